Source: an optimization exercise on an open RTL-to-GDS flow (aim: small area, a short achievable clock period and few clock cycles). Production flows keep margins and buffers that such runs may drop.
Function was checked by simulation only, so behaviour that the tests miss may differ from the original.
Runs are listed by start time; runs that overlapped did not see each other's results, and the first one shown may already differ from the original design.
Some runs may be left out. An edit can pass the tests and still lose a function that they never use.

**flow/run.sh**
```bash
#!/bin/bash
# synth_recipe.tcl (not shown) runs the flow's synth.tcl, then flattens the netlist and writes it again
# the make line also repeats each setting of config.mk as NAME=value (left out here)
make -C /OpenROAD-flow-scripts/flow DESIGN_CONFIG=/design/flow/config.mk WORK_HOME=/design/flow/orfs CLKGATE_MAP_FILE= SYNTH_SCRIPT=/design/flow/synth_recipe.tcl finish
```
**flow/config.mk**
```make
export PLATFORM = sky130hd
export DESIGN_NAME = sobelEdgeTop
export DESIGN_NICKNAME = sobelEdgeTop
export VERILOG_FILES = /design/flow/design.v
export SDC_FILE = /design/flow/constraint.sdc
export NUM_CORES = 4
export LEC_CHECK = 0
export CAP_MARGIN = 20
export CORE_MARGIN = 2
export CORE_UTILIZATION = 40
export SLEW_MARGIN = 20
```
**flow/constraint.sdc**
```tcl
create_clock -name core_clock -period 6.5 [get_ports {clock}]
set_input_delay 1.3000 -clock core_clock [delete_from_list [all_inputs] [get_ports {clock}]]
set_output_delay 1.3000 -clock core_clock [all_outputs]
set_load 0.01 [all_outputs]
```
**flow/design.v**
```verilog
package sobelPkg;
	typedef logic [7:0]  grayT;  
	typedef logic [15:0] rgbT;   
	typedef enum logic [1:0] {
		viewGray,       
		viewEdge,       
		viewThreshold   
	} viewModeT;
	typedef enum logic [1:0] {
		pixelOutside,   
		pixelBorder,    
		pixelInterior   
	} pixelClassT;
	localparam int thresholdCount = 7;  
	function automatic grayT thresholdTable(input logic [2:0] index);
		case (index)
			3'd0:    thresholdTable = 8'd50;
			3'd1:    thresholdTable = 8'd100;
			3'd2:    thresholdTable = 8'd120;
			3'd3:    thresholdTable = 8'd140;
			3'd4:    thresholdTable = 8'd160;
			3'd5:    thresholdTable = 8'd180;
			3'd6:    thresholdTable = 8'd200;
			default: thresholdTable = 8'd220;
		endcase
	endfunction
	function automatic rgbT toRgb565(input grayT gray);
		toRgb565 = {gray[7:3], gray[7:2], gray[7:3]};  
	endfunction
endpackage
`timescale 1ns/1ps
module frameScanner #(
	parameter int imageWidth   = 16,
	parameter int imageHeight  = 12,
	parameter int screenWidth  = 20,
	parameter int screenHeight = 14,
	localparam int depth     = imageWidth * imageHeight,
	localparam int addrWidth = $clog2(depth),
	localparam int xWidth    = $clog2(screenWidth),
	localparam int yWidth    = $clog2(screenHeight)
) (
	input  logic                 clock,
	input  logic                 resetApp,
	input  logic                 loadValid,
	input  logic [addrWidth-1:0] loadAddr,
	input  sobelPkg::grayT       loadData,
	input  logic                 modeGray,    
	input  logic                 pixelValid,
	input  logic                 pixelReady,
	input  logic                 skidValid,
	input  logic                 lastPixel,   
	input  logic                 s2Valid,
	output logic                 rotate,
	output logic                 wrValid,
	output logic [addrWidth-1:0] wrPlace,
	output sobelPkg::grayT       wrData,
	output logic                 go,          
	output logic                 cmdIssue,    
	output logic                 cmdOutside,  
	output logic                 cmdBorder    
);
	localparam int centre = imageWidth + 1;  
	logic [addrWidth-1:0] sAfter;
	logic                 started;  
	logic [xWidth-1:0]    fx;       
	logic [yWidth-1:0]    fy;
	logic [2:0]           lag;      
	logic                 hold;     
	logic                 ldValid1;
	logic [addrWidth-1:0] ldAddr1;
	sobelPkg::grayT       ldData1;
	logic inImage, onBorder, needsWindow, aligned, startedNext, goNext, rotateOk;
	logic pixelOk, issueNext, rotateIssue, rotateNext, pop, push;
	logic [1:0] occupancy;
	logic [3:0] owed;
	assign inImage  = (fx < xWidth'(imageWidth)) && (fy < yWidth'(imageHeight));
	assign onBorder = (fx == '0) || (fx == xWidth'(imageWidth - 1)) ||
	                  (fy == '0) || (fy == yWidth'(imageHeight - 1));
	assign needsWindow = inImage && (modeGray || !onBorder || !started);
	assign aligned     = (sAfter == addrWidth'(centre));
	assign startedNext = !resetApp && (started || (aligned && !ldValid1));
	assign pop  = pixelValid && pixelReady;
	assign push = go && s2Valid;
	always_comb begin
		occupancy = 2'(pixelValid) + 2'(skidValid) + 2'(push) - 2'(pop);
	end
	assign goNext = !resetApp && (occupancy <= 2'd1);
	assign rotateOk = !hold;
	assign pixelOk  = needsWindow ? (lag == 3'd0 && rotateOk)
	                              : (!inImage || rotateOk || lag != 3'd7);
	assign issueNext   = startedNext && goNext && pixelOk;
	assign owed        = 4'(lag) + 4'(issueNext && inImage);
	assign rotateIssue = startedNext && rotateOk && (owed != 4'd0);
	assign rotateNext  = startedNext ? rotateIssue : !aligned;
	logic [addrWidth-1:0] sNorm;
	assign sNorm = (sAfter >= addrWidth'(depth)) ? sAfter - addrWidth'(depth) : sAfter;
	always_ff @(posedge clock) begin
		rotate <= rotateNext;
		if (rotateNext) sAfter <= (sNorm == '0) ? addrWidth'(depth - 1) : sNorm - 1'b1;
		else            sAfter <= sNorm;
	end
	logic [addrWidth:0]   placeSum;
	logic [addrWidth-1:0] place0, place1;
	always_comb begin
		placeSum = {1'b0, ldAddr1} + {1'b0, sAfter};
		place0   = (placeSum >= (addrWidth+1)'(depth)) ? addrWidth'(placeSum - (addrWidth+1)'(depth))
		                                               : placeSum[addrWidth-1:0];
		place1   = (place0 == '0) ? addrWidth'(depth - 1) : place0 - 1'b1;
	end
	always_ff @(posedge clock) begin
		ldValid1 <= loadValid;
		ldAddr1  <= loadAddr;
		ldData1  <= loadData;
		wrValid  <= ldValid1;
		wrPlace  <= rotateNext ? place1 : place0;
		wrData   <= ldData1;
	end
	always_ff @(posedge clock or posedge resetApp) begin
		if (resetApp) begin
			started    <= 1'b0;
			fx         <= '0;
			fy         <= '0;
			lag        <= '0;
			hold       <= 1'b0;
			go         <= 1'b0;
			cmdIssue   <= 1'b0;
			cmdOutside <= 1'b0;
			cmdBorder  <= 1'b0;
		end else begin
			started    <= startedNext;
			go         <= goNext;
			cmdIssue   <= issueNext;
			cmdOutside <= !inImage;
			cmdBorder  <= onBorder;
			lag        <= 3'(owed - 4'(rotateIssue));
			hold       <= (hold && !(pop && lastPixel)) ||
			              (rotateIssue && sAfter == addrWidth'(centre + 1));
			if (issueNext) begin
				if (fx == xWidth'(screenWidth - 1)) begin
					fx <= '0;
					fy <= (fy == yWidth'(screenHeight - 1)) ? '0 : fy + 1'b1;
				end else begin
					fx <= fx + 1'b1;
				end
			end
		end
	end
endmodule
`timescale 1ns/1ps
module imageMemory #(
	parameter int imageWidth  = 16,
	parameter int imageHeight = 12,
	localparam int depth     = imageWidth * imageHeight,
	localparam int addrWidth = $clog2(depth)
) (
	input  logic                 clock,
	input  logic                 rotate,    
	input  logic                 wrValid,   
	input  logic [addrWidth-1:0] wrPlace,
	input  sobelPkg::grayT       wrData,
	output sobelPkg::grayT       tapP1, tapP2, tapP3, tapP4, tapP5,
	output sobelPkg::grayT       tapP6, tapP7, tapP8, tapP9
);
	logic [depth*8-1:0] ring;  
	genvar k;
	generate
		for (k = 0; k < depth; k++) begin : g_place
			logic wen;
			assign wen = wrValid && (wrPlace == addrWidth'(k));
			always_ff @(posedge clock) begin
				if (rotate || wen) begin
					if (wen) ring[8*k +: 8] <= (k % 2 == 1) ? ~wrData : wrData;
					else     ring[8*k +: 8] <= ~ring[8*((k + 1) % depth) +: 8];
				end
			end
		end
	endgenerate
	assign tapP1 =  ring[8*0 +: 8];
	assign tapP2 = ~ring[8*1 +: 8];
	assign tapP3 =  ring[8*2 +: 8];
	assign tapP4 =  ring[8*imageWidth +: 8];
	assign tapP5 = ~ring[8*(imageWidth + 1) +: 8];
	assign tapP6 =  ring[8*(imageWidth + 2) +: 8];
	assign tapP7 =  ring[8*(2*imageWidth) +: 8];
	assign tapP8 = ~ring[8*(2*imageWidth + 1) +: 8];
	assign tapP9 =  ring[8*(2*imageWidth + 2) +: 8];
endmodule
`timescale 1ns/1ps
module sobelKernel (
	input  logic           clock,
	input  logic           resetApp,
	input  logic           go,
	input  logic           cmdIssue,
	input  logic           cmdOutside,
	input  logic           cmdBorder,
	input  logic           modeGray,
	input  sobelPkg::grayT tapP1, tapP2, tapP3, tapP4, tapP5,
	input  sobelPkg::grayT tapP6, tapP7, tapP8, tapP9,
	output logic           s2Valid,
	output sobelPkg::grayT gradX, gradY
);
	function automatic sobelPkg::grayT sum121(input sobelPkg::grayT a, b, c);
		logic [9:0] sum;
		sum = 10'(a) + {1'b0, b, 1'b0} + 10'(c);
		sum121 = (sum > 10'd255) ? 8'hFF : sum[7:0];
	endfunction
	logic           s1Valid;
	sobelPkg::grayT s1Top, s1Bottom, s1Left, s1Right;
	sobelPkg::grayT top, bottom, left, right;
	always_comb begin
		top    = '0;
		bottom = '0;
		left   = '0;
		right  = '0;
		if (cmdOutside) begin
		end else if (modeGray) begin
			top = tapP5;
		end else if (cmdBorder) begin
			top = 8'hFF;
		end else begin
			top    = sum121(tapP1, tapP2, tapP3);
			bottom = sum121(tapP7, tapP8, tapP9);
			left   = sum121(tapP1, tapP4, tapP7);
			right  = sum121(tapP3, tapP6, tapP9);
		end
	end
	always_ff @(posedge clock or posedge resetApp) begin
		if (resetApp) begin
			s1Valid <= 1'b0;
			s2Valid <= 1'b0;
		end else if (go) begin
			s1Valid <= cmdIssue;
			s2Valid <= s1Valid;
		end
	end
	always_ff @(posedge clock) begin
		if (go) begin
			s1Top    <= top;
			s1Bottom <= bottom;
			s1Left   <= left;
			s1Right  <= right;
			gradY    <= (s1Top > s1Bottom) ? s1Top - s1Bottom : 8'd0;
			gradX    <= (s1Right > s1Left) ? s1Right - s1Left : 8'd0;
		end
	end
endmodule
`timescale 1ns/1ps
module pixelFormatter #(
	parameter int screenWidth  = 20,
	parameter int screenHeight = 14,
	localparam int xWidth = $clog2(screenWidth),
	localparam int yWidth = $clog2(screenHeight)
) (
	input  logic              clock,
	input  logic              resetApp,
	input  logic              push,       
	input  sobelPkg::grayT    gradX,
	input  sobelPkg::grayT    gradY,
	input  sobelPkg::grayT    threshold,  
	output logic              skidValid,
	output logic              lastPixel,
	output logic              pixelValid,
	input  logic              pixelReady,
	output logic [xWidth-1:0] pixelX,
	output logic [yWidth-1:0] pixelY,
	output sobelPkg::rgbT     pixelData
);
	logic [8:0]     gradSum;
	sobelPkg::grayT magnitude, gray, skidGray;
	logic           pop;
	always_comb begin
		gradSum   = {1'b0, gradY} + {1'b0, gradX};
		magnitude = gradSum[8] ? 8'hFF : gradSum[7:0];
		if (magnitude < threshold) magnitude = 8'd0;
	end
	assign pop       = pixelValid && pixelReady;
	assign lastPixel = (pixelX == xWidth'(screenWidth - 1)) && (pixelY == yWidth'(screenHeight - 1));
	assign pixelData = sobelPkg::toRgb565(gray);
	always_ff @(posedge clock or posedge resetApp) begin
		if (resetApp) begin
			pixelValid <= 1'b0;
			skidValid  <= 1'b0;
			pixelX     <= '0;
			pixelY     <= '0;
		end else begin
			if (skidValid) begin
				if (pop) skidValid <= push;
			end else if (pixelValid && !pop) begin
				skidValid <= push;
			end else begin
				pixelValid <= push;
			end
			if (pop) begin
				if (pixelX == xWidth'(screenWidth - 1)) begin
					pixelX <= '0;
					pixelY <= (pixelY == yWidth'(screenHeight - 1)) ? '0 : pixelY + 1'b1;
				end else begin
					pixelX <= pixelX + 1'b1;
				end
			end
		end
	end
	always_ff @(posedge clock) begin
		if (skidValid) begin
			if (pop) begin
				gray     <= skidGray;
				skidGray <= magnitude;
			end
		end else if (pixelValid && !pop) begin
			skidGray <= magnitude;
		end else begin
			gray <= magnitude;
		end
	end
endmodule
`timescale 1ns/1ps
module sobelEdgeTop #(
	parameter int imageWidth   = 16,
	parameter int imageHeight  = 12,
	parameter int screenWidth  = 20,
	parameter int screenHeight = 14,
	localparam int addrWidth = $clog2(imageWidth * imageHeight),
	localparam int xWidth    = $clog2(screenWidth),
	localparam int yWidth    = $clog2(screenHeight)
) (
	input  logic                      clock,
	input  logic                      resetApp,
	input  logic                      loadValid,
	input  logic [addrWidth-1:0]      loadAddr,
	input  sobelPkg::grayT                      loadData,
	input  sobelPkg::viewModeT                  viewMode,
	input  logic [sobelPkg::thresholdCount-1:0] thresholdSelect,
	output logic                      pixelValid,
	input  logic                      pixelReady,
	output logic [xWidth-1:0]         pixelX,
	output logic [yWidth-1:0]         pixelY,
	output sobelPkg::rgbT                       pixelData
);
	logic                 rotate, wrValid, go, cmdIssue, cmdOutside, cmdBorder;
	logic                 s2Valid, skidValid, lastPixel, modeGray;
	logic [addrWidth-1:0] wrPlace;
	logic [2:0]           thresholdIndex;
	sobelPkg::grayT       wrData, gradX, gradY, threshold;
	sobelPkg::grayT       tapP1, tapP2, tapP3, tapP4, tapP5, tapP6, tapP7, tapP8, tapP9;
	always_comb begin
		thresholdIndex = 3'd0;
		if ($onehot(thresholdSelect)) begin
			for (int i = 0; i < sobelPkg::thresholdCount; i++)
				if (thresholdSelect[i]) thresholdIndex = 3'(i + 1);
		end
	end
	always_ff @(posedge clock) begin
		modeGray  <= (viewMode == sobelPkg::viewGray);
		threshold <= (viewMode == sobelPkg::viewThreshold) ? sobelPkg::thresholdTable(thresholdIndex)
		                                                   : 8'd0;
	end
	frameScanner #(
		.imageWidth(imageWidth), .imageHeight(imageHeight),
		.screenWidth(screenWidth), .screenHeight(screenHeight)
	) u_frameScanner (
		.clock, .resetApp, .loadValid, .loadAddr, .loadData, .modeGray,
		.pixelValid, .pixelReady, .skidValid, .lastPixel, .s2Valid,
		.rotate, .wrValid, .wrPlace, .wrData, .go, .cmdIssue, .cmdOutside, .cmdBorder
	);
	imageMemory #(.imageWidth(imageWidth), .imageHeight(imageHeight)) u_imageMemory (
		.clock, .rotate, .wrValid, .wrPlace, .wrData,
		.tapP1, .tapP2, .tapP3, .tapP4, .tapP5, .tapP6, .tapP7, .tapP8, .tapP9
	);
	sobelKernel u_sobelKernel (
		.clock, .resetApp, .go, .cmdIssue, .cmdOutside, .cmdBorder, .modeGray,
		.tapP1, .tapP2, .tapP3, .tapP4, .tapP5, .tapP6, .tapP7, .tapP8, .tapP9,
		.s2Valid, .gradX, .gradY
	);
	pixelFormatter #(.screenWidth(screenWidth), .screenHeight(screenHeight)) u_pixelFormatter (
		.clock, .resetApp, .push(go && s2Valid), .gradX, .gradY, .threshold,
		.skidValid, .lastPixel, .pixelValid, .pixelReady, .pixelX, .pixelY, .pixelData
	);
endmodule
```
==> results of run 1 <==
## cells by family after synthesis
logic type | after synthesis | synth area share (%)
AO/OA/AOI/OAI | 963 | 6.97
XOR/XNOR | 48 | 0.574
adder cells (fa/ha/maj) | 130 | 2.63
buffers and inverters | 472 | 2.48
flip-flops | 1678 | 68.0
multiplexers | 790 | 10.8
AND/OR/NAND/NOR | 1423 | 8.55
## final timing paths
path | from | endpoint | cells past startpoint
hold / removal | u_frameScanner.ldData1[7] | u_frameScanner.wrData[7] | 0
setup reg to reg | u_pixelFormatter.pixelValid | u_frameScanner.wrPlace[6] | 17
max in group asynchronous | resetApp | u_frameScanner.go | 3
setup / recovery | pixelReady | u_frameScanner.wrPlace[6] | 17
hold reg to reg | u_frameScanner.ldData1[7] | u_frameScanner.wrData[7] | 0
min in group asynchronous | resetApp | u_pixelFormatter.pixelX[0] | 3
## routing by layer
layer / share of wire [%] / vias to the layer above / global-route usage, %
li1: - / 19862 / -
met5: 0.0081 / - / 0
met4: 1.9 / 2 / 4.10
met1: 45 / 20758 / 23.3
met3: 5.0 / 194 / 2.95
met2: 48 / 920 / 28.0
## placed cells by master (no fill, tap or decap), types with 6 or more instances in the layout
cell type,Yosys,final
clkbuf_1,321,36
o21ai_0,40,40
o21a_1,36,36
clkinv_1,0,46
a21oi_1,826,826
nor2b_1,22,22
nor3_1,35,28
and3_1,8,8
a21o_1,13,13
buf_4,10,32
dfxtp_4,0,9
nor2_2,20,20
nor4_1,8,6
and2_1,10,10
edfxtp_1,1602,1602
xor2_1,13,13
nor2_1,863,859
mux2i_1,776,776
xnor2_1,35,35
dfrtp_1,31,30
clkbuf_16,0,183
ha_1,90,90
nand3_1,12,12
buf_12,0,7
or2_2,75,75
inv_1,122,122
nand2b_1,144,144
fa_1,40,40
nand2_1,190,188
bufinv_16,0,6
clkinv_2,0,28
clkdlybuf4s50_1,0,54
nand4_1,9,9
nor3_2,0,7
dfxtp_1,45,36
mux2_2,13,13
## per-stage QoR
| step | hold slack, ns | area [um^2] | instances | setup WS [ns] |
|---|---|---|---|---|
| floorplan | 0.310 | 73200 | 5504 | 2.01 |
| global placement | 0.312 | 75900 | 7632 | 0.713 |
| detailed placement | 0.312 | 75900 | 7632 | 0.608 |
| CTS | 0.326 | 81400 | 7955 | 1.44 |
| global route | 0.329 | 81400 | 7955 | 1.02 |
| finish | 0.324 | 81400 | 7956 | 1.40 |
## final cells by class
cell class,count,area [um^2]
Clock buffer,227,4800
Fill cell,16074,101000
Timing Repair Buffer,93,921
Antenna cell,1,2.50
Tap cell,2385,2980
Multi-Input combinational cell,3354,21700
Clock inverter,96,707
Inverter,122,458
Sequential cell,1678,49800
## worst reg2reg max path: cells and delay by family, from the launching register on
| kind | cells | cell delay [ns] |
|---|---|---|
| AOI/OAI and AO/OA | 4 | 1.48 |
| and+or+nand+nor | 6 | 1.23 |
| adders and majority gates | 3 | 0.67 |
| DFF | 1 | 0.42 |
| buffers and inverters | 2 | 0.37 |
| muxes | 2 | 0.37 |
==> reports/summary.md, run 1 <==
After global routing the overflow that remains totals 0. On the critical path, the stage with the largest delay is an instance of a21oi_1. Quantity of I/O buffers inserted on ports: 54.

Clock-pin slew was measured on the worst setup and hold paths at 0.06 ns. By area the synthesized netlist is led by edfxtp_1 66%, mux2i_1 11%, a21oi_1 5.6%. At the end of the flow, the number of nets in the layout was 5,584.

The sequential-to-total area share from yosys stat is 68.0%, and the async set or reset register ratio after synthesis is 1.85%. For the required arrival time at the worst endpoint, the log shows 7.22 ns. The pin count of the biggest net entering global routing came out at 173.

After the first detailed-routing iteration, the DRC count stood at 3,565. Compared with the post-synthesis result, the final layout area differs by 11.2%. Setup violations remaining at the end of the flow were counted as 0. For this design, the sink count on the clock tree is 1,678.

In this run the worst hold path is classified as flop to flop. Synthesis produced 5,504 cells. Counting flops per register, the top entry is u_imageMemory.ring. The clock arrives with 0.0381 ns of skew. The die covers 187,000 um^2. The synthesized design contains 1,602 enable-type register cells. After synthesis the netlist holds a flip-flop and latch count of 1,678. The worst setup path is launched from an input port.

The setup check on the worst reg-to-reg path leaves a slack of 1.88 ns. The run gives 72 as the count of distinct cell types in the synthesized netlist. The run gives 44.6% as the final standard cell utilization of the core.

Library cell with the highest instance count after synthesis: edfxtp_1. After detailed routing, the number of vias per cell comes to 5.25. Global routing used 17.0% of the available tracks across all layers. The initialized floorplan defines 157 standard-cell rows.

Together, buffers and inverters on the worst path number 2. The layout cell share with drive strength beyond 1 is 7.63%, and the fraction of the cycle the final worst path needs is 78.4%. The number of remaining DRC errors is 0. The kind of cell with the highest combined delay along the critical path is compound AO/OA/AOI/OAI gates. The run gives 0 as the number of max-slew violations in the final report. The flow ran to the end and the layout has no timing, DRC or antenna violations. STA classifies the critical path endpoint as a flop. The tools report the initial antenna violation count as 3. Buffers inserted during clock tree synthesis total 176. On the worst path, the slowest cell contributes a delay of 0.60 ns. The cell that appears most often on the critical path is ha_1. After legalization and detailed placement, the total HPWL measured 93.8 mm. For the worst-skew pair, the clock arrives at the later sink with an insertion delay of 0.81 ns. In the final timing run, aggregate negative setup slack is 0 ns. For this run, the detailed router's first-pass iteration total came to 5.

Of all nets on the critical path, the largest fanout is 9. Max-cap violations in this run came to 0. For the effective utilization at floorplan, the log shows 40.1%. TritonCTS built the clock tree. The logs give 182,000 um^2 for the area of the core and 0 for the number of gates resized after CTS. The width of the die was 432 um. Static timing analysis puts the maximum clock frequency at 196 MHz. The worst relative slew slack came out at 26.8%.

For this block, the via count after detailed routing is 41,736. Clock tree synthesis selected as its root buffer the cell clkbuf_16. At the pin with the least slew margin, the transition time is 1.10 ns.

The signal on the critical path passes through clkdlybuf4s50_1 > nor2_1 > ha_1 > a311oi_1 > nor2b_1 > a21boi_2 > and2_1 > ha_1 > ha_1 > nor4bb_1 > a211oi_1 > a21oi_1 > buf_4 > nor3_1 > and2_2 > mux2_2 > mux2i_1. In this run the count of I/O pins placed on the die edge is 55. Setup repair after global routing left no endpoint under its margin.

In this run the vertical extent of the chip is 432 um. Routability-driven placement finished with a final weighted congestion of 0.797. The post-detailed-route count of antenna-violating nets was 0. The mean area per synthesized cell is 13.3 um^2.

The commonest cells after synthesis are 1,602 x edfxtp_1, 863 x nor2_1, 826 x a21oi_1. The post-CTS setup-driven buffer insertion count came out at 0. The first global-routing pass estimated 247 mm of wire. After detailed routing, the average wire length per cell comes to 20.1 um. For this block, the routed nets add up to 160 mm of wire.

The H-tree was split into 4 levels. The arrival time of the worst setup path was 5.82 ns; the net count after synthesis was 5,663. The top cell type by area accounts for 65.7% of the synthesized area. The logs give 0 for the hold violation count in the final report and 5 for the total number of yosys warnings. The longest clock path from root to sink contains 3 buffers.

The number of hold buffers added after CTS was 0. The predominant post-synthesis flop cell was edfxtp_1. For the combined area of all synthesized cells, the log shows 73,200 um^2. The via count of the first global-routing pass was 41,511. Type of the setup path with the least slack: input port to flop. edfxtp_1 takes more of the synthesized area than any other cell. The register with the most flip-flops in the layout has 1,536 of them. The post-route minimum period works out to 5.10 ns.
Testbench counts, summed over its fixed seeds: cycles 38,640.
Power of run 1 is not shown: the default activity estimate is doubtful for this run.
==> run 2: changes to the inputs <==
--- a/flow/design.v
+++ b/flow/design.v
@@ -112,7 +112,7 @@
 		ldAddr1  <= loadAddr;
 		ldData1  <= loadData;
 		wrValid  <= ldValid1;
-		wrPlace  <= rotateNext ? place1 : place0;
+		wrPlace  <= aligned ? place0 : place1;  
 		wrData   <= ldData1;
 	end
 	always_ff @(posedge clock or posedge resetApp) begin
@@ -161,29 +161,72 @@
 	output sobelPkg::grayT       tapP1, tapP2, tapP3, tapP4, tapP5,
 	output sobelPkg::grayT       tapP6, tapP7, tapP8, tapP9
 );
-	logic [depth*8-1:0] ring;  
-	genvar k;
+	logic               phase;  
+	logic [depth*8-1:0] ring;   
+	sobelPkg::grayT     wrStored;
+	logic [2:0]         selHigh;  
+	logic [7:0]         selMid, selLow;
+	always_ff @(posedge clock) phase <= !phase;
+	assign wrStored = wrData ^ {8{phase}};
+	always_comb begin
+		selHigh = '0;
+		selMid  = '0;
+		selLow  = '0;
+		selHigh[wrPlace[7:6]] = wrValid;
+		selMid[wrPlace[5:3]]  = 1'b1;
+		selLow[wrPlace[2:0]]  = 1'b1;
+	end
+	genvar k, b;
 	generate
 		for (k = 0; k < depth; k++) begin : g_place
-			logic wen;
-			assign wen = wrValid && (wrPlace == addrWidth'(k));
-			always_ff @(posedge clock) begin
-				if (rotate || wen) begin
-					if (wen) ring[8*k +: 8] <= (k % 2 == 1) ? ~wrData : wrData;
-					else     ring[8*k +: 8] <= ~ring[8*((k + 1) % depth) +: 8];
-				end
+			logic keep, shift, write;
+			ringSelect u_select (
+				.rotate, .selHigh(selHigh[k / 64]), .selMid(selMid[(k / 8) % 8]),
+				.selLow(selLow[k % 8]), .keep, .shift, .write
+			);
+			for (b = 0; b < 8; b++) begin : g_bit
+				ringBit u_bit (
+					.clock, .keep, .shift, .write, .next(ring[8*((k + 1) % depth) + b]),
+					.data(wrStored[b]), .stored(ring[8*k + b])
+				);
 			end
 		end
 	endgenerate
-	assign tapP1 =  ring[8*0 +: 8];
-	assign tapP2 = ~ring[8*1 +: 8];
-	assign tapP3 =  ring[8*2 +: 8];
-	assign tapP4 =  ring[8*imageWidth +: 8];
-	assign tapP5 = ~ring[8*(imageWidth + 1) +: 8];
-	assign tapP6 =  ring[8*(imageWidth + 2) +: 8];
-	assign tapP7 =  ring[8*(2*imageWidth) +: 8];
-	assign tapP8 = ~ring[8*(2*imageWidth + 1) +: 8];
-	assign tapP9 =  ring[8*(2*imageWidth + 2) +: 8];
+	assign tapP1 = ring[8*0 +: 8] ^ {8{phase}};
+	assign tapP2 = ring[8*1 +: 8] ^ {8{phase}};
+	assign tapP3 = ring[8*2 +: 8] ^ {8{phase}};
+	assign tapP4 = ring[8*imageWidth +: 8] ^ {8{phase}};
+	assign tapP5 = ring[8*(imageWidth + 1) +: 8] ^ {8{phase}};
+	assign tapP6 = ring[8*(imageWidth + 2) +: 8] ^ {8{phase}};
+	assign tapP7 = ring[8*(2*imageWidth) +: 8] ^ {8{phase}};
+	assign tapP8 = ring[8*(2*imageWidth + 1) +: 8] ^ {8{phase}};
+	assign tapP9 = ring[8*(2*imageWidth + 2) +: 8] ^ {8{phase}};
+endmodule
+module ringSelect (
+	input  logic rotate,
+	input  logic selHigh,
+	input  logic selMid,
+	input  logic selLow,
+	output logic keep,
+	output logic shift,
+	output logic write
+);
+	assign write = selHigh && selMid && selLow;
+	assign keep  = !rotate && !write;
+	assign shift = rotate && !write;
+endmodule
+module ringBit (
+	input  logic clock,
+	input  logic keep,
+	input  logic shift,
+	input  logic write,
+	input  logic next,    
+	input  logic data,
+	output logic stored
+);
+	always_ff @(posedge clock) begin
+		stored <= !((stored && keep) || (next && shift) || (data && write));
+	end
 endmodule
 `timescale 1ns/1ps
 module sobelKernel (
--- a/flow/config.mk
+++ b/flow/config.mk
@@ -7,5 +7,7 @@
 export LEC_CHECK = 0
 export CAP_MARGIN = 20
 export CORE_MARGIN = 2
-export CORE_UTILIZATION = 40
+export CORE_UTILIZATION = 60
+export SETUP_SLACK_MARGIN = 3.7
 export SLEW_MARGIN = 20
+export SYNTH_HIERARCHICAL = 1
==> run 2 against run 1 <==
- synthesized cell count decreased by 14%
- largest cell class unchanged
- non-clock buffer count increased by 134
- critical endpoint is now u_frameScanner.sAfter[6]
- flip-flop and latch count increased by 1
- sequential share of layout area decreased by 14 points
- highest routed layer is now met4
- clock skew decreased by 0.0085 ns
- design area decreased by 11%
- final cell count decreased by 17%
- via count increased by 19%
- synthesized area decreased by 16%
==> reports/summary.md, run 2 <==
For the final number of setup-violating endpoints, the log shows 0 (unchanged). The post-route minimum period works out to 3.72 ns (-1.38 ns). The iteration-0 DRC count of the detailed router was 12,102 (+240%); the number of max-slew violations in the final report was 0 (unchanged). STA classifies the critical path endpoint as a flop. The largest fanout on the critical path is 6 (-3), and the number of flip-flops in the largest register is 1,536 (unchanged). STA classifies the critical path startpoint as an input port. The tools report the maximum level of the CTS H-tree as 4 (unchanged). The highest achievable clock rate came out at 269 MHz (+37%).

Arrival time of the worst setup path: 4.42 ns (-1.40 ns). The largest incremental delay on the critical path is 0.47 ns (-0.13 ns), and the clock transition at the registers of the reported paths is 0.06 ns (about the same). The library cell used most frequently in the layout, excluding fill and tap cells, is dfxtp_1. By area the synthesized netlist is led by dfxtp_1 52%, a222oi_1 25%, and3_4 3.5%.

Width of the die: 324 um (-25%). The dominant combinational cell family by area after synthesis was compound AO/OA/AOI/OAI gates. The layout cell share with drive strength beyond 1 was 20.8% (+13 points); the pre-CTS setup slack was 1.27 ns (+0.664 ns).

Predominant post-synthesis flop cell: dfxtp_1. The wire length reported by the detailed router came out at 171 mm (+7.2%). Leaving out fill and tap cells, the most frequent cells in the layout are 1,575 x dfxtp_1, 1,536 x a222oi_1, 235 x nor2_1, 193 x nor2b_2, 192 x and3_4. The number of vias per cell works out to 7.55 (+44%). Worst relative slew slack: 29.8% (+2.9 points). The via count came out at 49,685 (+19%).

Area fraction of the dominant cell type after synthesis: 51.5% (-14 points). The setup TNS is 0 ns (unchanged). The tools report the post-detailed-route count of antenna-violating nets as 0 (unchanged). The cell taking the most area after synthesis was dfxtp_1.

The count of pins on the block boundary was 55 (unchanged). The count of flip-flops with a built-in enable after synthesis is 66 (-96%), and the count of cell instances traversed by the critical path is 19 (+2). The buffer levels on the longest clock path was 3 (unchanged); the pin count of the biggest net entering global routing was 195 (+13%). The sink count of the clock tree was 1,679 (+0.060%). TritonCTS built the clock tree. The post-synthesis mux area share came out at 0.311% (-11 points). The tools report the sequential-to-total area share from yosys stat as 56.0% (-12 points). The slowest stage cell on the critical path was or4b_1.

Setup repair after global routing could not meet its margin everywhere. Mean area per synthesized cell: 13.0 um^2 (-2.0%). Number of filler instances in the final layout: 7,148 (-56%).

The cell family contributing the most delay on the critical path is simple AND/OR/NAND/NOR gates. The total buffers and inverters traversed by the critical path was 2 (unchanged); the hold violation count in the final report was 0 (unchanged). The layout overhead on the synthesized area is 17.8%, and the xor/xnor cell area share of the yosys netlist is 1.77% (+1.2 points). The final weighted congestion of routability-driven global placement was 0.828 (+3.8%); the worst clock skew on the final layout was 0.0296 ns (-0.00848 ns). Ranked by flip-flop count, first place goes to u_imageMemory.g_place.g_bit.u_bit.stored. The initial antenna violation count is 1 (-2), and the die height is 324 um (-25%). The post-synthesis sequential element count came out at 1,679 (+0.060%). The logs give 12 (+7) for the total number of yosys warnings and 102,000 um^2 (-44%) for the area of the core.

Overall die area: 105,000 um^2 (-44%). The via count of the first global-routing pass is 46,596 (+12%), and the combined area of all synthesized cells is 61,500 um^2 (-16%). The run gives 0 (-1) as the count of antenna diodes in the layout. Counting instances in the post-synthesis netlist gives the leading cell types as 1,582 x dfxtp_1, 1,536 x a222oi_1, 253 x nor2_1. The library cell with the highest instance count after synthesis was dfxtp_1.

Traced cell by cell, the critical path runs through buf_8 > and2_4 > ha_4 > inv_2 > ha_4 > a21oi_4 > xnor2_2 > nor2_2 > and2_4 > a21boi_4 > and2_4 > ha_4 > ha_4 > nor2_1 > o211ai_1 > and3b_4 > a21oi_4 > or4b_1 > nand2_1. The routed wirelength normalized by instance count was 26.1 um (+30%). The detailed-routing iteration count for the pre-antenna-repair pass is 17 (+12), and the CTS buffer count is 166 (-5.7%). The cell sitting at the root of the clock tree is a clkbuf_16.

The run gives 2.78 ns (+1.38 ns) as the worst path setup slack after routing. The worst reg2reg path depth works out to 18 (+1). The fraction of the mapped netlist area in compound gates was 27.8% (+21 points). The tools report the half-perimeter wire length after detailed placement as 94.8 mm (+1.0%). The flow ran to the end and the layout has no timing, DRC or antenna violations. The gate count of the mapped netlist came out at 4,713 (-14%). The required arrival time at the worst endpoint was 7.20 ns (-0.02 ns). The fraction of the cycle the final worst path needs is 57.2% (-21 points), and the effective utilization at floorplan is 60.4% (+20 points). Simple-gate share of the synthesized area: 9.74% (+1.2 points). The critical path in this run is classified as input port to flop. The run gives 4,883 (-14%) as the net count after synthesis. The number of standard-cell rows in the floorplan came out at 117 (-25%). Counting stages on the worst path, the most repeated cell is ha_4. The cell depth of the worst hold path works out to 0 (unchanged).

The async set or reset register ratio after synthesis was 1.85% (about the same); the final net count was 5,250 (-6.0%). The final standard cell utilization of the core was 71.2% (+27 points); the global-route wire length before repair was 261 mm (+5.7%). The class of the tightest hold or removal check is flop to flop. The quantity of I/O buffers inserted on ports is 54 (unchanged). The area share of fa/ha/maj cells after synthesis was 3.36% (+0.73 points). The max-capacitance violation count was 0 (unchanged); the number of remaining DRC errors was 0 (unchanged).

The count of distinct cell types in the synthesized netlist is 98 (+36%), and the actual transition at the worst max-transition pin is 1.05 ns (-0.0439 ns). The run gives 30.6% (+14 points) as the combined global-route utilization of all metal layers. The latest clock arrival within the worst-skew pair was 0.78 ns (-0.03 ns).

The run gives 0 (unchanged) as the remaining global-route overflow.
run 2: cell types whose count changed after synthesis, moves of 134 or more:
cell / delta
clkbuf_1: -314
and3_4: +192
mux2i_1: -767
nor2b_2: +193
nand2b_1: -134
dfxtp_1: +1537
a222oi_1: +1536
nand2_1: -144
edfxtp_1: -1536
a21oi_1: -764
nor2_1: -610
run 2: logic make-up after synthesis:
group | after synthesis
compound gates | 1776
flops | 1679
simple gates | 832
buf+inv | 142
fa+ha+maj | 141
xor+xnor | 124
mux | 18
other cells | 1
run 2: final timing paths:
path                                       startpoint                         end  slack (ns)
min                         u_frameScanner.ldData1[3]    u_frameScanner.wrData[3]        0.31
min reg2reg                 u_frameScanner.ldData1[3]    u_frameScanner.wrData[3]        0.31
max in group asynchronous                    resetApp  u_pixelFormatter.skidValid        5.16
max reg2reg                u_pixelFormatter.skidValid    u_frameScanner.sAfter[6]        2.85
min in group asynchronous                    resetApp       u_sobelKernel.s1Valid        0.83
max                                        pixelReady    u_frameScanner.sAfter[6]        2.78
run 2: timing repair:
action,CTS,global route
cloned,10,6
gates resized for setup,298,120
endpoints found under the setup margin,1568,1116
setup buffers,82,36
endpoints found under the hold margin,0,0
hold buffers,0,0
pin swaps,98,66
run 2: modules after synthesis, one instance, submodules excluded, excerpt:
module | cells inside | cell area [um^2] | flip-flops and latches | copies in the design
ringBit | 2 | 30.0 | 1 | 1536
ringSelect | 3 | 23.8 | 0 | 192
sobelEdgeTop | 47 | 432 | 8 | 1
sobelKernel | 422 | 4580 | 50 | 1
run 2: cell type report:
class	count	area, um^2	area share [%]
tap	1368	1710	2.36
timing repair buffer	227	2570	3.55
clock buffer	251	4890	6.75
sequential	1679	34500	47.6
clock inverter	50	379	0.523
multi-input combinational	2896	28000	38.7
inverter	110	420	0.581
run 2: routing by layer:
metal  GRT usage [%]  share of wire [%]
met1            43.7                 43
met4            8.78                2.3
met2            48.8                 46
met3            4.07                8.9
met5               0                  0
run 2: metrics by stage:
step,instances,hold WS (ns),instance area (um^2)
2_1_floorplan,4713,0.310,61800
3_3_place_gp,6146,0.310,64300
3_5_place_dp,6146,0.312,64300
4_1_cts,6539,0.312,71500
5_1_grt,6581,0.323,72400
6_report,6581,0.314,72400
Testbench counts for the RTL of run 2, summed over its fixed seeds: cycles 38,640.
Power of run 2 is not shown: the default activity estimate is doubtful for this run.
==> run 3: changes to the inputs <==
--- a/flow/design.v
+++ b/flow/design.v
@@ -64,62 +64,61 @@
 	logic                 started;  
 	logic [xWidth-1:0]    fx;       
 	logic [yWidth-1:0]    fy;
+	logic                 fImage;   
+	logic                 fBorder;  
 	logic [2:0]           lag;      
 	logic                 hold;     
-	logic                 ldValid1;
-	logic [addrWidth-1:0] ldAddr1;
-	sobelPkg::grayT       ldData1;
-	logic inImage, onBorder, needsWindow, aligned, startedNext, goNext, rotateOk;
+	logic needsWindow, aligned, startedNext, goNext, rotateOk;
 	logic pixelOk, issueNext, rotateIssue, rotateNext, pop, push;
-	logic [1:0] occupancy;
-	logic [3:0] owed;
-	assign inImage  = (fx < xWidth'(imageWidth)) && (fy < yWidth'(imageHeight));
-	assign onBorder = (fx == '0) || (fx == xWidth'(imageWidth - 1)) ||
-	                  (fy == '0) || (fy == yWidth'(imageHeight - 1));
-	assign needsWindow = inImage && (modeGray || !onBorder || !started);
+	logic [xWidth-1:0] nx;
+	logic [yWidth-1:0] ny;
+	assign needsWindow = fImage && (modeGray || !fBorder || !started);
 	assign aligned     = (sAfter == addrWidth'(centre));
-	assign startedNext = !resetApp && (started || (aligned && !ldValid1));
+	assign startedNext = !resetApp && (started || aligned);
 	assign pop  = pixelValid && pixelReady;
 	assign push = go && s2Valid;
-	always_comb begin
-		occupancy = 2'(pixelValid) + 2'(skidValid) + 2'(push) - 2'(pop);
-	end
-	assign goNext = !resetApp && (occupancy <= 2'd1);
+	assign goNext = !resetApp && (skidValid ? (pop && !push) : (!pixelValid || pop || !push));
 	assign rotateOk = !hold;
 	assign pixelOk  = needsWindow ? (lag == 3'd0 && rotateOk)
-	                              : (!inImage || rotateOk || lag != 3'd7);
+	                              : (!fImage || rotateOk || lag != 3'd7);
 	assign issueNext   = startedNext && goNext && pixelOk;
-	assign owed        = 4'(lag) + 4'(issueNext && inImage);
-	assign rotateIssue = startedNext && rotateOk && (owed != 4'd0);
+	assign rotateIssue = startedNext && rotateOk && (lag != 3'd0 || (issueNext && fImage));
 	assign rotateNext  = startedNext ? rotateIssue : !aligned;
-	logic [addrWidth-1:0] sNorm;
+	logic [addrWidth-1:0] sNorm, sDec;
 	assign sNorm = (sAfter >= addrWidth'(depth)) ? sAfter - addrWidth'(depth) : sAfter;
+	assign sDec  = (sNorm == '0) ? addrWidth'(depth - 1) : sNorm - 1'b1;
 	always_ff @(posedge clock) begin
 		rotate <= rotateNext;
-		if (rotateNext) sAfter <= (sNorm == '0) ? addrWidth'(depth - 1) : sNorm - 1'b1;
-		else            sAfter <= sNorm;
+		sAfter <= rotateNext ? sDec : sNorm;
 	end
 	logic [addrWidth:0]   placeSum;
 	logic [addrWidth-1:0] place0, place1;
 	always_comb begin
-		placeSum = {1'b0, ldAddr1} + {1'b0, sAfter};
+		placeSum = {1'b0, loadAddr} + {1'b0, sAfter};
 		place0   = (placeSum >= (addrWidth+1)'(depth)) ? addrWidth'(placeSum - (addrWidth+1)'(depth))
 		                                               : placeSum[addrWidth-1:0];
 		place1   = (place0 == '0) ? addrWidth'(depth - 1) : place0 - 1'b1;
 	end
 	always_ff @(posedge clock) begin
-		ldValid1 <= loadValid;
-		ldAddr1  <= loadAddr;
-		ldData1  <= loadData;
-		wrValid  <= ldValid1;
-		wrPlace  <= aligned ? place0 : place1;  
-		wrData   <= ldData1;
+		wrValid  <= loadValid;
+		wrPlace  <= aligned ? place0 : place1;
+		wrData   <= loadData;
+	end
+	always_comb begin
+		nx = fx + 1'b1;
+		ny = fy;
+		if (fx == xWidth'(screenWidth - 1)) begin
+			nx = '0;
+			ny = (fy == yWidth'(screenHeight - 1)) ? '0 : fy + 1'b1;
+		end
 	end
 	always_ff @(posedge clock or posedge resetApp) begin
 		if (resetApp) begin
 			started    <= 1'b0;
 			fx         <= '0;
 			fy         <= '0;
+			fImage     <= 1'b1;
+			fBorder    <= 1'b1;
 			lag        <= '0;
 			hold       <= 1'b0;
 			go         <= 1'b0;
@@ -130,18 +129,17 @@
 			started    <= startedNext;
 			go         <= goNext;
 			cmdIssue   <= issueNext;
-			cmdOutside <= !inImage;
-			cmdBorder  <= onBorder;
-			lag        <= 3'(owed - 4'(rotateIssue));
+			cmdOutside <= !fImage;
+			cmdBorder  <= fBorder;
+			lag        <= lag + 3'(issueNext && fImage) - 3'(rotateIssue);
 			hold       <= (hold && !(pop && lastPixel)) ||
 			              (rotateIssue && sAfter == addrWidth'(centre + 1));
 			if (issueNext) begin
-				if (fx == xWidth'(screenWidth - 1)) begin
-					fx <= '0;
-					fy <= (fy == yWidth'(screenHeight - 1)) ? '0 : fy + 1'b1;
-				end else begin
-					fx <= fx + 1'b1;
-				end
+				fx      <= nx;
+				fy      <= ny;
+				fImage  <= (nx < xWidth'(imageWidth)) && (ny < yWidth'(imageHeight));
+				fBorder <= (nx == '0) || (nx == xWidth'(imageWidth - 1)) ||
+				           (ny == '0) || (ny == yWidth'(imageHeight - 1));
 			end
 		end
 	end
@@ -240,33 +238,22 @@
 	input  sobelPkg::grayT tapP1, tapP2, tapP3, tapP4, tapP5,
 	input  sobelPkg::grayT tapP6, tapP7, tapP8, tapP9,
 	output logic           s2Valid,
-	output sobelPkg::grayT gradX, gradY
+	output sobelPkg::grayT s2Magnitude
 );
 	function automatic sobelPkg::grayT sum121(input sobelPkg::grayT a, b, c);
 		logic [9:0] sum;
 		sum = 10'(a) + {1'b0, b, 1'b0} + 10'(c);
-		sum121 = (sum > 10'd255) ? 8'hFF : sum[7:0];
+		sum121 = (sum[9:8] != 2'b00) ? 8'hFF : sum[7:0];
 	endfunction
-	logic           s1Valid;
+	function automatic logic [8:0] posDiff(input sobelPkg::grayT a, b);
+		logic [8:0] diff;
+		diff = {1'b0, a} - {1'b0, b};
+		posDiff = diff[8] ? 9'd0 : diff;
+	endfunction
+	logic           s1Valid, s1Outside, s1Border;
 	sobelPkg::grayT s1Top, s1Bottom, s1Left, s1Right;
-	sobelPkg::grayT top, bottom, left, right;
-	always_comb begin
-		top    = '0;
-		bottom = '0;
-		left   = '0;
-		right  = '0;
-		if (cmdOutside) begin
-		end else if (modeGray) begin
-			top = tapP5;
-		end else if (cmdBorder) begin
-			top = 8'hFF;
-		end else begin
-			top    = sum121(tapP1, tapP2, tapP3);
-			bottom = sum121(tapP7, tapP8, tapP9);
-			left   = sum121(tapP1, tapP4, tapP7);
-			right  = sum121(tapP3, tapP6, tapP9);
-		end
-	end
+	logic [8:0]     gradSum;
+	sobelPkg::grayT magnitude;
 	always_ff @(posedge clock or posedge resetApp) begin
 		if (resetApp) begin
 			s1Valid <= 1'b0;
@@ -276,14 +263,23 @@
 			s2Valid <= s1Valid;
 		end
 	end
+	always_comb begin
+		gradSum = posDiff(s1Top, s1Bottom) + posDiff(s1Right, s1Left);
+		if (s1Outside)      magnitude = 8'd0;
+		else if (modeGray)  magnitude = s1Top;
+		else if (s1Border)  magnitude = 8'hFF;
+		else if (gradSum[8]) magnitude = 8'hFF;
+		else                magnitude = gradSum[7:0];
+	end
 	always_ff @(posedge clock) begin
 		if (go) begin
-			s1Top    <= top;
-			s1Bottom <= bottom;
-			s1Left   <= left;
-			s1Right  <= right;
-			gradY    <= (s1Top > s1Bottom) ? s1Top - s1Bottom : 8'd0;
-			gradX    <= (s1Right > s1Left) ? s1Right - s1Left : 8'd0;
+			s1Outside   <= cmdOutside;
+			s1Border    <= cmdBorder;
+			s1Top       <= modeGray ? tapP5 : sum121(tapP1, tapP2, tapP3);
+			s1Bottom    <= sum121(tapP7, tapP8, tapP9);
+			s1Left      <= sum121(tapP1, tapP4, tapP7);
+			s1Right     <= sum121(tapP3, tapP6, tapP9);
+			s2Magnitude <= magnitude;
 		end
 	end
 endmodule
@@ -297,8 +293,7 @@
 	input  logic              clock,
 	input  logic              resetApp,
 	input  logic              push,       
-	input  sobelPkg::grayT    gradX,
-	input  sobelPkg::grayT    gradY,
+	input  sobelPkg::grayT    magnitude,
 	input  sobelPkg::grayT    threshold,  
 	output logic              skidValid,
 	output logic              lastPixel,
@@ -308,14 +303,9 @@
 	output logic [yWidth-1:0] pixelY,
 	output sobelPkg::rgbT     pixelData
 );
-	logic [8:0]     gradSum;
-	sobelPkg::grayT magnitude, gray, skidGray;
+	sobelPkg::grayT value, gray, skidGray;
 	logic           pop;
-	always_comb begin
-		gradSum   = {1'b0, gradY} + {1'b0, gradX};
-		magnitude = gradSum[8] ? 8'hFF : gradSum[7:0];
-		if (magnitude < threshold) magnitude = 8'd0;
-	end
+	assign value = (magnitude < threshold) ? 8'd0 : magnitude;
 	assign pop       = pixelValid && pixelReady;
 	assign lastPixel = (pixelX == xWidth'(screenWidth - 1)) && (pixelY == yWidth'(screenHeight - 1));
 	assign pixelData = sobelPkg::toRgb565(gray);
@@ -347,12 +337,12 @@
 		if (skidValid) begin
 			if (pop) begin
 				gray     <= skidGray;
-				skidGray <= magnitude;
+				skidGray <= value;
 			end
 		end else if (pixelValid && !pop) begin
-			skidGray <= magnitude;
+			skidGray <= value;
 		end else begin
-			gray <= magnitude;
+			gray <= value;
 		end
 	end
 endmodule
@@ -383,7 +373,7 @@
 	logic                 s2Valid, skidValid, lastPixel, modeGray;
 	logic [addrWidth-1:0] wrPlace;
 	logic [2:0]           thresholdIndex;
-	sobelPkg::grayT       wrData, gradX, gradY, threshold;
+	sobelPkg::grayT       wrData, magnitude, threshold;
 	sobelPkg::grayT       tapP1, tapP2, tapP3, tapP4, tapP5, tapP6, tapP7, tapP8, tapP9;
 	always_comb begin
 		thresholdIndex = 3'd0;
@@ -412,10 +402,10 @@
 	sobelKernel u_sobelKernel (
 		.clock, .resetApp, .go, .cmdIssue, .cmdOutside, .cmdBorder, .modeGray,
 		.tapP1, .tapP2, .tapP3, .tapP4, .tapP5, .tapP6, .tapP7, .tapP8, .tapP9,
-		.s2Valid, .gradX, .gradY
+		.s2Valid, .s2Magnitude(magnitude)
 	);
 	pixelFormatter #(.screenWidth(screenWidth), .screenHeight(screenHeight)) u_pixelFormatter (
-		.clock, .resetApp, .push(go && s2Valid), .gradX, .gradY, .threshold,
+		.clock, .resetApp, .push(go && s2Valid), .magnitude, .threshold,
 		.skidValid, .lastPixel, .pixelValid, .pixelReady, .pixelX, .pixelY, .pixelData
 	);
 endmodule
==> run 3 against run 2 <==
- still clean on timing, DRC and antenna
- clock skew fell by 0.0049 ns
- register-to-register slack got worse by 0.05 ns
- flip-flop and latch count fell by 21
- global-route usage rose by 0.19 points
- critical path depth fell by 4
- synthesized cell count fell by 0.57%
- first-iteration DRC count fell by 3.4%
- fmax rose by 0.44%
- die area fell by 0.77%
- non-clock buffer count rose by 6
- sequential share of layout area fell by 0.63 points
- routed wire length fell by 0.96%
- critical endpoint is now u_sobelKernel.s2Magnitude[5]
- largest cell class unchanged
- highest routed layer unchanged
==> reports/summary.md, run 3 <==
The flow ran to the end and the layout has no timing, DRC or antenna violations. The number of non-filler instances in the completed layout was 6,537 (-0.67%); the largest fanout on the critical path was 4 (-2). The most used flip-flop cell after synthesis is dfxtp_1.

The number of remaining DRC errors was 0 (unchanged). The number of filler instances in the final layout was 6,864 (-4.0%). The run gives 4,686 (-0.57%) as the gate count of the mapped netlist. The run gives 0.0247 ns (-0.00487 ns) as the worst clock skew on the final layout.

The library cell with the highest instance count after synthesis is dfxtp_1. The sequential-to-total area share from yosys stat is 55.7% (-0.33 points). Start point of the worst hold path: u_frameScanner.fBorder.

The fraction of the cycle the final worst path needs works out to 56.9% (-0.25 points). The final weighted congestion of routability-driven global placement came out at 0.875 (+5.7%). The type of the setup path with the least slack is flop to flop. The worst reg2reg path depth was 15 (-3); the worst path setup slack after routing was 2.80 ns (+0.0163 ns).

The run gives 2.80 ns (-0.05 ns) as the internal reg-to-reg setup slack. The tools report the pin count of the biggest net entering global routing as 207 (+6.2%). The number of instances in the placed design came out at 6,101 (-0.73%). TritonCTS built the clock tree. The count of distinct cell types in the synthesized netlist came out at 96 (-2.0%). Of all cell types, the one taking the most synthesized area is dfxtp_1.

The global-route wire length before repair is 262 mm (+0.18%), and the CTS buffer count is 162 (-2.4%). The run gives 0 ns (unchanged) as the setup TNS. The mean area per synthesized cell came out at 13.0 um^2 (-0.21%). For the total number of yosys warnings, the log shows 12 (unchanged). The run gives 4,853 (-0.61%) as the net count after synthesis. The leading cell type in the layout, fill and taps excluded is dfxtp_1.

The layout cell share with drive strength beyond 1 was 21.5% (+0.74 points); the area of the core was 100,000 um^2 (-1.3%). The actual transition at the worst max-transition pin came out at 1.35 ns (+0.302 ns). u_imageMemory.g_place.g_bit.u_bit.stored holds more flip-flops than any other register. The library cell used as clock root buffer was clkbuf_16. The logs give 0 (unchanged) for the final number of setup-violating endpoints and 1,658 (-1.3%) for the sink count of the clock tree. The tools report the worst hold path endpoint as u_frameScanner.cmdBorder. The startpoint identified for the worst register-to-register timing path is u_sobelKernel.s1Bottom[0]. The initial antenna violation count was 0 (-1); the post-detailed-route count of antenna-violating nets was 0 (unchanged). The via count of the first global-routing pass came out at 47,001 (+0.87%).

The min-delay analysis places its worst path in the category flop to flop. STA classifies the critical path startpoint as a flop. Highest achievable clock rate: 270 MHz (+0.44%). The clock transition at the registers of the reported paths was 0.06 ns (about the same).

After synthesis, the cell types taking the most area are dfxtp_1 51%, a222oi_1 25%, and3_4 3.5%. The die height is 323 um (-0.39%). The latest clock arrival within the worst-skew pair is 0.76 ns (-0.02 ns), and the width of the die is 323 um (-0.39%).

The logs give 0.424 ns (+0.111 ns) for the worst hold slack after final layout and 5,219 (-0.59%) for the final net count. For the half-perimeter wire length after detailed placement, the log shows 93.3 mm (-1.6%). Setup repair after global routing could not meet its margin everywhere.

Routed wirelength normalized by instance count: 26.0 um (-0.29%). The run gives 3 (unchanged) as the buffer levels on the longest clock path. The tools report the endpoint class of the critical path as a flop. The effective utilization at floorplan was 60.7% (+0.31 points); the pre-CTS setup slack was 2.06 ns (+0.791 ns). Wire length reported by the detailed router: 170 mm (-0.96%). The required arrival time at the worst endpoint came out at 6.98 ns (-0.22 ns). The maximum level of the CTS H-tree is 4 (unchanged). The iteration-0 DRC count of the detailed router is 11,693 (-3.4%), and the worst relative slew slack is 9.67% (-20 points).

The tools report the hold violation count in the final report as 0 (unchanged). The post-route minimum period was 3.70 ns (-0.0163 ns); the area fraction of the dominant cell type after synthesis was 51.4% (-0.15 points). For the combined global-route utilization of all metal layers, the log shows 30.8% (+0.19 points). Sorting the synthesized cells by how often they occur yields 1,565 x dfxtp_1, 1,536 x a222oi_1, 244 x nor2_1.

Leaving out fill and tap cells, the most frequent cells in the layout are 1,558 x dfxtp_1, 1,536 x a222oi_1, 230 x nor2_1, 196 x nor2b_2, 194 x and3_4. The async set or reset register ratio after synthesis is 1.99% (+0.14 points). The overall die area was 104,000 um^2 (-0.77%).

The number of buffers added to fix hold violations after cts is 0 (unchanged), and the cell depth of the worst hold path is 0 (unchanged). The max-capacitance violation count is 0 (unchanged), and the layout overhead on the synthesized area is 18.7%. The detailed-routing iteration count for the pre-antenna-repair pass came out at 22 (+5). The tools report the arrival time of the worst setup path as 4.18 ns (-0.24 ns). The number of vias per cell is 7.56 (about the same), and the count of flip-flops with a built-in enable after synthesis is 60 (-9.1%).

The number of max-slew violations in the final report was 0 (unchanged). The remaining global-route overflow was 0 (unchanged). Combined area of all synthesized cells: 61,000 um^2 (-0.78%). The number of flip-flops in the largest register is 1,536 (unchanged), and the via count is 49,390 (-0.59%). Count of pins on the block boundary: 55 (unchanged).

The quantity of I/O buffers inserted on ports was 54 (unchanged). The post-synthesis sequential element count is 1,658 (-1.3%), and the number of standard-cell rows in the floorplan is 116 (-0.85%). The endpoint identified for the worst register-to-register timing path is u_sobelKernel.s2Magnitude[5].
==> run 3: changes by cell type after synthesis, sizes merged, moves of 13 or more <==
| cell | change |
|---|---|
| o21a | -22 |
| inv | -13 |
| o21ai | +20 |
| nand2b | +16 |
| a221oi | +13 |
| nor2b | +13 |
| dfxtp | -17 |
==> run 3: metal layers <==
| metal | share of wire, % | global-route usage (%) |
|---|---|---|
| met5 | 0 | 0 |
| met4 | 2.5 | 9.90 |
| met3 | 8.5 | 4.37 |
| met2 | 46 | 49.4 |
| met1 | 43 | 43.2 |
==> run 3: cell families (layout without fill, tap and decap cells) <==
family | after synthesis | after routing | share of synthesized area (%)
AO/OA/AOI/OAI | 1772 | 1772 | 27.9
flip-flops | 1658 | 1658 | 55.7
AND/OR/NAND/NOR | 850 | 851 | 10.0
adder cells (fa/ha/maj) | 138 | 138 | 3.33
buffers and inverters | 129 | 621 | 0.960
XOR/XNOR | 119 | 119 | 1.71
multiplexers | 19 | 19 | 0.332
other | 1 | 2 | 0.00615
==> run 3: critical path, cell delays in order (launching register included) <==
cell and delay, ns:
edfxtp_1 0.43, ha_4 0.19, fa_2 0.36, nor2b_2 0.14, o31a_1 0.16, o21a_1 0.21
o21ai_4 0.08, buf_4 0.16, a221oi_4 0.27, ha_1 0.30, o21ai_1 0.15, nor2_1 0.08
or3_4 0.38, a221oi_4 0.27, buf_6 0.17, a221oi_2 0.07
==> run 3: layout make-up <==
| class | count | area, um^2 | share of cell area [%] |
|---|---|---|---|
| timing repair buffer | 233 | 2470 | 3.41 |
| clock buffer | 247 | 5000 | 6.91 |
| sequential | 1658 | 34000 | 46.9 |
| antenna | 1 | 2.50 | 0.00346 |
| clock inverter | 44 | 556 | 0.767 |
| tap | 1357 | 1700 | 2.34 |
| multi-input combinational | 2900 | 28300 | 39.1 |
| inverter | 97 | 369 | 0.510 |
==> run 3: worst max path at each step <==
stage	startpoint	slack, ns	depth (start not counted)	endpoint
after CTS	u_sobelKernel.s1Top[0]	2.81	16	u_sobelKernel.s2Magnitude[4]
after global placement	thresholdSelect[4]	2.14	10	threshold[7]
after global routing	u_sobelKernel.s1Right[0]	2.67	16	u_sobelKernel.s2Magnitude[4]
after floorplan	loadAddr[0]	2.78	11	u_frameScanner.wrPlace[7]
final	u_sobelKernel.s1Bottom[0]	2.80	15	u_sobelKernel.s2Magnitude[5]
after detailed placement	thresholdSelect[4]	2.06	10	threshold[7]
==> run 3: modules after synthesis, one instance, submodules excluded, excerpt <==
module	flip-flops and latches	times used
ringBit	1	1536
ringSelect	0	192
sobelEdgeTop	8	1
sobelKernel	44	1
==> run 3: per-stage QoR <==
stage          cell area, um^2  util (%)
2_1_floorplan            61300         -
4_1_cts                  71300      71.0
6_report                 72400      72.1
5_1_grt                  72400      72.1
3_3_place_gp             63700      63.4
3_5_place_dp             63700      63.5
==> run 3: timing repair <==
action | 4_1_cts | 5_1_grt
setup endpoints to repair | 1618 | 897
resized for setup | 326 | 123
pin swaps | 88 | 97
setup buffers | 82 | 57
cloned | 3 | 2
Testbench counts for the RTL of run 3, summed over its fixed seeds: cycles 38,640.
Power of run 3 is not shown: the default activity estimate is doubtful for this run.
==> run 4: changes to the inputs <==
--- a/flow/config.mk
+++ b/flow/config.mk
@@ -8,6 +8,7 @@
 export CAP_MARGIN = 20
 export CORE_MARGIN = 2
 export CORE_UTILIZATION = 60
-export SETUP_SLACK_MARGIN = 3.7
+export CTS_BUF_LIST = sky130_fd_sc_hd__clkbuf_4 sky130_fd_sc_hd__clkbuf_8
+export SETUP_SLACK_MARGIN = 3.9
 export SLEW_MARGIN = 20
 export SYNTH_HIERARCHICAL = 1
==> run 4 against run 3 <==
- clock skew increased by 0.020 ns
- largest cell class unchanged
- still clean on timing, DRC and antenna
- setup slack worse by 0.031 ns
- synthesized area did not move
==> reports/summary.md, run 4 <==
The area fraction of the dominant cell type after synthesis was 51.4% (unchanged). The post-synthesis sequential element count came out at 1,658 (unchanged). The net count after synthesis was 4,853 (unchanged). In this run the critical register-to-register path is captured at u_sobelKernel.s2Magnitude[5].

Ranked by instance count, the synthesized netlist is headed by 1,565 x dfxtp_1, 1,536 x a222oi_1, 244 x nor2_1. The clock transition at the registers of the reported paths was 0.06 ns (about the same). The routed wirelength normalized by instance count is 26.2 um (+1.0%), and the max-capacitance violation count is 0 (unchanged). The launch instance of the worst register-to-register path was u_sobelKernel.s1Left[0]. The run finished with no timing, DRC or antenna violations. Latest clock arrival within the worst-skew pair: 0.94 ns (+0.18 ns).

Number of flip-flops in the largest register: 1,536 (unchanged). The gate count of the mapped netlist was 4,686 (unchanged); the number of vias per cell was 7.52 (-0.49%). Arrival time of the worst setup path: 4.36 ns (+0.18 ns). Leaving out fill and tap cells, the most frequent cell in the layout is dfxtp_1. The highest achievable clock rate is 268 MHz (-0.84%).

The tightest min-delay check is of the flop to flop type. The tools report the count of pins on the block boundary as 55 (unchanged). The run gives 5 (+1) as the maximum level of the CTS H-tree.

The fraction of the cycle the final worst path needs was 57.4% (+0.48 points); the number of standard-cell rows in the floorplan was 116 (unchanged). The cell depth of the worst hold path is 1 (+1). The peak-usage layer in the global routing report was met2. The run gives 17.7% (+8.0 points) as the worst relative slew slack. The start point of the worst hold path is u_imageMemory.g_place[166].g_bit[5].u_bit.stored. The actual transition at the worst max-transition pin is 1.24 ns (-0.120 ns), and the area of combinational cells with multiple inputs is 28,500 um^2 (+0.71%).

For the post-detailed-route count of antenna-violating nets, the log shows 0 (unchanged). The tools report the hold violation count in the final report as 0 (unchanged). The tools report the final net count as 5,437 (+4.2%). The instance area at placement is 63,700 um^2 (unchanged), and the layout overhead on the synthesized area is 20.4%. The final number of setup-violating endpoints is 0 (unchanged), and the CTS buffer count is 277 (+71%). The combined global-route utilization of all metal layers is 32.0% (+1.1 points), and the cell area after layout is 73,500 um^2 (+1.4%).

Worst reg2reg path depth: 16 (+1). The die height was 323 um (unchanged); the initial antenna violation count was 5 (+5). The tools report the combined area of all synthesized cells as 61,000 um^2 (unchanged). The setup path with the least slack is of type flop to flop. The startpoint class of the critical path is a flop.

The mean area per synthesized cell was 13.0 um^2 (unchanged). The library cell with the highest instance count after synthesis was dfxtp_1. The tools report the global-route wire length before repair as 270 mm (+3.2%). The sink count of the clock tree is 1,658 (unchanged). The worst hold path terminates at u_imageMemory.g_place[165].g_bit[5].u_bit.stored.

The register containing the most flip-flops in the final layout is u_imageMemory.g_place.g_bit.u_bit.stored. For the remaining global-route overflow, the log shows 0 (unchanged). The met1 track demand over resource in global routing was 43.8% (+0.61 points). The predominant post-synthesis flop cell is dfxtp_1. The met3 track demand over resource came out at 5.28% (+0.91 points). Setup repair after global routing could not meet its margin everywhere.

The run gives 100,000 um^2 (unchanged) as the area of the core. Pin count of the biggest net entering global routing: 207 (unchanged). The number of buffers added to fix hold violations after cts was 0 (unchanged). The via count was 51,140 (+3.5%). The overall die area was 104,000 um^2 (unchanged). Sorting the synthesized cells by area gives the leading types as dfxtp_1 51%, a222oi_1 25%, and3_4 3.5%. The wire length reported by the detailed router came out at 178 mm (+5.1%). The run gives 0 ns (unchanged) as the setup TNS.

The required arrival time at the worst endpoint was 7.13 ns (+0.15 ns); the number of max-slew violations in the final report was 0 (unchanged). The run gives 6,779 (-1.2%) as the number of filler instances in the final layout. Of all cell types, the one taking the most synthesized area is dfxtp_1. The iteration-0 DRC count of the detailed router is 12,229 (+4.6%), and the count of flip-flops with a built-in enable after synthesis is 60 (unchanged). The half-perimeter wire length after detailed placement was 93.3 mm (unchanged); the number of remaining DRC errors was 0 (unchanged). Internal reg-to-reg setup slack: 2.77 ns (-0.03 ns). TritonCTS built the clock tree. The largest fanout on the critical path was 4 (unchanged); the async set or reset register ratio after synthesis was 1.99% (unchanged). The library cells used most frequently in the layout, excluding fill and tap cells, are 1,557 x dfxtp_1, 1,536 x a222oi_1, 325 x clkbuf_8, 219 x nor2_1, 203 x buf_4.

Effective utilization at floorplan: 60.7% (unchanged). The layout cell share with drive strength beyond 1 was 26.6% (+5.1 points). The worst setup path is captured at a flop. The total number of yosys warnings came out at 12 (unchanged). Sequential-to-total area share from yosys stat: 55.7% (unchanged).

The run gives 48,962 (+4.2%) as the via count of the first global-routing pass. Post-route minimum period: 3.73 ns (+0.0313 ns). The quantity of I/O buffers inserted on ports is 54 (unchanged). The final weighted congestion of routability-driven global placement came out at 0.875 (unchanged).

The tools report the worst path setup slack after routing as 2.77 ns (-0.0313 ns). The width of the die is 323 um (unchanged), and the worst clock skew on the final layout is 0.0447 ns (+0.0199 ns). The tools report the detailed-routing iteration count for the pre-antenna-repair pass as 22 (unchanged).

For the area used by sequential logic in the layout, the log shows 34,000 um^2 (about the same). The tools report the pre-CTS setup slack as 2.06 ns (unchanged). The buffer levels on the longest clock path was 4 (+1). The library cell used as clock root buffer was clkbuf_8.

The count of distinct cell types in the synthesized netlist is 96 (unchanged). The run gives 50.4% (+1.0 points) as the global-route met2 utilization.
-- run 4: how the worst max path moves through the flow --
stage / to / slack (ns) / startpoint / cells past startpoint
after detailed placement: threshold[7] / 2.06 / thresholdSelect[4] / 10
after CTS: u_sobelKernel.s2Magnitude[6] / 2.79 / u_sobelKernel.s1Top[0] / 16
after global routing: u_sobelKernel.s2Magnitude[4] / 2.70 / u_sobelKernel.s1Left[0] / 16
after floorplan: u_frameScanner.wrPlace[7] / 2.78 / loadAddr[0] / 11
final: u_sobelKernel.s2Magnitude[5] / 2.77 / u_sobelKernel.s1Left[0] / 16
after global placement: threshold[7] / 2.14 / thresholdSelect[4] / 10
-- run 4: cell families after synthesis --
| group | Yosys count | synth area share, % |
|---|---|---|
| AO/OA/AOI/OAI | 1772 | 27.9 |
| flip-flops | 1658 | 55.7 |
| AND/OR/NAND/NOR | 850 | 10.0 |
| adder cells (fa/ha/maj) | 138 | 3.33 |
| buffers and inverters | 129 | 0.960 |
| XOR/XNOR | 119 | 1.71 |
| multiplexers | 19 | 0.332 |
| other | 1 | 0.00615 |
-- run 4: per-layer routing --
layer  vias up  part of all wire, %  wire length (um)
li1      22596                    -                 -
met1     25442                   41             73900
met2      2676                   46             82800
met3       424                  9.0             16000
met4         2                  3.2              5710
met5         -               0.0073                13
-- run 4: worst max-delay path, cell delays in order (launching register included) --
cell	delay, ns
edfxtp_1	0.37
ha_1	0.24
fa_2	0.36
nor2b_1	0.13
o21a_1	0.17
o21a_1	0.18
o211ai_1	0.15
buf_4	0.19
buf_4	0.14
a211oi_4	0.25
ha_4	0.25
o21ai_1	0.09
nor2_1	0.08
or3_4	0.36
a221oi_4	0.25
buf_4	0.18
a221oi_2	0.06
-- run 4: area by class of cell --
class	instances	share of cell area [%]
antenna	5	0.0170
multi-input combinational	2901	38.8
inverter	97	0.506
clock buffer	409	6.95
clock inverter	40	0.583
timing repair buffer	335	4.54
tap	1357	2.31
sequential	1658	46.3
-- run 4: metrics by stage --
| step | std cells | hold slack (ns) | utilization, % |
|---|---|---|---|
| after floorplan | 4686 | 0.396 | - |
| after global placement | 6100 | 0.411 | 63.4 |
| after detailed placement | 6101 | 0.412 | 63.5 |
| after CTS | 6727 | 0.400 | 71.8 |
| after global routing | 6799 | 0.421 | 73.1 |
| final | 6802 | 0.406 | 73.1 |
-- run 4: what timing repair did --
item	in CTS	in global routing
setup endpoints to repair	1631	1115
pin swaps	113	111
setup buffers	171	67
resized for setup	404	152
endpoints found under the hold margin	0	0
gates cloned	6	3
-- run 4: Yosys stat by module, one instance, submodules excluded, excerpt --
module | cells inside | flops+latches | copies in the design | cell area, um^2
sobelKernel | 458 | 44 | 1 | 4760
sobelEdgeTop | 47 | 8 | 1 | 432
ringBit | 2 | 1 | 1536 | 30.0
ringSelect | 3 | 0 | 192 | 23.8
Power of run 4 is not shown: the default activity estimate is doubtful for this run.
==> run 5: changes to the inputs <==
--- a/flow/design.v
+++ b/flow/design.v
@@ -91,17 +91,19 @@
 		rotate <= rotateNext;
 		sAfter <= rotateNext ? sDec : sNorm;
 	end
+	logic [addrWidth-1:0] sLoad;
 	logic [addrWidth:0]   placeSum;
-	logic [addrWidth-1:0] place0, place1;
+	logic [2:0]           placeHigh;
+	logic [addrWidth-1:0] place;
+	assign sLoad = aligned ? sNorm : sDec;
 	always_comb begin
-		placeSum = {1'b0, loadAddr} + {1'b0, sAfter};
-		place0   = (placeSum >= (addrWidth+1)'(depth)) ? addrWidth'(placeSum - (addrWidth+1)'(depth))
-		                                               : placeSum[addrWidth-1:0];
-		place1   = (place0 == '0) ? addrWidth'(depth - 1) : place0 - 1'b1;
+		placeSum  = {1'b0, loadAddr} + {1'b0, sLoad};
+		placeHigh = (placeSum[8:6] >= 3'd3) ? placeSum[8:6] - 3'd3 : placeSum[8:6];
+		place     = {placeHigh[1:0], placeSum[5:0]};
 	end
 	always_ff @(posedge clock) begin
 		wrValid  <= loadValid;
-		wrPlace  <= aligned ? place0 : place1;
+		wrPlace  <= place;
 		wrData   <= loadData;
 	end
 	always_comb begin
@@ -237,49 +239,58 @@
 	input  logic           modeGray,
 	input  sobelPkg::grayT tapP1, tapP2, tapP3, tapP4, tapP5,
 	input  sobelPkg::grayT tapP6, tapP7, tapP8, tapP9,
-	output logic           s2Valid,
-	output sobelPkg::grayT s2Magnitude
+	output logic           s3Valid,
+	output sobelPkg::grayT s3Magnitude
 );
-	function automatic sobelPkg::grayT sum121(input sobelPkg::grayT a, b, c);
-		logic [9:0] sum;
-		sum = 10'(a) + {1'b0, b, 1'b0} + 10'(c);
-		sum121 = (sum[9:8] != 2'b00) ? 8'hFF : sum[7:0];
+	function automatic logic [9:0] sum121(input sobelPkg::grayT a, b, c);
+		sum121 = 10'(a) + {1'b0, b, 1'b0} + 10'(c);
 	endfunction
-	function automatic logic [8:0] posDiff(input sobelPkg::grayT a, b);
+	function automatic sobelPkg::grayT sat8(input logic [9:0] sum);
+		sat8 = (sum[9:8] != 2'b00) ? 8'hFF : sum[7:0];
+	endfunction
+	function automatic sobelPkg::grayT posDiff(input sobelPkg::grayT a, b);
 		logic [8:0] diff;
 		diff = {1'b0, a} - {1'b0, b};
-		posDiff = diff[8] ? 9'd0 : diff;
+		posDiff = diff[8] ? 8'd0 : diff[7:0];
 	endfunction
-	logic           s1Valid, s1Outside, s1Border;
-	sobelPkg::grayT s1Top, s1Bottom, s1Left, s1Right;
+	logic           s1Valid, s2Valid, s1Outside, s1Border;
+	logic [9:0]     s1Top, s1Bottom, s1Left, s1Right;
+	sobelPkg::grayT s2GradX, s2GradY;
 	logic [8:0]     gradSum;
-	sobelPkg::grayT magnitude;
 	always_ff @(posedge clock or posedge resetApp) begin
 		if (resetApp) begin
 			s1Valid <= 1'b0;
 			s2Valid <= 1'b0;
+			s3Valid <= 1'b0;
 		end else if (go) begin
 			s1Valid <= cmdIssue;
 			s2Valid <= s1Valid;
+			s3Valid <= s2Valid;
 		end
 	end
-	always_comb begin
-		gradSum = posDiff(s1Top, s1Bottom) + posDiff(s1Right, s1Left);
-		if (s1Outside)      magnitude = 8'd0;
-		else if (modeGray)  magnitude = s1Top;
-		else if (s1Border)  magnitude = 8'hFF;
-		else if (gradSum[8]) magnitude = 8'hFF;
-		else                magnitude = gradSum[7:0];
-	end
+	assign gradSum = {1'b0, s2GradY} + {1'b0, s2GradX};
 	always_ff @(posedge clock) begin
 		if (go) begin
-			s1Outside   <= cmdOutside;
-			s1Border    <= cmdBorder;
-			s1Top       <= modeGray ? tapP5 : sum121(tapP1, tapP2, tapP3);
-			s1Bottom    <= sum121(tapP7, tapP8, tapP9);
-			s1Left      <= sum121(tapP1, tapP4, tapP7);
-			s1Right     <= sum121(tapP3, tapP6, tapP9);
-			s2Magnitude <= magnitude;
+			s1Outside <= cmdOutside;
+			s1Border  <= cmdBorder;
+			s1Top     <= modeGray ? 10'(tapP5) : sum121(tapP1, tapP2, tapP3);
+			s1Bottom  <= sum121(tapP7, tapP8, tapP9);
+			s1Left    <= sum121(tapP1, tapP4, tapP7);
+			s1Right   <= sum121(tapP3, tapP6, tapP9);
+			if (s1Outside) begin
+				s2GradY <= 8'd0;
+				s2GradX <= 8'd0;
+			end else if (modeGray) begin
+				s2GradY <= s1Top[7:0];
+				s2GradX <= 8'd0;
+			end else if (s1Border) begin
+				s2GradY <= 8'hFF;
+				s2GradX <= 8'd0;
+			end else begin
+				s2GradY <= posDiff(sat8(s1Top), sat8(s1Bottom));
+				s2GradX <= posDiff(sat8(s1Right), sat8(s1Left));
+			end
+			s3Magnitude <= gradSum[8] ? 8'hFF : gradSum[7:0];
 		end
 	end
 endmodule
@@ -370,29 +381,33 @@
 	output sobelPkg::rgbT                       pixelData
 );
 	logic                 rotate, wrValid, go, cmdIssue, cmdOutside, cmdBorder;
-	logic                 s2Valid, skidValid, lastPixel, modeGray;
+	logic                 s3Valid, skidValid, lastPixel, modeGray;
 	logic [addrWidth-1:0] wrPlace;
 	logic [2:0]           thresholdIndex;
 	sobelPkg::grayT       wrData, magnitude, threshold;
 	sobelPkg::grayT       tapP1, tapP2, tapP3, tapP4, tapP5, tapP6, tapP7, tapP8, tapP9;
 	always_comb begin
 		thresholdIndex = 3'd0;
-		if ($onehot(thresholdSelect)) begin
+		if ($onehot(selectReg)) begin
 			for (int i = 0; i < sobelPkg::thresholdCount; i++)
-				if (thresholdSelect[i]) thresholdIndex = 3'(i + 1);
+				if (selectReg[i]) thresholdIndex = 3'(i + 1);
 		end
 	end
+	sobelPkg::viewModeT                  modeReg;
+	logic [sobelPkg::thresholdCount-1:0] selectReg;
 	always_ff @(posedge clock) begin
-		modeGray  <= (viewMode == sobelPkg::viewGray);
-		threshold <= (viewMode == sobelPkg::viewThreshold) ? sobelPkg::thresholdTable(thresholdIndex)
-		                                                   : 8'd0;
+		modeReg   <= viewMode;
+		selectReg <= thresholdSelect;
 	end
+	assign modeGray  = (modeReg == sobelPkg::viewGray);
+	assign threshold = (modeReg == sobelPkg::viewThreshold) ? sobelPkg::thresholdTable(thresholdIndex)
+	                                                        : 8'd0;
 	frameScanner #(
 		.imageWidth(imageWidth), .imageHeight(imageHeight),
 		.screenWidth(screenWidth), .screenHeight(screenHeight)
 	) u_frameScanner (
 		.clock, .resetApp, .loadValid, .loadAddr, .loadData, .modeGray,
-		.pixelValid, .pixelReady, .skidValid, .lastPixel, .s2Valid,
+		.pixelValid, .pixelReady, .skidValid, .lastPixel, .s2Valid(s3Valid),
 		.rotate, .wrValid, .wrPlace, .wrData, .go, .cmdIssue, .cmdOutside, .cmdBorder
 	);
 	imageMemory #(.imageWidth(imageWidth), .imageHeight(imageHeight)) u_imageMemory (
@@ -402,10 +417,10 @@
 	sobelKernel u_sobelKernel (
 		.clock, .resetApp, .go, .cmdIssue, .cmdOutside, .cmdBorder, .modeGray,
 		.tapP1, .tapP2, .tapP3, .tapP4, .tapP5, .tapP6, .tapP7, .tapP8, .tapP9,
-		.s2Valid, .s2Magnitude(magnitude)
+		.s3Valid, .s3Magnitude(magnitude)
 	);
 	pixelFormatter #(.screenWidth(screenWidth), .screenHeight(screenHeight)) u_pixelFormatter (
-		.clock, .resetApp, .push(go && s2Valid), .magnitude, .threshold,
+		.clock, .resetApp, .push(go && s3Valid), .magnitude, .threshold,
 		.skidValid, .lastPixel, .pixelValid, .pixelReady, .pixelX, .pixelY, .pixelData
 	);
 endmodule
--- a/flow/config.mk
+++ b/flow/config.mk
@@ -7,8 +7,7 @@
 export LEC_CHECK = 0
 export CAP_MARGIN = 20
 export CORE_MARGIN = 2
-export CORE_UTILIZATION = 60
-export CTS_BUF_LIST = sky130_fd_sc_hd__clkbuf_4 sky130_fd_sc_hd__clkbuf_8
+export CORE_UTILIZATION = 50
 export SETUP_SLACK_MARGIN = 3.9
 export SLEW_MARGIN = 20
 export SYNTH_HIERARCHICAL = 1
==> run 5 against run 4 <==
- first-iteration DRC count down 8.4%
- clock skew shrank 0.020 ns
- routed wire length increased by 1.8%
- sequential share of layout area barely moved
- die area is 21% higher
- design area rose by 2.2%
- fmax is 9.3% lower
- synthesized area is 0.84% higher
- global-route usage shrank 5.1 points
- still clean
- via count shrank 2.6%
- final cell count grew 1.9%
- highest routed layer is now met4
==> reports/summary.md, run 5 <==
The run finished with no timing, DRC or antenna violations. The highest achievable clock rate was 243 MHz (-9.3%). dfxtp_1 takes more of the synthesized area than any other cell. The fraction of the cycle the final worst path needs came out at 63.3% (+5.9 points). The tools report the remaining global-route overflow as 0 (unchanged). The number of instances in the placed design came out at 6,364 (+4.3%). The run gives 90 (-6.3%) as the count of distinct cell types in the synthesized netlist. Count of flip-flops with a built-in enable after synthesis: 84 (+40%). The number of vias per cell came out at 7.19 (-4.4%).

For the count of pins on the block boundary, the log shows 55 (unchanged). For the effective utilization at floorplan, the log shows 50.5% (-10 points). The leading cell type in the layout, fill and taps excluded was dfxtp_1. Final number of setup-violating endpoints: 0 (unchanged). The final net count is 5,343 (-1.7%), and the post-route minimum period is 4.12 ns (+0.385 ns). The buffer levels on the longest clock path came out at 3 (-1).

The die height is 355 um (+9.9%), and the number of max-slew violations in the final report is 0 (unchanged). By area the synthesized netlist is led by dfxtp_1 51%, a222oi_1 25%, edfxtp_1 4.1%. The run gives 0.79 ns (-0.15 ns) as the latest clock arrival within the worst-skew pair. Among all flip-flop cells after synthesis, the most frequent one is dfxtp_1. The logs give 0 ns (unchanged) for the setup TNS and 47,711 (-2.6%) for the via count of the first global-routing pass.

The worst hold path begins at u_frameScanner.fBorder. The largest incremental delay on the critical path works out to 0.54 ns (+0.17 ns). The tree is rooted in a clkbuf_16. The number of flip-flops in the largest register is 1,536 (unchanged), and the arrival time of the worst setup path is 4.64 ns (+0.28 ns). The signal on the critical path passes through inv_4 > fa_1 > fa_1 > fa_2 > inv_2 > fa_1 > nor3_2 > buf_4 > buf_6 > buf_6 > buf_6 > a21oi_2 > inv_2 > ha_4 > a211oi_4 > o21ai_2 > a211oi_4 > buf_6 > o21ai_2. The path class of the tightest hold or removal check is flop to flop. The run gives 0 (unchanged) as the hold violation count in the final report. For the total number of yosys warnings, the log shows 12 (unchanged).

Number of non-filler instances in the completed layout: 6,932 (+1.9%). The tools report the initial antenna violation count as 2 (-3). Register containing the most flip-flops in the final layout: u_imageMemory.g_place.g_bit.u_bit.stored. TritonCTS built the clock tree. Quantity of I/O buffers inserted on ports: 54 (unchanged). The tools report the launch instance of the worst register-to-register path as selectReg[5]. The maximum level of the CTS H-tree was 4 (-1).

The sequential-to-total area share from yosys stat was 56.4% (+0.78 points). The mean area per synthesized cell was 13.2 um^2 (+1.1%); the number of standard-cell rows in the floorplan was 128 (+10%). The routed wirelength normalized by instance count came out at 26.2 um (about the same).

The final weighted congestion of routability-driven global placement was 0.829 (-5.2%). The via count came out at 49,812 (-2.6%). For the net count after synthesis, the log shows 4,842 (-0.23%). The slowest stage of the critical path is the fa_1 cell. In this design, the critical path's most frequently occurring cell is buf_6.

The area fraction of the dominant cell type after synthesis is 51.0% (-0.40 points), and the gate count of the mapped netlist is 4,673 (-0.28%). The detailed-routing iteration count for the pre-antenna-repair pass is 17 (-23%), and the width of the die is 355 um (+9.9%). The logs give 172 (-38%) for the CTS buffer count and 31.1% (+13 points) for the worst relative slew slack.

The tools report the startpoint class of the critical path as a flop. In the layout the commonest cells are 1,555 x dfxtp_1, 1,536 x a222oi_1, 214 x nor2_1, 200 x buf_4, 194 x and3_4. For the wire length reported by the detailed router, the log shows 182 mm (+1.8%). Setup repair after global routing could not meet its margin everywhere. Endpoint class of the critical path: a flop. The worst clock skew on the final layout was 0.0250 ns (-0.0197 ns); the area of the core was 122,000 um^2 (+21%). The layout cell share with drive strength beyond 1 is 24.7% (-1.9 points), and the post-detailed-route count of antenna-violating nets is 0 (unchanged). The layout overhead on the synthesized area came out at 22.1%. The actual transition at the worst max-transition pin was 1.03 ns (-0.201 ns); the iteration-0 DRC count of the detailed router was 11,198 (-8.4%).

For the combined global-route utilization of all metal layers, the log shows 26.9% (-5.1 points). The commonest cells after synthesis are 1,566 x dfxtp_1, 1,536 x a222oi_1, 258 x nor2_1. The global-route wire length before repair is 275 mm (+1.7%). The library cell with the highest instance count after synthesis was dfxtp_1. The number of remaining DRC errors was 0 (unchanged); the post-synthesis sequential element count was 1,684 (+1.6%).

For the combined area of all synthesized cells, the log shows 61,500 um^2 (+0.84%). The critical path starts at selectReg[5]. Largest fanout on the critical path: 5 (+1).

The run gives 0 (unchanged) as the number of buffers added to fix hold violations after cts. The sink count of the clock tree was 1,684 (+1.6%); the pin count of the biggest net entering global routing was 161 (-22%). The overall die area came out at 126,000 um^2 (+21%).

The clock transition at the registers of the reported paths works out to 0.06 ns (about the same). The cell class contributing the biggest share of worst-path delay is adder cells. The required arrival time at the worst endpoint is 7.03 ns (-0.10 ns), and the half-perimeter wire length after detailed placement is 95.8 mm (+2.7%).

The async set or reset register ratio after synthesis works out to 2.02% (+0.029 points). The total buffers and inverters traversed by the critical path works out to 8 (+5). The max-capacitance violation count was 0 (unchanged). The count of antenna diodes in the layout was 0 (-5).

Type of the setup path with the least slack: flop to flop.
run 5: per-module statistics from Yosys, one instance, submodules excluded, a selection:
module,cells inside,flops+latches,times used
ringBit,2,1,1536
ringSelect,3,0,192
sobelKernel,480,69,1
sobelEdgeTop,49,9,1
run 5: repair_timing:
item,4_1_cts,5_1_grt
cloned,13,7
setup buffers,173,68
setup endpoints to repair,1652,1357
resized for setup,409,162
hold endpoints to repair,0,0
pin swaps,124,130
run 5: path summary, 6_finish.rpt:
| check | end | depth (start not counted) | slack, ns |
|---|---|---|---|
| hold reg to reg | u_frameScanner.cmdBorder | 0 | 0.43 |
| setup / recovery | u_pixelFormatter.gray[4] | 19 | 2.38 |
| setup reg to reg | u_pixelFormatter.gray[4] | 19 | 2.38 |
| max in group asynchronous | u_frameScanner.fBorder | 2 | 5.33 |
| hold / removal | u_frameScanner.cmdBorder | 0 | 0.43 |
| min in group asynchronous | u_sobelKernel.s2Valid | 2 | 0.70 |
run 5: worst register-to-register path: stages (launching register included):
cell	delay, ns
dfxtp_4	0.35
inv_4	0.04
fa_1	0.50
fa_1	0.54
fa_2	0.19
inv_2	0.04
fa_1	0.49
nor3_2	0.05
buf_4	0.14
buf_6	0.11
buf_6	0.10
buf_6	0.10
a21oi_2	0.14
inv_2	0.07
ha_4	0.16
a211oi_4	0.20
o21ai_2	0.10
a211oi_4	0.33
buf_6	0.18
o21ai_2	0.06
run 5: cell type report:
cell class | instances | area [um^2]
clock buffers | 264 | 5230
clock inverters | 43 | 492
fillers | 9347 | 46800
inverters | 78 | 309
multi-input cells | 2883 | 28400
flip-flops and latches | 1684 | 34800
well taps | 1625 | 2030
repair buffers | 355 | 3870
run 5: metal layers:
metal / GRT usage, % / up-vias / wire length (um)
met5: 0 / - / 0
met1: 37.6 / 25001 / 78900
met3: 3.72 / 296 / 13800
li1: - / 22381 / -
met4: 8.20 / 0 / 4510
met2: 43.3 / 2134 / 84600
run 5: kinds of logic after synthesis:
group	Yosys count	synth area share, %
other cells	1	0.00610
xor+xnor	127	1.81
fa+ha+maj	140	3.35
mux	19	0.358
flops	1684	56.4
simple gates	867	10.0
compound gates	1726	27.2
buf+inv	109	0.822
run 5: metrics by stage:
step	utilization [%]	area (um^2)	hold slack, ns	worst slack (ns)
6_report	61.6	75100	0.425	2.38
5_1_grt	61.6	75100	0.431	2.24
4_1_cts	60.4	73700	0.428	2.45
3_5_place_dp	53.0	64600	0.414	1.89
3_3_place_gp	53.0	64600	0.418	1.91
2_1_floorplan	-	61800	0.398	2.65
Testbench counts for the RTL of run 5, summed over its fixed seeds: cycles 38,760.
Power of run 5 is not shown: the default activity estimate is doubtful for this run.
==> run 6: changes to the inputs <==
--- a/flow/design.v
+++ b/flow/design.v
@@ -162,11 +162,18 @@
 	output sobelPkg::grayT       tapP6, tapP7, tapP8, tapP9
 );
 	logic               phase;  
+	logic [9:0]         phaseCopy;  
 	logic [depth*8-1:0] ring;   
 	sobelPkg::grayT     wrStored;
 	logic [2:0]         selHigh;  
 	logic [7:0]         selMid, selLow;
-	always_ff @(posedge clock) phase <= !phase;
+	always_ff @(posedge clock) begin
+		phase     <= !phase;
+		phaseCopy <= {phaseCopy[8:0], phase};
+	end
+	function automatic sobelPkg::grayT tapValue(input sobelPkg::grayT stored, input int i);
+		tapValue = stored ^ {8{phaseCopy[i] ^ (i % 2 == 0)}};
+	endfunction
 	assign wrStored = wrData ^ {8{phase}};
 	always_comb begin
 		selHigh = '0;
@@ -192,15 +199,15 @@
 			end
 		end
 	endgenerate
-	assign tapP1 = ring[8*0 +: 8] ^ {8{phase}};
-	assign tapP2 = ring[8*1 +: 8] ^ {8{phase}};
-	assign tapP3 = ring[8*2 +: 8] ^ {8{phase}};
-	assign tapP4 = ring[8*imageWidth +: 8] ^ {8{phase}};
-	assign tapP5 = ring[8*(imageWidth + 1) +: 8] ^ {8{phase}};
-	assign tapP6 = ring[8*(imageWidth + 2) +: 8] ^ {8{phase}};
-	assign tapP7 = ring[8*(2*imageWidth) +: 8] ^ {8{phase}};
-	assign tapP8 = ring[8*(2*imageWidth + 1) +: 8] ^ {8{phase}};
-	assign tapP9 = ring[8*(2*imageWidth + 2) +: 8] ^ {8{phase}};
+	assign tapP1 = tapValue(ring[8*0 +: 8], 1);
+	assign tapP2 = tapValue(ring[8*1 +: 8], 2);
+	assign tapP3 = tapValue(ring[8*2 +: 8], 3);
+	assign tapP4 = tapValue(ring[8*imageWidth +: 8], 4);
+	assign tapP5 = tapValue(ring[8*(imageWidth + 1) +: 8], 5);
+	assign tapP6 = tapValue(ring[8*(imageWidth + 2) +: 8], 6);
+	assign tapP7 = tapValue(ring[8*(2*imageWidth) +: 8], 7);
+	assign tapP8 = tapValue(ring[8*(2*imageWidth + 1) +: 8], 8);
+	assign tapP9 = tapValue(ring[8*(2*imageWidth + 2) +: 8], 9);
 endmodule
 module ringSelect (
 	input  logic rotate,
@@ -399,9 +406,11 @@
 		modeReg   <= viewMode;
 		selectReg <= thresholdSelect;
 	end
-	assign modeGray  = (modeReg == sobelPkg::viewGray);
-	assign threshold = (modeReg == sobelPkg::viewThreshold) ? sobelPkg::thresholdTable(thresholdIndex)
-	                                                        : 8'd0;
+	assign modeGray = (modeReg == sobelPkg::viewGray);
+	always_ff @(posedge clock) begin
+		threshold <= (modeReg == sobelPkg::viewThreshold) ? sobelPkg::thresholdTable(thresholdIndex)
+		                                                  : 8'd0;
+	end
 	frameScanner #(
 		.imageWidth(imageWidth), .imageHeight(imageHeight),
 		.screenWidth(screenWidth), .screenHeight(screenHeight)
--- a/flow/config.mk
+++ b/flow/config.mk
@@ -8,6 +8,6 @@
 export CAP_MARGIN = 20
 export CORE_MARGIN = 2
 export CORE_UTILIZATION = 50
-export SETUP_SLACK_MARGIN = 3.9
+export SETUP_SLACK_MARGIN = 3.7
 export SLEW_MARGIN = 20
 export SYNTH_HIERARCHICAL = 1
==> run 6 against run 5 <==
- critical path depth decreased by 2
- utilization decreased by 2.4 points
- highest routed layer unchanged
- global-route usage decreased by 1.3 points
- synthesized area up 0.52%
- still clean on timing, DRC and antenna
==> reports/summary.md, run 6 <==
The gate count of the mapped netlist was 4,689 (+0.34%). The simple-gate share of the synthesized area works out to 9.95% (-0.076 points). The remaining global-route overflow was 0 (unchanged). The critical register-to-register path endpoint was u_frameScanner.wrPlace[6].

The cell taking the most area after synthesis is dfxtp_1. The net count after synthesis was 4,858 (+0.33%); the number of standard-cell rows in the floorplan was 129 (+0.78%). The largest fanout on the critical path was 4 (-1). The most common cell in the synthesized netlist is dfxtp_1.

The post-route minimum period is 3.21 ns (-0.909 ns). The final number of setup-violating endpoints was 0 (unchanged); the fraction of the cycle the final worst path needs was 49.3% (-14 points). For the pre-CTS setup slack, the log shows 2.17 ns (+0.280 ns). For the via count, the log shows 49,033 (-1.6%). Setup repair after global routing could not meet its margin everywhere. The clock transition at the registers of the reported paths works out to 0.06 ns (about the same).

Quantity of I/O buffers inserted on ports: 54 (unchanged). TritonCTS built the clock tree. The run finished with no timing, DRC or antenna violations. The number of buffers added to fix hold violations after cts came out at 0 (unchanged).

For the maximum level of the CTS H-tree, the log shows 4 (unchanged). STA classifies the critical path endpoint as a flop. The number of flip-flops in the largest register is 1,536 (unchanged), and the pin count of the biggest net entering global routing is 232 (+44%). The detailed-routing iteration count for the pre-antenna-repair pass is 23 (+6). The path with the worst hold slack has its endpoint at u_sobelKernel.s1Outside. Combined area of all synthesized cells: 61,800 um^2 (+0.52%). By count the netlist is led by 1,583 x dfxtp_1, 1,536 x a222oi_1, 254 x nor2_1. The effective utilization at floorplan is 50.2% (-0.26 points), and the xor/xnor cell area share of the yosys netlist is 1.78% (-0.024 points). Counting flops per register, the top entry is u_imageMemory.g_place.g_bit.u_bit.stored. The sink count of the clock tree is 1,701 (+1.0%). The logs give 0 (unchanged) for the post-detailed-route count of antenna-violating nets and 173 mm (-5.1%) for the wire length reported by the detailed router.

The actual transition at the worst max-transition pin is 1.08 ns (+0.0509 ns). The number of max-slew violations in the final report is 0 (unchanged), and the area share of fa/ha/maj cells after synthesis is 3.33% (-0.017 points). The logs give 56.7% (+0.26 points) for the sequential-to-total area share from yosys stat and 55 (unchanged) for the count of pins on the block boundary. The run gives 0.79 ns (about the same) as the latest clock arrival within the worst-skew pair. The setup TNS was 0 ns (unchanged). The width of the die is 356 um (+0.26%). The library cell used most frequently in the layout, excluding fill and tap cells, is dfxtp_1.

The run gives 174 (+1.2%) as the CTS buffer count. The tools report the buffer levels on the longest clock path as 3 (unchanged). Arrival time of the worst setup path: 3.87 ns (-0.77 ns). CTS placed an instance of clkbuf_16 at the clock tree root. For the hold violation count in the final report, the log shows 0 (unchanged). The count of flip-flops with a built-in enable after synthesis works out to 84 (unchanged).

In the layout the commonest cells are 1,561 x dfxtp_1, 1,536 x a222oi_1, 235 x nor2_1, 194 x and3_4, 192 x nor2b_2. The largest individual stage delay along the critical path comes from the cell edfxtp_1. The cell depth of the worst hold path came out at 0 (unchanged). Half-perimeter wire length after detailed placement: 97.0 mm (+1.3%). Dominant combinational cell family by area after synthesis: compound AO/OA/AOI/OAI gates. Initial antenna violation count: 3 (+1). The logs give 312 MHz (+28%) for the highest achievable clock rate and 27.7% (-3.4 points) for the worst relative slew slack. Internal reg-to-reg setup slack: 3.29 ns (+0.91 ns). For the global-route wire length before repair, the log shows 264 mm (-3.8%). The startpoint class of the critical path was a flop. The most frequent cell on the critical path is buf_4. The post-synthesis sequential element count was 1,701 (+1.0%). The total buffers and inverters traversed by the critical path came out at 2 (-6).

The mean area per synthesized cell was 13.2 um^2 (+0.18%). The number of vias per cell is 7.19 (about the same). The fraction of the mapped netlist area in compound gates came out at 27.1% (-0.11 points).

The worst hold path begins at u_frameScanner.cmdOutside. The number of remaining DRC errors was 0 (unchanged); the total number of yosys warnings was 12 (unchanged). The largest incremental delay on the critical path was 0.44 ns (-0.10 ns); the required arrival time at the worst endpoint was 7.16 ns (+0.13 ns). The combined global-route utilization of all metal layers is 25.6% (-1.3 points). The area fraction of the dominant cell type after synthesis came out at 51.2% (+0.29 points). The iteration-0 DRC count of the detailed router is 10,933 (-2.4%). The class of the tightest hold or removal check was flop to flop. Final weighted congestion of routability-driven global placement: 0.827 (-0.30%). From synthesis to final layout, the design area changed by 17.9%. The tools report the via count of the first global-routing pass as 46,856 (-1.8%). The worst setup path is of the flop to flop kind. The overall die area is 127,000 um^2 (+0.51%). Walking the worst path, the cells encountered are nor3_4 > nand3b_1 > or2_4 > and3_4 > a21oi_4 > ha_4 > buf_4 > a211oi_2 > o21ai_2 > a31oi_1 > xnor2_1 > ha_2 > nor4_2 > a22oi_2 > buf_4 > nand2b_1 > o21ai_1. Layout cell share with drive strength beyond 1: 20.3% (-4.4 points). The area of the core is 123,000 um^2 (+1.0%). The routed wirelength normalized by instance count was 25.3 um (-3.5%). The final net count was 5,215 (-2.4%); the die height was 356 um (+0.26%).

On the critical path the largest part of the delay comes from simple AND/OR/NAND/NOR gates. The worst reg2reg path depth is 17 (-2), and the count of distinct cell types in the synthesized netlist is 90 (unchanged). The max-capacitance violation count came out at 0 (unchanged).

Yosys attributes the largest share of cell area to dfxtp_1 51%, a222oi_1 25%, edfxtp_1 4.1%. The most used flip-flop cell after synthesis is dfxtp_1. Async set or reset register ratio after synthesis: 2.00% (-0.020 points). The post-synthesis mux area share is 0.356% (-0.0019 points). The startpoint identified for the worst register-to-register timing path is u_frameScanner.sAfter[5].

For the worst clock skew on the final layout, the log shows 0.0223 ns (-0.00277 ns). For the worst path setup slack after routing, the log shows 3.29 ns (+0.909 ns).
==> run 6: timing repair <==
item,CTS,global route
setup buffers,71,42
resized for setup,227,114
pin swaps,47,90
gates cloned,3,6
setup endpoints to repair,1624,1145
==> run 6: cells by family after synthesis <==
logic type,after synthesis
fa+ha+maj,140
simple gates,863
mux,19
buf+inv,110
xor+xnor,126
other cells,1
compound gates,1729
flops,1701
==> run 6: stage by stage <==
| step | cell area [um^2] | instances | utilization (%) | hold slack [ns] |
|---|---|---|---|---|
| floorplan | 62100 | 4689 | - | 0.310 |
| global placement | 64900 | 6385 | 52.7 | 0.404 |
| detailed placement | 64900 | 6385 | 52.7 | 0.407 |
| CTS | 71900 | 6769 | 58.4 | 0.421 |
| global route | 72900 | 6817 | 59.2 | 0.429 |
| finish | 72900 | 6818 | 59.2 | 0.418 |
==> run 6: per-module statistics from Yosys, one instance, submodules excluded, a selection <==
module | flip-flops and latches | copies in the design
ringBit | 1 | 1536
ringSelect | 0 | 192
sobelEdgeTop | 16 | 1
sobelKernel | 69 | 1
==> run 6: layout make-up <==
cell class	count	area (um^2)
fillers	9813	50200
inverters	78	298
clock inverters	38	423
multi-input cells	2883	27600
well taps	1637	2050
flip-flops and latches	1701	35100
diodes	1	2.50
repair buffers	208	2130
clock buffers	272	5260
==> run 6: how the worst max path moves through the flow <==
stage / from / end / slack (ns) / cells past startpoint
floorplan: pixelReady / u_frameScanner.lag[2] / 3.06 / 9
global placement: pixelReady / u_frameScanner.lag[2] / 2.16 / 10
detailed placement: pixelReady / u_frameScanner.lag[1] / 2.17 / 9
CTS: u_frameScanner.sAfter[2] / u_frameScanner.wrPlace[6] / 3.31 / 16
global route: u_frameScanner.sAfter[5] / u_frameScanner.wrPlace[6] / 3.09 / 16
finish: u_frameScanner.sAfter[5] / u_frameScanner.wrPlace[6] / 3.29 / 17
==> run 6: per-layer routing <==
metal  global-route usage, %  wire (um)  up-vias
met4                    7.64       3580        0
li1                        -          -    22118
met5                       0          0        -
met1                    35.4      74900    24684
met3                    3.60      13100      242
met2                    41.8      81000     1989
Testbench counts for the RTL of run 6, summed over its fixed seeds: cycles 38,760.
Power of run 6 is not shown: the default activity estimate is doubtful for this run.
==> run 7: changes to the inputs <==
--- a/flow/design.v
+++ b/flow/design.v
@@ -68,13 +68,16 @@
 	logic                 fBorder;  
 	logic [2:0]           lag;      
 	logic                 hold;     
+	logic                 ldValid1;  
+	logic [addrWidth-1:0] ldAddr1;
+	sobelPkg::grayT       ldData1;
+	logic [addrWidth-1:0] sLoad;    
 	logic needsWindow, aligned, startedNext, goNext, rotateOk;
 	logic pixelOk, issueNext, rotateIssue, rotateNext, pop, push;
 	logic [xWidth-1:0] nx;
 	logic [yWidth-1:0] ny;
 	assign needsWindow = fImage && (modeGray || !fBorder || !started);
-	assign aligned     = (sAfter == addrWidth'(centre));
-	assign startedNext = !resetApp && (started || aligned);
+	assign startedNext = !resetApp && (started || (aligned && !ldValid1));
 	assign pop  = pixelValid && pixelReady;
 	assign push = go && s2Valid;
 	assign goNext = !resetApp && (skidValid ? (pop && !push) : (!pixelValid || pop || !push));
@@ -84,27 +87,34 @@
 	assign issueNext   = startedNext && goNext && pixelOk;
 	assign rotateIssue = startedNext && rotateOk && (lag != 3'd0 || (issueNext && fImage));
 	assign rotateNext  = startedNext ? rotateIssue : !aligned;
+	function automatic logic [addrWidth-1:0] decMod(input logic [addrWidth-1:0] v);
+		decMod = (v == '0) ? addrWidth'(depth - 1) : v - 1'b1;
+	endfunction
+	function automatic logic [addrWidth-1:0] lineUp(input logic [addrWidth-1:0] v);
+		lineUp = (v == addrWidth'(centre)) ? v : decMod(v);
+	endfunction
 	logic [addrWidth-1:0] sNorm, sDec;
 	assign sNorm = (sAfter >= addrWidth'(depth)) ? sAfter - addrWidth'(depth) : sAfter;
-	assign sDec  = (sNorm == '0) ? addrWidth'(depth - 1) : sNorm - 1'b1;
+	assign sDec  = decMod(sNorm);
 	always_ff @(posedge clock) begin
-		rotate <= rotateNext;
-		sAfter <= rotateNext ? sDec : sNorm;
+		rotate  <= rotateNext;
+		sAfter  <= rotateNext ? sDec : sNorm;
+		aligned <= rotateNext ? (sDec == addrWidth'(centre)) : (sNorm == addrWidth'(centre));
+		sLoad   <= rotateNext ? lineUp(sDec) : lineUp(sNorm);
 	end
-	logic [addrWidth-1:0] sLoad;
-	logic [addrWidth:0]   placeSum;
-	logic [2:0]           placeHigh;
-	logic [addrWidth-1:0] place;
-	assign sLoad = aligned ? sNorm : sDec;
+	logic [4:0] placeCol, placeRow;
 	always_comb begin
-		placeSum  = {1'b0, loadAddr} + {1'b0, sLoad};
-		placeHigh = (placeSum[8:6] >= 3'd3) ? placeSum[8:6] - 3'd3 : placeSum[8:6];
-		place     = {placeHigh[1:0], placeSum[5:0]};
+		placeCol = 5'(ldAddr1[3:0]) + 5'(sLoad[3:0]);
+		placeRow = 5'(ldAddr1[7:4]) + 5'(sLoad[7:4]) + 5'(placeCol[4]);
+		if (placeRow >= 5'(imageHeight)) placeRow = placeRow - 5'(imageHeight);
 	end
 	always_ff @(posedge clock) begin
-		wrValid  <= loadValid;
-		wrPlace  <= place;
-		wrData   <= loadData;
+		ldValid1 <= loadValid;
+		ldAddr1  <= loadAddr;
+		ldData1  <= loadData;
+		wrValid  <= ldValid1;
+		wrPlace  <= {placeRow[3:0], placeCol[3:0]};
+		wrData   <= ldData1;
 	end
 	always_comb begin
 		nx = fx + 1'b1;
@@ -133,7 +143,8 @@
 			cmdIssue   <= issueNext;
 			cmdOutside <= !fImage;
 			cmdBorder  <= fBorder;
-			lag        <= lag + 3'(issueNext && fImage) - 3'(rotateIssue);
+			if (hold)                                       lag <= lag + 3'(issueNext && fImage);
+			else if (!(issueNext && fImage) && lag != 3'd0) lag <= lag - 1'b1;
 			hold       <= (hold && !(pop && lastPixel)) ||
 			              (rotateIssue && sAfter == addrWidth'(centre + 1));
 			if (issueNext) begin
@@ -165,8 +176,8 @@
 	logic [9:0]         phaseCopy;  
 	logic [depth*8-1:0] ring;   
 	sobelPkg::grayT     wrStored;
-	logic [2:0]         selHigh;  
-	logic [7:0]         selMid, selLow;
+	logic [imageHeight-1:0] selRow;  
+	logic [imageWidth-1:0]  selCol;
 	always_ff @(posedge clock) begin
 		phase     <= !phase;
 		phaseCopy <= {phaseCopy[8:0], phase};
@@ -176,20 +187,18 @@
 	endfunction
 	assign wrStored = wrData ^ {8{phase}};
 	always_comb begin
-		selHigh = '0;
-		selMid  = '0;
-		selLow  = '0;
-		selHigh[wrPlace[7:6]] = wrValid;
-		selMid[wrPlace[5:3]]  = 1'b1;
-		selLow[wrPlace[2:0]]  = 1'b1;
+		selRow = '0;
+		selCol = '0;
+		selRow[wrPlace[7:4]] = wrValid;
+		selCol[wrPlace[3:0]] = 1'b1;
 	end
 	genvar k, b;
 	generate
 		for (k = 0; k < depth; k++) begin : g_place
 			logic keep, shift, write;
 			ringSelect u_select (
-				.rotate, .selHigh(selHigh[k / 64]), .selMid(selMid[(k / 8) % 8]),
-				.selLow(selLow[k % 8]), .keep, .shift, .write
+				.rotate, .selRow(selRow[k / imageWidth]), .selCol(selCol[k % imageWidth]),
+				.keep, .shift, .write
 			);
 			for (b = 0; b < 8; b++) begin : g_bit
 				ringBit u_bit (
@@ -211,14 +220,13 @@
 endmodule
 module ringSelect (
 	input  logic rotate,
-	input  logic selHigh,
-	input  logic selMid,
-	input  logic selLow,
+	input  logic selRow,
+	input  logic selCol,
 	output logic keep,
 	output logic shift,
 	output logic write
 );
-	assign write = selHigh && selMid && selLow;
+	assign write = selRow && selCol;
 	assign keep  = !rotate && !write;
 	assign shift = rotate && !write;
 endmodule
@@ -393,15 +401,20 @@
 	logic [2:0]           thresholdIndex;
 	sobelPkg::grayT       wrData, magnitude, threshold;
 	sobelPkg::grayT       tapP1, tapP2, tapP3, tapP4, tapP5, tapP6, tapP7, tapP8, tapP9;
-	always_comb begin
-		thresholdIndex = 3'd0;
-		if ($onehot(selectReg)) begin
-			for (int i = 0; i < sobelPkg::thresholdCount; i++)
-				if (selectReg[i]) thresholdIndex = 3'(i + 1);
-		end
-	end
 	sobelPkg::viewModeT                  modeReg;
 	logic [sobelPkg::thresholdCount-1:0] selectReg;
+	always_comb begin
+		case (selectReg)
+			7'b0000001: thresholdIndex = 3'd1;
+			7'b0000010: thresholdIndex = 3'd2;
+			7'b0000100: thresholdIndex = 3'd3;
+			7'b0001000: thresholdIndex = 3'd4;
+			7'b0010000: thresholdIndex = 3'd5;
+			7'b0100000: thresholdIndex = 3'd6;
+			7'b1000000: thresholdIndex = 3'd7;
+			default:    thresholdIndex = 3'd0;
+		endcase
+	end
 	always_ff @(posedge clock) begin
 		modeReg   <= viewMode;
 		selectReg <= thresholdSelect;
==> run 7 against run 6 <==
- still clean on timing, DRC and antenna
- via count increased by 3.4%
- flip-flop and latch count grew 26
- non-clock buffer count is 10 lower
- global-route usage is 0.53 points higher
- fmax increased by 9.3%
- final cell count up 2.3%
- hold slack worse by 0.090 ns
- synthesized area grew 1.6%
- synthesized cell count increased by 3.5%
- clock skew up 0.0019 ns
- first-iteration DRC count down 0.56%
- die area grew 1.6%
- critical path type unchanged
==> reports/summary.md, run 7 <==
The final number of setup-violating endpoints is 0 (unchanged). The fraction of the cycle the final worst path needs works out to 45.1% (-4.2 points). The register containing the most flip-flops in the final layout was u_imageMemory.g_place.g_bit.u_bit.stored. The number of standard-cell rows in the floorplan is 130 (+0.78%).

The effective utilization at floorplan was 50.2% (about the same). The mean area per synthesized cell is 12.9 um^2 (-1.9%). The net count after synthesis is 5,014 (+3.2%), and the initial antenna violation count is 2 (-1). The most common cell in the synthesized netlist is dfxtp_1. The width of the die came out at 359 um (+0.79%). TritonCTS built the clock tree.

The routed wirelength normalized by instance count is 25.5 um (+0.90%). The number of vias per cell came out at 7.27 (+1.0%). The run gives 74,400 um^2 (+2.0%) as the cell area after layout.

The number of filler instances in the final layout was 10,158 (+3.5%); the post-detailed-route count of antenna-violating nets was 0 (unchanged). The async set or reset register ratio after synthesis works out to 1.97% (-0.030 points). The post-route minimum period was 2.93 ns (-0.273 ns). The layout cell share with drive strength beyond 1 works out to 18.1% (-2.2 points). The worst reg2reg path depth works out to 13 (-4). Ranked by total cell area, the synthesized netlist is headed by dfxtp_1 51%, a222oi_1 24%, edfxtp_1 4.0%. Clock transition at the registers of the reported paths: 0.06 ns (about the same). The arrival time of the worst setup path was 3.65 ns (-0.22 ns); the final standard cell utilization of the core was 59.4% (+0.16 points). The path with the worst hold slack has its endpoint at u_frameScanner.wrData[6]. The logs give 47,806 (+2.0%) for the via count of the first global-routing pass and 341 MHz (+9.3%) for the highest achievable clock rate.

The tools report the remaining global-route overflow as 0 (unchanged). Startpoint class of the critical path: a flop. The maximum level of the CTS H-tree was 4 (unchanged); the combined area of all synthesized cells was 62,800 um^2 (+1.6%).

The CTS buffer count is 176 (+1.1%). The worst register-to-register path ends at u_frameScanner.wrPlace[7]. The via count came out at 50,706 (+3.4%).

CTS placed an instance of clkbuf_16 at the clock tree root. Setup repair after global routing could not meet its margin everywhere. The layout overhead on the synthesized area came out at 18.3%. Ranked by instance count, the synthesized netlist is headed by 1,609 x dfxtp_1, 1,536 x a222oi_1, 230 x a21oi_1. By startpoint and endpoint, the worst setup path is classified as flop to flop. The post-synthesis sequential element count was 1,727 (+1.5%); the final net count was 5,339 (+2.4%).

The worst relative slew slack was 23.6% (-4.1 points). The largest fanout on the critical path came out at 4 (unchanged). The hold violation count in the final report was 0 (unchanged). For the sequential-to-total area share from yosys stat, the log shows 56.6% (-0.072 points). The logs give 0.328 ns (-0.0900 ns) for the worst hold slack after final layout and 1,727 (+1.5%) for the sink count of the clock tree. The actual transition at the worst max-transition pin was 1.15 ns (+0.0610 ns); the count of flip-flops with a built-in enable after synthesis was 84 (unchanged). For the count of pins on the block boundary, the log shows 55 (unchanged).

The cell depth of the worst hold path is 0 (unchanged), and the wire length reported by the detailed router is 178 mm (+3.3%). The setup TNS was 0 ns (unchanged); the area used by sequential logic in the layout was 35,600 um^2 (+1.4%). The pin count of the biggest net entering global routing came out at 206 (-11%). For the combined global-route utilization of all metal layers, the log shows 26.1% (+0.53 points). Gate count of the mapped netlist: 4,855 (+3.5%).

The launch instance of the worst register-to-register path is u_frameScanner.ldAddr1[2]. The leading cell type in the layout, fill and taps excluded is dfxtp_1. The run gives 0 (unchanged) as the number of max-slew violations in the final report.

The instance area at placement came out at 66,100 um^2 (+1.9%). The buffer levels on the longest clock path was 3 (unchanged); the quantity of I/O buffers inserted on ports was 54 (unchanged). The run gives 0 (unchanged) as the number of remaining DRC errors. The synthesized design spends more area on one cell type than any other, namely dfxtp_1. In the layout the commonest cells are 1,588 x dfxtp_1, 1,536 x a222oi_1, 192 x a21boi_2, 186 x clkbuf_16, 182 x and2_1. The number of flip-flops in the largest register came out at 1,536 (unchanged). The max-capacitance violation count is 0 (unchanged). The latest clock arrival within the worst-skew pair is 0.79 ns (about the same), and the die height is 359 um (+0.79%). The run finished with no timing, DRC or antenna violations. The startpoint identified for the worst hold timing path is u_frameScanner.ldData1[6]. The path class of the tightest hold or removal check is flop to flop. The area of combinational cells with multiple inputs came out at 28,200 um^2 (+2.2%).

The tools report the iteration-0 DRC count of the detailed router as 10,872 (-0.56%). The worst clock skew on the final layout was 0.0241 ns (+0.00186 ns). Area of the core: 125,000 um^2 (+1.7%). The area fraction of the dominant cell type after synthesis is 51.3% (about the same), and the overall die area is 129,000 um^2 (+1.6%).

The logs give 0.842 (+1.8%) for the final weighted congestion of routability-driven global placement and 7.21 ns (+0.05 ns) for the required arrival time at the worst endpoint. The total number of yosys warnings came out at 12 (unchanged). Endpoint class of the critical path: a flop.

The global-route wire length before repair was 274 mm (+3.5%); the half-perimeter wire length after detailed placement was 103 mm (+5.9%). The detailed-routing iteration count for the pre-antenna-repair pass was 17 (-26%). The most used flip-flop cell after synthesis is dfxtp_1. The count of distinct cell types in the synthesized netlist came out at 95 (+5.6%).

The internal reg-to-reg setup slack came out at 3.57 ns (+0.27 ns).
-- run 7: per-module statistics from Yosys, one instance, submodules excluded, excerpt --
| module | cells inside | cell area (um^2) | flops+latches |
|---|---|---|---|
| sobelKernel | 480 | 5430 | 69 |
| ringBit | 2 | 30.0 | 1 |
| ringSelect | 3 | 22.5 | 0 |
| sobelEdgeTop | 72 | 683 | 16 |
-- run 7: what timing repair did --
item	CTS	global route
pin swaps	31	64
gates resized for setup	215	228
cloned	1	5
setup buffers	53	32
hold buffers	0	0
endpoints found under the setup margin	1574	1545
hold endpoints to repair	0	0
-- run 7: per-stage QoR --
stage                     setup slack, ns  std cells
after CTS                            3.59       6940
after detailed placement             2.46       6561
final                                3.57       6978
after floorplan                      3.05       4855
after global routing                 3.41       6977
after global placement               2.52       6560
-- run 7: metal layers --
layer	GRT usage (%)	share of wire (%)	up-vias
li1	-	-	22914
met4	7.32	2.1	0
met3	3.78	7.5	239
met5	0	0	-
met1	37.1	45	25520
met2	41.6	46	2033
-- run 7: cell families after synthesis --
kind of cell / Yosys count / synth area share (%)
compound gates: 2164 / 32.1
flops: 1727 / 56.6
simple gates: 556 / 5.08
fa+ha+maj: 130 / 3.05
xor+xnor: 127 / 1.77
buf+inv: 126 / 0.904
mux: 24 / 0.412
other cells: 1 / 0.00597
-- run 7: how the worst max path moves through the flow --
stage | startpoint | end | slack [ns] | depth (start not counted)
2_1_floorplan | u_frameScanner.wrPlace[1] | u_imageMemory.g_place[49].g_bit[0].u_bit.stored | 3.05 | 7
3_3_place_gp | pixelReady | u_frameScanner.sLoad[1] | 2.52 | 8
3_5_place_dp | pixelReady | u_frameScanner.sLoad[1] | 2.46 | 8
4_1_cts | u_frameScanner.sLoad[0] | u_frameScanner.wrPlace[7] | 3.59 | 15
5_1_grt | u_frameScanner.sLoad[0] | u_frameScanner.wrPlace[7] | 3.41 | 15
6_report | u_frameScanner.ldAddr1[2] | u_frameScanner.wrPlace[7] | 3.57 | 13
-- run 7: cell type report --
cell class	instances	area share, %
Sequential cell	1727	47.9
Multi-Input combinational cell	3002	38.0
Clock buffer	262	7.03
Timing Repair Buffer	198	3.02
Tap cell	1650	2.78
Clock inverter	63	0.889
Inverter	75	0.385
Antenna cell	1	0.00337
-- run 7: critical path, stage by stage, from the launching register on --
cell       delay [ns]
dfxtp_1          0.31
ha_1             0.34
nor2b_1          0.15
o21ai_1          0.12
nand2b_1         0.09
fa_2             0.37
a21o_1           0.18
a21oi_2          0.13
xor2_1           0.21
inv_1            0.11
ha_4             0.17
a221oi_4         0.33
nor2b_4          0.22
a2bb2oi_2        0.14
Testbench counts for the RTL of run 7, summed over its fixed seeds: cycles 38,760.
Power of run 7 is not shown: the default activity estimate is doubtful for this run.
==> run 8: changes to the inputs <==
--- a/flow/config.mk
+++ b/flow/config.mk
@@ -8,6 +8,8 @@
 export CAP_MARGIN = 20
 export CORE_MARGIN = 2
 export CORE_UTILIZATION = 50
+export CTS_CLUSTER_DIAMETER = 60
+export CTS_CLUSTER_SIZE = 26
 export SETUP_SLACK_MARGIN = 3.7
 export SLEW_MARGIN = 20
 export SYNTH_HIERARCHICAL = 1
==> run 8 against run 7 <==
- die area unchanged
- clock skew rose by 0.015 ns
- routed wire length decreased by 1.8%
- via count is 1.2% lower
- still clean on timing, DRC and antenna
- first-iteration DRC count decreased by 0.14%
- largest cell class unchanged
- critical path depth is 2 higher
- utilization decreased by 1.0 points
- non-clock buffer count is 10 lower
- register-to-register slack improved by 0.03 ns
==> reports/summary.md, run 8 <==
The routed wirelength normalized by instance count was 25.4 um (-0.41%); the pin count of the biggest net entering global routing was 206 (unchanged). The logs give 0 (unchanged) for the post-detailed-route count of antenna-violating nets and 2.46 ns (unchanged) for the pre-CTS setup slack. The post-route minimum period is 2.91 ns (-0.0271 ns). The number of standard-cell rows in the floorplan was 130 (unchanged); the mean area per synthesized cell was 12.9 um^2 (unchanged). The via count was 50,081 (-1.2%). Among all flip-flop cells after synthesis, the most frequent one is dfxtp_1. Leaving out fill and tap cells, the most frequent cell in the layout is dfxtp_1. The tools report the final net count as 5,286 (-0.99%). The run gives 6,883 (-1.4%) as the number of non-filler instances in the completed layout. The area fraction of the dominant cell type after synthesis came out at 51.3% (unchanged). The tools report the combined area of all synthesized cells as 62,800 um^2 (unchanged). The register containing the most flip-flops in the final layout was u_imageMemory.g_place.g_bit.u_bit.stored. The required arrival time at the worst endpoint came out at 7.20 ns (about the same). The global-route wire length before repair is 269 mm (-1.5%), and the post-synthesis sequential element count is 1,727 (unchanged). The layout overhead on the synthesized area is 16.3%. In this run the most critical hold path is launched from u_frameScanner.ldData1[6]. The logs give 3.59 ns (+0.0271 ns) for the worst path setup slack after routing and 6,561 (unchanged) for the number of instances in the placed design.

The largest fanout on the critical path is 4 (unchanged). The tools report the worst relative slew slack as 18.3% (-5.3 points). The total number of yosys warnings was 12 (unchanged); the number of filler instances in the final layout was 10,188 (+0.30%).

The worst clock skew on the final layout is 0.0388 ns (+0.0147 ns), and the width of the die is 359 um (unchanged). The cell taking the most area after synthesis is dfxtp_1. The worst register-to-register path begins at u_frameScanner.sLoad[0].

For the number of max-slew violations in the final report, the log shows 0 (unchanged). The logs give 1,727 (unchanged) for the sink count of the clock tree and 17 (unchanged) for the detailed-routing iteration count for the pre-antenna-repair pass. For the area used by sequential logic in the layout, the log shows 35,600 um^2 (about the same). For the max-capacitance violation count, the log shows 0 (unchanged). The run gives 0 (unchanged) as the hold violation count in the final report.

The initial antenna violation count came out at 2 (unchanged). For the half-perimeter wire length after detailed placement, the log shows 103 mm (unchanged). The startpoint class of the critical path was a flop. The library cell used as clock root buffer was clkbuf_16. The latest clock arrival within the worst-skew pair is 0.79 ns (about the same), and the quantity of I/O buffers inserted on ports is 54 (unchanged). In the post-synthesis netlist, the biggest area contributors are dfxtp_1 51%, a222oi_1 24%, edfxtp_1 4.0%. The net count after synthesis came out at 5,014 (unchanged). Endpoint class of the critical path: a flop.

The critical path starts at u_frameScanner.sLoad[0]. The remaining global-route overflow was 0 (unchanged); the fraction of the cycle the final worst path needs was 44.7% (-0.42 points). The layout cell share with drive strength beyond 1 is 17.3% (-0.84 points).

The number of vias per cell is 7.28 (+0.13%), and the via count of the first global-routing pass is 47,360 (-0.93%). The die height is 359 um (unchanged), and the highest achievable clock rate is 344 MHz (+0.93%). The wire length reported by the detailed router is 175 mm (-1.8%). The clock transition at the registers of the reported paths is 0.08 ns (+0.02 ns), and the sequential-to-total area share from yosys stat is 56.6% (unchanged).

The async set or reset register ratio after synthesis was 1.97% (unchanged). The maximum level of the CTS H-tree came out at 4 (unchanged). Leaving out fill and tap cells, the most frequent cells in the layout are 1,587 x dfxtp_1, 1,536 x a222oi_1, 192 x a21boi_2, 174 x and2_1, 145 x clkbuf_16. Type of the setup path with the least slack: flop to flop. The run gives 25.8% (-0.36 points) as the combined global-route utilization of all metal layers.

CTS buffer count: 133 (-24%). The tools report the worst hold slack after final layout as 0.331 ns (+0.00349 ns). Counting instances in the post-synthesis netlist gives the leading cell types as 1,609 x dfxtp_1, 1,536 x a222oi_1, 230 x a21oi_1. Setup repair after global routing could not meet its margin everywhere.

The actual transition at the worst max-transition pin came out at 1.23 ns (+0.0794 ns). The number of buffers added to fix hold violations after cts is 0 (unchanged), and the effective utilization at floorplan is 50.2% (unchanged). The number of remaining DRC errors came out at 0 (unchanged).

The arrival time of the worst setup path was 3.61 ns (-0.04 ns); the area of the core was 125,000 um^2 (unchanged). The class of the tightest hold or removal check is flop to flop. The run gives 4,855 (unchanged) as the gate count of the mapped netlist. TritonCTS built the clock tree. The logs give 10,857 (-0.14%) for the iteration-0 DRC count of the detailed router and 0 ns (unchanged) for the setup TNS.

The logs give 0.842 (unchanged) for the final weighted congestion of routability-driven global placement and 55 (unchanged) for the count of pins on the block boundary. The logs give 0 (unchanged) for the final number of setup-violating endpoints and 129,000 um^2 (unchanged) for the overall die area. The area of combinational cells with multiple inputs was 28,300 um^2 (+0.19%); the buffer levels on the longest clock path was 3 (unchanged).

The tools report the count of distinct cell types in the synthesized netlist as 95 (unchanged). The count of flip-flops with a built-in enable after synthesis came out at 84 (unchanged). dfxtp_1 is the most common cell in the netlist. The run finished with no timing, DRC or antenna violations. The number of flip-flops in the largest register is 1,536 (unchanged).
==> run 8: cell families after synthesis <==
kind of cell | after synthesis | share of synthesized area, %
AOI/OAI and AO/OA | 2164 | 32.1
xor gates and xnor gates | 127 | 1.77
adders and majority gates | 130 | 3.05
buffers and inverters | 126 | 0.904
DFF | 1727 | 56.6
muxes | 24 | 0.412
other | 1 | 0.00597
and+or+nand+nor | 556 | 5.08
==> run 8: critical path, stage by stage (launching register included) <==
cell       delay, ns
dfxtp_2         0.34
ha_4            0.16
inv_2           0.05
fa_2            0.19
nor2b_1         0.05
o21ai_1         0.12
nand2b_1        0.09
fa_2            0.37
a21o_1          0.18
a21oi_2         0.13
xor2_1          0.20
inv_1           0.10
ha_4            0.17
a221oi_4        0.33
nor2b_4         0.22
a2bb2oi_2       0.13
==> run 8: metrics by stage <==
step                util, %  area [um^2]
floorplan                 -        63100
global placement       52.8        66100
detailed placement     52.8        66100
CTS                    57.4        71900
global route           58.3        73100
finish                 58.3        73100
==> run 8: worst paths after layout <==
| path | end | cells past startpoint | slack [ns] |
|---|---|---|---|
| max | u_frameScanner.wrPlace[7] | 15 | 3.59 |
| min | u_frameScanner.wrData[6] | 0 | 0.33 |
| max reg2reg | u_frameScanner.wrPlace[7] | 15 | 3.59 |
| min reg2reg | u_frameScanner.wrData[6] | 0 | 0.33 |
| max in group asynchronous | u_frameScanner.go | 2 | 4.70 |
| min in group asynchronous | u_sobelKernel.s1Valid | 2 | 0.99 |
==> run 8: area by class of cell <==
type	instances	share of cell area [%]
diodes	1	0.00342
clock buffers	161	5.07
multi-input cells	3002	38.7
flip-flops and latches	1727	48.8
inverters	75	0.392
repair buffers	188	2.87
well taps	1650	2.83
clock inverters	79	1.35
==> run 8: Yosys stat by module, one instance, submodules excluded, a selection <==
| module | copies in the design | cell area, um^2 | cells | flops+latches |
|---|---|---|---|---|
| ringBit | 1536 | 30.0 | 2 | 1 |
| ringSelect | 192 | 22.5 | 3 | 0 |
| sobelKernel | 1 | 5430 | 480 | 69 |
| sobelEdgeTop | 1 | 683 | 72 | 16 |
==> run 8: per-layer routing <==
layer / vias to the layer above / global-route usage [%] / share of wire [%]
li1: 22786 / - / -
met1: 25171 / 36.4 / 45
met2: 1924 / 40.8 / 46
met3: 200 / 3.97 / 7.0
met4: 0 / 7.78 / 2.0
met5: - / 0 / 0
==> run 8: what timing repair did <==
action,in CTS,in global routing
resized for setup,201,229
setup endpoints to repair,1564,1529
endpoints found under the hold margin,0,0
pin swaps,30,45
gates cloned,0,3
setup buffers,53,25
Power of run 8 is not shown: the default activity estimate is doubtful for this run.
==> run 9: changes to the inputs <==
--- a/flow/design.v
+++ b/flow/design.v
@@ -102,11 +102,14 @@
 		aligned <= rotateNext ? (sDec == addrWidth'(centre)) : (sNorm == addrWidth'(centre));
 		sLoad   <= rotateNext ? lineUp(sDec) : lineUp(sNorm);
 	end
-	logic [4:0] placeCol, placeRow;
+	logic [4:0] placeCol, rowKept, rowCarried, placeRow;
 	always_comb begin
-		placeCol = 5'(ldAddr1[3:0]) + 5'(sLoad[3:0]);
-		placeRow = 5'(ldAddr1[7:4]) + 5'(sLoad[7:4]) + 5'(placeCol[4]);
-		if (placeRow >= 5'(imageHeight)) placeRow = placeRow - 5'(imageHeight);
+		placeCol   = 5'(ldAddr1[3:0]) + 5'(sLoad[3:0]);
+		rowKept    = 5'(ldAddr1[7:4]) + 5'(sLoad[7:4]);
+		rowCarried = 5'(ldAddr1[7:4]) + 5'(sLoad[7:4]) + 5'd1;
+		if (rowKept >= 5'(imageHeight))    rowKept    = rowKept - 5'(imageHeight);
+		if (rowCarried >= 5'(imageHeight)) rowCarried = rowCarried - 5'(imageHeight);
+		placeRow = placeCol[4] ? rowCarried : rowKept;
 	end
 	always_ff @(posedge clock) begin
 		ldValid1 <= loadValid;
@@ -170,7 +173,8 @@
 	input  logic [addrWidth-1:0] wrPlace,
 	input  sobelPkg::grayT       wrData,
 	output sobelPkg::grayT       tapP1, tapP2, tapP3, tapP4, tapP5,
-	output sobelPkg::grayT       tapP6, tapP7, tapP8, tapP9
+	output sobelPkg::grayT       tapP6, tapP7, tapP8, tapP9,  
+	output logic [8:0]           tapPhase                     
 );
 	logic               phase;  
 	logic [9:0]         phaseCopy;  
@@ -182,11 +186,11 @@
 		phase     <= !phase;
 		phaseCopy <= {phaseCopy[8:0], phase};
 	end
-	function automatic sobelPkg::grayT tapValue(input sobelPkg::grayT stored, input int i);
-		tapValue = stored ^ {8{phaseCopy[i] ^ (i % 2 == 0)}};
-	endfunction
 	assign wrStored = wrData ^ {8{phase}};
 	always_comb begin
+		for (int i = 0; i < 9; i++) tapPhase[i] = phaseCopy[i + 1] ^ ((i + 1) % 2 == 0);
+	end
+	always_comb begin
 		selRow = '0;
 		selCol = '0;
 		selRow[wrPlace[7:4]] = wrValid;
@@ -197,7 +201,7 @@
 		for (k = 0; k < depth; k++) begin : g_place
 			logic keep, shift, write;
 			ringSelect u_select (
-				.rotate, .selRow(selRow[k / imageWidth]), .selCol(selCol[k % imageWidth]),
+				.rotate, .rotateN(!rotate), .selRow(selRow[k / imageWidth]), .selCol(selCol[k % imageWidth]),
 				.keep, .shift, .write
 			);
 			for (b = 0; b < 8; b++) begin : g_bit
@@ -208,18 +212,19 @@
 			end
 		end
 	endgenerate
-	assign tapP1 = tapValue(ring[8*0 +: 8], 1);
-	assign tapP2 = tapValue(ring[8*1 +: 8], 2);
-	assign tapP3 = tapValue(ring[8*2 +: 8], 3);
-	assign tapP4 = tapValue(ring[8*imageWidth +: 8], 4);
-	assign tapP5 = tapValue(ring[8*(imageWidth + 1) +: 8], 5);
-	assign tapP6 = tapValue(ring[8*(imageWidth + 2) +: 8], 6);
-	assign tapP7 = tapValue(ring[8*(2*imageWidth) +: 8], 7);
-	assign tapP8 = tapValue(ring[8*(2*imageWidth + 1) +: 8], 8);
-	assign tapP9 = tapValue(ring[8*(2*imageWidth + 2) +: 8], 9);
+	assign tapP1 = ring[8*0 +: 8];
+	assign tapP2 = ring[8*1 +: 8];
+	assign tapP3 = ring[8*2 +: 8];
+	assign tapP4 = ring[8*imageWidth +: 8];
+	assign tapP5 = ring[8*(imageWidth + 1) +: 8];
+	assign tapP6 = ring[8*(imageWidth + 2) +: 8];
+	assign tapP7 = ring[8*(2*imageWidth) +: 8];
+	assign tapP8 = ring[8*(2*imageWidth + 1) +: 8];
+	assign tapP9 = ring[8*(2*imageWidth + 2) +: 8];
 endmodule
 module ringSelect (
 	input  logic rotate,
+	input  logic rotateN,  
 	input  logic selRow,
 	input  logic selCol,
 	output logic keep,
@@ -227,8 +232,8 @@
 	output logic write
 );
 	assign write = selRow && selCol;
-	assign keep  = !rotate && !write;
-	assign shift = rotate && !write;
+	assign keep  = !(rotate || write);
+	assign shift = !(rotateN || write);
 endmodule
 module ringBit (
 	input  logic clock,
@@ -253,12 +258,23 @@
 	input  logic           cmdBorder,
 	input  logic           modeGray,
 	input  sobelPkg::grayT tapP1, tapP2, tapP3, tapP4, tapP5,
-	input  sobelPkg::grayT tapP6, tapP7, tapP8, tapP9,
+	input  sobelPkg::grayT tapP6, tapP7, tapP8, tapP9,  
+	input  logic [8:0]     tapPhase,                    
 	output logic           s3Valid,
 	output sobelPkg::grayT s3Magnitude
 );
-	function automatic logic [9:0] sum121(input sobelPkg::grayT a, b, c);
-		sum121 = 10'(a) + {1'b0, b, 1'b0} + 10'(c);
+	function automatic logic [9:0] sum121(input sobelPkg::grayT a, b, c, input logic p);
+		logic [9:0] sumBits, carryBits;
+		sumBits   = '0;
+		carryBits = '0;
+		sumBits[0]   = a[0] ^ c[0];
+		carryBits[1] = p ? (!a[0] && !c[0]) : (a[0] && c[0]);
+		for (int i = 1; i < 8; i++) begin
+			sumBits[i]     = a[i] ^ b[i-1] ^ c[i] ^ p;
+			carryBits[i+1] = ((a[i] && b[i-1]) || (a[i] && c[i]) || (b[i-1] && c[i])) ^ p;
+		end
+		sumBits[8] = b[7] ^ p;
+		sum121 = sumBits + carryBits;
 	endfunction
 	function automatic sobelPkg::grayT sat8(input logic [9:0] sum);
 		sat8 = (sum[9:8] != 2'b00) ? 8'hFF : sum[7:0];
@@ -288,10 +304,10 @@
 		if (go) begin
 			s1Outside <= cmdOutside;
 			s1Border  <= cmdBorder;
-			s1Top     <= modeGray ? 10'(tapP5) : sum121(tapP1, tapP2, tapP3);
-			s1Bottom  <= sum121(tapP7, tapP8, tapP9);
-			s1Left    <= sum121(tapP1, tapP4, tapP7);
-			s1Right   <= sum121(tapP3, tapP6, tapP9);
+			s1Top     <= modeGray ? 10'(tapP5 ^ {8{tapPhase[4]}}) : sum121(tapP1, tapP2, tapP3, tapPhase[1]);
+			s1Bottom  <= sum121(tapP7, tapP8, tapP9, tapPhase[7]);
+			s1Left    <= sum121(tapP1, tapP4, tapP7, tapPhase[3]);
+			s1Right   <= sum121(tapP3, tapP6, tapP9, tapPhase[5]);
 			if (s1Outside) begin
 				s2GradY <= 8'd0;
 				s2GradX <= 8'd0;
@@ -401,6 +417,7 @@
 	logic [2:0]           thresholdIndex;
 	sobelPkg::grayT       wrData, magnitude, threshold;
 	sobelPkg::grayT       tapP1, tapP2, tapP3, tapP4, tapP5, tapP6, tapP7, tapP8, tapP9;
+	logic [8:0]           tapPhase;
 	sobelPkg::viewModeT                  modeReg;
 	logic [sobelPkg::thresholdCount-1:0] selectReg;
 	always_comb begin
@@ -434,11 +451,11 @@
 	);
 	imageMemory #(.imageWidth(imageWidth), .imageHeight(imageHeight)) u_imageMemory (
 		.clock, .rotate, .wrValid, .wrPlace, .wrData,
-		.tapP1, .tapP2, .tapP3, .tapP4, .tapP5, .tapP6, .tapP7, .tapP8, .tapP9
+		.tapP1, .tapP2, .tapP3, .tapP4, .tapP5, .tapP6, .tapP7, .tapP8, .tapP9, .tapPhase
 	);
 	sobelKernel u_sobelKernel (
 		.clock, .resetApp, .go, .cmdIssue, .cmdOutside, .cmdBorder, .modeGray,
-		.tapP1, .tapP2, .tapP3, .tapP4, .tapP5, .tapP6, .tapP7, .tapP8, .tapP9,
+		.tapP1, .tapP2, .tapP3, .tapP4, .tapP5, .tapP6, .tapP7, .tapP8, .tapP9, .tapPhase,
 		.s3Valid, .s3Magnitude(magnitude)
 	);
 	pixelFormatter #(.screenWidth(screenWidth), .screenHeight(screenHeight)) u_pixelFormatter (
==> run 9 against run 8 <==
- count of clock-buffer cells in the layout decreased by 11
- die area decreased by 0.88%
- final cell count increased by 1.0%
- critical path type unchanged
- critical endpoint is now u_imageMemory.g_place[178].g_bit[2].u_bit.stored
- largest cell class unchanged
- highest routed layer unchanged
==> reports/summary.md, run 9 <==
For the final weighted congestion of routability-driven global placement, the log shows 0.823 (-2.3%). The worst setup path is captured at a flop. The logs give 47,914 (+1.2%) for the via count of the first global-routing pass and 5,132 (+2.4%) for the net count after synthesis. The run gives 103 mm (-0.20%) as the half-perimeter wire length after detailed placement. The wire length reported by the detailed router came out at 181 mm (+3.6%). The post-route minimum period is 2.78 ns (-0.131 ns), and the combined area of all synthesized cells is 62,300 um^2 (-0.89%). The tools report the detailed-routing iteration count for the pre-antenna-repair pass as 22 (+5).

TritonCTS built the clock tree. For the hold violation count in the final report, the log shows 0 (unchanged). The CTS buffer count is 134 (+0.75%). The worst hold path belongs to the class flop to flop. The layout cell share with drive strength beyond 1 works out to 13.1% (-4.2 points). Setup TNS: 0 ns (unchanged).

The clock transition at the registers of the reported paths was 0.08 ns (about the same). The actual transition at the worst max-transition pin is 1.16 ns (-0.0645 ns). The path with the worst hold slack has its endpoint at u_imageMemory.phaseCopy[8].

For the final net count, the log shows 5,374 (+1.7%). Setup repair after global routing could not meet its margin everywhere. The number of flip-flops in the largest register was 1,536 (unchanged).

The leading cell type in the layout, fill and taps excluded was dfxtp_1. The layout overhead on the synthesized area came out at 15.9%. The tools report the arrival time of the worst setup path as 3.38 ns (-0.23 ns).

The post-detailed-route count of antenna-violating nets came out at 0 (unchanged). The number of remaining DRC errors is 0 (unchanged). The worst clock skew on the final layout is 0.0309 ns (-0.00787 ns). The effective utilization at floorplan was 50.4% (+0.20 points); the required arrival time at the worst endpoint was 7.10 ns (-0.10 ns).

The max-capacitance violation count was 0 (unchanged). For the combined global-route utilization of all metal layers, the log shows 26.8% (+1.0 points). The global-route wire length before repair was 277 mm (+2.8%); the iteration-0 DRC count of the detailed router was 11,182 (+3.0%). The number of vias per cell was 7.36 (+1.2%); the die height was 357 um (-0.44%).

The logs give 129 (-0.77%) for the number of standard-cell rows in the floorplan and 3.72 ns (+0.13 ns) for the internal reg-to-reg setup slack. The final number of setup-violating endpoints was 0 (unchanged); the area of the core was 124,000 um^2 (-1.3%). The number of filler instances in the final layout came out at 10,293 (+1.0%). The largest fanout on the critical path was 12 (+8); the gate count of the mapped netlist was 4,967 (+2.3%).

The cell depth of the worst hold path came out at 0 (unchanged). The highest achievable clock rate came out at 360 MHz (+4.7%). Routed wirelength normalized by instance count: 26.1 um (+2.5%). The critical path in this run is classified as flop to flop. The width of the die is 357 um (-0.44%), and the count of pins on the block boundary is 55 (unchanged). For the number of max-slew violations in the final report, the log shows 0 (unchanged). The remaining global-route overflow was 0 (unchanged); the via count was 51,187 (+2.2%). The worst reg2reg path depth works out to 6 (-9). The pin count of the biggest net entering global routing came out at 132 (-36%). The final standard cell utilization of the core is 58.4% (about the same).

The sink count of the clock tree came out at 1,726 (-0.058%). The quantity of I/O buffers inserted on ports is 54 (unchanged), and the overall die area is 127,000 um^2 (-0.88%). The tools report the library cell used as clock root buffer as clkbuf_16. The fraction of the cycle the final worst path needs was 42.7% (-2.0 points); the maximum level of the CTS H-tree was 4 (unchanged).

The launch instance of the worst register-to-register path is u_frameScanner.wrPlace[3]. The run gives 0.77 ns (-0.02 ns) as the latest clock arrival within the worst-skew pair. In this run the most critical hold path is launched from u_imageMemory.phaseCopy[7].

The worst relative slew slack is 22.6% (+4.3 points). The critical register-to-register path endpoint was u_imageMemory.g_place[178].g_bit[2].u_bit.stored. Register containing the most flip-flops in the final layout: u_imageMemory.g_place.g_bit.u_bit.stored. The buffer levels on the longest clock path is 3 (unchanged), and the mean area per synthesized cell is 12.5 um^2 (-3.1%). The flow ran to the end and the layout has no timing, DRC or antenna violations. The worst setup path is launched from a flop. The run gives 3 (+1) as the initial antenna violation count. In the layout the commonest cells are 1,592 x dfxtp_1, 1,536 x a222oi_1, 309 x a21oi_1, 193 x and2_1, 144 x clkbuf_16.

The total number of yosys warnings was 12 (unchanged).
-- run 9: metrics by stage --
stage          cells  hold WS, ns  area [um^2]  worst slack [ns]
5_1_grt         6954        0.332        72100              3.62
4_1_cts         6916        0.326        70900              3.60
6_report        6955        0.326        72100              3.72
3_3_place_gp    6581        0.311        64900              2.23
3_5_place_dp    6581        0.312        64900              2.22
2_1_floorplan   4967        0.310        62400              1.86
-- run 9: worst max-delay path by stage --
stage | startpoint | end | cells past startpoint
2_1_floorplan | u_frameScanner.rotate | u_imageMemory.g_place[0].g_bit[0].u_bit.stored | 3
3_3_place_gp | resetApp | u_frameScanner.lag[1] | 11
3_5_place_dp | resetApp | u_frameScanner.lag[1] | 11
4_1_cts | u_frameScanner.wrPlace[4] | u_imageMemory.g_place[178].g_bit[2].u_bit.stored | 7
5_1_grt | u_frameScanner.wrPlace[1] | u_imageMemory.g_place[34].g_bit[2].u_bit.stored | 8
6_report | u_frameScanner.wrPlace[3] | u_imageMemory.g_place[178].g_bit[2].u_bit.stored | 6
-- run 9: area by class of cell --
cell class / count / area, um^2 / share of cell area [%]
Tap cell: 1637 / 2050 / 2.84
Timing Repair Buffer: 205 / 2360 / 3.27
Clock buffer: 150 / 3590 / 4.98
Sequential cell: 1726 / 35600 / 49.4
Clock inverter: 94 / 1140 / 1.57
Inverter: 81 / 330 / 0.458
Multi-Input combinational cell: 3060 / 27100 / 37.5
Antenna cell: 1 / 2.50 / 0.00347
Timing Repair inverter: 1 / 7.51 / 0.0104
-- run 9: critical path, stage by stage (launching register included) --
cell and delay, ns:
dfxtp_1 0.65, o21ai_0 0.36, a31oi_2 0.50, nor2b_4 0.13, buf_4 0.25, a21oi_1 0.52, a222oi_1 0.19
-- run 9: metal layers --
metal  track usage (%)  wire length [um]  vias to the layer above
met5                 0                 0                        -
met4              7.42              3970                        0
met3              4.16             16200                      233
met2              42.9             83400                     2341
met1              37.7             77800                    25596
li1                  -                 -                    23017
-- run 9: timing repair --
action	CTS	global route
hold buffers	0	0
setup endpoints to repair	1580	1456
cloned	26	8
hold endpoints to repair	0	0
resized for setup	151	198
setup buffers	65	30
pin swaps	26	39
Testbench counts for the RTL of run 9, summed over its fixed seeds: cycles 38,760.
Power of run 9 is not shown: the default activity estimate is doubtful for this run.
==> run 10: changes to the inputs <==
--- a/flow/config.mk
+++ b/flow/config.mk
@@ -9,7 +9,7 @@
 export CORE_MARGIN = 2
 export CORE_UTILIZATION = 50
 export CTS_CLUSTER_DIAMETER = 60
-export CTS_CLUSTER_SIZE = 26
-export SETUP_SLACK_MARGIN = 3.7
+export CTS_CLUSTER_SIZE = 30
+export SETUP_SLACK_MARGIN = 3.85
 export SLEW_MARGIN = 20
 export SYNTH_HIERARCHICAL = 1
==> run 10 against run 9 <==
- still clean
- utilization is 0.65 points higher
- clock skew is 0.00069 ns higher
- sequential share of layout area is 0.52 points lower
- critical path depth is 3 higher
- synthesized cell count stayed put
- first-iteration DRC count is 6.6% higher
- critical path type unchanged
- critical endpoint is now u_sobelKernel.s2GradX[6]
==> reports/summary.md, run 10 <==
The flow ran to the end and the layout has no timing, DRC or antenna violations. The library cell used most frequently in the layout, excluding fill and tap cells, is dfxtp_1. For the maximum level of the CTS H-tree, the log shows 4 (unchanged).

The via count came out at 51,354 (+0.33%). The final weighted congestion of routability-driven global placement was 0.823 (unchanged); the die height was 357 um (unchanged). The fraction of the cycle the final worst path needs was 41.5% (-1.2 points). Leaving out fill and tap cells, the most frequent cells in the layout are 1,584 x dfxtp_1, 1,536 x a222oi_1, 265 x a21oi_1, 185 x and2_1, 164 x a21oi_2. The pin count of the biggest net entering global routing came out at 132 (unchanged). The number of vias per cell was 7.34 (-0.30%). The logs give 55 (unchanged) for the count of pins on the block boundary and 17 (-23%) for the detailed-routing iteration count for the pre-antenna-repair pass. The mean area per synthesized cell is 12.5 um^2 (unchanged), and the width of the die is 357 um (unchanged). Number of standard-cell rows in the floorplan: 129 (unchanged). Startpoint of the most critical setup path: u_sobelKernel.s1Right[8]. The logs give 0 (-1) for the count of antenna diodes in the layout and 134 (unchanged) for the CTS buffer count. The number of max-slew violations in the final report was 0 (unchanged). The area of the core is 124,000 um^2 (unchanged), and the hold violation count in the final report is 0 (unchanged). The quantity of I/O buffers inserted on ports came out at 54 (unchanged). The tightest min-delay check is of the flop to flop type.

The worst relative slew slack was 23.2% (+0.55 points). TritonCTS built the clock tree. The clock transition at the registers of the reported paths was 0.06 ns (-0.02 ns). The tools report the buffer levels on the longest clock path as 3 (unchanged). The worst setup path is of the flop to flop kind. Overall die area: 127,000 um^2 (unchanged). The total number of yosys warnings was 12 (unchanged); the combined global-route utilization of all metal layers was 27.1% (+0.28 points).

The register containing the most flip-flops in the final layout is u_imageMemory.g_place.g_bit.u_bit.stored. Number of flip-flops in the largest register: 1,536 (unchanged). The initial antenna violation count was 2 (-1); the via count of the first global-routing pass was 48,192 (+0.58%).

The library cell used as clock root buffer was clkbuf_16. The startpoint identified for the worst register-to-register timing path is u_sobelKernel.s1Right[8]. The logs give 0 (unchanged) for the final number of setup-violating endpoints and 280 mm (+0.89%) for the global-route wire length before repair. The iteration-0 DRC count of the detailed router is 11,915 (+6.6%), and the layout overhead on the synthesized area is 17.2%.

The start point of the worst hold path was u_imageMemory.phaseCopy[7]. The logs give 1,726 (unchanged) for the sink count of the clock tree and 0 (unchanged) for the post-detailed-route count of antenna-violating nets. For the arrival time of the worst setup path, the log shows 3.19 ns (-0.19 ns). The wire length reported by the detailed router was 185 mm (+2.3%); the half-perimeter wire length after detailed placement was 103 mm (unchanged). The combined area of all synthesized cells was 62,300 um^2 (unchanged); the actual transition at the worst max-transition pin was 1.15 ns (-0.00823 ns).

Largest fanout on the critical path: 5 (-7). The gate count of the mapped netlist was 4,967 (unchanged). The tools report the required arrival time at the worst endpoint as 7.00 ns (-0.10 ns). The max-capacitance violation count is 0 (unchanged). Setup repair after global routing could not meet its margin everywhere. The number of remaining DRC errors is 0 (unchanged). The routed wirelength normalized by instance count was 26.5 um (+1.6%); the highest achievable clock rate was 371 MHz (+3.0%). The remaining global-route overflow is 0 (unchanged). The layout cell share with drive strength beyond 1 came out at 16.2% (+3.0 points). The setup TNS is 0 ns (unchanged), and the net count after synthesis is 5,132 (unchanged).

The worst setup path is captured at a flop. The run gives 0.78 ns (about the same) as the latest clock arrival within the worst-skew pair. The post-route minimum period works out to 2.70 ns (-0.0810 ns).

The effective utilization at floorplan was 50.4% (unchanged). Worst clock skew on the final layout: 0.0316 ns (+0.000689 ns). For the final net count, the log shows 5,419 (+0.84%).

STA classifies the critical path startpoint as a flop.
run 10: repair_timing:
| item | in CTS | in global routing |
|---|---|---|
| hold buffers | 0 | 0 |
| setup buffers | 99 | 38 |
| cloned | 26 | 11 |
| gates resized for setup | 311 | 232 |
| pin swaps | 47 | 56 |
| setup endpoints to repair | 1622 | 1579 |
run 10: worst max-delay path: stages (launching register included):
cell      delay [ns]
edfxtp_1        0.47
buf_4           0.18
or3_1           0.34
ha_1            0.36
a21o_1          0.20
a221oi_2        0.33
nor2b_2         0.10
o31ai_4         0.24
buf_4           0.17
nor3_1          0.06
run 10: per-stage QoR:
stage	util (%)	hold slack [ns]	std cells	cell area, um^2	setup slack [ns]
after global placement	52.5	0.311	6581	64900	2.23
after CTS	57.9	0.326	6950	71600	3.69
after global routing	59.0	0.332	6999	73000	3.66
after detailed placement	52.5	0.312	6581	64900	2.22
final	59.0	0.326	6999	73000	3.80
after floorplan	-	0.310	4967	62400	1.86
run 10: area by class of cell:
class,count,area (um^2)
Inverter,81,330
Fill cell,10213,50700
Timing Repair inverter,1,7.51
Clock inverter,94,1120
Multi-Input combinational cell,3060,27400
Sequential cell,1726,35600
Tap cell,1637,2050
Clock buffer,150,3590
Timing Repair Buffer,250,2810
run 10: path summary, 6_finish.rpt:
| check | endpoint | slack, ns | cells after the start |
|---|---|---|---|
| min in group asynchronous | u_sobelKernel.s3Valid | 0.44 | 2 |
| max in group asynchronous | u_pixelFormatter.skidValid | 5.56 | 2 |
| setup reg to reg | u_sobelKernel.s2GradX[6] | 3.80 | 9 |
| hold / removal | u_imageMemory.phaseCopy[8] | 0.33 | 0 |
| hold reg to reg | u_imageMemory.phaseCopy[8] | 0.33 | 0 |
| setup / recovery | u_sobelKernel.s2GradX[6] | 3.80 | 9 |
run 10: metal layers:
metal / wire length [um] / GRT usage, %
met1: 79400 / 38.0
met2: 84400 / 43.3
met3: 16700 / 4.09
met4: 4870 / 8.06
met5: 0 / 0
Power of run 10 is not shown: the default activity estimate is doubtful for this run.
==> run 11: changes to the inputs <==
--- a/flow/design.v
+++ b/flow/design.v
@@ -276,13 +276,12 @@
 		sumBits[8] = b[7] ^ p;
 		sum121 = sumBits + carryBits;
 	endfunction
-	function automatic sobelPkg::grayT sat8(input logic [9:0] sum);
-		sat8 = (sum[9:8] != 2'b00) ? 8'hFF : sum[7:0];
-	endfunction
-	function automatic sobelPkg::grayT posDiff(input sobelPkg::grayT a, b);
+	function automatic sobelPkg::grayT gradient(input logic [9:0] a, b);
 		logic [8:0] diff;
-		diff = {1'b0, a} - {1'b0, b};
-		posDiff = diff[8] ? 8'd0 : diff[7:0];
+		diff = {1'b0, a[7:0]} - {1'b0, b[7:0]};
+		if (b[9:8] != 2'b00)      gradient = 8'd0;
+		else if (a[9:8] != 2'b00) gradient = ~b[7:0];
+		else                      gradient = diff[8] ? 8'd0 : diff[7:0];
 	endfunction
 	logic           s1Valid, s2Valid, s1Outside, s1Border;
 	logic [9:0]     s1Top, s1Bottom, s1Left, s1Right;
@@ -318,8 +317,8 @@
 				s2GradY <= 8'hFF;
 				s2GradX <= 8'd0;
 			end else begin
-				s2GradY <= posDiff(sat8(s1Top), sat8(s1Bottom));
-				s2GradX <= posDiff(sat8(s1Right), sat8(s1Left));
+				s2GradY <= gradient(s1Top, s1Bottom);
+				s2GradX <= gradient(s1Right, s1Left);
 			end
 			s3Magnitude <= gradSum[8] ? 8'hFF : gradSum[7:0];
 		end
==> run 11 against run 10 <==
- setup slack improved by 0.030 ns
- synthesized area increased by 0.30%
- register-to-register slack improved by 0.03 ns
- sequential share of layout area decreased by 0.18 points
- via count decreased by 0.40%
- routed wire length decreased by 1.7%
- count of clock-buffer cells in the layout increased by 10
- critical endpoint is now u_sobelKernel.s1Left[7]
- largest cell class unchanged
- highest routed layer unchanged
==> reports/summary.md, run 11 <==
The run gives 36.5% (-1.5 points) as the met1 track demand over resource in global routing. The tools report the number of filler instances in the final layout as 10,002 (-2.1%). The width of the die works out to 357 um (+0.15%). The setup TNS was 0 ns (unchanged). The logs give 0.0329 ns (+0.00125 ns) for the worst clock skew on the final layout and 3.94% (-0.15 points) for the met3 track demand over resource. The global-route wire length before repair is 278 mm (-0.69%), and the die height is 357 um (+0.15%). The largest incremental delay on the critical path was 0.49 ns (+0.02 ns). The worst setup path is launched from a flop. Latest clock arrival within the worst-skew pair: 0.79 ns (about the same). For the initial antenna violation count, the log shows 2 (unchanged).

The count of pins on the block boundary was 55 (unchanged); the iteration-0 DRC count of the detailed router was 11,350 (-4.7%). The tools report the area used by sequential logic in the layout as 35,600 um^2 (about the same). Setup repair after global routing could not meet its margin everywhere. For the highest achievable clock rate, the log shows 375 MHz (+1.1%). TritonCTS built the clock tree.

The post-route minimum period works out to 2.67 ns (-0.0298 ns). The tools report the pin count of the biggest net entering global routing as 193 (+46%). The total buffers and inverters traversed by the critical path works out to 0 (-2). The tools report the via count of the first global-routing pass as 48,401 (+0.43%). The layer flagged by global routing as most heavily used is met2. The final net count was 5,401 (-0.33%). The overall die area was 128,000 um^2 (+0.30%). For the number of max-slew violations in the final report, the log shows 0 (unchanged).

The area of combinational cells with multiple inputs was 27,800 um^2 (+1.4%); the combined area of all synthesized cells was 62,500 um^2 (+0.30%). Layout overhead on the synthesized area: 17.3% (about the same). In the layout the commonest cells are 1,582 x dfxtp_1, 1,536 x a222oi_1, 230 x a21oi_2, 214 x a21oi_1, 152 x and2_1. The pre-CTS setup slack came out at 1.63 ns (-0.586 ns). For the number of buffers added to fix hold violations after cts, the log shows 0 (unchanged). The flow ran to the end and the layout has no timing, DRC or antenna violations. The CTS buffer count is 132 (-1.5%), and the number of non-filler instances in the completed layout is 6,977 (-0.31%). The critical path is of the flop to flop type. The number of instances in the placed design was 6,583 (+0.030%). The slowest stage cell on the critical path was fa_1. Arrival time of the worst setup path: 3.17 ns (-0.02 ns). The endpoint class of the critical path is a flop.

The number of vias per cell is 7.33 (about the same). The combined global-route utilization of all metal layers is 26.8% (-0.24 points), and the final standard cell utilization of the core is 59.2% (+0.15 points). The detailed-routing iteration count for the pre-antenna-repair pass is 17 (unchanged). The worst path setup slack after routing came out at 3.83 ns (+0.0298 ns). Walking the worst path, the cells encountered are fa_1 > xor2_1 > ha_2 > fa_2 > a21o_1 > a21oi_2 > nor2b_1 > o21a_1 > nor2_2 > xnor2_2. On the critical path the largest part of the delay comes from adder cells. Actual transition at the worst max-transition pin: 1.20 ns (+0.0522 ns). The sink count of the clock tree came out at 1,726 (unchanged).

The total number of yosys warnings came out at 12 (unchanged). The layout cell share with drive strength beyond 1 works out to 17.2% (+1.0 points). The via count was 51,150 (-0.40%); the hold violation count in the final report was 0 (unchanged). The number of standard-cell rows in the floorplan was 129 (unchanged). The fraction of the cycle the final worst path needs was 41.0% (-0.46 points). CTS placed an instance of clkbuf_16 at the clock tree root.

The quantity of I/O buffers inserted on ports came out at 54 (unchanged). The post-detailed-route count of antenna-violating nets is 0 (unchanged), and the gate count of the mapped netlist is 4,978 (+0.22%). The final number of setup-violating endpoints was 0 (unchanged); the area of the core was 124,000 um^2 (+0.13%).

The largest fanout on the critical path is 3 (-2), and the mean area per synthesized cell is 12.5 um^2 (about the same). The run gives 0 (unchanged) as the number of remaining DRC errors. The routed wirelength normalized by instance count is 26.1 um (-1.4%). The final weighted congestion of routability-driven global placement is 0.822 (about the same), and the effective utilization at floorplan is 50.5% (+0.086 points). The tools report the remaining global-route overflow as 0 (unchanged). Wire length reported by the detailed router: 182 mm (-1.7%). The buffer levels on the longest clock path came out at 3 (unchanged). The tools report the worst relative slew slack as 19.7% (-3.5 points).

The half-perimeter wire length after detailed placement was 99.2 mm (-3.3%). The run gives 5,145 (+0.25%) as the net count after synthesis. The register containing the most flip-flops in the final layout was u_imageMemory.g_place.g_bit.u_bit.stored. The path class of the tightest hold or removal check is flop to flop. The run gives 0 (unchanged) as the max-capacitance violation count. The required arrival time at the worst endpoint was 7.00 ns (about the same).

The number of flip-flops in the largest register is 1,536 (unchanged), and the global-route met2 utilization is 43.8% (+0.59 points). Leading cell type in the layout, fill and taps excluded: dfxtp_1. The maximum level of the CTS H-tree is 4 (unchanged), and the clock transition at the registers of the reported paths is 0.09 ns (+0.03 ns).
-- run 11: through the flow --
| stage | instance area [um^2] | hold WS (ns) |
|---|---|---|
| floorplan | 62600 | 0.310 |
| global placement | 65000 | 0.310 |
| detailed placement | 65000 | 0.312 |
| CTS | 71800 | 0.329 |
| global route | 73200 | 0.342 |
| finish | 73200 | 0.328 |
-- run 11: per-layer routing --
layer  routed length (um)  vias up
li1                     -    23045
met1                77200    25560
met2                85000     2264
met3                15200      281
met4                 4920        0
met5                    0        -
-- run 11: layout make-up --
class	count	share of cell area [%]
Sequential cell	1726	48.7
Clock inverter	79	1.39
Clock buffer	160	4.99
Antenna cell	1	0.00342
Timing Repair Buffer	228	3.70
Tap cell	1637	2.80
Multi-Input combinational cell	3062	38.0
Timing Repair inverter	2	0.0171
Inverter	82	0.473
-- run 11: worst reg2reg max path, delay by kind of cell (launching register included) --
family	cells	cell delay [ns]
flops	1	0.38
fa+ha+maj	3	1.01
simple gates	2	0.19
xor+xnor	2	0.26
compound gates	3	0.53
-- run 11: timing repair --
action | CTS | global route
pin swaps | 44 | 44
setup buffers | 77 | 40
gates resized for setup | 436 | 226
endpoints found under the setup margin | 1623 | 1586
gates cloned | 24 | 13
-- run 11: final timing paths --
path                                                                 from                          to  slack (ns)  depth (start not counted)
setup reg to reg           u_imageMemory.g_place[0].g_bit[1].u_bit.stored     u_sobelKernel.s1Left[7]        3.83                         10
hold / removal                                  u_frameScanner.ldData1[0]    u_frameScanner.wrData[0]        0.33                          0
max in group asynchronous                                        resetApp  u_pixelFormatter.pixelY[1]        5.36                          2
hold reg to reg                                 u_frameScanner.ldData1[0]    u_frameScanner.wrData[0]        0.33                          0
setup / recovery           u_imageMemory.g_place[0].g_bit[1].u_bit.stored     u_sobelKernel.s1Left[7]        3.83                         10
min in group asynchronous                                        resetApp       u_sobelKernel.s3Valid        0.67                          2
Testbench counts for the RTL of run 11, summed over its fixed seeds: cycles 38,760.
Power of run 11 is not shown: the default activity estimate is doubtful for this run.
==> run 12: changes to the inputs <==
--- a/flow/config.mk
+++ b/flow/config.mk
@@ -7,9 +7,9 @@
 export LEC_CHECK = 0
 export CAP_MARGIN = 20
 export CORE_MARGIN = 2
-export CORE_UTILIZATION = 50
+export CORE_UTILIZATION = 55
 export CTS_CLUSTER_DIAMETER = 60
 export CTS_CLUSTER_SIZE = 30
-export SETUP_SLACK_MARGIN = 3.85
+export SETUP_SLACK_MARGIN = 3.95
 export SLEW_MARGIN = 20
 export SYNTH_HIERARCHICAL = 1
==> run 12 against run 11 <==
- largest cell class unchanged
- fmax shrank 1.2%
- register-to-register slack lost 0.03 ns
- routed wire length up 3.7%
- non-clock buffer count up 55
- critical endpoint unchanged
- flip-flop and latch count unchanged
- critical path type unchanged
- global-route usage rose by 2.9 points
- sequential share of layout area is 0.29 points lower
==> reports/summary.md, run 12 <==
Leaving out fill and tap cells, the most frequent cell in the layout is dfxtp_1. The layout cell share with drive strength beyond 1 was 17.0% (-0.13 points). The final net count came out at 5,455 (+1.0%). The area of combinational cells with multiple inputs is 27,700 um^2 (-0.45%), and the number of buffers added to fix hold violations after cts is 0 (unchanged).

The iteration-0 DRC count of the detailed router is 12,783 (+13%). For the final number of setup-violating endpoints, the log shows 0 (unchanged). The logs give 0 (unchanged) for the remaining global-route overflow and 55.5% (+5.1 points) for the effective utilization at floorplan.

The startpoint identified for the worst hold timing path is u_frameScanner.ldData1[3]. The worst setup path is captured at a flop. The combined global-route utilization of all metal layers was 29.8% (+2.9 points); the sink count of the clock tree was 1,726 (unchanged).

The worst clock skew on the final layout was 0.0492 ns (+0.0163 ns); the hold violation count in the final report was 0 (unchanged). The buffer levels on the longest clock path was 3 (unchanged). The internal reg-to-reg setup slack was 3.80 ns (-0.03 ns); the number of vias per cell was 7.55 (+2.9%). The fraction of the cycle the final worst path needs came out at 41.5% (+0.51 points).

For the required arrival time at the worst endpoint, the log shows 6.98 ns (-0.02 ns). The worst register-to-register path begins at u_imageMemory.g_place[0].g_bit[1].u_bit.stored. Post-detailed-route count of antenna-violating nets: 0 (unchanged). The run gives 4 (unchanged) as the maximum level of the CTS H-tree. The pin count of the biggest net entering global routing was 179 (-7.3%); the setup TNS was 0 ns (unchanged).

The half-perimeter wire length after detailed placement is 99.3 mm (about the same), and the clock transition at the registers of the reported paths is 0.09 ns (about the same). The area of the core came out at 112,000 um^2 (-9.1%). The logs give 3.18 ns (about the same) for the arrival time of the worst setup path and 0 (unchanged) for the number of max-slew violations in the final report.

The net count after synthesis is 5,145 (unchanged). The quantity of I/O buffers inserted on ports came out at 54 (unchanged). For the CTS buffer count, the log shows 133 (+0.76%).

The library cells used most frequently in the layout, excluding fill and tap cells, are 1,574 x dfxtp_1, 1,536 x a222oi_1, 288 x a21oi_1, 161 x and2_1, 152 x clkbuf_16. The area used by sequential logic in the layout came out at 35,600 um^2 (about the same). Number of remaining DRC errors: 0 (unchanged).

The latest clock arrival within the worst-skew pair was 0.77 ns (-0.02 ns). By startpoint and endpoint, the worst setup path is classified as flop to flop. Startpoint class of the critical path: a flop.

The run gives 4,978 (unchanged) as the gate count of the mapped netlist. The mean area per synthesized cell was 12.5 um^2 (unchanged). The number of flip-flops in the largest register is 1,536 (unchanged). The final weighted congestion of routability-driven global placement was 0.820 (-0.28%). More flip-flops sit in one register than any other, and that register is u_imageMemory.g_place.g_bit.u_bit.stored. The worst relative slew slack was 24.7% (+5.1 points); the highest achievable clock rate was 371 MHz (-1.2%). The die height works out to 341 um (-4.6%).

Setup repair after global routing could not meet its margin everywhere. The logs give 55 (unchanged) for the count of pins on the block boundary and 0 (unchanged) for the max-capacitance violation count. Worst hold path endpoint: u_frameScanner.wrData[3].

The largest fanout on the critical path is 3 (unchanged). The class of the tightest hold or removal check was flop to flop. The tools report the total number of yosys warnings as 12 (unchanged). The global-route wire length before repair is 281 mm (+1.4%). Library cell used as clock root buffer: clkbuf_16.

The layout overhead on the synthesized area is 18.0%, and the number of standard-cell rows in the floorplan is 123 (-4.7%). The combined area of all synthesized cells is 62,500 um^2 (unchanged). The post-route minimum period is 2.70 ns (+0.0334 ns), and the cell depth of the worst hold path is 0 (unchanged).

TritonCTS built the clock tree. The count of antenna diodes in the layout was 0 (-1); the detailed-routing iteration count for the pre-antenna-repair pass was 17 (unchanged). The critical register-to-register path endpoint is u_sobelKernel.s1Left[7]. The tools report the wire length reported by the detailed router as 189 mm (+3.7%). The flow ran to the end and the layout has no timing, DRC or antenna violations. The width of the die is 341 um (-4.6%), and the routed wirelength normalized by instance count is 27.4 um (+5.0%). The initial antenna violation count is 3 (+1). The logs give 116,000 um^2 (-9.0%) for the overall die area and 48,653 (+0.52%) for the via count of the first global-routing pass. The actual transition at the worst max-transition pin came out at 1.13 ns (-0.0760 ns).

The worst reg2reg path depth works out to 10 (unchanged). The via count is 52,017 (+1.7%), and the number of filler instances in the final layout is 8,489 (-15%).
-- run 12: cell types whose count changed in the layout (fill, tap and decap cells not counted), sizes merged --
cell,previous run,this run
buf,190,239
bufbuf,2,3
bufinv,13,11
clkdlybuf4s15,0,1
clkinv,26,31
clkinvlp,17,15
diode,1,0
dlygate4sd2,1,0
inv,107,112
nor2,121,120
xor2,94,93
-- run 12: per-stage QoR --
step           util (%)  cells  instance area, um^2  setup slack [ns]  hold WS [ns]
3_5_place_dp       57.7   6450                64900              2.20         0.312
3_3_place_gp       57.7   6450                64900              2.25         0.310
6_report           65.5   6893                73700              3.80         0.329
4_1_cts            64.1   6815                72100              3.81         0.331
5_1_grt            65.5   6893                73700              3.72         0.335
2_1_floorplan         -   4978                62600              1.86         0.310
-- run 12: area by class of cell --
class                   count  area share, %
repair inverters            2         0.0204
clock buffers             155           4.92
inverters                  82          0.462
multi-input cells        3060           37.6
flip-flops and latches   1726           48.4
well taps                1500           2.55
clock inverters            85           1.62
repair buffers            283           4.48
-- run 12: repair_timing --
| item | 4_1_cts | 5_1_grt |
|---|---|---|
| endpoints found under the hold margin | 0 | 0 |
| setup buffers | 99 | 64 |
| pin swaps | 58 | 76 |
| endpoints found under the setup margin | 1619 | 1610 |
| resized for setup | 426 | 187 |
| cloned | 26 | 14 |
-- run 12: worst max path at each step --
stage	startpoint	slack [ns]	to
floorplan	u_frameScanner.rotate	1.86	u_imageMemory.g_place[0].g_bit[0].u_bit.stored
CTS	u_pixelFormatter.gray[5]	3.81	pixelData[8]
finish	u_imageMemory.g_place[0].g_bit[1].u_bit.stored	3.80	u_sobelKernel.s1Left[7]
global route	u_imageMemory.g_place[0].g_bit[1].u_bit.stored	3.72	u_sobelKernel.s1Left[7]
global placement	pixelReady	2.25	u_frameScanner.sLoad[2]
detailed placement	resetApp	2.20	u_frameScanner.sLoad[2]
-- run 12: critical path: stages, from the launching register on --
cell and delay [ns]:
dfxtp_4 0.38, fa_1 0.49, xor2_1 0.18, ha_2 0.19, fa_2 0.35, a21o_1 0.17, a21oi_2 0.14, nor2b_1 0.07
o21a_1 0.20, nor2_2 0.13, xnor2_2 0.12
-- run 12: layer usage --
layer  GRT usage, %  wire length (um)  up-vias  share of wire, %
met1           41.3             78700    25806                42
li1               -                 -    23166                 -
met2           48.3             86700     2719                46
met5              0                 0        -                 0
met3           3.80             17800      326               9.4
met4           9.92              5950        0               3.1
Power of run 12 is not shown: the default activity estimate is doubtful for this run.
==> run 13: changes to the inputs <==
--- a/flow/config.mk
+++ b/flow/config.mk
@@ -7,9 +7,9 @@
 export LEC_CHECK = 0
 export CAP_MARGIN = 20
 export CORE_MARGIN = 2
-export CORE_UTILIZATION = 55
-export CTS_CLUSTER_DIAMETER = 60
-export CTS_CLUSTER_SIZE = 30
-export SETUP_SLACK_MARGIN = 3.95
+export CORE_UTILIZATION = 50
+export CTS_CLUSTER_DIAMETER = 100
+export CTS_CLUSTER_SIZE = 28
+export SETUP_SLACK_MARGIN = 3.85
 export SLEW_MARGIN = 20
 export SYNTH_HIERARCHICAL = 1
==> run 13 against run 12 <==
- synthesized area did not move
- sequential share of layout area rose by 2.5 points
- die area rose by 9.9%
- setup slack got worse by 0.077 ns
- via count fell by 3.3%
==> reports/summary.md, run 13 <==
The CTS buffer count came out at 72 (-46%). The width of the die works out to 357 um (+4.8%). The critical path goes through inv_16 > clkbuf_8 > a21oi_1 > a222oi_1.

The largest incremental delay on the critical path works out to 0.79 ns (+0.30 ns). The pin count of the biggest net entering global routing was 193 (+7.8%). The library cells used most frequently in the layout, excluding fill and tap cells, are 1,579 x dfxtp_1, 1,536 x a222oi_1, 256 x a21oi_1, 190 x a21oi_2, 175 x and2_1. The total number of yosys warnings is 12 (unchanged), and the maximum level of the CTS H-tree is 3 (-1). Final number of setup-violating endpoints: 0 (unchanged). The initial antenna violation count is 2 (-1).

The flow ran to the end and the layout has no timing, DRC or antenna violations. The total buffers and inverters traversed by the critical path was 2 (+2). The routed wirelength normalized by instance count was 26.2 um (-4.4%); the combined global-route utilization of all metal layers was 26.3% (-3.5 points). The post-route minimum period is 2.78 ns (+0.0774 ns), and the layout overhead on the synthesized area is 12.2%. The number of vias per cell is 7.38 (-2.2%), and the via count of the first global-routing pass is 47,313 (-2.8%). The final net count is 5,331 (-2.3%), and the fraction of the cycle the final worst path needs is 42.7% (+1.2 points).

The sink count of the clock tree is 1,726 (unchanged). The buffer levels on the longest clock path came out at 3 (unchanged). The area of the core is 124,000 um^2 (+10%), and the post-detailed-route count of antenna-violating nets is 0 (unchanged). The type of the setup path with the least slack was flop to flop. Effective utilization at floorplan: 50.5% (-5.1 points). The mean area per synthesized cell is 12.5 um^2 (unchanged). The slowest stage of the critical path is the dfxtp_4 cell. For the final weighted congestion of routability-driven global placement, the log shows 0.822 (+0.28%). The clock transition at the registers of the reported paths works out to 0.10 ns (about the same). Max-capacitance violation count: 0 (unchanged).

The die height is 357 um (+4.8%), and the gate count of the mapped netlist is 4,978 (unchanged). STA classifies the critical path endpoint as a flop. The overall die area is 128,000 um^2 (+9.9%), and the number of max-slew violations in the final report is 0 (unchanged). The tools report the latest clock arrival within the worst-skew pair as 0.69 ns (-0.08 ns). Class of the tightest hold or removal check: flop to flop. The startpoint class of the critical path is a flop. The worst relative slew slack is 4.37% (-20 points), and the largest fanout on the critical path is 128 (+125).

Setup repair after global routing could not meet its margin everywhere. The logs give 0 (unchanged) for the remaining global-route overflow and 0 ns (unchanged) for the setup TNS. The cell area after layout was 70,100 um^2 (-4.9%); the iteration-0 DRC count of the detailed router was 11,675 (-8.7%). The logs give 0 (unchanged) for the number of buffers added to fix hold violations after cts and 0.337 ns (+0.00833 ns) for the worst hold slack after final layout.

Leading cell type in the layout, fill and taps excluded: dfxtp_1. The layout cell share with drive strength beyond 1 was 13.5% (-3.6 points); the hold violation count in the final report was 0 (unchanged). The wire length reported by the detailed router was 179 mm (-5.5%); the quantity of I/O buffers inserted on ports was 54 (unchanged). TritonCTS built the clock tree. The number of standard-cell rows in the floorplan was 129 (+4.9%).

The tools report the worst clock skew on the final layout as 0.0384 ns (-0.0108 ns). The combined area of all synthesized cells came out at 62,500 um^2 (unchanged). For the arrival time of the worst setup path, the log shows 3.30 ns (+0.12 ns).

The tools report the library cell used as clock root buffer as clkbuf_16. Detailed-routing iteration count for the pre-antenna-repair pass: 17 (unchanged). Grouping stages by cell kind, the critical path spends the most delay in compound AO/OA/AOI/OAI gates.

The half-perimeter wire length after detailed placement was 99.2 mm (about the same); the global-route wire length before repair was 273 mm (-2.9%). The tools report the count of pins on the block boundary as 55 (unchanged). The tools report the number of remaining DRC errors as 0 (unchanged). The via count was 50,299 (-3.3%); the number of flip-flops in the largest register was 1,536 (unchanged). The tools report the highest achievable clock rate as 360 MHz (-2.8%). The register with the most flip-flops in the final layout is u_imageMemory.g_place.g_bit.u_bit.stored.

The logs give 5,145 (unchanged) for the net count after synthesis and 65,000 um^2 (+0.16%) for the instance area at placement. The run gives 7.03 ns (+0.05 ns) as the required arrival time at the worst endpoint. The actual transition at the worst max-transition pin was 1.43 ns (+0.306 ns).
-- run 13: worst reg2reg max path, cell delays in order, from the launching register on --
cell and delay, ns:
dfxtp_4 0.79, inv_16 0.34, clkbuf_8 0.56, a21oi_1 0.80, a222oi_1 0.15
-- run 13: stage by stage --
step           setup slack (ns)  std cells  util, %
2_1_floorplan              1.86       4978        -
3_5_place_dp               1.63       6583     52.5
4_1_cts                    3.78       6763     55.6
5_1_grt                    3.69       6814     56.6
3_3_place_gp               1.67       6583     52.5
6_report                   3.72       6815     56.6
-- run 13: repair_timing --
item	in CTS	in global routing
endpoints found under the setup margin	1623	1583
resized for setup	353	228
gates cloned	23	6
setup buffers	70	45
pin swaps	42	43
-- run 13: path summary, 6_finish.rpt --
check                                                from                                         endpoint  slack [ns]  depth (start not counted)
worst max-delay path                u_frameScanner.rotate  u_imageMemory.g_place[77].g_bit[7].u_bit.stored        3.72                          4
worst min register to register  u_frameScanner.ldData1[0]                         u_frameScanner.wrData[0]        0.34                          0
worst min-delay path            u_frameScanner.ldData1[0]                         u_frameScanner.wrData[0]        0.34                          0
max in group asynchronous                        resetApp                      u_pixelFormatter.pixelValid        5.46                          2
worst max register to register      u_frameScanner.rotate  u_imageMemory.g_place[77].g_bit[7].u_bit.stored        3.72                          4
min in group asynchronous                        resetApp                            u_sobelKernel.s2Valid        0.56                          2
-- run 13: per-layer routing --
layer	global-route usage (%)	part of all wire [%]	vias to the layer above
met5	0	0	-
met4	7.01	2.1	0
met1	36.4	43	25177
met2	43.6	47	2136
met3	3.01	7.9	197
li1	-	-	22789
-- run 13: final cells by class --
class / count / area, um^2
fill: 10286 / 53700
sequential: 1726 / 35600
multi-input combinational: 3062 / 27600
timing repair buffer: 218 / 2420
tap: 1637 / 2050
clock buffer: 79 / 1910
inverter: 82 / 347
clock inverter: 8 / 76.3
timing repair inverter: 2 / 10.0
antenna: 1 / 2.50
Power of run 13 is not shown: the default activity estimate is doubtful for this run.
==> run 14: changes to the inputs <==
--- a/flow/config.mk
+++ b/flow/config.mk
@@ -9,7 +9,7 @@
 export CORE_MARGIN = 2
 export CORE_UTILIZATION = 50
 export CTS_CLUSTER_DIAMETER = 100
-export CTS_CLUSTER_SIZE = 28
-export SETUP_SLACK_MARGIN = 3.85
+export CTS_CLUSTER_SIZE = 26
+export SETUP_SLACK_MARGIN = 3.9
 export SLEW_MARGIN = 20
 export SYNTH_HIERARCHICAL = 1
==> run 14 against run 13 <==
- highest routed layer is now met5
- first-iteration DRC count decreased by 1.3%
- via count increased by 0.77%
- still clean
- largest cell class unchanged
- clock skew decreased by 0.012 ns
- non-clock buffer count increased by 18
- synthesized cell count unchanged
- utilization increased by 0.56 points
- routed wire length increased by 1.0%
- die area unchanged
==> reports/summary.md, run 14 <==
The die height is 357 um (unchanged). The run gives 0 (unchanged) as the final number of setup-violating endpoints. The largest fanout on the critical path works out to 6 (-95%). In this run the critical register-to-register path is launched from u_frameScanner.sLoad[4]. The number of flip-flops in the largest register is 1,536 (unchanged).

The run gives 6,583 (unchanged) as the number of instances in the placed design. The actual transition at the worst max-transition pin is 1.23 ns (-0.205 ns), and the quantity of I/O buffers inserted on ports is 54 (unchanged). The logs give 0 ns (unchanged) for the setup TNS and 129 (unchanged) for the number of standard-cell rows in the floorplan. Half-perimeter wire length after detailed placement: 99.2 mm (unchanged).

The arrival time of the worst setup path is 3.32 ns (+0.02 ns), and the remaining global-route overflow is 0 (unchanged). The detailed-routing iteration count for the pre-antenna-repair pass came out at 17 (unchanged). The layout overhead on the synthesized area was 13.3%. The CTS buffer count was 76 (+5.6%).

The library cell used as clock root buffer is clkbuf_16. The initial antenna violation count is 2 (unchanged). The required arrival time at the worst endpoint came out at 7.09 ns (+0.06 ns). The most critical setup path has its startpoint at u_frameScanner.sLoad[4]. The number of vias per cell was 7.41 (+0.40%); the clock transition at the registers of the reported paths was 0.11 ns (about the same). The type of the setup path with the least slack is flop to flop. The post-detailed-route count of antenna-violating nets was 0 (unchanged). The worst reg2reg path depth was 12 (+8).

The tools report the highest achievable clock rate as 368 MHz (+2.0%). The wire length reported by the detailed router is 181 mm (+1.0%). Setup repair after global routing could not meet its margin everywhere. The run gives 3 (unchanged) as the maximum level of the CTS H-tree.

The number of max-slew violations in the final report is 0 (unchanged), and the layout cell share with drive strength beyond 1 is 15.8% (+2.3 points). The run gives 12 (unchanged) as the total number of yosys warnings. The worst register-to-register path ends at u_frameScanner.wrPlace[6].

Class of the tightest hold or removal check: flop to flop. The via count of the first global-routing pass is 47,815 (+1.1%). TritonCTS built the clock tree.

The latest clock arrival within the worst-skew pair came out at 0.71 ns (+0.02 ns). The run finished with no timing, DRC or antenna violations. The overall die area is 128,000 um^2 (unchanged), and the mean area per synthesized cell is 12.5 um^2 (unchanged). In the layout the commonest cells are 1,579 x dfxtp_1, 1,536 x a222oi_1, 255 x a21oi_2, 188 x a21oi_1, 153 x and2_1.

The tools report the number of filler instances in the final layout as 10,267 (-0.18%). The run gives 124,000 um^2 (unchanged) as the area of the core. The worst setup path is captured at a flop. The worst clock skew on the final layout came out at 0.0267 ns (-0.0117 ns). Count of pins on the block boundary: 55 (unchanged). The final net count is 5,354 (+0.43%), and the post-route minimum period is 2.72 ns (-0.0554 ns). The number of non-filler instances in the completed layout was 6,840 (+0.37%). The gate count of the mapped netlist was 4,978 (unchanged); the cell area after layout was 70,800 um^2 (+0.99%).

The final weighted congestion of routability-driven global placement came out at 0.822 (unchanged). The sink count of the clock tree is 1,726 (unchanged), and the iteration-0 DRC count of the detailed router is 11,520 (-1.3%). The register containing the most flip-flops in the final layout is u_imageMemory.g_place.g_bit.u_bit.stored. The routed wirelength normalized by instance count was 26.4 um (+0.65%). The tools report the combined area of all synthesized cells as 62,500 um^2 (unchanged). The logs give 3.78 ns (+0.06 ns) for the internal reg-to-reg setup slack and 3 (unchanged) for the buffer levels on the longest clock path.

Leading cell type in the layout, fill and taps excluded: dfxtp_1. The pin count of the biggest net entering global routing was 193 (unchanged). The worst relative slew slack is 18.0% (+14 points).

Width of the die: 357 um (unchanged). The combined global-route utilization of all metal layers was 26.6% (+0.30 points). STA classifies the critical path startpoint as a flop. The hold violation count in the final report is 0 (unchanged), and the fraction of the cycle the final worst path needs is 41.9% (-0.85 points). The max-capacitance violation count came out at 0 (unchanged).

In this run the worst setup path terminates at u_frameScanner.wrPlace[6]. The logs give 0 (unchanged) for the number of buffers added to fix hold violations after cts and 50,686 (+0.77%) for the via count. The effective utilization at floorplan was 50.5% (unchanged); the global-route wire length before repair was 276 mm (+1.0%). The net count after synthesis came out at 5,145 (unchanged). The tools report the number of remaining DRC errors as 0 (unchanged).

The instance area at placement is 65,000 um^2 (unchanged).
## run 14: repair_timing
| item | CTS | global route |
|---|---|---|
| endpoints found under the hold margin | 0 | 0 |
| setup endpoints to repair | 1631 | 1567 |
| pin swaps | 48 | 40 |
| gates resized for setup | 440 | 273 |
| cloned | 26 | 7 |
| setup buffers | 94 | 36 |
## run 14: final cells by class
cell class | instances | area, um^2 | share of cell area [%]
Clock inverter | 6 | 62.6 | 0.0884
Timing Repair inverter | 3 | 17.5 | 0.0247
Clock buffer | 86 | 2050 | 2.89
Inverter | 82 | 347 | 0.490
Multi-Input combinational cell | 3062 | 28000 | 39.6
Antenna cell | 2 | 5.00 | 0.00707
Tap cell | 1637 | 2050 | 2.89
Timing Repair Buffer | 236 | 2610 | 3.69
Sequential cell | 1726 | 35600 | 50.3
## run 14: metal layers
layer	GRT usage, %	vias to the layer above	wire, um
li1	-	22845	-
met1	36.8	25300	76800
met2	43.7	2308	84500
met3	3.16	231	15000
met4	7.76	2	4250
met5	0	-	13
## run 14: how the worst min path moves through the flow
stage / slack [ns] / startpoint / cells past startpoint / to
CTS: 0.33 / u_frameScanner.ldData1[0] / 0 / u_frameScanner.wrData[0]
detailed placement: 0.31 / u_frameScanner.ldData1[0] / 0 / u_frameScanner.wrData[0]
floorplan: 0.31 / u_frameScanner.ldData1[0] / 0 / u_frameScanner.wrData[0]
global route: 0.35 / u_frameScanner.ldData1[2] / 0 / u_frameScanner.wrData[2]
finish: 0.33 / u_frameScanner.ldData1[4] / 0 / u_frameScanner.wrData[4]
global placement: 0.31 / u_frameScanner.ldData1[0] / 0 / u_frameScanner.wrData[0]
## run 14: critical path: stages, from the launching register on
cell	delay, ns
dfxtp_4	0.38
ha_4	0.17
fa_2	0.43
nand2b_4	0.18
and2_4	0.17
nor2_4	0.14
xnor2_2	0.07
ha_2	0.20
nand2_4	0.09
nand2_4	0.06
o311ai_4	0.34
o221ai_2	0.15
a22oi_2	0.25
## run 14: per-stage QoR
stage / hold slack [ns] / setup WS, ns / util, %
2_1_floorplan: 0.310 / 1.86 / -
3_3_place_gp: 0.310 / 1.67 / 52.5
3_5_place_dp: 0.312 / 1.63 / 52.5
4_1_cts: 0.335 / 3.86 / 56.0
5_1_grt: 0.345 / 3.69 / 57.2
6_report: 0.333 / 3.78 / 57.2
Power of run 14 is not shown: the default activity estimate is doubtful for this run.
==> run 15: changes to the inputs <==
--- a/flow/config.mk
+++ b/flow/config.mk
@@ -10,6 +10,6 @@
 export CORE_UTILIZATION = 50
 export CTS_CLUSTER_DIAMETER = 100
 export CTS_CLUSTER_SIZE = 26
-export SETUP_SLACK_MARGIN = 3.9
+export SETUP_SLACK_MARGIN = 3.8
 export SLEW_MARGIN = 20
 export SYNTH_HIERARCHICAL = 1
==> run 15 against run 14 <==
- now fails the layout checks on max-slew violations
- fmax rose by 0.81%
- global-route usage fell by 0.13 points
- hold slack barely moved
- highest routed layer is now met4
- synthesized area did not move
- critical endpoint unchanged
- critical path type unchanged
- first-iteration DRC count fell by 3.3%
- die area did not move
- setup slack improved by 0.022 ns
- final cell count fell by 0.34%
- utilization fell by 0.34 points
- non-clock buffer count fell by 22
- register-to-register slack improved by 0.02 ns
==> reports/summary.md, run 15 <==
The run finished, with violations left. Fraction of the cycle the final worst path needs: 41.5% (-0.34 points). Library cell used as clock root buffer: clkbuf_16.

The run gives 5,145 (unchanged) as the net count after synthesis. The max-capacitance violation count is 0 (unchanged), and the number of flip-flops in the largest register is 1,536 (unchanged). Largest fanout on the critical path: 4 (-2).

Setup repair after global routing could not meet its margin everywhere. The highest achievable clock rate came out at 371 MHz (+0.81%). The endpoint class of the critical path was a flop. The latest clock arrival within the worst-skew pair was 0.70 ns (about the same); the quantity of I/O buffers inserted on ports was 54 (unchanged). The register containing the most flip-flops in the final layout was u_imageMemory.g_place.g_bit.u_bit.stored.

The tools report the setup TNS as 0 ns (unchanged). The cell that appears most often on the critical path is nand2_4. The tools report the required arrival time at the worst endpoint as 7.10 ns (about the same).

TritonCTS built the clock tree. The worst hold path endpoint is u_frameScanner.wrData[4]. The cell depth of the worst hold path is 0 (unchanged). Launch instance of the worst register-to-register path: u_frameScanner.sLoad[4].

The logs give 50,390 (-0.58%) for the via count and 4,978 (unchanged) for the gate count of the mapped netlist. The start point of the worst hold path was u_frameScanner.ldData1[4]. Overall die area: 128,000 um^2 (unchanged). Width of the die: 357 um (unchanged). By startpoint and endpoint, the worst setup path is classified as flop to flop. The hold violation count in the final report was 0 (unchanged).

The logs give 0 (unchanged) for the post-detailed-route count of antenna-violating nets and 47,572 (-0.51%) for the via count of the first global-routing pass. The total buffers and inverters traversed by the critical path was 0 (unchanged); the half-perimeter wire length after detailed placement was 99.2 mm (unchanged). The mean area per synthesized cell was 12.5 um^2 (unchanged); the clock transition at the registers of the reported paths was 0.11 ns (about the same). For the combined area of all synthesized cells, the log shows 62,500 um^2 (unchanged). STA classifies the critical path startpoint as a flop.

The worst clock skew on the final layout was 0.0262 ns (-0.000447 ns); the sink count of the clock tree was 1,726 (unchanged). The tools report the final weighted congestion of routability-driven global placement as 0.822 (unchanged). The leading cell type in the layout, fill and taps excluded was dfxtp_1. The buffer levels on the longest clock path was 3 (unchanged). The signal on the critical path passes through ha_4 > fa_2 > nand2b_4 > and2_4 > nor2_4 > xnor2_2 > ha_2 > nand2_4 > nand2_4 > o311ai_4 > o221ai_2 > a22oi_2. The logs give 178 mm (-1.5%) for the wire length reported by the detailed router and 275 mm (-0.43%) for the global-route wire length before repair. The count of pins on the block boundary is 55 (unchanged).

The endpoint identified for the worst register-to-register timing path is u_frameScanner.wrPlace[6]. The effective utilization at floorplan is 50.5% (unchanged). The tools report the number of max-slew violations in the final report as 110 (+110). The detailed-routing iteration count for the pre-antenna-repair pass is 17 (unchanged). The cell family contributing the most delay on the critical path is adder cells. The CTS buffer count is 76 (unchanged). The worst reg2reg path depth came out at 12 (unchanged). Maximum level of the CTS H-tree: 3 (unchanged). The number of standard-cell rows in the floorplan was 129 (unchanged).

The iteration-0 DRC count of the detailed router is 11,139 (-3.3%). The largest individual stage delay along the critical path comes from the cell fa_2. The instance area at placement came out at 65,000 um^2 (unchanged). The final number of setup-violating endpoints is 0 (unchanged). The run gives 3.80 ns (+0.02 ns) as the internal reg-to-reg setup slack. Routed wirelength normalized by instance count: 26.1 um (-1.1%). The number of vias per cell works out to 7.39 (-0.25%). The tools report the worst relative slew slack as -7.42% (-25 points). The total number of yosys warnings came out at 12 (unchanged). The arrival time of the worst setup path was 3.30 ns (-0.02 ns); the layout overhead on the synthesized area was 12.7%. Post-route minimum period: 2.70 ns (-0.0218 ns). Largest incremental delay on the critical path: 0.44 ns (about the same). The layout checks failed on max-slew violations.

The run gives 193 (unchanged) as the pin count of the biggest net entering global routing. In the layout the commonest cells are 1,581 x dfxtp_1, 1,536 x a222oi_1, 245 x a21oi_2, 200 x a21oi_1, 167 x and2_1. The area of the core was 124,000 um^2 (unchanged). The initial antenna violation count was 1 (-1); the final standard cell utilization of the core was 56.9% (-0.34 points). The actual transition at the worst max-transition pin is 1.61 ns (+0.382 ns). The die height came out at 357 um (unchanged).

The class of the tightest hold or removal check is flop to flop. The final net count is 5,332 (-0.41%). The number of buffers added to fix hold violations after cts is 0 (unchanged). The layout cell share with drive strength beyond 1 was 14.4% (-1.4 points); the number of remaining DRC errors was 0 (unchanged). The combined global-route utilization of all metal layers was 26.5% (-0.13 points). Remaining global-route overflow: 0 (unchanged). The cell area after layout came out at 70,400 um^2 (-0.59%).
## run 15: area by class of cell
| cell class | instances | area [um^2] |
|---|---|---|
| clock buffer | 86 | 2050 |
| clock inverter | 6 | 62.6 |
| sequential | 1726 | 35600 |
| tap | 1637 | 2050 |
| fill | 10320 | 53400 |
| antenna | 1 | 2.50 |
| timing repair inverter | 3 | 17.5 |
| timing repair buffer | 214 | 2430 |
| multi-input combinational | 3062 | 27800 |
| inverter | 82 | 347 |
## run 15: worst max path at each step
| stage | cells past startpoint | slack (ns) | to | from |
|---|---|---|---|---|
| after global routing | 10 | 3.69 | u_frameScanner.wrPlace[6] | u_frameScanner.sLoad[4] |
| after floorplan | 3 | 1.86 | u_imageMemory.g_place[0].g_bit[0].u_bit.stored | u_frameScanner.rotate |
| after CTS | 8 | 3.77 | u_imageMemory.g_place[51].g_bit[6].u_bit.stored | u_frameScanner.wrPlace[1] |
| after detailed placement | 9 | 1.63 | u_frameScanner.sLoad[0] | resetApp |
| final | 12 | 3.80 | u_frameScanner.wrPlace[6] | u_frameScanner.sLoad[4] |
| after global placement | 9 | 1.67 | u_frameScanner.sLoad[0] | resetApp |
## run 15: per-layer routing
metal	global-route usage, %	vias up	share of wire, %
li1	-	22782	-
met1	36.6	25233	43
met2	43.6	2163	47
met3	3.29	212	8.0
met4	7.32	0	2.2
met5	0	-	0
## run 15: stage by stage
stage	std cells	worst slack (ns)	hold WS (ns)
floorplan	4978	1.86	0.310
global placement	6583	1.67	0.310
detailed placement	6583	1.63	0.312
CTS	6766	3.77	0.335
global route	6816	3.69	0.345
finish	6817	3.80	0.333
## run 15: repair_timing
| action | CTS | global route |
|---|---|---|
| pin swaps | 35 | 38 |
| setup endpoints to repair | 1611 | 1562 |
| cloned | 25 | 7 |
| resized for setup | 329 | 265 |
| setup buffers | 66 | 43 |
Power of run 15 is not shown: the default activity estimate is doubtful for this run.

## afterwards: timing with drivers on the ports
Ports are ideal in the flow. The routed layouts listed here were re-timed in OpenROAD. Step 1 assumes that a clkbuf_16 drives the clock port and a buf_2 every other input. Step 2, shift: input delay + t, output delay - t, t = (earliest + latest rising clock arrival at the registers) / 2. This alone moves slack from input paths to output paths. Slacks: ideal / step 1 / step 2; pairs: ideal / step 1.
run | t (ns) | slack for setup (ns) | worst hold slack (ns) | latest minus earliest clock arrival (ns) | worst data-port slew with drivers (ns)
run 1 | 0.871 | 1.404 / 1.453 / 0.582 | 0.324 / 0.324 / 0.324 | 0.042 / 0.042 | 0.05
run 2 | 0.837 | 2.784 / 2.820 / 1.983 | 0.314 / 0.314 / 0.314 | 0.031 / 0.031 | 0.05
run 3 | 0.821 | 2.800 / 2.800 / 2.600 | 0.424 / 0.424 / 0.424 | 0.026 / 0.025 | 0.06
run 4 | 0.976 | 2.769 / 2.769 / 2.584 | 0.406 / 0.406 / 0.406 | 0.052 / 0.052 | 0.06
run 5 | 0.852 | 2.384 / 2.384 / 2.384 | 0.425 / 0.425 / 0.425 | 0.029 / 0.028 | 0.07
run 6 | 0.842 | 3.293 / 3.293 / 2.651 | 0.418 / 0.418 / 0.418 | 0.030 / 0.030 | 0.12
run 7 | 0.853 | 3.566 / 3.566 / 3.004 | 0.328 / 0.328 / 0.328 | 0.025 / 0.025 | 0.06
run 8 | 0.838 | 3.593 / 3.593 / 3.009 | 0.331 / 0.331 / 0.331 | 0.040 / 0.040 | 0.06
run 9 | 0.836 | 3.724 / 3.685 / 3.089 | 0.326 / 0.326 / 0.326 | 0.044 / 0.044 | 0.04
run 10 | 0.839 | 3.805 / 3.797 / 3.228 | 0.326 / 0.326 / 0.326 | 0.045 / 0.045 | 0.04
run 11 | 0.845 | 3.835 / 3.773 / 3.195 | 0.328 / 0.328 / 0.328 | 0.037 / 0.036 | 0.04
run 12 | 0.816 | 3.801 / 3.801 / 3.181 | 0.329 / 0.329 / 0.329 | 0.052 / 0.052 | 0.05
run 13 | 0.746 | 3.724 / 3.724 / 3.291 | 0.337 / 0.337 / 0.337 | 0.039 / 0.039 | 0.04
run 14 | 0.768 | 3.779 / 3.779 / 3.360 | 0.333 / 0.333 / 0.333 | 0.036 / 0.035 | 0.04
run 15 | 0.767 | 3.801 / 3.770 / 3.254 | 0.333 / 0.333 / 0.333 | 0.032 / 0.032 | 0.04
The setup slack of run 1, which loses most, moves by +0.049 ns with the drivers and by -0.822 ns with both steps.
